From an optimization exercise on the open Yosys and OpenROAD flow, aimed at small area, a short achievable clock period and few clock cycles per item; shortcuts taken in it are not production practice. The RTL was checked by simulation tests, not by an equivalence proof against the original design. Order is by start time. A run may have started before the one above it ended, and the first run may already hold edits. Some runs may be left out. An edit can pass the tests and still lose a function that they never use. Power figures rest on the tool's default switching activity, not on a simulated workload.

==> flow/design.v <==
package iidl_pkg;
   localparam int CAPACITY_DEF = 64;
   localparam int DATA_W       = 32;
   localparam int OPCODE_W     = 3;
   localparam int POS_W        = 7;
   localparam int STATUS_W     = 2;
   localparam int LEN_W        = 7;
   localparam int READ_GROUP   = 8;
   localparam logic [OPCODE_W-1:0] OP_READ   = 3'd0;
   localparam logic [OPCODE_W-1:0] OP_FRONT  = 3'd1;
   localparam logic [OPCODE_W-1:0] OP_APPEND = 3'd2;
   localparam logic [OPCODE_W-1:0] OP_INSERT = 3'd3;
   localparam logic [OPCODE_W-1:0] OP_DELETE = 3'd4;
   localparam logic [STATUS_W-1:0] ST_DONE  = 2'd0;
   localparam logic [STATUS_W-1:0] ST_RANGE = 2'd1;
   localparam logic [STATUS_W-1:0] ST_FULL  = 2'd2;
   typedef struct packed {
      logic ins;
      logic del;
   } shift_ctl_type;
endpackage
import iidl_pkg::*;
module iidl_cell #(
   parameter int CNT_W = 7,
   parameter int INDEX = 0
) (
   input  logic                      clock,
   input  iidl_pkg::shift_ctl_type   ctl,
   input  logic [CNT_W-1:0]          pos,
   input  logic [iidl_pkg::DATA_W-1:0] ins_value,
   input  logic [iidl_pkg::DATA_W-1:0] left_value,
   input  logic [iidl_pkg::DATA_W-1:0] right_value,
   input  logic [CNT_W-1:0]          read_pos,
   output logic [iidl_pkg::DATA_W-1:0] value,
   output logic [iidl_pkg::DATA_W-1:0] read_hit_value
);
   localparam logic [CNT_W-1:0] MY_INDEX = CNT_W'(INDEX);
   logic [DATA_W-1:0] value_ff;
   logic [DATA_W-1:0] value_in;
   always_comb begin
      value_in = value_ff;
      if (ctl.ins) begin
         if (MY_INDEX > pos) begin
            value_in = left_value;
         end else if (MY_INDEX == pos) begin
            value_in = ins_value;
         end
      end else if (ctl.del && MY_INDEX >= pos) begin
         value_in = right_value;
      end
   end
   always_ff @(posedge clock) begin
      value_ff <= value_in;
   end
   assign value          = value_ff;
   assign read_hit_value = (read_pos == MY_INDEX) ? value_ff : '0;
endmodule
import iidl_pkg::*;
module iidl_read_tree #(
   parameter int CAPACITY = iidl_pkg::CAPACITY_DEF
) (
   input  logic                                  clock,
   input  logic [CAPACITY-1:0][iidl_pkg::DATA_W-1:0] hit_values,
   output logic [iidl_pkg::DATA_W-1:0]           result
);
   localparam int NUM_GROUPS = (CAPACITY + READ_GROUP - 1) / READ_GROUP;
   logic [NUM_GROUPS-1:0][DATA_W-1:0] group_ff;
   logic [NUM_GROUPS-1:0][DATA_W-1:0] group_in;
   always_comb begin
      for (int g = 0; g < NUM_GROUPS; g++) begin
         group_in[g] = '0;
         for (int k = 0; k < READ_GROUP; k++) begin
            if (g * READ_GROUP + k < CAPACITY) begin
               group_in[g] = group_in[g] | hit_values[g * READ_GROUP + k];
            end
         end
      end
   end
   always_ff @(posedge clock) begin
      group_ff <= group_in;
   end
   always_comb begin
      result = '0;
      for (int g = 0; g < NUM_GROUPS; g++) begin
         result = result | group_ff[g];
      end
   end
endmodule
import iidl_pkg::*;
module indexed_insert_delete_list #(
   parameter int CAPACITY = iidl_pkg::CAPACITY_DEF
) (
   input  logic                           clock,
   input  logic                           reset,
   input  logic                           req_valid,
   output logic                           req_ready,
   input  logic [iidl_pkg::OPCODE_W-1:0]  req_opcode,
   input  logic [iidl_pkg::POS_W-1:0]     req_position,
   input  logic [iidl_pkg::DATA_W-1:0]    req_value,
   output logic                           rsp_valid,
   input  logic                           rsp_ready,
   output logic [iidl_pkg::DATA_W-1:0]    rsp_read_value,
   output logic [iidl_pkg::STATUS_W-1:0]  rsp_status,
   output logic [iidl_pkg::LEN_W-1:0]     rsp_length
);
   localparam int CNT_W = $clog2(CAPACITY + 1);
   localparam int CMP_W = (CNT_W > POS_W) ? CNT_W : POS_W;
   logic [CNT_W-1:0]    count_ff, count_in;
   logic                s1_valid_ff, s2_valid_ff, out_valid_ff;
   logic [CNT_W-1:0]    rd_pos_ff;
   logic                rd_hit_ff;
   logic [DATA_W-1:0]   rd_fixed_ff;
   logic [STATUS_W-1:0] status_ff, status_in;
   logic [LEN_W-1:0]    len_ff;
   logic [DATA_W-1:0]   out_read_value_ff;
   logic [STATUS_W-1:0] out_status_ff;
   logic [LEN_W-1:0]    out_length_ff;
   logic                accept, move_out;
   logic [CMP_W-1:0]    pos_ext, count_ext, ins_pos;
   logic                is_ins, do_ins, do_del, rd_ok;
   logic [DATA_W-1:0]   rd_fixed_in;
   iidl_pkg::shift_ctl_type ctl;
   logic [CNT_W-1:0]    cell_pos;
   logic [DATA_W-1:0]   tree_result;
   logic [CAPACITY-1:0][DATA_W-1:0] cell_values;
   logic [CAPACITY-1:0][DATA_W-1:0] hit_values;
   assign req_ready = !s1_valid_ff && !s2_valid_ff;
   assign accept    = req_valid && req_ready;
   assign move_out  = s2_valid_ff && (!out_valid_ff || rsp_ready);
   assign pos_ext   = CMP_W'(req_position);
   assign count_ext = CMP_W'(count_ff);
   always_comb begin
      ins_pos     = pos_ext;
      is_ins      = 1'b0;
      do_ins      = 1'b0;
      do_del      = 1'b0;
      rd_ok       = 1'b0;
      rd_fixed_in = '0;
      status_in   = ST_DONE;
      case (req_opcode)
         OP_READ: begin
            if (pos_ext < count_ext) begin
               rd_ok = 1'b1;
            end else begin
               rd_fixed_in = '1;
               status_in   = ST_RANGE;
            end
         end
         OP_FRONT: begin
            is_ins  = 1'b1;
            ins_pos = '0;
         end
         OP_APPEND: begin
            is_ins  = 1'b1;
            ins_pos = count_ext;
         end
         OP_INSERT: begin
            is_ins = 1'b1;
         end
         OP_DELETE: begin
            if (pos_ext < count_ext) begin
               do_del = 1'b1;
            end else begin
               status_in = ST_RANGE;
            end
         end
         default: begin
         end
      endcase
      if (is_ins) begin
         if (ins_pos > count_ext) begin
            status_in = ST_RANGE;
         end else if (count_ext >= CMP_W'(CAPACITY)) begin
            status_in = ST_FULL;
         end else begin
            do_ins = 1'b1;
         end
      end
   end
   always_comb begin
      count_in = count_ff;
      if (do_ins) begin
         count_in = count_ff + CNT_W'(1);
      end else if (do_del) begin
         count_in = count_ff - CNT_W'(1);
      end
   end
   assign ctl.ins  = accept && do_ins;
   assign ctl.del  = accept && do_del;
   assign cell_pos = CNT_W'(ins_pos);
   for (genvar i = 0; i < CAPACITY; i++) begin : g_cell
      logic [DATA_W-1:0] left_value, right_value;
      if (i == 0) begin : g_first
         assign left_value = '0;
      end else begin : g_left
         assign left_value = cell_values[i-1];
      end
      if (i == CAPACITY - 1) begin : g_last
         assign right_value = '0;
      end else begin : g_right
         assign right_value = cell_values[i+1];
      end
      iidl_cell #(
         .CNT_W (CNT_W),
         .INDEX (i)
      ) u_cell (
         .clock          (clock),
         .ctl            (ctl),
         .pos            (cell_pos),
         .ins_value      (req_value),
         .left_value     (left_value),
         .right_value    (right_value),
         .read_pos       (rd_pos_ff),
         .value          (cell_values[i]),
         .read_hit_value (hit_values[i])
      );
   end
   iidl_read_tree #(
      .CAPACITY (CAPACITY)
   ) u_read_tree (
      .clock      (clock),
      .hit_values (hit_values),
      .result     (tree_result)
   );
   always_ff @(posedge clock) begin
      if (reset) begin
         count_ff     <= '0;
         s1_valid_ff  <= 1'b0;
         s2_valid_ff  <= 1'b0;
         out_valid_ff <= 1'b0;
      end else begin
         if (accept) begin
            count_ff <= count_in;
         end
         s1_valid_ff <= accept;
         if (s1_valid_ff) begin
            s2_valid_ff <= 1'b1;
         end else if (move_out) begin
            s2_valid_ff <= 1'b0;
         end
         if (move_out) begin
            out_valid_ff <= 1'b1;
         end else if (rsp_ready) begin
            out_valid_ff <= 1'b0;
         end
      end
   end
   always_ff @(posedge clock) begin
      if (accept) begin
         rd_pos_ff   <= CNT_W'(pos_ext);
         rd_hit_ff   <= rd_ok;
         rd_fixed_ff <= rd_fixed_in;
         status_ff   <= status_in;
         len_ff      <= LEN_W'(count_in);
      end
      if (move_out) begin
         out_read_value_ff <= rd_hit_ff ? tree_result : rd_fixed_ff;
         out_status_ff     <= status_ff;
         out_length_ff     <= len_ff;
      end
   end
   assign rsp_valid      = out_valid_ff;
   assign rsp_read_value = out_read_value_ff;
   assign rsp_status     = out_status_ff;
   assign rsp_length     = out_length_ff;
endmodule
==> flow/run.sh <==
#!/bin/bash
# synth_recipe.tcl (not shown) runs the flow's synth.tcl, then flattens the netlist and writes it again
# the make line also repeats each setting of config.mk as NAME=value (left out here)
make -C /OpenROAD-flow-scripts/flow DESIGN_CONFIG=/design/flow/config.mk WORK_HOME=/design/flow/orfs CLKGATE_MAP_FILE= SYNTH_SCRIPT=/design/flow/synth_recipe.tcl finish
==> flow/config.mk <==
export PLATFORM = sky130hd
export DESIGN_NAME = indexed_insert_delete_list
export DESIGN_NICKNAME = indexed_insert_delete_list
export VERILOG_FILES = /design/flow/design.v
export SDC_FILE = /design/flow/constraint.sdc
export NUM_CORES = 4
export LEC_CHECK = 0
export CAP_MARGIN = 20
export CELL_PAD_IN_SITES_DETAIL_PLACEMENT = 1
export CELL_PAD_IN_SITES_GLOBAL_PLACEMENT = 2
export CORE_MARGIN = 2
export CORE_UTILIZATION = 30
export PLACE_DENSITY = 0.4
export SLEW_MARGIN = 20
==> flow/constraint.sdc <==
create_clock -name core_clock -period 5.0 [get_ports {clock}]
set_input_delay 1.0000 -clock core_clock [delete_from_list [all_inputs] [get_ports {clock}]]
set_output_delay 1.0000 -clock core_clock [all_outputs]
set_load 0.01 [all_outputs]
==> out/qor.txt, run 1 <==
TIMING
------------------------------------------------------------------------------
Upper clock frequency limit .....................................      240 MHz
RSZ-0062 raised after global routing ............................           no
Number of hold violations in the final report ...................            0
Setup total negative slack ......................................         0 ps
Setup slack after layout ........................................       841 ps
Worst clock skew ................................................      43.3 ps
Tightest Pin Transition .........................................      1300 ps
Final Slew Violations ...........................................            0
Shortest clock period the worst path allows after layout ........      4160 ps
Max_slew headroom ...............................................        0.123
Final setup violation count .....................................            0
Fraction of the cycle the final worst path needs ................        0.832

CTS
------------------------------------------------------------------------------
Clock sinks .....................................................        2,373
Maximum number of buffers from clock root to sink ...............            4
Insertion delay of the later-clocked pin in the worst-skew pair .      1010 ps
Total setup buffers inserted after CTS ..........................            0
Post-cts repair resize count ....................................            0
H-tree levels ...................................................            5
Num CTS Buffers .................................................          311
Clk Tree Root Cell ..............................................    clkbuf_16
Hold buffers post-CTS ...........................................            0
CTS tree ........................................................         done
Clock-pin slew on the worst setup and hold paths ................        50 ps

PLACEMENT
------------------------------------------------------------------------------
Count of input and output buffers ...............................           88
Final weighted congestion in routability-driven placement .......        0.931
Placed insts ....................................................        17.4k
DP Wirelength ................................................... 545,000 microns
Post-place setup slack ..........................................     -40.3 ps

SETUP PATH
------------------------------------------------------------------------------
CP Max Fanout ...................................................           17
Reg2Reg Capture Point ........................................... u_read_tree.group_ff[191]$_DFF_P_
Logic depth of the worst register-to-register path ..............            7
Critical path launch point type .................................    input pin
Critical Path RT ................................................      5670 ps
Endpoint kind of the worst setup timing path ....................         flop
Arrival time of data at the critical path endpoint ..............      4830 ps
Category of the most critical setup path ........................ input pin to flop
Worst reg2reg setup slack .......................................       880 ps
Reg2reg start ................................................... rd_pos_ff[1]$_DFFE_PP_

LOGIC SYNTHESIS
------------------------------------------------------------------------------
Synthesized instance count ......................................        12.1k
Dominant cell type by area after synthesis ......................     edfxtp_1
Number of flops mapped to enable cells by yosys .................        2,107
Total of flip-flops plus latches after synthesis ................        2,373
Yosys Warn Count ................................................           66
Top flip-flop cell by instance count after synthesis ............     edfxtp_1
Sequential-to-total area share from yosys stat ..................        0.548
Cell variety after synth ........................................           71
Area share of the leading cell type in the synthesized netlist ..        0.506
Biggest area contributors in the synthesized netlist ............ edfxtp_1 (51%), mux2i_1 (11%), nand2_1 (7.0%), o21ai_0 (5.3%), a22oi_1 (5.0%)
Post-synth net total ............................................        12.2k
Netlist area before placement ................................... 125,000 sq um
Average instance area after synthesis ...........................   10.3 sq um
Async S/R FF share, synth .......................................            0

LAYOUT
------------------------------------------------------------------------------
Share of cells above drive strength 1 ...........................        0.133
Post-layout nets ................................................        12.3k
Number of standard cells in the layout, taps in and fillers out .        18.1k
Most common cell after layout, fill and taps aside ..............      nand2_1
Layout overhead on the synthesized area .........................        20.8%
Core Util, Final ................................................        0.363
Top library cells by usage in the layout, fill and taps aside ... nand2_1 (2,345), edfxtp_1 (2,107), mux2i_1 (1,349)

HOLD PATH
------------------------------------------------------------------------------
Min-Delay Endpoint .............................................. out_length_ff[2]$_DFFE_PP_
Hold wc startpoint .............................................. len_ff[2]$_DFFE_PP_
Hold Path Class ................................................. flop to flop
Hold Path Stages ................................................            0

POWER AND IR DROP
------------------------------------------------------------------------------
Static leakage power ............................................    0.0554 uW
Peak ir drop on the vdd network .................................       242 uV
Power per Cell Area .............................................  351 nW/um^2

OUTCOME
------------------------------------------------------------------------------
Status ..........................................................  no timing/DRC/antenna violations

GLOBAL ROUTING
------------------------------------------------------------------------------
Wire length of the first global-routing pass .................... 1,020,000 microns
Largest net degree at the start of global routing ...............           82
Overall overflow remaining after global route ...................            0
Via count of the first global-routing pass ......................         111k
Overall fraction of global-route tracks in use ..................        0.351
Initial antenna violation count .................................           97

DIE
------------------------------------------------------------------------------
Die boundary height .............................................  650 microns
Initial core utilization ........................................        0.301
Area of the die ................................................. 422,000 sq um
Row count .......................................................          237
Placeable core region ........................................... 416,000 sq um
Count of boundary I/O pins ......................................           89
Chip width ......................................................  650 microns

ROUTE
------------------------------------------------------------------------------
Aggregate routed wire length .................................... 763,000 microns
Vias ............................................................         111k
Detail Route Antenna Nets .......................................            0
Routed length per instance ...................................... 42.3 microns
Drt pass-1 iters ................................................            8
Iter 0 DRT Violations ...........................................        13.1k
DRC viols .......................................................            0
Via count normalized by instance count ..........................         6.13

JOB
------------------------------------------------------------------------------
Total of max-cap violations .....................................            0

[worst max-delay path, stage by stage]
cell and delay [ps]:
clkdlybuf4s50_1 440, a21o_1 400, a211oi_4 340, inv_2 90, buf_4 280, nor3_2 860
buf_4 510, o21ai_4 190, buf_12 210, nor2_4 190, buf_12 210
[final cells by class]
cell class | instances | area, sq um
diodes | 34 | 85.1
clock inverters | 110 | 887
flip-flops and latches | 2373 | 68600
clock buffers | 463 | 8910
inverters | 74 | 278
repair buffers | 1059 | 12700
well taps | 5497 | 6880
fillers | 45100 | 265000
multi-input cells | 8442 | 52800
[how the worst max path moves through the flow]
| stage | end | startpoint | cells past startpoint |
|---|---|---|---|
| after floorplan | g_cell[30].u_cell.value_ff[0]$_DFFE_PP_ | req_opcode[0] | 13 |
| after global placement | g_cell[2].u_cell.value_ff[3]$_DFFE_PP_ | req_opcode[1] | 15 |
| after detailed placement | g_cell[11].u_cell.value_ff[4]$_DFFE_PP_ | req_opcode[1] | 11 |
| after CTS | g_cell[11].u_cell.value_ff[7]$_DFFE_PP_ | req_opcode[1] | 11 |
| after global routing | g_cell[11].u_cell.value_ff[22]$_DFFE_PP_ | req_opcode[0] | 11 |
| final | g_cell[11].u_cell.value_ff[22]$_DFFE_PP_ | req_opcode[1] | 11 |
[through the flow]
stage | cell area, sq um | power [uW] | hold slack (ps)
2_1_floorplan | 125000 | 26500 | 400
3_3_place_gp | 141000 | 30600 | 408
3_5_place_dp | 141000 | 30700 | 408
4_1_cts | 151000 | 53300 | 424
5_1_grt | 151000 | 54300 | 424
6_report | 151000 | 53000 | 420
[layer usage]
metal,global-route usage,vias up,part of all wire
met1,0.451,58300,0.41
li1,-,45900,-
met2,0.548,5038,0.45
met4,0.206,34,0.068
met5,0,-,0.00030
met3,0.0688,1307,0.076
[power breakdown]
part | switching [uW] | internal [uW]
clock | 9710 | 12900
combinational | 5360 | 2460
sequential | 493 | 22100
[cell families (layout without fill, tap and decap cells)]
family	Yosys count	count (layout)	share of synthesized area
XOR/XNOR	7	7	0.000490
flip-flops	2373	2373	0.548
buffers and inverters	1299	1706	0.0424
AO/OA/AOI/OAI	3653	3653	0.187
other	0	34	0
adder cells (fa/ha/maj)	15	15	0.00150
multiplexers	1355	1355	0.108
AND/OR/NAND/NOR	3412	3412	0.112
[cell usage after synthesis (all sizes together), types with 12 or more instances]
cell and count:
a211oi 27, a21o 230, a21oi 237, a221o 15, a222oi 99, a22oi 829, a31oi 304, a41oi 44
buf 298, clkbuf 927, dfxtp 266, edfxtp 2107, ha 15, inv 72, mux2i 1349, nand2 2348
nand3 298, nand4 170, nor2 468, nor2b 12, nor3 34, nor4 39, o211ai 334, o21ai 1462
o311ai 32
[registers in the layout, indices dropped and copies added (netlist names)]
name,cells
out_valid_ff,1
count_ff,7
s2_valid_ff,1
out_status_ff,2
status_ff,2
rd_pos_ff,7
s1_valid_ff,1
out_read_value_ff,32
rd_fixed_ff,1
u_read_tree.group_ff,256
g_cell.u_cell.value_ff,2048
rd_hit_ff,1
out_length_ff,7
len_ff,7
Testbench counts, summed over its fixed seeds: cycles 14,408, items 4,800.
==> run 2: changes to the inputs <==
==> flow/design.v (replaced) <==
package iidl_pkg;
   localparam int CAPACITY_DEF = 64;
   localparam int DATA_W       = 32;
   localparam int OPCODE_W     = 3;
   localparam int POS_W        = 7;
   localparam int STATUS_W     = 2;
   localparam int LEN_W        = 7;
   localparam int READ_GROUP   = 8;
   localparam logic [OPCODE_W-1:0] OP_READ   = 3'd0;
   localparam logic [OPCODE_W-1:0] OP_FRONT  = 3'd1;
   localparam logic [OPCODE_W-1:0] OP_APPEND = 3'd2;
   localparam logic [OPCODE_W-1:0] OP_INSERT = 3'd3;
   localparam logic [OPCODE_W-1:0] OP_DELETE = 3'd4;
   localparam logic [STATUS_W-1:0] ST_DONE  = 2'd0;
   localparam logic [STATUS_W-1:0] ST_RANGE = 2'd1;
   localparam logic [STATUS_W-1:0] ST_FULL  = 2'd2;
   typedef struct packed {
      logic ins;
      logic del;
   } shift_ctl_type;
endpackage
import iidl_pkg::*;
module iidl_cell (
   input  logic                         clock,
   input  logic                         sel_left,
   input  logic                         sel_ins,
   input  logic                         sel_right,
   input  logic [iidl_pkg::DATA_W-1:0]  ins_value,
   input  logic [iidl_pkg::DATA_W-1:0]  left_value,
   input  logic [iidl_pkg::DATA_W-1:0]  right_value,
   output logic [iidl_pkg::DATA_W-1:0]  value
);
   logic [DATA_W-1:0] value_ff;
   logic              sel_hold;
   assign sel_hold = !(sel_left || sel_ins || sel_right);
   always_ff @(posedge clock) begin
      value_ff <= ({DATA_W{sel_left}}  & left_value)
                | ({DATA_W{sel_ins}}   & ins_value)
                | ({DATA_W{sel_right}} & right_value)
                | ({DATA_W{sel_hold}}  & value_ff);
   end
   assign value = value_ff;
endmodule
import iidl_pkg::*;
module iidl_read_tree #(
   parameter int CAPACITY = iidl_pkg::CAPACITY_DEF
) (
   input  logic [CAPACITY-1:0]                       sel,
   input  logic [CAPACITY-1:0][iidl_pkg::DATA_W-1:0] values,
   output logic [iidl_pkg::DATA_W-1:0]               result
);
   always_comb begin
      result = '0;
      for (int i = 0; i < CAPACITY; i++) begin
         result = result | ({DATA_W{sel[i]}} & values[i]);
      end
   end
endmodule
import iidl_pkg::*;
module indexed_insert_delete_list #(
   parameter int CAPACITY = iidl_pkg::CAPACITY_DEF
) (
   input  logic                           clock,
   input  logic                           reset,
   input  logic                           req_valid,
   output logic                           req_ready,
   input  logic [iidl_pkg::OPCODE_W-1:0]  req_opcode,
   input  logic [iidl_pkg::POS_W-1:0]     req_position,
   input  logic [iidl_pkg::DATA_W-1:0]    req_value,
   output logic                           rsp_valid,
   input  logic                           rsp_ready,
   output logic [iidl_pkg::DATA_W-1:0]    rsp_read_value,
   output logic [iidl_pkg::STATUS_W-1:0]  rsp_status,
   output logic [iidl_pkg::LEN_W-1:0]     rsp_length
);
   localparam int CNT_W = $clog2(CAPACITY + 1);
   localparam int CMP_W = (CNT_W > POS_W) ? CNT_W : POS_W;
   localparam int RSP_W = DATA_W + STATUS_W + LEN_W;
   logic                s0_valid_ff;
   logic [OPCODE_W-1:0] s0_op_ff;
   logic [POS_W-1:0]    s0_pos_ff;
   logic [DATA_W-1:0]   s0_value_ff;
   logic [CNT_W-1:0]    count_ff, count_in;
   logic                out_valid_ff, skid_valid_ff;
   logic [RSP_W-1:0]    out_ff, skid_ff, rsp_in;
   logic                go, out_free;
   logic [CMP_W-1:0]    pos_ext, count_ext;
   logic                is_read, is_front, is_append, is_insert, is_delete;
   logic                full, pos_lt_n, pos_le_n, ins_ok, del_ok;
   logic [STATUS_W-1:0] status_in;
   logic [DATA_W-1:0]   read_value, rd_value_in;
   logic [CAPACITY-1:0] pos_eq, pos_lt, cnt_eq;
   logic [CAPACITY-1:0] sel_left, sel_ins, sel_right;
   logic [CAPACITY-1:0][DATA_W-1:0] cell_values;
   assign req_ready = !(s0_valid_ff && skid_valid_ff);
   assign go        = s0_valid_ff && !skid_valid_ff;
   assign out_free  = !out_valid_ff || rsp_ready;
   always_ff @(posedge clock) begin
      if (req_ready) begin
         s0_op_ff    <= req_opcode;
         s0_pos_ff   <= req_position;
         s0_value_ff <= req_value;
      end
   end
   assign pos_ext   = CMP_W'(s0_pos_ff);
   assign count_ext = CMP_W'(count_ff);
   assign is_read   = (s0_op_ff == OP_READ);
   assign is_front  = (s0_op_ff == OP_FRONT);
   assign is_append = (s0_op_ff == OP_APPEND);
   assign is_insert = (s0_op_ff == OP_INSERT);
   assign is_delete = (s0_op_ff == OP_DELETE);
   assign full      = (count_ext >= CMP_W'(CAPACITY));
   assign pos_lt_n  = (pos_ext < count_ext);
   assign pos_le_n  = (pos_ext <= count_ext);
   assign ins_ok = (is_front || is_append || (is_insert && pos_le_n)) && !full;
   assign del_ok = is_delete && pos_lt_n;
   always_comb begin
      status_in = ST_DONE;
      if ((is_read || is_delete) && !pos_lt_n) begin
         status_in = ST_RANGE;
      end else if (is_insert && !pos_le_n) begin
         status_in = ST_RANGE;
      end else if ((is_front || is_append || is_insert) && full) begin
         status_in = ST_FULL;
      end
   end
   always_comb begin
      count_in = count_ff;
      if (ins_ok) begin
         count_in = count_ff + CNT_W'(1);
      end else if (del_ok) begin
         count_in = count_ff - CNT_W'(1);
      end
   end
   for (genvar i = 0; i < CAPACITY; i++) begin : g_dec
      assign pos_eq[i] = (pos_ext == CMP_W'(i));
      assign pos_lt[i] = (pos_ext < CMP_W'(i));
      assign cnt_eq[i] = (count_ext == CMP_W'(i));
      assign sel_ins[i]   = go && !full && ((is_insert && pos_eq[i]) || (is_append && cnt_eq[i])
                                            || (is_front && (i == 0)));
      assign sel_left[i]  = go && !full && ((is_insert && pos_lt[i]) || (is_front && (i != 0)));
      assign sel_right[i] = go && is_delete && (pos_lt[i] || pos_eq[i]) && (i != CAPACITY - 1);
   end
   for (genvar i = 0; i < CAPACITY; i++) begin : g_cell
      logic [DATA_W-1:0] left_value, right_value;
      if (i == 0) begin : g_first
         assign left_value = '0;
      end else begin : g_left
         assign left_value = cell_values[i-1];
      end
      if (i == CAPACITY - 1) begin : g_last
         assign right_value = '0;
      end else begin : g_right
         assign right_value = cell_values[i+1];
      end
      iidl_cell u_cell (
         .clock       (clock),
         .sel_left    (sel_left[i]),
         .sel_ins     (sel_ins[i]),
         .sel_right   (sel_right[i]),
         .ins_value   (s0_value_ff),
         .left_value  (left_value),
         .right_value (right_value),
         .value       (cell_values[i])
      );
   end
   iidl_read_tree #(
      .CAPACITY (CAPACITY)
   ) u_read_tree (
      .sel    (pos_eq),
      .values (cell_values),
      .result (read_value)
   );
   always_comb begin
      rd_value_in = '0;
      if (is_read) begin
         rd_value_in = pos_lt_n ? read_value : '1;
      end
   end
   assign rsp_in = {rd_value_in, status_in, LEN_W'(count_in)};
   always_ff @(posedge clock) begin
      if (reset) begin
         s0_valid_ff   <= 1'b0;
         count_ff      <= '0;
         out_valid_ff  <= 1'b0;
         skid_valid_ff <= 1'b0;
      end else begin
         if (req_ready) begin
            s0_valid_ff <= req_valid;
         end
         if (go) begin
            count_ff <= count_in;
         end
         if (out_free) begin
            out_valid_ff  <= skid_valid_ff || go;
            skid_valid_ff <= 1'b0;
         end else if (go) begin
            skid_valid_ff <= 1'b1;
         end
      end
   end
   always_ff @(posedge clock) begin
      if (out_free) begin
         out_ff <= skid_valid_ff ? skid_ff : rsp_in;
      end else if (go) begin
         skid_ff <= rsp_in;
      end
   end
   assign rsp_valid      = out_valid_ff;
   assign rsp_read_value = out_ff[RSP_W-1 -: DATA_W];
   assign rsp_status     = out_ff[LEN_W +: STATUS_W];
   assign rsp_length     = out_ff[LEN_W-1:0];
endmodule
==> run 2 against run 1 <==
Compared with the run above:
- the flow now stops in global routing (5_1_grt)
- area after synthesis down 17%
- synthesized cell count up 1.3%
==> out/qor.txt, run 2 <==
DIE
-----------------------------------------------------------------------------
Initial core utilization .......................................        0.301   about the same
Count of boundary I/O pins .....................................           89   unchanged
Chip width .....................................................  592 microns   was 650 microns
Die boundary height ............................................  592 microns   was 650 microns
Row count ......................................................          216   was 237

LOGIC SYNTHESIS
-----------------------------------------------------------------------------
Synthesized instance count .....................................        12.3k   was 12.1k
Top flip-flop cell by instance count after synthesis ...........      dfxtp_1   was edfxtp_1
Async S/R FF share, synth ......................................            0   unchanged
Average instance area after synthesis ..........................   8.46 sq um   was 10.3 sq um
Sequential-to-total area share from yosys stat .................        0.433   was 0.548
Top cells by instance count after synthesis .................... nand2_1 (4,209), dfxtp_1 (2,058), a222oi_1 (2,007)   was nand2_1 (2,348), edfxtp_1 (2,107), mux2i_1 (1,349)
Cell variety after synth .......................................           92   was 71
Number of flops mapped to enable cells by yosys ................          124   was 2,107
Most numerous cell in the Yosys netlist ........................      nand2_1   unchanged
Total of flip-flops plus latches after synthesis ...............        2,182   was 2,373
Yosys Warn Count ...............................................            3   was 66
Dominant cell type by area after synthesis .....................      dfxtp_1   was edfxtp_1
Biggest area contributors in the synthesized netlist ........... dfxtp_1 (40%), a222oi_1 (19%), nand2_1 (15%), a22oi_1 (4.4%), clkbuf_1 (3.9%)   was edfxtp_1 (51%), mux2i_1 (11%), nand2_1 (7.0%), o21ai_0 (5.3%), a22oi_1 (5.0%)
Area share of the leading cell type in the synthesized netlist .        0.397   was 0.506
Post-synth net total ...........................................        12.3k   was 12.2k
Netlist area before placement .................................. 104,000 sq um   was 125,000 sq um

CTS
-----------------------------------------------------------------------------
Total setup buffers inserted after CTS .........................            0   unchanged
Post-cts repair resize count ...................................            4   was 0
H-tree levels ..................................................            5   unchanged
Maximum number of buffers from clock root to sink ..............            4   unchanged
Clock sinks ....................................................        2,182   was 2,373
Clk Tree Root Cell .............................................    clkbuf_16   unchanged
Hold buffers post-CTS ..........................................            0   unchanged
Num CTS Buffers ................................................          265   was 311

OUTCOME
-----------------------------------------------------------------------------
Run-stopping error ............................................. [ERROR GRT-0116] Global routing finished with congestion. Check the congestion regions in the DRC Viewer.
Status ......................................................... did not finish   was no timing/DRC/antenna violations
Stage at which the run stopped ................................. global routing (5_1_grt)

GLOBAL ROUTING
-----------------------------------------------------------------------------
Largest net degree at the start of global routing ..............           65
Overall fraction of global-route tracks in use .................        0.735
Wire length of the first global-routing pass ................... 1,690,000 microns
Via count of the first global-routing pass .....................         144k
Overall overflow remaining after global route ..................            6

PLACEMENT
-----------------------------------------------------------------------------
Final weighted congestion in routability-driven placement ......         1.27   was 0.931
Post-place setup slack .........................................     -73.2 ps   was -40.3 ps
Count of input and output buffers ..............................           88   unchanged
DP Wirelength .................................................. 996,000 microns   was 545,000 microns

## run 2: changes by cell type after synthesis, sizes merged, moves of 1240 or more
| cell | previous run | this run |
|---|---|---|
| a222oi | 99 | 2007 |
| dfxtp | 266 | 2058 |
| edfxtp | 2107 | 124 |
| mux2i | 1349 | 109 |
| nand2 | 2348 | 4209 |
| o21ai | 1462 | 124 |
## run 2: cell families after synthesis
kind of cell | share of synthesized area
simple gates | 0.201
xor+xnor | 0.000506
buf+inv | 0.0537
compound gates | 0.292
mux | 0.0190
fa+ha+maj | 0.00133
flops | 0.433
## run 2: worst min path at each step
stage | from | endpoint | depth (start not counted)
floorplan | g_cell[0].u_cell.value_ff[2]$_DFF_P_ | g_cell[0].u_cell.value_ff[2]$_DFF_P_ | 2
global placement | g_cell[51].u_cell.value_ff[11]$_DFF_P_ | g_cell[51].u_cell.value_ff[11]$_DFF_P_ | 2
detailed placement | g_cell[63].u_cell.value_ff[13]$_DFF_P_ | g_cell[63].u_cell.value_ff[13]$_DFF_P_ | 2
CTS | g_cell[63].u_cell.value_ff[13]$_DFF_P_ | g_cell[63].u_cell.value_ff[13]$_DFF_P_ | 2
## run 2: power by group through the flow
stage	combinational [uW]	clock [uW]	sequential [uW]
2_1_floorplan	1560	0	19300
3_3_place_gp	3950	0	21000
3_5_place_dp	4080	0	21000
4_1_cts	4100	20100	20700
## run 2: metrics by stage
stage	hold slack [ps]	utilization	setup TNS, ps	std cells	instance area (sq um)
2_1_floorplan	431	-	0	12300	104000
3_3_place_gp	436	0.340	-6720	16800	117000
3_5_place_dp	457	0.342	-80.0	16800	118000
4_1_cts	464	0.368	0	17300	127000
## run 2: per-layer routing
| layer | track usage | overflow |
|---|---|---|
| met3 | 0.576 | 0 |
| met2 | 0.880 | 3 |
| met1 | 0.771 | 0 |
| met5 | 0.239 | 0 |
| met4 | 0.699 | 3 |
Testbench counts for the RTL of run 2, summed over its fixed seeds: cycles 4,816, items 4,800.
==> run 3: changes to the inputs <==
--- a/flow/design.v
+++ b/flow/design.v
@@ -44,14 +44,20 @@
 import iidl_pkg::*;
 module iidl_read_tree #(
-   parameter int CAPACITY = iidl_pkg::CAPACITY_DEF
+   parameter int CAPACITY   = iidl_pkg::CAPACITY_DEF,
+   parameter int NUM_GROUPS = (CAPACITY + 15) / 16
 ) (
-   input  logic [CAPACITY-1:0]                       sel,
-   input  logic [CAPACITY-1:0][iidl_pkg::DATA_W-1:0] values,
-   output logic [iidl_pkg::DATA_W-1:0]               result
+   input  logic [CAPACITY-1:0]                         sel,
+   input  logic [CAPACITY-1:0][iidl_pkg::DATA_W-1:0]   values,
+   output logic [NUM_GROUPS-1:0][iidl_pkg::DATA_W-1:0] result
 );
-   always_comb begin
-      result = '0;
-      for (int i = 0; i < CAPACITY; i++) begin
-         result = result | ({DATA_W{sel[i]}} & values[i]);
+   localparam int GROUP = (CAPACITY + NUM_GROUPS - 1) / NUM_GROUPS;
+   always_comb begin
+      for (int g = 0; g < NUM_GROUPS; g++) begin
+         result[g] = '0;
+         for (int k = 0; k < GROUP; k++) begin
+            if (g * GROUP + k < CAPACITY) begin
+               result[g] = result[g] | ({DATA_W{sel[g * GROUP + k]}} & values[g * GROUP + k]);
+            end
+         end
       end
    end
@@ -74,34 +80,57 @@
    output logic [iidl_pkg::LEN_W-1:0]     rsp_length
 );
-   localparam int CNT_W = $clog2(CAPACITY + 1);
-   localparam int CMP_W = (CNT_W > POS_W) ? CNT_W : POS_W;
-   localparam int RSP_W = DATA_W + STATUS_W + LEN_W;
+   localparam int CNT_W  = $clog2(CAPACITY + 1);
+   localparam int CMP_W  = (CNT_W > POS_W) ? CNT_W : POS_W;
+   localparam int RSP_W  = DATA_W + STATUS_W + LEN_W;
+   localparam int GROUPS = (CAPACITY + 15) / 16;
    logic                s0_valid_ff;
    logic [OPCODE_W-1:0] s0_op_ff;
-   logic [POS_W-1:0]    s0_pos_ff;
    logic [DATA_W-1:0]   s0_value_ff;
+   logic [CAPACITY:1]   s0_lt_ff;        
+   logic [CAPACITY-1:0] s0_eq_ff;        
+   logic                s0_lt_n_ff;      
+   logic                s0_le_n_ff;      
+   logic [CNT_W-1:0]    count_next;
+   logic [CMP_W-1:0]    eff_pos;         
+   logic                ready_ff;         
+   logic                f_insert_ff, f_delete_ff;
+   logic                apply_next, full_next;
+   logic [OPCODE_W-1:0] op_next;
+   logic                s2_valid_ff;
+   logic [GROUPS-1:0][DATA_W-1:0] s2_group_ff, group_in;
+   logic                s2_hit_ff, s2_ones_ff;
+   logic [STATUS_W-1:0] s2_status_ff;
+   logic [LEN_W-1:0]    s2_len_ff;
    logic [CNT_W-1:0]    count_ff, count_in;
    logic                out_valid_ff, skid_valid_ff;
    logic [RSP_W-1:0]    out_ff, skid_ff, rsp_in;
-   logic                go, out_free;
-   logic [CMP_W-1:0]    pos_ext, count_ext;
+   logic                s0_load, adv, go, out_free, next_s0_valid, next_skid_valid;
+   logic [CMP_W-1:0]    count_ext;
    logic                is_read, is_front, is_append, is_insert, is_delete;
    logic                full, pos_lt_n, pos_le_n, ins_ok, del_ok;
    logic [STATUS_W-1:0] status_in;
-   logic [DATA_W-1:0]   read_value, rd_value_in;
-   logic [CAPACITY-1:0] pos_eq, pos_lt, cnt_eq;
+   logic [DATA_W-1:0]   read_value, rd_value;
+   logic [CAPACITY-1:0] pos_eq, pos_lt;
    logic [CAPACITY-1:0] sel_left, sel_ins, sel_right;
    logic [CAPACITY-1:0][DATA_W-1:0] cell_values;
-   assign req_ready = !(s0_valid_ff && skid_valid_ff);
-   assign go        = s0_valid_ff && !skid_valid_ff;
+   assign adv       = !skid_valid_ff;
+   assign go        = s0_valid_ff && adv;
    assign out_free  = !out_valid_ff || rsp_ready;
-   always_ff @(posedge clock) begin
-      if (req_ready) begin
+   assign req_ready = ready_ff;
+   assign s0_load   = !(s0_valid_ff && skid_valid_ff);
+   always_ff @(posedge clock) begin
+      if (s0_load) begin
          s0_op_ff    <= req_opcode;
-         s0_pos_ff   <= req_position;
          s0_value_ff <= req_value;
-      end
-   end
-   assign pos_ext   = CMP_W'(s0_pos_ff);
+         for (int i = 1; i <= CAPACITY; i++) begin
+            s0_lt_ff[i] <= (eff_pos < CMP_W'(i));
+         end
+         for (int i = 0; i < CAPACITY; i++) begin
+            s0_eq_ff[i] <= (eff_pos == CMP_W'(i));
+         end
+         s0_lt_n_ff <= (eff_pos < CMP_W'(count_next));
+         s0_le_n_ff <= (eff_pos <= CMP_W'(count_next));
+      end
+   end
    assign count_ext = CMP_W'(count_ff);
    assign is_read   = (s0_op_ff == OP_READ);
@@ -111,6 +140,6 @@
    assign is_delete = (s0_op_ff == OP_DELETE);
    assign full      = (count_ext >= CMP_W'(CAPACITY));
-   assign pos_lt_n  = (pos_ext < count_ext);
-   assign pos_le_n  = (pos_ext <= count_ext);
+   assign pos_lt_n  = s0_lt_n_ff;
+   assign pos_le_n  = s0_le_n_ff;
    assign ins_ok = (is_front || is_append || (is_insert && pos_le_n)) && !full;
    assign del_ok = is_delete && pos_lt_n;
@@ -134,11 +163,13 @@
    end
    for (genvar i = 0; i < CAPACITY; i++) begin : g_dec
-      assign pos_eq[i] = (pos_ext == CMP_W'(i));
-      assign pos_lt[i] = (pos_ext < CMP_W'(i));
-      assign cnt_eq[i] = (count_ext == CMP_W'(i));
-      assign sel_ins[i]   = go && !full && ((is_insert && pos_eq[i]) || (is_append && cnt_eq[i])
-                                            || (is_front && (i == 0)));
-      assign sel_left[i]  = go && !full && ((is_insert && pos_lt[i]) || (is_front && (i != 0)));
-      assign sel_right[i] = go && is_delete && (pos_lt[i] || pos_eq[i]) && (i != CAPACITY - 1);
+      if (i == 0) begin : g_lt0
+         assign pos_lt[i] = 1'b0;
+      end else begin : g_lti
+         assign pos_lt[i] = s0_lt_ff[i];
+      end
+      assign pos_eq[i]    = s0_eq_ff[i];
+      assign sel_ins[i]   = f_insert_ff && pos_eq[i];
+      assign sel_left[i]  = f_insert_ff && pos_lt[i];
+      assign sel_right[i] = f_delete_ff && s0_lt_ff[i+1] && (i != CAPACITY - 1);
    end
    for (genvar i = 0; i < CAPACITY; i++) begin : g_cell
@@ -166,36 +197,66 @@
    end
    iidl_read_tree #(
-      .CAPACITY (CAPACITY)
+      .CAPACITY   (CAPACITY),
+      .NUM_GROUPS (GROUPS)
    ) u_read_tree (
-      .sel    (pos_eq),
+      .sel    (pos_eq & {CAPACITY{adv}}),
       .values (cell_values),
-      .result (read_value)
+      .result (group_in)
    );
-   always_comb begin
-      rd_value_in = '0;
-      if (is_read) begin
-         rd_value_in = pos_lt_n ? read_value : '1;
-      end
-   end
-   assign rsp_in = {rd_value_in, status_in, LEN_W'(count_in)};
+   always_ff @(posedge clock) begin
+      for (int g = 0; g < GROUPS; g++) begin
+         s2_group_ff[g] <= group_in[g] | (s2_group_ff[g] & {DATA_W{!adv}});
+      end
+   end
+   always_ff @(posedge clock) begin
+      if (adv) begin
+         s2_hit_ff    <= is_read && pos_lt_n;
+         s2_ones_ff   <= is_read && !pos_lt_n;
+         s2_status_ff <= status_in;
+         s2_len_ff    <= LEN_W'(count_in);
+      end
+   end
+   always_comb begin
+      read_value = '0;
+      for (int g = 0; g < GROUPS; g++) begin
+         read_value = read_value | s2_group_ff[g];
+      end
+      rd_value = ({DATA_W{s2_hit_ff}} & read_value) | {DATA_W{s2_ones_ff}};
+   end
+   assign rsp_in = {rd_value, s2_status_ff, s2_len_ff};
+   assign next_s0_valid   = s0_load ? req_valid : s0_valid_ff;
+   assign next_skid_valid = !out_free && (skid_valid_ff || s2_valid_ff);
+   assign apply_next      = next_s0_valid && !next_skid_valid;
+   assign op_next         = s0_load ? req_opcode : s0_op_ff;
+   assign count_next      = go ? count_in : count_ff;
+   assign eff_pos         = (req_opcode == OP_APPEND) ? CMP_W'(count_next)
+                          : (req_opcode == OP_FRONT)  ? '0 : CMP_W'(req_position);
+   assign full_next       = (count_next >= CNT_W'(CAPACITY));
    always_ff @(posedge clock) begin
       if (reset) begin
+         ready_ff      <= 1'b1;
+         f_insert_ff   <= 1'b0;
+         f_delete_ff   <= 1'b0;
          s0_valid_ff   <= 1'b0;
+         s2_valid_ff   <= 1'b0;
          count_ff      <= '0;
          out_valid_ff  <= 1'b0;
          skid_valid_ff <= 1'b0;
       end else begin
-         if (req_ready) begin
-            s0_valid_ff <= req_valid;
-         end
+         ready_ff    <= !next_s0_valid || !next_skid_valid;
+         f_insert_ff <= apply_next && !full_next
+                        && (op_next == OP_INSERT || op_next == OP_APPEND || op_next == OP_FRONT);
+         f_delete_ff <= apply_next && (op_next == OP_DELETE);
+         s0_valid_ff <= next_s0_valid;
          if (go) begin
             count_ff <= count_in;
          end
+         if (adv) begin
+            s2_valid_ff <= s0_valid_ff;
+         end
          if (out_free) begin
-            out_valid_ff  <= skid_valid_ff || go;
-            skid_valid_ff <= 1'b0;
-         end else if (go) begin
-            skid_valid_ff <= 1'b1;
-         end
+            out_valid_ff <= skid_valid_ff || s2_valid_ff;
+         end
+         skid_valid_ff <= next_skid_valid;
       end
    end
@@ -203,5 +264,5 @@
       if (out_free) begin
          out_ff <= skid_valid_ff ? skid_ff : rsp_in;
-      end else if (go) begin
+      end else if (adv) begin
          skid_ff <= rsp_in;
       end
==> flow/flow/run.sh (new file) <==
#!/bin/bash
# The standard layout, with the port buffers made of buf_4 cells instead of the
# default choice (a delay buffer) so that the output ports are driven quickly.
set -euo pipefail
export BUFFER_PORTS_ARGS="-buffer_cell sky130_fd_sc_hd__buf_4"
bash standard.sh > standard_flow.log 2>&1
==> flow/standard.sh (new file) <==
#!/bin/bash
# synth_recipe.tcl (not shown) runs the flow's synth.tcl, then flattens the netlist and writes it again
# the make line also repeats each setting of config.mk as NAME=value (left out here)
make -C /OpenROAD-flow-scripts/flow DESIGN_CONFIG=/design/flow/config.mk WORK_HOME=/design/flow/orfs CLKGATE_MAP_FILE= SYNTH_SCRIPT=/design/flow/synth_recipe.tcl "${@:-finish}"
--- a/flow/config.mk
+++ b/flow/config.mk
@@ -6,9 +6,13 @@
 export NUM_CORES = 4
 export LEC_CHECK = 0
-export CAP_MARGIN = 20
+export CAP_MARGIN = 25
 export CELL_PAD_IN_SITES_DETAIL_PLACEMENT = 1
 export CELL_PAD_IN_SITES_GLOBAL_PLACEMENT = 2
 export CORE_MARGIN = 2
-export CORE_UTILIZATION = 30
+export CORE_UTILIZATION = 28
+export CTS_CLUSTER_DIAMETER = 70
+export CTS_CLUSTER_SIZE = 24
 export PLACE_DENSITY = 0.4
+export SETUP_SLACK_MARGIN = 2.4
 export SLEW_MARGIN = 20
+export TNS_END_PERCENT = 20
removed: flow/run.sh
==> run 3 against run 2 <==
Compared with the run above:
- the run now finishes clean
- synthesized cell count down 17%
- area after synthesis up 6.1%
==> out/qor.txt, run 3 <==
OUTCOME
------------------------------------------------------------------------------
Status ..........................................................  no timing/DRC/antenna violations   was did not finish

TIMING
------------------------------------------------------------------------------
Final setup violation count .....................................            0
Fraction of the cycle the final worst path needs ................        0.586
Worst clock skew ................................................      59.1 ps
Number of hold violations in the final report ...................            0
Shortest clock period the worst path allows after layout ........      2930 ps
Final Slew Violations ...........................................            0
Upper clock frequency limit .....................................      341 MHz
RSZ-0062 raised after global routing ............................          yes
Tightest Pin Transition .........................................      1230 ps
Max_slew headroom ...............................................        0.177
Setup slack after layout ........................................      2070 ps
Setup total negative slack ......................................         0 ps

SETUP PATH
------------------------------------------------------------------------------
Critical Path RT ................................................      5920 ps
Worst-path cell with the longest stage delay ....................       nor3_4
Buffers plus inverters on the worst setup path ..................            2
Worst reg2reg setup slack .......................................      2070 ps
Category of the most critical setup path ........................ flop to flop
Endpoint kind of the worst setup timing path ....................         flop
Series of cell instances along the critical path ................ buf_12 -> and2_2 -> nor3_4 -> buf_4 -> a221o_1
CP Max Fanout ...................................................           38
Top cell family by delay on the critical path ................... simple AND/OR/NAND/NOR gates
Stage delay of the slowest cell on the critical path ............       860 ps
Arrival time of data at the critical path endpoint ..............      3850 ps
Critical path launch point type .................................         flop

LAYOUT
------------------------------------------------------------------------------
Share of cells above drive strength 1 ...........................        0.156
Footprint of the multi-input gates .............................. 54,400 sq um
Storage element area ............................................ 51,600 sq um
Filler Cell Count ...............................................        42.2k
Register containing the most flip-flops in the final layout ..... g_cell.u_cell.value_ff
Most common cell after layout, fill and taps aside ..............      dfxtp_1
Layout overhead on the synthesized area .........................        16.0%
Max reg flops ...................................................        2,048
Post-layout nets ................................................        9,802
Biggest registers after layout .................................. g_cell.u_cell.value_ff: 2048 flops, s2_group_ff: 128 flops, s0_eq_ff: 64 flops
Top library cells by usage in the layout, fill and taps aside ... dfxtp_1 (2,180), a22o_1 (2,112), a221o_1 (1,984)

CTS
------------------------------------------------------------------------------
Num CTS Buffers .................................................          236   was 265
Insertion delay of the later-clocked pin in the worst-skew pair .      1020 ps
Clock sinks .....................................................        2,447   was 2,182
Clk Tree Root Cell ..............................................    clkbuf_16   unchanged
CTS tree ........................................................         done
H-tree levels ...................................................            4   was 5
Maximum number of buffers from clock root to sink ...............            4   unchanged
Clock-pin slew on the worst setup and hold paths ................        70 ps
Hold buffers post-CTS ...........................................            0   unchanged

ROUTE
------------------------------------------------------------------------------
Routed length per instance ...................................... 53.0 microns
Via count normalized by instance count ..........................         7.28
Drt pass-1 iters ................................................            9
Iter 0 DRT Violations ...........................................        15.7k
DRC viols .......................................................            0
Detail Route Antenna Nets .......................................            0
Aggregate routed wire length .................................... 808,000 microns
Vias ............................................................         111k

POWER AND IR DROP
------------------------------------------------------------------------------
Part of the total power dissipated in sequential elements .......        0.494
Net switching power figure ......................................    14,900 uW
Internal power ..................................................    33,300 uW
Power per Cell Area .............................................  378 nW/um^2
Peak ir drop on the vdd network .................................       276 uV
Power share of the clock group ..................................        0.429
Fraction of power spent switching nets ..........................        0.310
Total power .....................................................    48,300 uW
Static leakage power ............................................    0.0479 uW
Combinational share of power ....................................        0.077

LOGIC SYNTHESIS
------------------------------------------------------------------------------
Average instance area after synthesis ...........................   10.8 sq um   was 8.46 sq um
Cell variety after synth ........................................           81   was 92
Yosys Warn Count ................................................            3   unchanged
Area share of the leading cell type in the synthesized netlist ..        0.398   was 0.397
Async S/R FF share, synth .......................................            0   unchanged
Top cells by instance count after synthesis ..................... dfxtp_1 (2,193), a22o_1 (2,112), a221o_1 (1,984)   was nand2_1 (4,209), dfxtp_1 (2,058), a222oi_1 (2,007)
Sequential-to-total area share from yosys stat ..................        0.468   was 0.433
Most numerous cell in the Yosys netlist .........................      dfxtp_1   was nand2_1
Post-synth net total ............................................        10.3k   was 12.3k
Netlist area before placement ................................... 110,000 sq um   was 104,000 sq um
Biggest area contributors in the synthesized netlist ............ dfxtp_1 (40%), a221o_1 (18%), a22o_1 (17%), edfxtp_1 (6.9%), clkbuf_1 (4.7%)   was dfxtp_1 (40%), a222oi_1 (19%), nand2_1 (15%), a22oi_1 (4.4%), clkbuf_1 (3.9%)
Number of flops mapped to enable cells by yosys .................          254   was 124
Top flip-flop cell by instance count after synthesis ............      dfxtp_1   unchanged
Total of flip-flops plus latches after synthesis ................        2,447   was 2,182
Synthesized instance count ......................................        10.2k   was 12.3k
Dominant cell type by area after synthesis ......................      dfxtp_1   unchanged

GLOBAL ROUTING
------------------------------------------------------------------------------
Initial antenna violation count .................................           81
Overall overflow remaining after global route ...................            0
Wire length of the first global-routing pass .................... 1,060,000 microns
Overall fraction of global-route tracks in use ..................        0.389
Via count of the first global-routing pass ......................         107k
Largest net degree at the start of global routing ...............           76

DIE
------------------------------------------------------------------------------
Row count .......................................................          230   was 216
Die boundary height .............................................  631 microns   was 592 microns
Initial core utilization ........................................        0.281   was 0.301
Placeable core region ........................................... 392,000 sq um
Area of the die ................................................. 399,000 sq um
Chip width ......................................................  631 microns   was 592 microns
Count of boundary I/O pins ......................................           89   unchanged

PLACEMENT
------------------------------------------------------------------------------
Final weighted congestion in routability-driven placement .......        0.888   was 1.27
DP Wirelength ................................................... 523,000 microns   was 996,000 microns
Post-place setup slack ..........................................      1260 ps   was -73.2 ps
Count of input and output buffers ...............................           88   unchanged

JOB
------------------------------------------------------------------------------
Total of max-cap violations .....................................            0

HOLD PATH
------------------------------------------------------------------------------
Hold Path Class ................................................. input pin to flop

run 3: cell types whose count changed after synthesis, sizes merged, moves of 98 or more:
cell    delta
nand2   -3858
a22o    +1993
a221o   +1971
a222oi  -1751
clkbuf   +295
a22oi    -253
a221oi   +168
buf      -156
and2     +155
nor2     -153
dfxtp    +135
edfxtp   +130
mux2i    -107
a21oi     -98
run 3: path summary, 6_finish.rpt:
path	start	end	cells past startpoint
worst max register to register	f_delete_ff$_SDFF_PP0_	g_cell[39].u_cell.value_ff[21]$_DFF_P_	5
worst min-delay path	req_value[27]	s0_value_ff[27]$_DFFE_PN_	1
worst max-delay path	f_delete_ff$_SDFF_PP0_	g_cell[39].u_cell.value_ff[21]$_DFF_P_	5
worst min register to register	g_cell[0].u_cell.value_ff[19]$_DFF_P_	g_cell[0].u_cell.value_ff[19]$_DFF_P_	2
run 3: repair_timing:
item                                   in CTS  in global routing
pin swaps                                  22                 21
endpoints found under the hold margin       0                  0
setup endpoints to repair                1530                655
setup buffers                              54                 42
gates resized for setup                   108                 54
gates cloned                                5                  2
run 3: logic make-up (layout without fill, tap and decap cells):
family / count (synthesis) / count (layout) / synth area share
XOR/XNOR: 10 / 10 / 0.000795
adder cells (fa/ha/maj): 9 / 9 / 0.00102
flip-flops: 2447 / 2447 / 0.468
other: 0 / 73 / 0
AO/OA/AOI/OAI: 5216 / 5217 / 0.430
multiplexers: 13 / 13 / 0.00134
AND/OR/NAND/NOR: 1008 / 1009 / 0.0474
buffers and inverters: 1505 / 1245 / 0.0519
run 3: per-stage QoR:
step	hold slack, ps	std cells	utilization	cell area (sq um)
3_3_place_gp	451	14600	0.299	117000
2_1_floorplan	435	10200	-	110000
4_1_cts	97.4	15100	0.324	127000
5_1_grt	144	15200	0.326	128000
6_report	148	15200	0.326	128000
3_5_place_dp	463	14600	0.300	118000
run 3: final cells by class:
class | instances | area share
well taps | 5220 | 0.0511
multi-input cells | 6258 | 0.426
flip-flops and latches | 2447 | 0.403
clock buffers | 276 | 0.0499
clock inverters | 165 | 0.0155
repair buffers | 783 | 0.0521
diodes | 73 | 0.00143
inverters | 21 | 0.000910
run 3: metal layers:
metal	track usage	vias up	wire, microns
li1	-	42600	-
met1	0.487	59600	321000
met2	0.601	6789	355000
met3	0.0876	1879	70300
met4	0.250	38	61200
met5	0	-	402
run 3: power by group through the flow:
stage / logic [uW] / clock network [uW] / registers, uW
2_1_floorplan: 2100 / 0 / 22700
3_3_place_gp: 3390 / 0 / 24200
3_5_place_dp: 3470 / 0 / 24200
4_1_cts: 3590 / 20900 / 23800
5_1_grt: 3840 / 21600 / 23900
6_report: 3730 / 20700 / 23900
Testbench counts for the RTL of run 3, summed over its fixed seeds: cycles 4,824, items 4,800.
==> run 4: changes to the inputs <==
--- a/flow/design.v
+++ b/flow/design.v
@@ -26,4 +26,5 @@
    input  logic                         sel_ins,
    input  logic                         sel_right,
+   input  logic                         sel_hold,
    input  logic [iidl_pkg::DATA_W-1:0]  ins_value,
    input  logic [iidl_pkg::DATA_W-1:0]  left_value,
@@ -32,6 +33,4 @@
 );
    logic [DATA_W-1:0] value_ff;
-   logic              sel_hold;
-   assign sel_hold = !(sel_left || sel_ins || sel_right);
    always_ff @(posedge clock) begin
       value_ff <= ({DATA_W{sel_left}}  & left_value)
@@ -94,5 +93,5 @@
    logic [CMP_W-1:0]    eff_pos;         
    logic                ready_ff;         
-   logic                f_insert_ff, f_delete_ff;
+   logic                f_insert_ff, f_delete_ff, f_modify_ff;
    logic                apply_next, full_next;
    logic [OPCODE_W-1:0] op_next;
@@ -112,5 +111,5 @@
    logic [DATA_W-1:0]   read_value, rd_value;
    logic [CAPACITY-1:0] pos_eq, pos_lt;
-   logic [CAPACITY-1:0] sel_left, sel_ins, sel_right;
+   logic [CAPACITY-1:0] sel_left, sel_ins, sel_right, sel_hold;
    logic [CAPACITY-1:0][DATA_W-1:0] cell_values;
    assign adv       = !skid_valid_ff;
@@ -172,4 +171,9 @@
       assign sel_left[i]  = f_insert_ff && pos_lt[i];
       assign sel_right[i] = f_delete_ff && s0_lt_ff[i+1] && (i != CAPACITY - 1);
+      if (i == CAPACITY - 1) begin : g_hold_last
+         assign sel_hold[i] = !(f_insert_ff && s0_lt_ff[i+1]);
+      end else begin : g_hold
+         assign sel_hold[i] = !(f_modify_ff && s0_lt_ff[i+1]);
+      end
    end
    for (genvar i = 0; i < CAPACITY; i++) begin : g_cell
@@ -190,4 +194,5 @@
          .sel_ins     (sel_ins[i]),
          .sel_right   (sel_right[i]),
+         .sel_hold    (sel_hold[i]),
          .ins_value   (s0_value_ff),
          .left_value  (left_value),
@@ -237,4 +242,5 @@
          ready_ff      <= 1'b1;
          f_insert_ff   <= 1'b0;
+         f_modify_ff   <= 1'b0;
          f_delete_ff   <= 1'b0;
          s0_valid_ff   <= 1'b0;
@@ -248,4 +254,7 @@
                         && (op_next == OP_INSERT || op_next == OP_APPEND || op_next == OP_FRONT);
          f_delete_ff <= apply_next && (op_next == OP_DELETE);
+         f_modify_ff <= apply_next && ((!full_next && (op_next == OP_INSERT || op_next == OP_APPEND
+                                                       || op_next == OP_FRONT))
+                                       || op_next == OP_DELETE);
          s0_valid_ff <= next_s0_valid;
          if (go) begin
==> run 4 against run 3 <==
Compared with the run above:
- clock-buffer cell count shrank 16
- non-clock buffer count is 106 lower
- area after synthesis barely moved
- global-route usage increased by 0.40 points
- critical path type unchanged
- sequential share of layout area is 0.63 points higher
- wire length rose by 1.2%
- sequential power fell by 3%
- cell count is 12% higher
- critical endpoint is now s2_group_ff[104]$_DFF_P_
==> out/qor.txt, run 4 <==
POWER AND IR DROP
------------------------------------------------------------------------------------------
Power share of the clock group ..............................................        0.434   was 0.429
Fraction of power spent switching nets ......................................        0.314   was 0.310
Static leakage power ........................................................    0.0505 uW   was 0.0479 uW
Total power .................................................................    47,000 uW   was 48,300 uW
Power per Cell Area .........................................................  373 nW/um^2   was 378 nW/um^2
Part of the total power dissipated in sequential elements ...................        0.495   was 0.494
Combinational share of power ................................................        0.071   was 0.077
Peak ir drop on the vdd network .............................................       279 uV   was 276 uV
Net switching power figure ..................................................    14,800 uW   was 14,900 uW
Internal power ..............................................................    32,300 uW   was 33,300 uW

LOGIC SYNTHESIS
------------------------------------------------------------------------------------------
Cell variety after synth ....................................................           81   unchanged
Area share of the leading cell type in the synthesized netlist ..............        0.399   was 0.398
Compound-gate portion of the synthesized area ...............................        0.363   was 0.430
Xor/xnor share of the synthesized area ......................................      0.00111   was 0.000795
Fraction of the mapped netlist area in simple logic gates ...................        0.111   was 0.0474
Number of flops mapped to enable cells by yosys .............................          255   was 254
Dominant cell type by area after synthesis ..................................      dfxtp_1   unchanged
Yosys Warn Count ............................................................            3   unchanged
Top flip-flop cell by instance count after synthesis ........................      dfxtp_1   unchanged
Sequential-to-total area share from yosys stat ..............................        0.468   about the same
Post-synth net total ........................................................        12.2k   was 10.3k
Most numerous cell in the Yosys netlist .....................................      a22oi_1   was dfxtp_1
Biggest area contributors in the synthesized netlist ........................ dfxtp_1 (40%), a22oi_1 (29%), nand2_1 (7.6%), edfxtp_1 (7.0%), clkbuf_1 (4.7%)   was dfxtp_1 (40%), a221o_1 (18%), a22o_1 (17%), edfxtp_1 (6.9%), clkbuf_1 (4.7%)
Average instance area after synthesis .......................................   9.09 sq um   was 10.8 sq um
Dominant combinational cell family by area after synthesis .................. compound AO/OA/AOI/OAI gates   unchanged
Async S/R FF share, synth ...................................................            0   unchanged
Share of synthesized area spent on multiplexers .............................      0.00129   was 0.00134
Synthesized instance count ..................................................        12.1k   was 10.2k
Netlist area before placement ............................................... 110,000 sq um   about the same
Total of flip-flops plus latches after synthesis ............................        2,449   was 2,447
Share of synthesized cell area in full adder, half adder and majority cells .      0.00102   about the same
Top cells by instance count after synthesis ................................. a22oi_1 (4,283), nand2_1 (2,219), dfxtp_1 (2,194)   was dfxtp_1 (2,193), a22o_1 (2,112), a221o_1 (1,984)

GLOBAL ROUTING
------------------------------------------------------------------------------------------
Overall overflow remaining after global route ...............................            0   unchanged
Wire length of the first global-routing pass ................................ 1,070,000 microns   was 1,060,000 microns
Overall fraction of global-route tracks in use ..............................        0.393   was 0.389
Largest net degree at the start of global routing ...........................           82   was 76
Initial antenna violation count .............................................           93   was 81
Via count of the first global-routing pass ..................................         110k   was 107k

SETUP PATH
------------------------------------------------------------------------------------------
CP endpoint ................................................................. s2_group_ff[104]$_DFF_P_   was g_cell[39].u_cell.value_ff[21]$_DFF_P_
Logic depth of the worst register-to-register path ..........................            5   unchanged
Reg2Reg Capture Point ....................................................... s2_group_ff[104]$_DFF_P_   was g_cell[39].u_cell.value_ff[21]$_DFF_P_
Beginning of the critical path .............................................. s0_eq_ff[56]$_DFFE_PN_   was f_delete_ff$_SDFF_PP0_
CP Max Fanout ...............................................................           17   was 38
Worst reg2reg setup slack ...................................................      2110 ps   was 2070 ps
Top cell family by delay on the critical path ............................... simple AND/OR/NAND/NOR gates   unchanged
Arrival time of data at the critical path endpoint ..........................      3840 ps   was 3850 ps
Series of cell instances along the critical path ............................ nor2b_4 -> a22oi_1 -> nand2_1 -> a221oi_1 -> nand4_1   was buf_12 -> and2_2 -> nor3_4 -> buf_4 -> a221o_1
Critical Path RT ............................................................      5950 ps   was 5920 ps
Path length in cells of the critical path ...................................            5   unchanged
Reg2reg start ............................................................... s0_eq_ff[56]$_DFFE_PN_   was f_delete_ff$_SDFF_PP0_
Worst-path cell with the longest stage delay ................................      nor2b_4   was nor3_4
Critical path launch point type .............................................         flop   unchanged
Category of the most critical setup path .................................... flop to flop   unchanged
Buffers plus inverters on the worst setup path ..............................            0   was 2
Endpoint kind of the worst setup timing path ................................         flop   unchanged
Stage delay of the slowest cell on the critical path ........................      1030 ps   was 860 ps

DIE
------------------------------------------------------------------------------------------
Chip width ..................................................................  631 microns   about the same
Count of boundary I/O pins ..................................................           89   unchanged
Row count ...................................................................          230   unchanged
Die boundary height .........................................................  631 microns   about the same
Placeable core region ....................................................... 392,000 sq um   about the same
Initial core utilization ....................................................        0.281   about the same
Area of the die ............................................................. 398,000 sq um   was 399,000 sq um

LAYOUT
------------------------------------------------------------------------------------------
Number of standard cells in the layout, taps in and fillers out .............        17.0k   was 15.2k
Post-layout nets ............................................................        11.6k   was 9,802
Most common cell after layout, fill and taps aside ..........................      a22oi_1   was dfxtp_1
Register containing the most flip-flops in the final layout ................. g_cell.u_cell.value_ff   unchanged
Share of cells above drive strength 1 .......................................        0.115   was 0.156
Max reg flops ...............................................................        2,048   unchanged
Final non-filler cell area .................................................. 126,000 sq um   was 128,000 sq um
Layout overhead on the synthesized area .....................................        14.4%   was 16.0%
Top library cells by usage in the layout, fill and taps aside ............... a22oi_1 (4,283), nand2_1 (2,204), dfxtp_1 (2,179)   was dfxtp_1 (2,180), a22o_1 (2,112), a221o_1 (1,984)
Biggest registers after layout .............................................. g_cell.u_cell.value_ff: 2048 flops, s2_group_ff: 128 flops   was g_cell.u_cell.value_ff: 2048 flops, s2_group_ff: 128 flops, s0_eq_ff: 64 flops

CTS
------------------------------------------------------------------------------------------
Hold buffers post-CTS .......................................................            0   unchanged
Clock sinks .................................................................        2,449   was 2,447
CTS tree ....................................................................         done   unchanged
Maximum number of buffers from clock root to sink ...........................            4   unchanged
Num CTS Buffers .............................................................          231   was 236
Clock-pin slew on the worst setup and hold paths ............................        90 ps   was 70 ps
Insertion delay of the later-clocked pin in the worst-skew pair .............      1040 ps   was 1020 ps
H-tree levels ...............................................................            4   unchanged
Clk Tree Root Cell ..........................................................    clkbuf_16   unchanged

PLACEMENT
------------------------------------------------------------------------------------------
Placed insts ................................................................        16.4k   was 14.6k
Final weighted congestion in routability-driven placement ...................        0.899   was 0.888
Placed standard-cell area ................................................... 116,000 sq um   was 118,000 sq um
Count of input and output buffers ...........................................           88   unchanged
DP Wirelength ............................................................... 529,000 microns   was 523,000 microns

TIMING
------------------------------------------------------------------------------------------
Shortest clock period the worst path allows after layout ....................      2890 ps   was 2930 ps
Upper clock frequency limit .................................................      346 MHz   was 341 MHz
Worst clock skew ............................................................      63.2 ps   was 59.1 ps
Number of hold violations in the final report ...............................            0   unchanged
RSZ-0062 raised after global routing ........................................          yes   unchanged
Final Slew Violations .......................................................            0   unchanged
Max_slew headroom ...........................................................        0.174   was 0.177
Fraction of the cycle the final worst path needs ............................        0.578   was 0.586
Setup total negative slack ..................................................         0 ps   unchanged
Worst hold margin ...........................................................       133 ps   was 148 ps
Tightest Pin Transition .....................................................      1220 ps   was 1230 ps
Final setup violation count .................................................            0   unchanged

ROUTE
------------------------------------------------------------------------------------------
Iter 0 DRT Violations .......................................................        19.2k   was 15.7k
Drt pass-1 iters ............................................................           12   was 9
Routed length per instance .................................................. 48.0 microns   was 53.0 microns
Vias ........................................................................         117k   was 111k
Detail Route Antenna Nets ...................................................            0   unchanged
Aggregate routed wire length ................................................ 817,000 microns   was 808,000 microns
Via count normalized by instance count ......................................         6.89   was 7.28
DRC viols ...................................................................            0   unchanged

HOLD PATH
------------------------------------------------------------------------------------------
Hold Path Class ............................................................. input pin to flop   unchanged

JOB
------------------------------------------------------------------------------------------
Total of max-cap violations .................................................            0   unchanged

OUTCOME
------------------------------------------------------------------------------------------
Status ......................................................................  no timing/DRC/antenna violations   unchanged

[run 4: cell types whose count changed after synthesis, sizes merged, moves of 6 or more]
cell | before | now
nand2 | 351 | 2224
a221oi | 225 | 197
nor2 | 100 | 82
nor4 | 4 | 12
nand4 | 169 | 195
a221o | 1984 | 0
nor3 | 71 | 32
a21oi | 54 | 43
o21ai | 137 | 143
inv | 20 | 83
a22oi | 354 | 4284
a31oi | 1 | 10
a222oi | 256 | 320
a22o | 2112 | 128
[run 4: worst min path at each step]
stage                                            from                                endpoint  slack, ps  cells past startpoint
3_5_place_dp   g_cell[63].u_cell.value_ff[18]$_DFF_P_  g_cell[62].u_cell.value_ff[18]$_DFF_P_        500                      2
6_report                                req_value[29]               s0_value_ff[29]$_DFFE_PN_        130                      1
3_3_place_gp   g_cell[63].u_cell.value_ff[29]$_DFF_P_  g_cell[62].u_cell.value_ff[29]$_DFF_P_        490                      2
5_1_grt                                 req_value[29]               s0_value_ff[29]$_DFFE_PN_        120                      1
2_1_floorplan                s2_valid_ff$_SDFFE_PP0N_                s2_valid_ff$_SDFFE_PP0N_        450                      2
4_1_cts                                 req_value[29]               s0_value_ff[29]$_DFFE_PN_         80                      1
[run 4: cell type report]
class	count	area [sq um]
Sequential cell	2449	51600
Inverter	85	397
Antenna cell	80	200
Clock buffer	260	6100
Tap cell	5220	6530
Multi-Input combinational cell	8097	53400
Fill cell	44200	266000
Clock inverter	170	2070
Timing Repair Buffer	677	5690
[run 4: metrics by stage]
step	worst slack, ps	util
6_report	2110	0.321
5_1_grt	2170	0.321
3_5_place_dp	1110	0.297
2_1_floorplan	2100	-
4_1_cts	2080	0.320
3_3_place_gp	1110	0.296
[run 4: kinds of logic (layout without fill, tap and decap cells)]
group / Yosys count / count (layout)
AOI/OAI and AO/OA: 5213 / 5213
xor gates and xnor gates: 11 / 11
adders and majority gates: 9 / 9
buffers and inverters: 1569 / 1192
DFF: 2449 / 2449
muxes: 13 / 13
other: 0 / 80
and+or+nand+nor: 2850 / 2851
[run 4: power groups by stage]
stage	registers, uW	clock network [uW]	logic, uW
after floorplan	22300	0	1840
after global placement	23600	0	3020
after detailed placement	23600	0	3110
after CTS	23100	20600	3210
after global routing	23300	21300	3510
final	23300	20400	3340
[run 4: timing repair]
action,CTS,global route
setup buffers,45,27
cloned,2,1
pin swaps,22,25
gates resized for setup,91,41
endpoints found under the setup margin,971,673
[run 4: metal layers]
layer,vias up,part of all wire,track usage
li1,46200,-,-
met1,61600,0.43,0.547
met4,40,0.051,0.173
met3,1533,0.11,0.118
met5,-,0.00032,0
met2,7881,0.40,0.553
Testbench counts for the RTL of run 4, summed over its fixed seeds: cycles 4,824, items 4,800.
==> run 5: changes to the inputs <==
==> flow/design.v: back to that of run 3 <==
--- a/flow/config.mk
+++ b/flow/config.mk
@@ -11,8 +11,8 @@
 export CORE_MARGIN = 2
 export CORE_UTILIZATION = 28
-export CTS_CLUSTER_DIAMETER = 70
-export CTS_CLUSTER_SIZE = 24
+export CTS_CLUSTER_DIAMETER = 85
+export CTS_CLUSTER_SIZE = 30
 export PLACE_DENSITY = 0.4
-export SETUP_SLACK_MARGIN = 2.4
+export SETUP_SLACK_MARGIN = 2.6
 export SLEW_MARGIN = 20
 export TNS_END_PERCENT = 20
==> run 5 against run 4 <==
Compared with the run above:
- register-to-register slack improved by 60 ps
- cell count is 11% lower
- via count is 4.9% lower
- clock-buffer cell count is 58 lower
- largest cell class unchanged
==> out/qor.txt, run 5 <==
SETUP PATH
------------------------------------------------------------------------------
Endpoint kind of the worst setup timing path ....................         flop   unchanged
Critical path launch point type .................................         flop   unchanged
Worst-path cell with the longest stage delay ....................     edfxtp_1   was nor2b_4
Top cell family by delay on the critical path ................... compound AO/OA/AOI/OAI gates   was simple AND/OR/NAND/NOR gates
Logic depth of the worst register-to-register path ..............            5   unchanged
Category of the most critical setup path ........................ flop to flop   unchanged
Arrival time of data at the critical path endpoint ..............      3670 ps   was 3840 ps
Stage delay of the slowest cell on the critical path ............       870 ps   was 1030 ps
CP Max Fanout ...................................................           22   was 17
Critical Path RT ................................................      5840 ps   was 5950 ps
Series of cell instances along the critical path ................ buf_4 -> a222oi_1 -> nand4_1 -> o21ai_0 -> nand4_1   was nor2b_4 -> a22oi_1 -> nand2_1 -> a221oi_1 -> nand4_1
Path length in cells of the critical path .......................            5   unchanged
Crit-path most repeated cell ....................................      nand4_1
Buffers plus inverters on the worst setup path ..................            1   was 0

DIE
------------------------------------------------------------------------------
Area of the die ................................................. 399,000 sq um   was 398,000 sq um
Initial core utilization ........................................        0.281   about the same
Placeable core region ........................................... 392,000 sq um   about the same
Row count .......................................................          230   unchanged
Chip width ......................................................  631 microns   about the same
Die boundary height .............................................  631 microns   about the same
Count of boundary I/O pins ......................................           89   unchanged

TIMING
------------------------------------------------------------------------------
Shortest clock period the worst path allows after layout ........      2830 ps   was 2890 ps
Worst clock skew ................................................      50.5 ps   was 63.2 ps
RSZ-0062 raised after global routing ............................          yes   unchanged
Tightest Pin Transition .........................................      1190 ps   was 1220 ps
Setup total negative slack ......................................         0 ps   unchanged
Fraction of the cycle the final worst path needs ................        0.566   was 0.578
Max_slew headroom ...............................................        0.204   was 0.174
Final setup violation count .....................................            0   unchanged
Final Slew Violations ...........................................            0   unchanged
Number of hold violations in the final report ...................            0   unchanged
Upper clock frequency limit .....................................      353 MHz   was 346 MHz

LAYOUT
------------------------------------------------------------------------------
Layout overhead on the synthesized area .........................        15.9%   was 14.4%
Footprint of the multi-input gates .............................. 55,100 sq um   was 53,400 sq um
Storage element area ............................................ 51,600 sq um   about the same
Biggest registers after layout .................................. g_cell.u_cell.value_ff: 2048 flops, s2_group_ff: 128 flops, s0_eq_ff: 64 flops   was g_cell.u_cell.value_ff: 2048 flops, s2_group_ff: 128 flops
Most common cell after layout, fill and taps aside ..............      dfxtp_1   was a22oi_1
Max reg flops ...................................................        2,048   unchanged
Share of cells above drive strength 1 ...........................        0.164   was 0.115
Top library cells by usage in the layout, fill and taps aside ... dfxtp_1 (2,180), a22o_1 (2,112), a221o_1 (1,984)   was a22oi_1 (4,283), nand2_1 (2,204), dfxtp_1 (2,179)
Filler Cell Count ...............................................        42.3k   was 44.2k
Register containing the most flip-flops in the final layout ..... g_cell.u_cell.value_ff   unchanged
Post-layout nets ................................................        9,853   was 11.6k

CTS
------------------------------------------------------------------------------
Hold buffers post-CTS ...........................................            0   unchanged
CTS tree ........................................................         done   unchanged
Maximum number of buffers from clock root to sink ...............            4   unchanged
Num CTS Buffers .................................................          176   was 231
Clk Tree Root Cell ..............................................    clkbuf_16   unchanged
H-tree levels ...................................................            4   unchanged
Insertion delay of the later-clocked pin in the worst-skew pair .      1000 ps   was 1040 ps
Clock sinks .....................................................        2,447   was 2,449
Clock-pin slew on the worst setup and hold paths ................       110 ps   was 90 ps

LOGIC SYNTHESIS
------------------------------------------------------------------------------
Async S/R FF share, synth .......................................            0   unchanged
Dominant cell type by area after synthesis ......................      dfxtp_1   unchanged
Sequential-to-total area share from yosys stat ..................        0.468   about the same
Top flip-flop cell by instance count after synthesis ............      dfxtp_1   unchanged
Post-synth net total ............................................        10.3k   was 12.2k
Netlist area before placement ................................... 110,000 sq um   about the same
Total of flip-flops plus latches after synthesis ................        2,447   was 2,449
Biggest area contributors in the synthesized netlist ............ dfxtp_1 (40%), a221o_1 (18%), a22o_1 (17%), edfxtp_1 (6.9%), clkbuf_1 (4.7%)   was dfxtp_1 (40%), a22oi_1 (29%), nand2_1 (7.6%), edfxtp_1 (7.0%), clkbuf_1 (4.7%)
Area share of the leading cell type in the synthesized netlist ..        0.398   was 0.399
Most numerous cell in the Yosys netlist .........................      dfxtp_1   was a22oi_1
Yosys Warn Count ................................................            3   unchanged
Number of flops mapped to enable cells by yosys .................          254   was 255
Top cells by instance count after synthesis ..................... dfxtp_1 (2,193), a22o_1 (2,112), a221o_1 (1,984)   was a22oi_1 (4,283), nand2_1 (2,219), dfxtp_1 (2,194)
Average instance area after synthesis ...........................   10.8 sq um   was 9.09 sq um
Synthesized instance count ......................................        10.2k   was 12.1k
Cell variety after synth ........................................           81   unchanged

POWER AND IR DROP
------------------------------------------------------------------------------
Fraction of power spent switching nets ..........................        0.320   was 0.314
Net switching power figure ......................................    14,400 uW   was 14,800 uW
Combinational share of power ....................................        0.088   was 0.071
Peak ir drop on the vdd network .................................       278 uV   was 279 uV
Static leakage power ............................................    0.0478 uW   was 0.0505 uW
Power share of the clock group ..................................        0.380   was 0.434
Part of the total power dissipated in sequential elements .......        0.531   was 0.495
Power per Cell Area .............................................  352 nW/um^2   was 373 nW/um^2
Internal power ..................................................    30,500 uW   was 32,300 uW
Total power .....................................................    44,900 uW   was 47,000 uW

ROUTE
------------------------------------------------------------------------------
Detail Route Antenna Nets .......................................            0   unchanged
Drt pass-1 iters ................................................            7   was 12
Iter 0 DRT Violations ...........................................        16.2k   was 19.2k
Via count normalized by instance count ..........................         7.33   was 6.89
Vias ............................................................         112k   was 117k
Routed length per instance ...................................... 53.6 microns   was 48.0 microns
Aggregate routed wire length .................................... 815,000 microns   was 817,000 microns
DRC viols .......................................................            0   unchanged

PLACEMENT
------------------------------------------------------------------------------
Count of input and output buffers ...............................           88   unchanged
DP Wirelength ................................................... 523,000 microns   was 529,000 microns
Final weighted congestion in routability-driven placement .......        0.897   was 0.899

GLOBAL ROUTING
------------------------------------------------------------------------------
Overall fraction of global-route tracks in use ..................        0.392   was 0.393
Wire length of the first global-routing pass .................... 1,070,000 microns   about the same
Overall overflow remaining after global route ...................            0   unchanged
Largest net degree at the start of global routing ...............          131   was 82
Initial antenna violation count .................................           80   was 93
Via count of the first global-routing pass ......................         107k   was 110k

HOLD PATH
------------------------------------------------------------------------------
Hold Path Stages ................................................            1   unchanged
Hold Path Class ................................................. input pin to flop   unchanged

JOB
------------------------------------------------------------------------------
Total of max-cap violations .....................................            0   unchanged

OUTCOME
------------------------------------------------------------------------------
Status ..........................................................  no timing/DRC/antenna violations   unchanged

## run 5: changes by cell type after synthesis, sizes merged, moves of 6 or more
cell,before,now
a22oi,4284,354
a221o,0,1984
a22o,128,2112
nand2,2224,351
a222oi,320,256
inv,83,20
nor3,32,71
a221oi,197,225
nand4,195,169
nor2,82,100
a21oi,43,54
a31oi,10,1
nor4,12,4
o21ai,143,137
## run 5: routing by layer
metal  vias to the layer above  GRT usage  wire length (microns)  part of all wire
met5                         -          0                    345           0.00042
li1                      42700          -                      -                 -
met3                      1942     0.0994                  73500             0.090
met1                     60000      0.486                 322000              0.40
met4                        50      0.268                  66100             0.081
met2                      6924      0.596                 353000              0.43
## run 5: repair_timing
action / in CTS / in global routing
endpoints found under the setup margin: 2346 / 1139
setup buffers: 148 / 54
gates resized for setup: 299 / 91
cloned: 11 / 4
pin swaps: 100 / 57
## run 5: worst paths after layout
path | endpoint | slack, ps | from
max reg2reg | s2_group_ff[63]$_DFF_P_ | 2170 | s0_eq_ff[31]$_DFFE_PN_
min reg2reg | g_cell[63].u_cell.value_ff[7]$_DFF_P_ | 470 | g_cell[63].u_cell.value_ff[7]$_DFF_P_
max | s2_group_ff[63]$_DFF_P_ | 2170 | s0_eq_ff[31]$_DFFE_PN_
min | s0_value_ff[8]$_DFFE_PN_ | 190 | req_value[8]
## run 5: cells by family (layout without fill, tap and decap cells)
logic type                 count (synthesis)  after routing  share of synthesized area
and+or+nand+nor                         1008           1012                     0.0474
other                                      0             52                          0
adders and majority gates                  9              9                    0.00102
DFF                                     2447           2447                      0.468
muxes                                     13             13                    0.00134
buffers and inverters                   1505           1234                     0.0519
AOI/OAI and AO/OA                       5216           5216                      0.430
xor gates and xnor gates                  10             10                   0.000795
## run 5: layout make-up
cell class,instances,share of cell area
multi-input cells,6260,0.431
flip-flops and latches,2447,0.404
repair buffers,891,0.0635
well taps,5220,0.0511
clock buffers,202,0.0370
clock inverters,119,0.0110
inverters,21,0.00104
diodes,52,0.00102
repair inverters,1,0.0000686
## run 5: worst register-to-register path, cell delays in order, from the launching register on
cell,delay (ps)
edfxtp_1,870
buf_4,550
a222oi_1,870
nand4_1,150
o21ai_0,140
nand4_1,110
## run 5: per-stage QoR
stage | cell area (sq um) | hold WS (ps) | utilization | instances | setup slack [ps]
after floorplan | 110000 | 435 | - | 10200 | 1980
after global placement | 117000 | 448 | 0.299 | 14600 | 1170
after detailed placement | 118000 | 460 | 0.300 | 14600 | 1310
after CTS | 126000 | 150 | 0.323 | 15100 | 2270
after global routing | 128000 | 167 | 0.325 | 15200 | 2240
final | 128000 | 186 | 0.326 | 15200 | 2170
## run 5: power by group through the flow
| stage | clock (uW) | sequential [uW] | combinational (uW) |
|---|---|---|---|
| 6_report | 17100 | 23900 | 3980 |
| 5_1_grt | 17800 | 23900 | 4080 |
| 4_1_cts | 17200 | 23800 | 3790 |
| 3_5_place_dp | 0 | 24200 | 3460 |
| 3_3_place_gp | 0 | 24200 | 3390 |
| 2_1_floorplan | 0 | 22700 | 2100 |
Testbench counts for the RTL of run 5, summed over its fixed seeds: cycles 4,824, items 4,800.
==> run 6: changes to the inputs <==
==> flow/design.v: back to that of run 4 <==
==> run 6 against run 5 <==
Compared with the run above:
- still clean
- utilization decreased by 0.31 points
- global-route usage is 0.51 points higher
- synthesized cell count grew 19%
- maximum frequency fell by 1.5%
- power down 1.4%
- sequential share of layout area grew 0.46 points
- via count rose by 5.5%
- worst hold slack got worse by 3.1 ps
- register-to-register slack lost 40 ps
- largest cell class unchanged
==> out/qor.txt, run 6 <==
POWER AND IR DROP
------------------------------------------------------------------------------
Power per Cell Area .............................................  350 nW/um^2   was 352 nW/um^2
Static leakage power ............................................    0.0504 uW   was 0.0478 uW
Peak ir drop on the vdd network .................................       239 uV   was 278 uV
Total power .....................................................    44,300 uW   was 44,900 uW

LOGIC SYNTHESIS
------------------------------------------------------------------------------
Yosys Warn Count ................................................            3   unchanged
Top flip-flop cell by instance count after synthesis ............      dfxtp_1   unchanged
Biggest area contributors in the synthesized netlist ............ dfxtp_1 (40%), a22oi_1 (29%), nand2_1 (7.6%), edfxtp_1 (7.0%), clkbuf_1 (4.7%)   was dfxtp_1 (40%), a221o_1 (18%), a22o_1 (17%), edfxtp_1 (6.9%), clkbuf_1 (4.7%)
Top cells by instance count after synthesis ..................... a22oi_1 (4,283), nand2_1 (2,219), dfxtp_1 (2,194)   was dfxtp_1 (2,193), a22o_1 (2,112), a221o_1 (1,984)
Average instance area after synthesis ...........................   9.09 sq um   was 10.8 sq um
Netlist area before placement ................................... 110,000 sq um   about the same
Dominant cell type by area after synthesis ......................      dfxtp_1   unchanged
Cell variety after synth ........................................           81   unchanged
Number of flops mapped to enable cells by yosys .................          255   was 254
Synthesized instance count ......................................        12.1k   was 10.2k
Sequential-to-total area share from yosys stat ..................        0.468   about the same
Area share of the leading cell type in the synthesized netlist ..        0.399   was 0.398
Most numerous cell in the Yosys netlist .........................      a22oi_1   was dfxtp_1
Async S/R FF share, synth .......................................            0   unchanged
Total of flip-flops plus latches after synthesis ................        2,449   was 2,447
Post-synth net total ............................................        12.2k   was 10.3k

TIMING
------------------------------------------------------------------------------
Shortest clock period the worst path allows after layout ........      2870 ps   was 2830 ps
Worst clock skew ................................................      57.5 ps   was 50.5 ps
Number of hold violations in the final report ...................            0   unchanged
Max_slew headroom ...............................................        0.120   was 0.204
Setup total negative slack ......................................         0 ps   unchanged
Worst hold margin ...............................................       183 ps   was 186 ps
Final Slew Violations ...........................................            0   unchanged
Fraction of the cycle the final worst path needs ................        0.575   was 0.566
RSZ-0062 raised after global routing ............................          yes   unchanged
Final setup violation count .....................................            0   unchanged
Upper clock frequency limit .....................................      348 MHz   was 353 MHz
Tightest Pin Transition .........................................      1320 ps   was 1190 ps

GLOBAL ROUTING
------------------------------------------------------------------------------
Overall overflow remaining after global route ...................            0   unchanged
Via count of the first global-routing pass ......................         110k   was 107k
Overall fraction of global-route tracks in use ..................        0.397   was 0.392
Wire length of the first global-routing pass .................... 1,090,000 microns   was 1,070,000 microns
Initial antenna violation count .................................           95   was 80
Largest net degree at the start of global routing ...............           67   was 131

DIE
------------------------------------------------------------------------------
Die boundary height .............................................  631 microns   about the same
Placeable core region ........................................... 392,000 sq um   about the same
Row count .......................................................          230   unchanged
Area of the die ................................................. 398,000 sq um   was 399,000 sq um
Initial core utilization ........................................        0.281   about the same
Chip width ......................................................  631 microns   about the same
Count of boundary I/O pins ......................................           89   unchanged

LAYOUT
------------------------------------------------------------------------------
Top library cells by usage in the layout, fill and taps aside ... a22oi_1 (4,282), nand2_1 (2,195), dfxtp_1 (2,180)   was dfxtp_1 (2,180), a22o_1 (2,112), a221o_1 (1,984)
Share of cells above drive strength 1 ...........................        0.124   was 0.164
Core Util, Final ................................................        0.323   was 0.326
Biggest registers after layout .................................. g_cell.u_cell.value_ff: 2048 flops, s2_group_ff: 128 flops   was g_cell.u_cell.value_ff: 2048 flops, s2_group_ff: 128 flops, s0_eq_ff: 64 flops
Max reg flops ...................................................        2,048   unchanged
Post-layout nets ................................................        11.6k   was 9,853
Most common cell after layout, fill and taps aside ..............      a22oi_1   was dfxtp_1
Register containing the most flip-flops in the final layout ..... g_cell.u_cell.value_ff   unchanged
Layout overhead on the synthesized area .........................        14.8%   was 15.9%
Number of standard cells in the layout, taps in and fillers out .        17.0k   was 15.2k

PLACEMENT
------------------------------------------------------------------------------
Placed insts ....................................................        16.4k   was 14.6k
DP Wirelength ................................................... 528,000 microns   was 523,000 microns
Final weighted congestion in routability-driven placement .......        0.911   was 0.897
Count of input and output buffers ...............................           88   unchanged

SETUP PATH
------------------------------------------------------------------------------
Logic depth of the worst register-to-register path ..............           12   was 5
Critical path launch point type .................................         flop   unchanged
Arrival time of data at the critical path endpoint ..............      3610 ps   was 3670 ps
CP Max Fanout ...................................................            5   was 22
Critical Path RT ................................................      5730 ps   was 5840 ps
Endpoint kind of the worst setup timing path ....................         flop   unchanged
Category of the most critical setup path ........................ flop to flop   unchanged
Reg2reg start ................................................... s0_lt_n_ff$_DFFE_PN_   was s0_eq_ff[31]$_DFFE_PN_
Reg2Reg Capture Point ........................................... s0_lt_ff[33]$_DFFE_PN_   was s2_group_ff[63]$_DFF_P_
Worst reg2reg setup slack .......................................      2130 ps   was 2170 ps

CTS
------------------------------------------------------------------------------
Clock sinks .....................................................        2,449   was 2,447
CTS tree ........................................................         done   unchanged
Insertion delay of the later-clocked pin in the worst-skew pair .       980 ps   was 1000 ps
H-tree levels ...................................................            4   unchanged
Maximum number of buffers from clock root to sink ...............            4   unchanged
Clk Tree Root Cell ..............................................    clkbuf_16   unchanged
Hold buffers post-CTS ...........................................            0   unchanged
Num CTS Buffers .................................................          180   was 176
Clock-pin slew on the worst setup and hold paths ................       110 ps   about the same

ROUTE
------------------------------------------------------------------------------
Routed length per instance ...................................... 48.4 microns   was 53.6 microns
Aggregate routed wire length .................................... 825,000 microns   was 815,000 microns
Via count normalized by instance count ..........................         6.91   was 7.33
DRC viols .......................................................            0   unchanged
Iter 0 DRT Violations ...........................................        20.3k   was 16.2k
Vias ............................................................         118k   was 112k
Drt pass-1 iters ................................................           14   was 7
Detail Route Antenna Nets .......................................            0   unchanged

HOLD PATH
------------------------------------------------------------------------------
Hold Path Stages ................................................            1   unchanged
Hold wc startpoint .............................................. req_value[15]   was req_value[8]
Min-Delay Endpoint .............................................. s0_value_ff[15]$_DFFE_PN_   was s0_value_ff[8]$_DFFE_PN_
Hold Path Class ................................................. input pin to flop   unchanged

JOB
------------------------------------------------------------------------------
Total of max-cap violations .....................................            0   unchanged

OUTCOME
------------------------------------------------------------------------------
Status ..........................................................  no timing/DRC/antenna violations   unchanged

run 6: cell count changes after synthesis, sizes merged, moves of 26 or more:
| cell | change |
|---|---|
| a22oi | +3930 |
| a221o | -1984 |
| a22o | -1984 |
| nand2 | +1873 |
| a222oi | +64 |
| inv | +63 |
| nor3 | -39 |
| a221oi | -28 |
| nand4 | +26 |
run 6: through the flow:
stage               setup slack [ps]  area [sq um]
finish                          2130        126000
floorplan                       2100        110000
detailed placement              1160        116000
CTS                             2130        126000
global route                    2090        126000
global placement                1100        116000
run 6: power by group:
group	internal [uW]	switching, uW
Combinational	1170	2390
Sequential	21000	2300
Clock	7850	9570
run 6: cell families after synthesis:
| family | share of synthesized area |
|---|---|
| compound gates | 0.363 |
| xor+xnor | 0.00111 |
| fa+ha+maj | 0.00102 |
| buf+inv | 0.0545 |
| flops | 0.468 |
| mux | 0.00130 |
| simple gates | 0.111 |
run 6: what timing repair did:
item	in CTS	in global routing
setup endpoints to repair	1665	949
setup buffers	132	28
pin swaps	91	42
cloned	12	1
gates resized for setup	318	66
run 6: worst max-delay path: stages, from the launching register on:
cell and delay, ps:
edfxtp_1 480, buf_6 140, nand4bb_4 160, buf_6 160, buf_6 110, or4_4 490, o211ai_4 100, buf_6 140
clkinvlp_4 140, o2111ai_4 360, buf_6 200, nand2b_4 130, a21oi_2 40
run 6: per-layer routing:
metal / wire [microns] / global-route usage / part of all wire / vias to the layer above
li1: - / - / - / 46300
met1: 359000 / 0.559 / 0.44 / 61800
met2: 330000 / 0.555 / 0.40 / 8138
met3: 96400 / 0.124 / 0.12 / 1423
met4: 38900 / 0.163 / 0.047 / 44
met5: 317 / 0 / 0.00038 / -
run 6: cell type report:
cell class,instances,area (sq um)
Timing Repair inverter,3,41.3
Antenna cell,73,183
Fill cell,44200,266000
Clock buffer,198,4740
Tap cell,5220,6530
Timing Repair Buffer,768,7030
Inverter,85,419
Sequential cell,2449,51600
Clock inverter,133,1640
Multi-Input combinational cell,8099,54200
run 6: worst max path at each step:
stage / endpoint / startpoint / slack (ps) / cells after the start
final: s0_lt_ff[33]$_DFFE_PN_ / s0_lt_n_ff$_DFFE_PN_ / 2130 / 12
after global routing: s0_le_n_ff$_DFFE_PN_ / s0_lt_n_ff$_DFFE_PN_ / 2090 / 14
after CTS: rsp_status[0] / out_ff[7]$_DFFE_PP_ / 2130 / 1
after detailed placement: s0_lt_ff[17]$_DFFE_PN_ / req_opcode[1] / 1160 / 9
after global placement: s0_le_n_ff$_DFFE_PN_ / req_opcode[1] / 1100 / 12
after floorplan: out_ff[0]$_DFFE_PP_ / rsp_ready / 2100 / 2
Testbench counts for the RTL of run 6, summed over its fixed seeds: cycles 4,824, items 4,800.
==> run 7: changes to the inputs <==
--- a/flow/config.mk
+++ b/flow/config.mk
@@ -14,5 +14,5 @@
 export CTS_CLUSTER_SIZE = 30
 export PLACE_DENSITY = 0.4
-export SETUP_SLACK_MARGIN = 2.6
+export SETUP_SLACK_MARGIN = 2.8
 export SLEW_MARGIN = 20
-export TNS_END_PERCENT = 20
+export TNS_END_PERCENT = 40
==> run 7 against run 6 <==
Compared with the run above:
- still clean on timing, DRC and antenna
- die area stayed put
- sequential share of layout area is 0.83 points lower
- worst hold slack better by 15 ps
- synthesized cell count stayed put
- power hardly changed
- cell count is 1.1% higher
- worst setup slack worse by 14 ps
- first-iteration DRC count is 0.72% higher
==> out/qor.txt, run 7 <==
CTS
------------------------------------------------------------------------------
Clock-pin slew on the worst setup and hold paths ................       100 ps   was 110 ps
H-tree levels ...................................................            4   unchanged
Clock sinks .....................................................        2,449   unchanged
Num CTS Buffers .................................................          182   was 180
Hold buffers post-CTS ...........................................            0   unchanged
Insertion delay of the later-clocked pin in the worst-skew pair .       980 ps   about the same
Maximum number of buffers from clock root to sink ...............            4   unchanged
CTS tree ........................................................         done   unchanged
Clk Tree Root Cell ..............................................    clkbuf_16   unchanged

TIMING
------------------------------------------------------------------------------
Final setup violation count .....................................            0   unchanged
Max_slew headroom ...............................................       0.0833   was 0.120
Worst clock skew ................................................      61.1 ps   was 57.5 ps
Number of hold violations in the final report ...................            0   unchanged
Upper clock frequency limit .....................................      346 MHz   was 348 MHz
Setup total negative slack ......................................         0 ps   unchanged
Tightest Pin Transition .........................................      1370 ps   was 1320 ps
Final Slew Violations ...........................................            0   unchanged
Fraction of the cycle the final worst path needs ................        0.578   was 0.575
Shortest clock period the worst path allows after layout ........      2890 ps   was 2870 ps
RSZ-0062 raised after global routing ............................          yes   unchanged

LAYOUT
------------------------------------------------------------------------------
Filler Cell Count ...............................................        44.1k   was 44.2k
Biggest registers after layout .................................. g_cell.u_cell.value_ff: 2048 flops, s2_group_ff: 128 flops   unchanged
Footprint of the multi-input gates .............................. 54,700 sq um   was 54,200 sq um
Post-layout nets ................................................        11.8k   was 11.6k
Layout overhead on the synthesized area .........................        17.1%   was 14.8%
Max reg flops ...................................................        2,048   unchanged
Final non-filler cell area ...................................... 129,000 sq um   was 126,000 sq um
Storage element area ............................................ 51,600 sq um   about the same
Register containing the most flip-flops in the final layout ..... g_cell.u_cell.value_ff   unchanged
Share of cells above drive strength 1 ...........................        0.141   was 0.124
Most common cell after layout, fill and taps aside ..............      a22oi_1   unchanged
Top library cells by usage in the layout, fill and taps aside ... a22oi_1 (4,264), nand2_1 (2,194), dfxtp_1 (2,179)   was a22oi_1 (4,282), nand2_1 (2,195), dfxtp_1 (2,180)

GLOBAL ROUTING
------------------------------------------------------------------------------
Initial antenna violation count .................................           95   unchanged
Via count of the first global-routing pass ......................         111k   was 110k
Wire length of the first global-routing pass .................... 1,090,000 microns   about the same
Largest net degree at the start of global routing ...............          107   was 67
Overall fraction of global-route tracks in use ..................        0.399   was 0.397
Overall overflow remaining after global route ...................            0   unchanged

SETUP PATH
------------------------------------------------------------------------------
Category of the most critical setup path ........................ flop to flop   unchanged
CP Max Fanout ...................................................            7   was 5
Critical path launch point type .................................         flop   unchanged
Endpoint kind of the worst setup timing path ....................         flop   unchanged
Critical Path RT ................................................      5830 ps   was 5730 ps
Arrival time of data at the critical path endpoint ..............      3710 ps   was 3610 ps

LOGIC SYNTHESIS
------------------------------------------------------------------------------
Synthesized instance count ......................................        12.1k   unchanged
Area share of the leading cell type in the synthesized netlist ..        0.399   unchanged
Biggest area contributors in the synthesized netlist ............ dfxtp_1 (40%), a22oi_1 (29%), nand2_1 (7.6%), edfxtp_1 (7.0%), clkbuf_1 (4.7%)   unchanged
Sequential-to-total area share from yosys stat ..................        0.468   unchanged
Top cells by instance count after synthesis ..................... a22oi_1 (4,283), nand2_1 (2,219), dfxtp_1 (2,194)   unchanged
Total of flip-flops plus latches after synthesis ................        2,449   unchanged
Dominant cell type by area after synthesis ......................      dfxtp_1   unchanged
Cell variety after synth ........................................           81   unchanged
Post-synth net total ............................................        12.2k   unchanged
Async S/R FF share, synth .......................................            0   unchanged
Most numerous cell in the Yosys netlist .........................      a22oi_1   unchanged
Top flip-flop cell by instance count after synthesis ............      dfxtp_1   unchanged
Netlist area before placement ................................... 110,000 sq um   unchanged
Yosys Warn Count ................................................            3   unchanged
Number of flops mapped to enable cells by yosys .................          255   unchanged
Average instance area after synthesis ...........................   9.09 sq um   unchanged

PLACEMENT
------------------------------------------------------------------------------
Final weighted congestion in routability-driven placement .......        0.906   was 0.911
Placed standard-cell area ....................................... 117,000 sq um   was 116,000 sq um
Count of input and output buffers ...............................           88   unchanged
DP Wirelength ................................................... 527,000 microns   was 528,000 microns

JOB
------------------------------------------------------------------------------
Total of max-cap violations .....................................            0   unchanged

OUTCOME
------------------------------------------------------------------------------
Status ..........................................................  no timing/DRC/antenna violations   unchanged

ROUTE
------------------------------------------------------------------------------
DRC viols .......................................................            0   unchanged
Detail Route Antenna Nets .......................................            0   unchanged
Via count normalized by instance count ..........................         6.89   was 6.91
Aggregate routed wire length .................................... 834,000 microns   was 825,000 microns
Vias ............................................................         119k   was 118k
Iter 0 DRT Violations ...........................................        20.5k   was 20.3k
Routed length per instance ...................................... 48.4 microns   about the same
Drt pass-1 iters ................................................           12   was 14

DIE
------------------------------------------------------------------------------
Placeable core region ........................................... 392,000 sq um   unchanged
Initial core utilization ........................................        0.281   unchanged
Chip width ......................................................  631 microns   unchanged
Die boundary height .............................................  631 microns   unchanged
Count of boundary I/O pins ......................................           89   unchanged
Row count .......................................................          230   unchanged
Area of the die ................................................. 398,000 sq um   unchanged

POWER AND IR DROP
------------------------------------------------------------------------------
Static leakage power ............................................    0.0516 uW   was 0.0504 uW
Power per Cell Area .............................................  343 nW/um^2   was 350 nW/um^2
Peak ir drop on the vdd network .................................       239 uV   about the same

HOLD PATH
------------------------------------------------------------------------------
Hold Path Class ................................................. input pin to flop   unchanged

[run 7: changes by cell type in the layout (fill, tap and decap cells not counted), moves of 18 or more]
cell,before,now
a221oi_1,193,152
a221oi_2,4,39
a22oi_1,4282,4264
a22oi_2,2,20
buf_12,51,86
buf_6,56,123
diode_2,73,103
[run 7: worst paths after layout]
path / startpoint / end / slack [ps] / cells after the start
worst min register to register: g_cell[63].u_cell.value_ff[0]$_DFF_P_ / g_cell[62].u_cell.value_ff[0]$_DFF_P_ / 510 / 2
worst max register to register: s0_lt_n_ff$_DFFE_PN_ / s0_lt_n_ff$_DFFE_PN_ / 2110 / 12
worst max-delay path: s0_lt_n_ff$_DFFE_PN_ / s0_lt_n_ff$_DFFE_PN_ / 2110 / 12
worst min-delay path: req_value[8] / s0_value_ff[8]$_DFFE_PN_ / 200 / 1
[run 7: final cells by class]
class	instances	share of cell area
antenna	103	0.00200
tap	5220	0.0506
clock buffer	204	0.0371
timing repair inverter	3	0.000204
clock inverter	131	0.0121
sequential	2449	0.400
multi-input combinational	8109	0.424
timing repair buffer	903	0.0703
inverter	85	0.00337
[run 7: cell families after synthesis]
| family | synth area share |
|---|---|
| flip-flops | 0.468 |
| adder cells (fa/ha/maj) | 0.00102 |
| XOR/XNOR | 0.00111 |
| AND/OR/NAND/NOR | 0.111 |
| multiplexers | 0.00130 |
| buffers and inverters | 0.0545 |
| AO/OA/AOI/OAI | 0.363 |
[run 7: critical path, cell delays in order, from the launching register on]
cell and delay [ps]:
edfxtp_1 510, and4bb_2 330, a31oi_2 280, mux2i_2 370, nand2_4 180, inv_4 170
ha_1 180, inv_1 50, a21o_1 160, a21oi_1 190, o21ai_2 90, buf_4 140
nor2_2 80
[run 7: layer usage]
layer / vias to the layer above / part of all wire / global-route usage
met5: - / 0.00038 / 0
met4: 46 / 0.050 / 0.175
met3: 1482 / 0.12 / 0.135
met2: 7930 / 0.40 / 0.559
met1: 62400 / 0.43 / 0.550
li1: 46700 / - / -
[run 7: report_power, final]
part | internal [uW] | total (uW) | leakage [uW] | switching, uW
clock | 7790 | 17300 | 0.00303 | 9550
combinational | 1200 | 3630 | 0.0279 | 2430
sequential | 21000 | 23300 | 0.0206 | 2290
[run 7: timing repair]
item,4_1_cts,5_1_grt
setup buffers,188,90
gates cloned,22,10
pin swaps,48,78
endpoints found under the setup margin,2248,762
gates resized for setup,356,250
[run 7: through the flow]
step / worst slack, ps / total power, uW / hold WS [ps] / cells / utilization
after floorplan: 2100 / 24100 / 455 / 12100 / -
after global placement: 1060 / 26600 / 479 / 16400 / 0.296
after detailed placement: 1280 / 26700 / 486 / 16500 / 0.297
after CTS: 2170 / 44000 / 154 / 17000 / 0.323
after global routing: 2070 / 45300 / 184 / 17200 / 0.329
final: 2110 / 44300 / 199 / 17200 / 0.329
==> run 8: changes to the inputs <==
--- a/flow/config.mk
+++ b/flow/config.mk
@@ -10,9 +10,9 @@
 export CELL_PAD_IN_SITES_GLOBAL_PLACEMENT = 2
 export CORE_MARGIN = 2
-export CORE_UTILIZATION = 28
+export CORE_UTILIZATION = 34
 export CTS_CLUSTER_DIAMETER = 85
 export CTS_CLUSTER_SIZE = 30
-export PLACE_DENSITY = 0.4
-export SETUP_SLACK_MARGIN = 2.8
+export PLACE_DENSITY = 0.46
+export SETUP_SLACK_MARGIN = 2.6
 export SLEW_MARGIN = 20
-export TNS_END_PERCENT = 40
+export TNS_END_PERCENT = 20
==> run 8 against run 7 <==
Compared with the run above:
- design area is 4.4% lower
- non-clock buffer count is 192 lower
- clock-buffer cell count is 30 lower
- critical path type unchanged
- critical endpoint is now s0_eq_ff[62]$_DFFE_PN_
- largest cell class unchanged
- largest power group unchanged
==> out/qor.txt, run 8 <==
LOGIC SYNTHESIS
------------------------------------------------------------------------------
Biggest area contributors in the synthesized netlist ............ dfxtp_1 (40%), a22oi_1 (29%), nand2_1 (7.6%), edfxtp_1 (7.0%), clkbuf_1 (4.7%)   unchanged
Average instance area after synthesis ...........................   9.09 sq um   unchanged
Total of flip-flops plus latches after synthesis ................        2,449   unchanged
Netlist area before placement ................................... 110,000 sq um   unchanged
Yosys Warn Count ................................................            3   unchanged
Top cells by instance count after synthesis ..................... a22oi_1 (4,283), nand2_1 (2,219), dfxtp_1 (2,194)   unchanged
Sequential-to-total area share from yosys stat ..................        0.468   unchanged
Number of flops mapped to enable cells by yosys .................          255   unchanged
Synthesized instance count ......................................        12.1k   unchanged
Post-synth net total ............................................        12.2k   unchanged
Async S/R FF share, synth .......................................            0   unchanged
Area share of the leading cell type in the synthesized netlist ..        0.399   unchanged
Cell variety after synth ........................................           81   unchanged
Most numerous cell in the Yosys netlist .........................      a22oi_1   unchanged
Dominant cell type by area after synthesis ......................      dfxtp_1   unchanged
Top flip-flop cell by instance count after synthesis ............      dfxtp_1   unchanged

CTS
------------------------------------------------------------------------------
Clock-pin slew on the worst setup and hold paths ................       110 ps   was 100 ps
Maximum number of buffers from clock root to sink ...............            4   unchanged
H-tree levels ...................................................            4   unchanged
Num CTS Buffers .................................................          154   was 182
Hold buffers post-CTS ...........................................            0   unchanged
Clk Tree Root Cell ..............................................    clkbuf_16   unchanged
Clock sinks .....................................................        2,449   unchanged
CTS tree ........................................................         done   unchanged
Insertion delay of the later-clocked pin in the worst-skew pair .       930 ps   was 980 ps

PLACEMENT
------------------------------------------------------------------------------
Placed insts ....................................................        15.5k   was 16.5k
Count of input and output buffers ...............................           88   unchanged
Final weighted congestion in routability-driven placement .......        0.957   was 0.906
DP Wirelength ................................................... 455,000 microns   was 527,000 microns

LAYOUT
------------------------------------------------------------------------------
Number of standard cells in the layout, taps in and fillers out .        16.0k   was 17.2k
Share of cells above drive strength 1 ...........................        0.113   was 0.141
Register containing the most flip-flops in the final layout ..... g_cell.u_cell.value_ff   unchanged
Post-layout nets ................................................        11.6k   was 11.8k
Biggest registers after layout .................................. g_cell.u_cell.value_ff: 2048 flops, s2_group_ff: 128 flops   unchanged
Core Util, Final ................................................        0.383   was 0.329
Most common cell after layout, fill and taps aside ..............      a22oi_1   unchanged
Top library cells by usage in the layout, fill and taps aside ... a22oi_1 (4,283), nand2_1 (2,190), dfxtp_1 (2,180)   was a22oi_1 (4,264), nand2_1 (2,194), dfxtp_1 (2,179)
Layout overhead on the synthesized area .........................        11.9%   was 17.1%
Max reg flops ...................................................        2,048   unchanged

ROUTE
------------------------------------------------------------------------------
Detail Route Antenna Nets .......................................            0   unchanged
Aggregate routed wire length .................................... 741,000 microns   was 834,000 microns
Routed length per instance ...................................... 46.4 microns   was 48.4 microns
Iter 0 DRT Violations ...........................................        17.9k   was 20.5k
Via count normalized by instance count ..........................         7.35   was 6.89
Drt pass-1 iters ................................................           10   was 12
Vias ............................................................         117k   was 119k
DRC viols .......................................................            0   unchanged

SETUP PATH
------------------------------------------------------------------------------
Worst reg2reg setup slack .......................................      2230 ps   was 2110 ps
Endpoint kind of the worst setup timing path ....................         flop   unchanged
Arrival time of data at the critical path endpoint ..............      3520 ps   was 3710 ps
Reg2Reg Capture Point ........................................... s0_eq_ff[62]$_DFFE_PN_   was s0_lt_n_ff$_DFFE_PN_
Critical Path RT ................................................      5740 ps   was 5830 ps
Logic depth of the worst register-to-register path ..............           12   unchanged
Category of the most critical setup path ........................ flop to flop   unchanged
Critical path launch point type .................................         flop   unchanged
Reg2reg start ................................................... s0_lt_n_ff$_DFFE_PN_   unchanged
CP Max Fanout ...................................................            3   was 7

GLOBAL ROUTING
------------------------------------------------------------------------------
Overall fraction of global-route tracks in use ..................        0.429   was 0.399
Wire length of the first global-routing pass .................... 994,000 microns   was 1,090,000 microns
Via count of the first global-routing pass ......................         114k   was 111k
Overall overflow remaining after global route ...................            0   unchanged
Largest net degree at the start of global routing ...............          105   was 107
Initial antenna violation count .................................           74   was 95

POWER AND IR DROP
------------------------------------------------------------------------------
Internal power ..................................................    28,800 uW   was 30,000 uW
Peak ir drop on the vdd network .................................       271 uV   was 239 uV
Total power .....................................................    41,800 uW   was 44,300 uW
Power per Cell Area .............................................  339 nW/um^2   was 343 nW/um^2
Combinational share of power ....................................        0.084   was 0.082
Part of the total power dissipated in sequential elements .......        0.550   was 0.526
Fraction of power spent switching nets ..........................        0.310   was 0.322
Power share of the clock group ..................................        0.366   was 0.392
Net switching power figure ......................................    13,000 uW   was 14,300 uW
Static leakage power ............................................    0.0495 uW   was 0.0516 uW

TIMING
------------------------------------------------------------------------------
Shortest clock period the worst path allows after layout ........      2770 ps   was 2890 ps
Final setup violation count .....................................            0   unchanged
Upper clock frequency limit .....................................      361 MHz   was 346 MHz
Worst clock skew ................................................      38.9 ps   was 61.1 ps
Tightest Pin Transition .........................................      1230 ps   was 1370 ps
Final Slew Violations ...........................................            0   unchanged
Setup total negative slack ......................................         0 ps   unchanged
Fraction of the cycle the final worst path needs ................        0.554   was 0.578
Max_slew headroom ...............................................        0.175   was 0.0833
RSZ-0062 raised after global routing ............................          yes   unchanged
Number of hold violations in the final report ...................            0   unchanged

HOLD PATH
------------------------------------------------------------------------------
Hold Path Stages ................................................            1   unchanged
Min-Delay Endpoint .............................................. s0_value_ff[31]$_DFFE_PN_   was s0_value_ff[8]$_DFFE_PN_
Hold wc startpoint .............................................. req_value[31]   was req_value[8]
Hold Path Class ................................................. input pin to flop   unchanged

DIE
------------------------------------------------------------------------------
Chip width ......................................................  573 microns   was 631 microns
Placeable core region ........................................... 322,000 sq um   was 392,000 sq um
Row count .......................................................          208   was 230
Die boundary height .............................................  573 microns   was 631 microns
Initial core utilization ........................................        0.342   was 0.281
Area of the die ................................................. 329,000 sq um   was 398,000 sq um
Count of boundary I/O pins ......................................           89   unchanged

JOB
------------------------------------------------------------------------------
Total of max-cap violations .....................................            0   unchanged

OUTCOME
------------------------------------------------------------------------------
Status ..........................................................  no timing/DRC/antenna violations   unchanged

## run 8: area by class of cell
| type | count | area, sq um |
|---|---|---|
| Timing Repair Buffer | 711 | 6350 |
| Fill cell | 36100 | 198000 |
| Sequential cell | 2449 | 51600 |
| Multi-Input combinational cell | 8101 | 54100 |
| Clock buffer | 174 | 4140 |
| Clock inverter | 103 | 1180 |
| Antenna cell | 34 | 85.1 |
| Tap cell | 4305 | 5390 |
| Inverter | 85 | 390 |
## run 8: per-stage QoR
step                      setup WS (ps)  area (sq um)  hold slack, ps
after global placement             1220        114000             478
after CTS                          2250        123000             201
after floorplan                    2100        110000             455
final                              2230        123000             240
after global routing               2170        123000             223
after detailed placement           1310        115000             501
## run 8: power groups by stage
stage          registers [uW]  clock network (uW)  logic (uW)
3_3_place_gp            23300                   0        2900
6_report                23000               15300        3500
5_1_grt                 23100               16000        3660
3_5_place_dp            23300                   0        3010
2_1_floorplan           22300                   0        1840
4_1_cts                 22900               15400        3320
## run 8: logic make-up (layout without fill, tap and decap cells)
family / count (synthesis) / in the layout / synth area share
AO/OA/AOI/OAI: 5213 / 5213 / 0.363
XOR/XNOR: 11 / 11 / 0.00111
adder cells (fa/ha/maj): 9 / 9 / 0.00102
buffers and inverters: 1569 / 1073 / 0.0545
flip-flops: 2449 / 2449 / 0.468
multiplexers: 13 / 13 / 0.00130
other: 0 / 34 / 0
AND/OR/NAND/NOR: 2850 / 2855 / 0.111
## run 8: worst max-delay path by stage
stage,from,endpoint,depth (start not counted)
floorplan,rsp_ready,out_ff[0]$_DFFE_PP_,2
global placement,req_opcode[1],s0_lt_ff[17]$_DFFE_PN_,9
detailed placement,req_opcode[1],s0_lt_ff[17]$_DFFE_PN_,9
CTS,out_ff[13]$_DFFE_PP_,rsp_read_value[4],1
global route,s0_lt_n_ff$_DFFE_PN_,s0_le_n_ff$_DFFE_PN_,14
finish,s0_lt_n_ff$_DFFE_PN_,s0_eq_ff[62]$_DFFE_PN_,12
## run 8: worst max-delay path, stage by stage, from the launching register on
cell       delay (ps)
edfxtp_1          440
buf_6             130
nand4bb_4         150
buf_4             180
or4_4             520
o211ai_4          150
a21boi_2          100
buf_6             160
buf_6             120
buf_6             120
nor2_4            160
nand2_2           120
nor4_4            240
## run 8: layer usage
layer,global-route usage,share of wire,vias up
met3,0.127,0.11,2350
met2,0.637,0.42,8351
met4,0.301,0.083,26
met5,0.00363,0.00040,-
li1,-,-,46000
met1,0.532,0.38,60600
## run 8: timing repair
action                      CTS  global route
setup buffers               130            24
pin swaps                    78            36
gates cloned                  6             1
resized for setup           299            53
setup endpoints to repair  1568           706
==> run 9: changes to the inputs <==
==> flow/design.v: back to that of run 3 <==
==> run 9 against run 8 <==
Compared with the run above:
- still clean
- clock power about the same
- area after synthesis about the same
- global-route usage increased by 0.34 points
==> out/qor.txt, run 9 <==
LOGIC SYNTHESIS
------------------------------------------------------------------------------
Dominant cell type by area after synthesis ......................      dfxtp_1   unchanged
Top cells by instance count after synthesis ..................... dfxtp_1 (2,193), a22o_1 (2,112), a221o_1 (1,984)   was a22oi_1 (4,283), nand2_1 (2,219), dfxtp_1 (2,194)
Most numerous cell in the Yosys netlist .........................      dfxtp_1   was a22oi_1
Cell variety after synth ........................................           81   unchanged
Async S/R FF share, synth .......................................            0   unchanged
Netlist area before placement ................................... 110,000 sq um   about the same
Average instance area after synthesis ...........................   10.8 sq um   was 9.09 sq um
Area share of the leading cell type in the synthesized netlist ..        0.398   was 0.399
Post-synth net total ............................................        10.3k   was 12.2k
Yosys Warn Count ................................................            3   unchanged
Number of flops mapped to enable cells by yosys .................          254   was 255
Total of flip-flops plus latches after synthesis ................        2,447   was 2,449
Synthesized instance count ......................................        10.2k   was 12.1k
Sequential-to-total area share from yosys stat ..................        0.468   about the same
Top flip-flop cell by instance count after synthesis ............      dfxtp_1   unchanged
Biggest area contributors in the synthesized netlist ............ dfxtp_1 (40%), a221o_1 (18%), a22o_1 (17%), edfxtp_1 (6.9%), clkbuf_1 (4.7%)   was dfxtp_1 (40%), a22oi_1 (29%), nand2_1 (7.6%), edfxtp_1 (7.0%), clkbuf_1 (4.7%)

SETUP PATH
------------------------------------------------------------------------------
Stage delay of the slowest cell on the critical path ............       700 ps   was 520 ps
Critical Path RT ................................................      5850 ps   was 5740 ps
Buffers plus inverters on the worst setup path ..................            2   was 5
Worst-path cell with the longest stage delay ....................        buf_4   was or4_4
Critical path launch point type .................................         flop   unchanged
Category of the most critical setup path ........................ flop to flop   unchanged
Top cell family by delay on the critical path ................... simple AND/OR/NAND/NOR gates   unchanged
Beginning of the critical path .................................. f_insert_ff$_SDFF_PP0_   was s0_lt_n_ff$_DFFE_PN_
Logic depth of the worst register-to-register path ..............            5   was 12
Arrival time of data at the critical path endpoint ..............      3610 ps   was 3520 ps
CP Max Fanout ...................................................           29   was 3
Endpoint kind of the worst setup timing path ....................         flop   unchanged
Reg2reg start ................................................... f_insert_ff$_SDFF_PP0_   was s0_lt_n_ff$_DFFE_PN_
Reg2Reg Capture Point ........................................... g_cell[20].u_cell.value_ff[14]$_DFF_P_   was s0_eq_ff[62]$_DFFE_PN_
Worst reg2reg setup slack .......................................      2240 ps   was 2230 ps
Series of cell instances along the critical path ................ buf_12 -> and2_1 -> nor3_4 -> buf_4 -> a221o_1   was buf_6 -> nand4bb_4 -> buf_4 -> or4_4 -> o211ai_4 -> a21boi_2 -> buf_6 -> buf_6 -> buf_6 -> nor2_4 -> nand2_2 -> nor4_4

PLACEMENT
------------------------------------------------------------------------------
Placed insts ....................................................        13.7k   was 15.5k
Placed standard-cell area ....................................... 116,000 sq um   was 115,000 sq um
Post-place setup slack ..........................................      1460 ps   was 1310 ps
DP Wirelength ................................................... 484,000 microns   was 455,000 microns
Count of input and output buffers ...............................           88   unchanged
Final weighted congestion in routability-driven placement .......        0.955   was 0.957

CTS
------------------------------------------------------------------------------
Maximum number of buffers from clock root to sink ...............            4   unchanged
Num CTS Buffers .................................................          152   was 154
Clock sinks .....................................................        2,447   was 2,449
CTS tree ........................................................         done   unchanged
Insertion delay of the later-clocked pin in the worst-skew pair .       960 ps   was 930 ps
H-tree levels ...................................................            4   unchanged
Clock-pin slew on the worst setup and hold paths ................       110 ps   about the same
Clk Tree Root Cell ..............................................    clkbuf_16   unchanged

HOLD PATH
------------------------------------------------------------------------------
Hold wc startpoint .............................................. req_value[29]   was req_value[31]
Hold Path Class ................................................. input pin to flop   unchanged
Min-Delay Endpoint .............................................. s0_value_ff[29]$_DFFE_PN_   was s0_value_ff[31]$_DFFE_PN_
Hold Path Stages ................................................            1   unchanged

GLOBAL ROUTING
------------------------------------------------------------------------------
Wire length of the first global-routing pass .................... 992,000 microns   was 994,000 microns
Largest net degree at the start of global routing ...............           70   was 105
Via count of the first global-routing pass ......................         107k   was 114k
Overall fraction of global-route tracks in use ..................        0.433   was 0.429
Initial antenna violation count .................................           93   was 74
Overall overflow remaining after global route ...................            0   unchanged

JOB
------------------------------------------------------------------------------
Total of max-cap violations .....................................            0   unchanged

POWER AND IR DROP
------------------------------------------------------------------------------
Static leakage power ............................................    0.0468 uW   was 0.0495 uW
Power per Cell Area .............................................  345 nW/um^2   was 339 nW/um^2
Peak ir drop on the vdd network .................................       294 uV   was 271 uV

ROUTE
------------------------------------------------------------------------------
Drt pass-1 iters ................................................            9   was 10
Detail Route Antenna Nets .......................................            0   unchanged
Aggregate routed wire length .................................... 744,000 microns   was 741,000 microns
Iter 0 DRT Violations ...........................................        16.4k   was 17.9k
Routed length per instance ...................................... 52.4 microns   was 46.4 microns
DRC viols .......................................................            0   unchanged
Vias ............................................................         111k   was 117k
Via count normalized by instance count ..........................         7.80   was 7.35

TIMING
------------------------------------------------------------------------------
Max_slew headroom ...............................................        0.181   was 0.175
RSZ-0062 raised after global routing ............................          yes   unchanged
Tightest Pin Transition .........................................      1230 ps   about the same
Final setup violation count .....................................            0   unchanged
Number of hold violations in the final report ...................            0   unchanged
Shortest clock period the worst path allows after layout ........      2760 ps   was 2770 ps
Setup slack after layout ........................................      2240 ps   was 2230 ps
Fraction of the cycle the final worst path needs ................        0.553   was 0.554
Final Slew Violations ...........................................            0   unchanged
Upper clock frequency limit .....................................      362 MHz   was 361 MHz
Worst clock skew ................................................      76.1 ps   was 38.9 ps
Setup total negative slack ......................................         0 ps   unchanged

LAYOUT
------------------------------------------------------------------------------
Most common cell after layout, fill and taps aside ..............      dfxtp_1   was a22oi_1
Share of cells above drive strength 1 ...........................        0.153   was 0.113
Filler Cell Count ...............................................        34.4k   was 36.1k
Number of standard cells in the layout, taps in and fillers out .        14.2k   was 16.0k
Biggest registers after layout .................................. g_cell.u_cell.value_ff: 2048 flops, s2_group_ff: 128 flops, s0_eq_ff: 64 flops   was g_cell.u_cell.value_ff: 2048 flops, s2_group_ff: 128 flops
Core Util, Final ................................................        0.386   was 0.383
Layout overhead on the synthesized area .........................        13.3%   was 11.9%
Max reg flops ...................................................        2,048   unchanged
Top library cells by usage in the layout, fill and taps aside ... dfxtp_1 (2,180), a22o_1 (2,111), a221o_1 (1,984)   was a22oi_1 (4,283), nand2_1 (2,190), dfxtp_1 (2,180)
Register containing the most flip-flops in the final layout ..... g_cell.u_cell.value_ff   unchanged
Final non-filler cell area ...................................... 125,000 sq um   was 123,000 sq um
Post-layout nets ................................................        9,760   was 11.6k

DIE
------------------------------------------------------------------------------
Chip width ......................................................  573 microns   about the same
Initial core utilization ........................................        0.341   was 0.342
Row count .......................................................          209   was 208
Count of boundary I/O pins ......................................           89   unchanged
Area of the die ................................................. 329,000 sq um   about the same
Die boundary height .............................................  573 microns   about the same
Placeable core region ........................................... 323,000 sq um   was 322,000 sq um

OUTCOME
------------------------------------------------------------------------------
Status ..........................................................  no timing/DRC/antenna violations   unchanged

run 9: cell types whose count changed after synthesis, sizes merged, moves of 28 or more:
cell / delta
nand2: -1873
a22oi: -3930
inv: -63
a221oi: +28
nor3: +39
a221o: +1984
a222oi: -64
a22o: +1984
run 9: cell type report:
class,count,area (sq um),share of cell area
multi-input combinational,6262,55200,0.442
inverter,21,135,0.00108
clock inverter,98,1150,0.00925
clock buffer,176,4090,0.0328
antenna,54,135,0.00108
timing repair inverter,1,8.76,0.0000701
timing repair buffer,820,7200,0.0576
sequential,2447,51600,0.413
tap,4325,5410,0.0433
run 9: metrics by stage:
stage / hold WS (ps) / total power (uW)
after floorplan: 435 / 24800
after global placement: 444 / 27500
after detailed placement: 456 / 27500
after CTS: 203 / 42700
after global routing: 205 / 43900
final: 215 / 43100
run 9: worst register-to-register path: stages, from the launching register on:
cell and delay, ps:
dfxtp_4 460, buf_12 210, and2_1 320, nor3_4 650, buf_4 720, a221o_1 310
run 9: how the worst max path moves through the flow:
stage / end / slack (ps) / depth (start not counted)
after floorplan: s0_le_n_ff$_DFFE_PN_ / 1980 / 11
after global placement: s0_le_n_ff$_DFFE_PN_ / 1300 / 10
after detailed placement: s0_eq_ff[37]$_DFFE_PN_ / 1460 / 7
after CTS: s0_le_n_ff$_DFFE_PN_ / 2200 / 11
after global routing: s0_eq_ff[15]$_DFFE_PN_ / 2230 / 11
final: g_cell[20].u_cell.value_ff[14]$_DFF_P_ / 2240 / 5
run 9: logic make-up (layout without fill, tap and decap cells):
| logic type | after synthesis | in the layout | synth area share |
|---|---|---|---|
| AO/OA/AOI/OAI | 5216 | 5216 | 0.430 |
| adder cells (fa/ha/maj) | 9 | 9 | 0.00102 |
| buffers and inverters | 1505 | 1116 | 0.0519 |
| other | 0 | 54 | 0 |
| flip-flops | 2447 | 2447 | 0.468 |
| XOR/XNOR | 10 | 10 | 0.000795 |
| AND/OR/NAND/NOR | 1008 | 1014 | 0.0474 |
| multiplexers | 13 | 13 | 0.00134 |
run 9: layer usage:
metal | track usage | up-vias | share of wire
met5 | 0 | - | 0.00040
met4 | 0.355 | 46 | 0.098
met3 | 0.120 | 2314 | 0.10
met2 | 0.655 | 7644 | 0.43
met1 | 0.512 | 58400 | 0.37
li1 | - | 42400 | -
run 9: where the power goes:
group,internal (uW),leakage [uW],switching [uW],total (uW)
combinational,1610,0.0237,2190,3800
sequential,21300,0.0206,2670,23900
clock,6670,0.00256,8670,15300
run 9: what timing repair did:
item                                     CTS  global route
setup buffers                            126            58
gates resized for setup                  303           134
gates cloned                              12             0
hold buffers                               0             0
endpoints found under the setup margin  2441          1255
pin swaps                                105            71
Testbench counts for the RTL of run 9, summed over its fixed seeds: cycles 4,824, items 4,800.
==> run 10: changes to the inputs <==
==> flow/design.v: back to that of run 4 <==
--- a/flow/config.mk
+++ b/flow/config.mk
@@ -10,8 +10,8 @@
 export CELL_PAD_IN_SITES_GLOBAL_PLACEMENT = 2
 export CORE_MARGIN = 2
-export CORE_UTILIZATION = 34
+export CORE_UTILIZATION = 40
 export CTS_CLUSTER_DIAMETER = 85
 export CTS_CLUSTER_SIZE = 30
-export PLACE_DENSITY = 0.46
+export PLACE_DENSITY = 0.52
 export SETUP_SLACK_MARGIN = 2.6
 export SLEW_MARGIN = 20
==> run 10 against run 9 <==
Compared with the run above:
- clock-buffer cell count shrank 17
- flip-flop and latch count grew 2
- sequential share of layout area grew 0.78 points
- die area shrank 15%
- critical path type unchanged
- power shrank 3.9%
- wire length shrank 3.9%
- combinational power shrank 5.5%
- critical endpoint is now g_cell[62].u_cell.value_ff[12]$_DFF_P_
- sequential power shrank 4%
- utilization grew 6.2 points
==> out/qor.txt, run 10 <==
SETUP PATH
------------------------------------------------------------------------------
Endpoint kind of the worst setup timing path ....................         flop   unchanged
Top cell family by delay on the critical path ................... simple AND/OR/NAND/NOR gates   unchanged
Critical Path RT ................................................      5870 ps   was 5850 ps
Worst-path cell with the longest stage delay ....................       and2_1   was buf_4
Category of the most critical setup path ........................ flop to flop   unchanged
CP Max Fanout ...................................................           19   was 29
Buffers plus inverters on the worst setup path ..................            1   was 2
Series of cell instances along the critical path ................ and2_1 -> buf_4 -> a22oi_1 -> nand2_1   was buf_12 -> and2_1 -> nor3_4 -> buf_4 -> a221o_1
Stage delay of the slowest cell on the critical path ............       990 ps   was 700 ps
Arrival time of data at the critical path endpoint ..............      3680 ps   was 3610 ps
Critical path launch point type .................................         flop   unchanged

LOGIC SYNTHESIS
------------------------------------------------------------------------------
Sequential-to-total area share from yosys stat ..................        0.468   about the same
Total of flip-flops plus latches after synthesis ................        2,449   was 2,447
Cell variety after synth ........................................           81   unchanged
Top flip-flop cell by instance count after synthesis ............      dfxtp_1   unchanged
Yosys Warn Count ................................................            3   unchanged
Post-synth net total ............................................        12.2k   was 10.3k
Async S/R FF share, synth .......................................            0   unchanged
Synthesized instance count ......................................        12.1k   was 10.2k
Biggest area contributors in the synthesized netlist ............ dfxtp_1 (40%), a22oi_1 (29%), nand2_1 (7.6%), edfxtp_1 (7.0%), clkbuf_1 (4.7%)   was dfxtp_1 (40%), a221o_1 (18%), a22o_1 (17%), edfxtp_1 (6.9%), clkbuf_1 (4.7%)
Most numerous cell in the Yosys netlist .........................      a22oi_1   was dfxtp_1
Number of flops mapped to enable cells by yosys .................          255   was 254
Average instance area after synthesis ...........................   9.09 sq um   was 10.8 sq um
Area share of the leading cell type in the synthesized netlist ..        0.399   was 0.398
Netlist area before placement ................................... 110,000 sq um   about the same
Top cells by instance count after synthesis ..................... a22oi_1 (4,283), nand2_1 (2,219), dfxtp_1 (2,194)   was dfxtp_1 (2,193), a22o_1 (2,112), a221o_1 (1,984)
Dominant cell type by area after synthesis ......................      dfxtp_1   unchanged

POWER AND IR DROP
------------------------------------------------------------------------------
Peak ir drop on the vdd network .................................       251 uV   was 294 uV
Static leakage power ............................................    0.0495 uW   was 0.0468 uW
Power per Cell Area .............................................  337 nW/um^2   was 345 nW/um^2
Total power .....................................................    41,400 uW   was 43,100 uW

HOLD PATH
------------------------------------------------------------------------------
Hold Path Class ................................................. input pin to flop   unchanged

DIE
------------------------------------------------------------------------------
Row count .......................................................          192   was 209
Area of the die ................................................. 280,000 sq um   was 329,000 sq um
Chip width ......................................................  529 microns   was 573 microns
Placeable core region ........................................... 274,000 sq um   was 323,000 sq um
Count of boundary I/O pins ......................................           89   unchanged
Die boundary height .............................................  529 microns   was 573 microns
Initial core utilization ........................................        0.402   was 0.341

LAYOUT
------------------------------------------------------------------------------
Register containing the most flip-flops in the final layout ..... g_cell.u_cell.value_ff   unchanged
Top library cells by usage in the layout, fill and taps aside ... a22oi_1 (4,283), nand2_1 (2,187), dfxtp_1 (2,180)   was dfxtp_1 (2,180), a22o_1 (2,111), a221o_1 (1,984)
Most common cell after layout, fill and taps aside ..............      a22oi_1   was dfxtp_1
Share of cells above drive strength 1 ...........................        0.118   was 0.153
Max reg flops ...................................................        2,048   unchanged
Biggest registers after layout .................................. g_cell.u_cell.value_ff: 2048 flops, s2_group_ff: 128 flops   was g_cell.u_cell.value_ff: 2048 flops, s2_group_ff: 128 flops, s0_eq_ff: 64 flops
Layout overhead on the synthesized area .........................        11.4%   was 13.3%
Filler Cell Count ...............................................        30.5k   was 34.4k
Post-layout nets ................................................        11.6k   was 9,760

CTS
------------------------------------------------------------------------------
CTS tree ........................................................         done   unchanged
Clock-pin slew on the worst setup and hold paths ................       120 ps   was 110 ps
Insertion delay of the later-clocked pin in the worst-skew pair .       960 ps   about the same
H-tree levels ...................................................            4   unchanged
Maximum number of buffers from clock root to sink ...............            4   unchanged
Num CTS Buffers .................................................          147   was 152
Clock sinks .....................................................        2,449   was 2,447
Clk Tree Root Cell ..............................................    clkbuf_16   unchanged

PLACEMENT
------------------------------------------------------------------------------
Count of input and output buffers ...............................           88   unchanged
Final weighted congestion in routability-driven placement .......        0.956   was 0.955
DP Wirelength ................................................... 425,000 microns   was 484,000 microns

TIMING
------------------------------------------------------------------------------
Upper clock frequency limit .....................................      357 MHz   was 362 MHz
Final setup violation count .....................................            0   unchanged
Worst hold margin ...............................................       237 ps   was 215 ps
Final Slew Violations ...........................................            0   unchanged
Max_slew headroom ...............................................        0.147   was 0.181
Tightest Pin Transition .........................................      1280 ps   was 1230 ps
RSZ-0062 raised after global routing ............................          yes   unchanged
Shortest clock period the worst path allows after layout ........      2800 ps   was 2760 ps
Setup total negative slack ......................................         0 ps   unchanged
Fraction of the cycle the final worst path needs ................        0.560   was 0.553
Number of hold violations in the final report ...................            0   unchanged
Worst clock skew ................................................      56.7 ps   was 76.1 ps

GLOBAL ROUTING
------------------------------------------------------------------------------
Via count of the first global-routing pass ......................         116k   was 107k
Wire length of the first global-routing pass .................... 965,000 microns   was 992,000 microns
Largest net degree at the start of global routing ...............          108   was 70
Overall overflow remaining after global route ...................            0   unchanged
Overall fraction of global-route tracks in use ..................        0.489   was 0.433
Initial antenna violation count .................................           59   was 93

JOB
------------------------------------------------------------------------------
Total of max-cap violations .....................................            0   unchanged

ROUTE
------------------------------------------------------------------------------
Drt pass-1 iters ................................................           14   was 9
Aggregate routed wire length .................................... 715,000 microns   was 744,000 microns
Via count normalized by instance count ..........................         7.87   was 7.80
DRC viols .......................................................            0   unchanged
Detail Route Antenna Nets .......................................            0   unchanged
Vias ............................................................         120k   was 111k
Iter 0 DRT Violations ...........................................        21.9k   was 16.4k
Routed length per instance ...................................... 46.8 microns   was 52.4 microns

OUTCOME
------------------------------------------------------------------------------
Status ..........................................................  no timing/DRC/antenna violations   unchanged

## run 10: changes by cell type after synthesis, sizes merged, moves of 18 or more
cell | before | now
a22oi | 354 | 4284
a221o | 1984 | 0
a22o | 2112 | 128
nand2 | 351 | 2224
a222oi | 256 | 320
inv | 20 | 83
nor3 | 71 | 32
a221oi | 225 | 197
nand4 | 169 | 195
nor2 | 100 | 82
## run 10: layout make-up
type / count / area (sq um) / share of cell area
diodes: 47 / 118 / 0.000958
clock buffers: 159 / 3870 / 0.0315
repair buffers: 730 / 6610 / 0.0538
well taps: 3589 / 4490 / 0.0366
multi-input cells: 8102 / 54400 / 0.443
flip-flops and latches: 2449 / 51600 / 0.421
inverters: 85 / 379 / 0.00309
clock inverters: 103 / 1220 / 0.00991
## run 10: stage by stage
step / utilization / area (sq um) / setup slack (ps) / instances
after floorplan: - / 110000 / 2100 / 12100
after detailed placement: 0.416 / 114000 / 1270 / 14800
after global routing: 0.448 / 123000 / 2180 / 15200
after CTS: 0.444 / 122000 / 2240 / 15200
final: 0.448 / 123000 / 2200 / 15300
after global placement: 0.414 / 113000 / 1190 / 14700
## run 10: logic make-up after synthesis
kind of cell | Yosys count | synth area share
buf+inv | 1569 | 0.0545
fa+ha+maj | 9 | 0.00102
xor+xnor | 11 | 0.00111
flops | 2449 | 0.468
simple gates | 2850 | 0.111
mux | 13 | 0.00130
compound gates | 5213 | 0.363
## run 10: report_power, final
group          total (uW)  leakage, uW  internal (uW)  switching [uW]
clock               14900      0.00246           6330            8550
combinational        3590       0.0265           1210            2380
sequential          22900       0.0206          21000            1910
## run 10: what timing repair did
item / 4_1_cts / 5_1_grt
setup buffers: 116 / 41
gates resized for setup: 315 / 92
pin swaps: 105 / 53
setup endpoints to repair: 1320 / 452
gates cloned: 12 / 2
hold endpoints to repair: 0 / 0
hold buffers: 0 / 0
## run 10: worst paths after layout
check | startpoint | end | slack [ps] | depth (start not counted)
max | s0_eq_ff[62]$_DFFE_PN_ | g_cell[62].u_cell.value_ff[12]$_DFF_P_ | 2200 | 4
min | req_value[9] | s0_value_ff[9]$_DFFE_PN_ | 240 | 1
max reg2reg | s0_eq_ff[62]$_DFFE_PN_ | g_cell[62].u_cell.value_ff[12]$_DFF_P_ | 2200 | 4
min reg2reg | g_cell[63].u_cell.value_ff[30]$_DFF_P_ | g_cell[62].u_cell.value_ff[30]$_DFF_P_ | 520 | 2
## run 10: metal layers
layer  GRT usage  wire [microns]
met4       0.388           69200
met2       0.685          285000
met5     0.00190             398
met1       0.594          257000
met3       0.189          102000
Testbench counts for the RTL of run 10, summed over its fixed seeds: cycles 4,824, items 4,800.
==> run 11: changes to the inputs <==
--- a/flow/config.mk
+++ b/flow/config.mk
@@ -10,8 +10,8 @@
 export CELL_PAD_IN_SITES_GLOBAL_PLACEMENT = 2
 export CORE_MARGIN = 2
-export CORE_UTILIZATION = 40
-export CTS_CLUSTER_DIAMETER = 85
-export CTS_CLUSTER_SIZE = 30
-export PLACE_DENSITY = 0.52
+export CORE_UTILIZATION = 38
+export CTS_CLUSTER_DIAMETER = 75
+export CTS_CLUSTER_SIZE = 26
+export PLACE_DENSITY = 0.5
 export SETUP_SLACK_MARGIN = 2.6
 export SLEW_MARGIN = 20
==> run 11 against run 10 <==
Compared with the run above:
- largest cell class unchanged
- sequential power hardly changed
- area after synthesis did not move
- power is 2.3% higher
- still clean on timing, DRC and antenna
- global-route usage fell by 2.0 points
- largest power group unchanged
- non-clock buffer count shrank 17
- worst setup slack got worse by 14 ps
- highest routed layer unchanged
- worst hold slack got worse by 9.4 ps
- synthesized cell count did not move
- sequential share of layout area is 0.31 points lower
==> out/qor.txt, run 11 <==
OUTCOME
------------------------------------------------------------------------------
Status ..........................................................  no timing/DRC/antenna violations   unchanged

LOGIC SYNTHESIS
------------------------------------------------------------------------------
Cell variety after synth ........................................           81   unchanged
Netlist area before placement ................................... 110,000 sq um   unchanged
Synthesized instance count ......................................        12.1k   unchanged
Dominant cell type by area after synthesis ......................      dfxtp_1   unchanged
Most numerous cell in the Yosys netlist .........................      a22oi_1   unchanged
Average instance area after synthesis ...........................   9.09 sq um   unchanged
Total of flip-flops plus latches after synthesis ................        2,449   unchanged
Top flip-flop cell by instance count after synthesis ............      dfxtp_1   unchanged
Area share of the leading cell type in the synthesized netlist ..        0.399   unchanged
Sequential-to-total area share from yosys stat ..................        0.468   unchanged
Top cells by instance count after synthesis ..................... a22oi_1 (4,283), nand2_1 (2,219), dfxtp_1 (2,194)   unchanged
Number of flops mapped to enable cells by yosys .................          255   unchanged
Async S/R FF share, synth .......................................            0   unchanged
Biggest area contributors in the synthesized netlist ............ dfxtp_1 (40%), a22oi_1 (29%), nand2_1 (7.6%), edfxtp_1 (7.0%), clkbuf_1 (4.7%)   unchanged
Post-synth net total ............................................        12.2k   unchanged
Yosys Warn Count ................................................            3   unchanged

CTS
------------------------------------------------------------------------------
H-tree levels ...................................................            4   unchanged
Insertion delay of the later-clocked pin in the worst-skew pair .       940 ps   was 960 ps
Maximum number of buffers from clock root to sink ...............            4   unchanged
Num CTS Buffers .................................................          167   was 147
Clk Tree Root Cell ..............................................    clkbuf_16   unchanged
Clock sinks .....................................................        2,449   unchanged
Clock-pin slew on the worst setup and hold paths ................       100 ps   was 120 ps
CTS tree ........................................................         done   unchanged

PLACEMENT
------------------------------------------------------------------------------
Final weighted congestion in routability-driven placement .......        0.964   was 0.956
Placed standard-cell area ....................................... 114,000 sq um   about the same
DP Wirelength ................................................... 430,000 microns   was 425,000 microns
Count of input and output buffers ...............................           88   unchanged

GLOBAL ROUTING
------------------------------------------------------------------------------
Overall fraction of global-route tracks in use ..................        0.469   was 0.489
Wire length of the first global-routing pass .................... 972,000 microns   was 965,000 microns
Via count of the first global-routing pass ......................         115k   was 116k
Largest net degree at the start of global routing ...............          117   was 108
Initial antenna violation count .................................           52   was 59
Overall overflow remaining after global route ...................            0   unchanged

POWER AND IR DROP
------------------------------------------------------------------------------
Total power .....................................................    42,400 uW   was 41,400 uW
Peak ir drop on the vdd network .................................       291 uV   was 251 uV
Fraction of power spent switching nets ..........................        0.305   was 0.310
Combinational share of power ....................................        0.084   was 0.087
Power share of the clock group ..................................        0.373   was 0.360
Internal power ..................................................    29,400 uW   was 28,600 uW
Static leakage power ............................................    0.0499 uW   was 0.0495 uW
Net switching power figure ......................................    12,900 uW   was 12,800 uW
Power per Cell Area .............................................  343 nW/um^2   was 337 nW/um^2
Part of the total power dissipated in sequential elements .......        0.542   was 0.554

TIMING
------------------------------------------------------------------------------
Tightest Pin Transition .........................................      1250 ps   was 1280 ps
Shortest clock period the worst path allows after layout ........      2820 ps   was 2800 ps
Final setup violation count .....................................            0   unchanged
RSZ-0062 raised after global routing ............................          yes   unchanged
Fraction of the cycle the final worst path needs ................        0.563   was 0.560
Setup total negative slack ......................................         0 ps   unchanged
Final Slew Violations ...........................................            0   unchanged
Worst clock skew ................................................      40.9 ps   was 56.7 ps
Max_slew headroom ...............................................        0.166   was 0.147
Upper clock frequency limit .....................................      355 MHz   was 357 MHz
Number of hold violations in the final report ...................            0   unchanged

LAYOUT
------------------------------------------------------------------------------
Layout overhead on the synthesized area .........................        12.2%   was 11.4%
Final non-filler cell area ...................................... 124,000 sq um   was 123,000 sq um
Top library cells by usage in the layout, fill and taps aside ... a22oi_1 (4,283), nand2_1 (2,189), dfxtp_1 (2,181)   was a22oi_1 (4,283), nand2_1 (2,187), dfxtp_1 (2,180)
Register containing the most flip-flops in the final layout ..... g_cell.u_cell.value_ff   unchanged
Max reg flops ...................................................        2,048   unchanged
Core Util, Final ................................................        0.429   was 0.448
Post-layout nets ................................................        11.6k   about the same
Share of cells above drive strength 1 ...........................        0.117   was 0.118
Biggest registers after layout .................................. g_cell.u_cell.value_ff: 2048 flops, s2_group_ff: 128 flops   unchanged
Most common cell after layout, fill and taps aside ..............      a22oi_1   unchanged

DIE
------------------------------------------------------------------------------
Chip width ......................................................  542 microns   was 529 microns
Placeable core region ........................................... 288,000 sq um   was 274,000 sq um
Count of boundary I/O pins ......................................           89   unchanged
Die boundary height .............................................  542 microns   was 529 microns
Initial core utilization ........................................        0.382   was 0.402
Area of the die ................................................. 294,000 sq um   was 280,000 sq um
Row count .......................................................          197   was 192

SETUP PATH
------------------------------------------------------------------------------
Endpoint kind of the worst setup timing path ....................         flop   unchanged
CP Max Fanout ...................................................            3   was 19
Category of the most critical setup path ........................ flop to flop   unchanged
Critical Path RT ................................................      5670 ps   was 5870 ps
Arrival time of data at the critical path endpoint ..............      3490 ps   was 3680 ps
Critical path launch point type .................................         flop   unchanged

HOLD PATH
------------------------------------------------------------------------------
Hold Path Class ................................................. input pin to flop   unchanged

ROUTE
------------------------------------------------------------------------------
Detail Route Antenna Nets .......................................            0   unchanged
Drt pass-1 iters ................................................           10   was 14
Aggregate routed wire length .................................... 722,000 microns   was 715,000 microns
Vias ............................................................         119k   was 120k
Routed length per instance ...................................... 46.7 microns   was 46.8 microns
DRC viols .......................................................            0   unchanged
Iter 0 DRT Violations ...........................................        21.0k   was 21.9k
Via count normalized by instance count ..........................         7.69   was 7.87

JOB
------------------------------------------------------------------------------
Total of max-cap violations .....................................            0   unchanged

run 11: cell count changes in the layout (fill, tap and decap cells not counted), moves of 12 or more:
cell       before  now
clkinv_2        6   20
clkbuf_1        2   14
diode_2        47   33
buf_12         42   55
clkbuf_16     153  174
buf_6          45   61
buf_4         606  561
run 11: cells by family (layout without fill, tap and decap cells):
| logic type | Yosys count | in the layout | share of synthesized area |
|---|---|---|---|
| simple gates | 2850 | 2855 | 0.111 |
| buf+inv | 1569 | 1097 | 0.0545 |
| other cells | 0 | 33 | 0 |
| xor+xnor | 11 | 11 | 0.00111 |
| flops | 2449 | 2449 | 0.468 |
| mux | 13 | 13 | 0.00130 |
| compound gates | 5213 | 5213 | 0.363 |
| fa+ha+maj | 9 | 9 | 0.00102 |
run 11: timing repair:
item	in CTS	in global routing
hold buffers	0	0
endpoints found under the setup margin	1433	855
cloned	9	1
setup buffers	126	38
pin swaps	121	68
gates resized for setup	335	103
run 11: layer usage:
layer  routed length (microns)  vias to the layer above  track usage
met5                       234                        -     0.000822
met4                     65700                       26        0.365
met3                     97700                     2713        0.166
met2                    292000                     9726        0.661
met1                    266000                    60400        0.580
li1                          -                    46000            -
run 11: final timing paths:
check,start,to,slack [ps],cells after the start
worst min-delay path,req_value[26],s0_value_ff[26]$_DFFE_PN_,230,1
worst max register to register,s0_lt_n_ff$_DFFE_PN_,s0_le_n_ff$_DFFE_PN_,2180,11
worst min register to register,g_cell[63].u_cell.value_ff[18]$_DFF_P_,g_cell[62].u_cell.value_ff[18]$_DFF_P_,520,2
worst max-delay path,s0_lt_n_ff$_DFFE_PN_,s0_le_n_ff$_DFFE_PN_,2180,11
run 11: power groups by stage:
stage	Clock (uW)	Sequential (uW)	Combinational [uW]
floorplan	0	22300	1840
global placement	0	23200	2860
detailed placement	0	23300	2980
CTS	15800	22800	3290
global route	16500	23000	3710
finish	15800	23000	3570
run 11: final cells by class:
| class | instances | area [sq um] |
|---|---|---|
| inverter | 85 | 395 |
| clock inverter | 105 | 1160 |
| sequential | 2449 | 51600 |
| tap | 3781 | 4730 |
| timing repair buffer | 713 | 6720 |
| fill | 32000 | 165000 |
| antenna | 33 | 82.6 |
| multi-input combinational | 8101 | 54400 |
| clock buffer | 194 | 4480 |
run 11: metrics by stage:
step | hold WS (ps) | std cells | setup WS [ps]
6_report | 228 | 15500 | 2180
5_1_grt | 233 | 15400 | 2090
4_1_cts | 190 | 15400 | 2250
3_5_place_dp | 495 | 14900 | 1200
3_3_place_gp | 475 | 14900 | 1240
2_1_floorplan | 455 | 12100 | 2100
run 11: critical path: stages, from the launching register on:
cell,delay [ps]
edfxtp_1,530
buf_6,180
and4bb_4,220
buf_4,140
and4_4,180
a211oi_4,310
o31ai_4,90
buf_12,150
ha_4,260
nand4_1,170
o21ai_2,210
o22ai_2,110
==> run 12: changes to the inputs <==
--- a/flow/config.mk
+++ b/flow/config.mk
@@ -6,12 +6,12 @@
 export NUM_CORES = 4
 export LEC_CHECK = 0
-export CAP_MARGIN = 25
+export CAP_MARGIN = 20
 export CELL_PAD_IN_SITES_DETAIL_PLACEMENT = 1
 export CELL_PAD_IN_SITES_GLOBAL_PLACEMENT = 2
 export CORE_MARGIN = 2
-export CORE_UTILIZATION = 38
-export CTS_CLUSTER_DIAMETER = 75
-export CTS_CLUSTER_SIZE = 26
-export PLACE_DENSITY = 0.5
+export CORE_UTILIZATION = 34
+export CTS_CLUSTER_DIAMETER = 85
+export CTS_CLUSTER_SIZE = 30
+export PLACE_DENSITY = 0.46
 export SETUP_SLACK_MARGIN = 2.6
 export SLEW_MARGIN = 20
==> run 12 against run 11 <==
Compared with the run above:
- still clean
- area after synthesis stayed put
- synthesized cell count stayed put
- utilization is 4.6 points lower
- register-to-register slack better by 70 ps
- worst setup slack better by 70 ps
- flip-flop and latch count stayed put
- critical endpoint is now g_cell[26].u_cell.value_ff[24]$_DFF_P_
- highest routed layer unchanged
==> out/qor.txt, run 12 <==
PLACEMENT
------------------------------------------------------------------------------
Count of input and output buffers ...............................           88   unchanged
Placed insts ....................................................        15.5k   was 14.9k
DP Wirelength ................................................... 453,000 microns   was 430,000 microns
Final weighted congestion in routability-driven placement .......        0.957   was 0.964

ROUTE
------------------------------------------------------------------------------
Routed length on met1 ........................................... 284,000 microns   was 266,000 microns
Routed length per instance ...................................... 46.6 microns   was 46.7 microns
Detail Route Antenna Nets .......................................            0   unchanged
Met2 Wirelength ................................................. 312,000 microns   was 292,000 microns
Drt pass-1 iters ................................................           10   unchanged
Via count normalized by instance count ..........................         7.36   was 7.69
Vias ............................................................         117k   was 119k
Aggregate routed wire length .................................... 743,000 microns   was 722,000 microns
Routed met3 length .............................................. 85,200 microns   was 97,700 microns
Iter 0 DRT Violations ...........................................        17.7k   was 21.0k
Top routing layer used ..........................................         met5   unchanged
DRC viols .......................................................            0   unchanged

LAYOUT
------------------------------------------------------------------------------
Max reg flops ...................................................        2,048   unchanged
Share of cells above drive strength 1 ...........................        0.115   was 0.117
Number of standard cells in the layout, taps in and fillers out .        16.0k   was 15.5k
Layout overhead on the synthesized area .........................        11.9%   was 12.2%
Biggest registers after layout .................................. g_cell.u_cell.value_ff: 2048 flops, s2_group_ff: 128 flops   unchanged
Filler Cell Count ...............................................        36.0k   was 32.0k
Top library cells by usage in the layout, fill and taps aside ... a22oi_1 (4,283), nand2_1 (2,189), dfxtp_1 (2,180)   was a22oi_1 (4,283), nand2_1 (2,189), dfxtp_1 (2,181)
Most common cell after layout, fill and taps aside ..............      a22oi_1   unchanged
Post-layout nets ................................................        11.5k   was 11.6k
Core Util, Final ................................................        0.383   was 0.429
Register containing the most flip-flops in the final layout ..... g_cell.u_cell.value_ff   unchanged

SETUP PATH
------------------------------------------------------------------------------
Stage delay of the slowest cell on the critical path ............      1010 ps   was 530 ps
Worst reg2reg setup slack .......................................      2250 ps   was 2180 ps
Series of cell instances along the critical path ................ buf_4 -> and2_1 -> buf_4 -> a22oi_1 -> nand2_1   was buf_6 -> and4bb_4 -> buf_4 -> and4_4 -> a211oi_4 -> o31ai_4 -> buf_12 -> ha_4 -> nand4_1 -> o21ai_2 -> o22ai_2
Crit-path most repeated cell ....................................        buf_4
Top cell family by delay on the critical path ................... buffers and inverters   was compound AO/OA/AOI/OAI gates
Endpoint kind of the worst setup timing path ....................         flop   unchanged
Worst-path cell with the longest stage delay ....................     edfxtp_1   unchanged
Category of the most critical setup path ........................ flop to flop   unchanged
Critical path launch point type .................................         flop   unchanged
CP Max Fanout ...................................................           32   was 3
Critical Path RT ................................................      5840 ps   was 5670 ps
Arrival time of data at the critical path endpoint ..............      3590 ps   was 3490 ps
Buffers plus inverters on the worst setup path ..................            2   was 3

LOGIC SYNTHESIS
------------------------------------------------------------------------------
Number of flops mapped to enable cells by yosys .................          255   unchanged
Area share of the leading cell type in the synthesized netlist ..        0.399   unchanged
Sequential-to-total area share from yosys stat ..................        0.468   unchanged
Async S/R FF share, synth .......................................            0   unchanged
Yosys Warn Count ................................................            3   unchanged
Average instance area after synthesis ...........................   9.09 sq um   unchanged
Total of flip-flops plus latches after synthesis ................        2,449   unchanged
Biggest area contributors in the synthesized netlist ............ dfxtp_1 (40%), a22oi_1 (29%), nand2_1 (7.6%), edfxtp_1 (7.0%), clkbuf_1 (4.7%)   unchanged
Most numerous cell in the Yosys netlist .........................      a22oi_1   unchanged
Post-synth net total ............................................        12.2k   unchanged
Synthesized instance count ......................................        12.1k   unchanged
Top flip-flop cell by instance count after synthesis ............      dfxtp_1   unchanged
Dominant cell type by area after synthesis ......................      dfxtp_1   unchanged
Top cells by instance count after synthesis ..................... a22oi_1 (4,283), nand2_1 (2,219), dfxtp_1 (2,194)   unchanged
Cell variety after synth ........................................           81   unchanged
Netlist area before placement ................................... 110,000 sq um   unchanged

DIE
------------------------------------------------------------------------------
Area of the die ................................................. 329,000 sq um   was 294,000 sq um
Die boundary height .............................................  573 microns   was 542 microns
Initial core utilization ........................................        0.342   was 0.382
Placeable core region ........................................... 322,000 sq um   was 288,000 sq um
Count of boundary I/O pins ......................................           89   unchanged
Chip width ......................................................  573 microns   was 542 microns
Row count .......................................................          208   was 197

POWER AND IR DROP
------------------------------------------------------------------------------
Static leakage power ............................................    0.0494 uW   was 0.0499 uW
Combinational share of power ....................................        0.084   about the same
Power per Cell Area .............................................  338 nW/um^2   was 343 nW/um^2
Fraction of power spent switching nets ..........................        0.309   was 0.305
Peak ir drop on the vdd network .................................       313 uV   was 291 uV
Part of the total power dissipated in sequential elements .......        0.553   was 0.542
Internal power ..................................................    28,800 uW   was 29,400 uW
Power share of the clock group ..................................        0.363   was 0.373
Net switching power figure ......................................    12,900 uW   about the same

CTS
------------------------------------------------------------------------------
Maximum number of buffers from clock root to sink ...............            4   unchanged
H-tree levels ...................................................            4   unchanged
Insertion delay of the later-clocked pin in the worst-skew pair .       930 ps   was 940 ps
Num CTS Buffers .................................................          152   was 167
Clock sinks .....................................................        2,449   unchanged
Clock-pin slew on the worst setup and hold paths ................       110 ps   was 100 ps
Clk Tree Root Cell ..............................................    clkbuf_16   unchanged
CTS tree ........................................................         done   unchanged

GLOBAL ROUTING
------------------------------------------------------------------------------
Overall fraction of global-route tracks in use ..................        0.430   was 0.469
Via count of the first global-routing pass ......................         114k   was 115k
Wire length of the first global-routing pass .................... 996,000 microns   was 972,000 microns
Largest net degree at the start of global routing ...............          105   was 117
Overall overflow remaining after global route ...................            0   unchanged
Initial antenna violation count .................................           72   was 52

TIMING
------------------------------------------------------------------------------
Worst clock skew ................................................      48.5 ps   was 40.9 ps
Final setup violation count .....................................            0   unchanged
Setup total negative slack ......................................         0 ps   unchanged
Fraction of the cycle the final worst path needs ................        0.549   was 0.563
Upper clock frequency limit .....................................      364 MHz   was 355 MHz
Tightest Pin Transition .........................................      1260 ps   was 1250 ps
Shortest clock period the worst path allows after layout ........      2750 ps   was 2820 ps
Final Slew Violations ...........................................            0   unchanged
RSZ-0062 raised after global routing ............................          yes   unchanged
Max_slew headroom ...............................................        0.157   was 0.166
Number of hold violations in the final report ...................            0   unchanged

JOB
------------------------------------------------------------------------------
Total of max-cap violations .....................................            0   unchanged

HOLD PATH
------------------------------------------------------------------------------
Hold Path Class ................................................. input pin to flop   unchanged

OUTCOME
------------------------------------------------------------------------------
Status ..........................................................  no timing/DRC/antenna violations   unchanged

[run 12: changes by cell type in the layout (fill, tap and decap cells not counted), moves of 6 or more]
cell / previous run / this run
buf_4: 561 / 597
buf_6: 61 / 43
clkbuf_16: 174 / 158
buf_8: 21 / 8
clkinv_2: 20 / 8
buf_16: 11 / 3
inv_6: 22 / 30
buf_12: 55 / 48
nor2b_2: 20 / 27
clkinvlp_2: 0 / 6
dfxtp_4: 6 / 12
inv_8: 21 / 15
[run 12: layout make-up]
class,count,area (sq um),area share
multi-input combinational,8101,54300,0.441
sequential,2449,51600,0.419
timing repair buffer,702,6200,0.0503
tap,4305,5390,0.0437
clock buffer,172,4060,0.0329
clock inverter,101,1130,0.00920
inverter,85,400,0.00325
antenna,35,87.6,0.000711
[run 12: path summary, 6_finish.rpt]
check	from	endpoint	cells past startpoint
max reg2reg	s0_eq_ff[26]$_DFFE_PN_	g_cell[26].u_cell.value_ff[24]$_DFF_P_	5
min	req_value[3]	s0_value_ff[3]$_DFFE_PN_	1
max	s0_eq_ff[26]$_DFFE_PN_	g_cell[26].u_cell.value_ff[24]$_DFF_P_	5
min reg2reg	g_cell[63].u_cell.value_ff[21]$_DFF_P_	g_cell[62].u_cell.value_ff[21]$_DFF_P_	2
[run 12: cells by family (layout without fill, tap and decap cells)]
| kind of cell | Yosys count | count (layout) | synth area share |
|---|---|---|---|
| AO/OA/AOI/OAI | 5213 | 5213 | 0.363 |
| XOR/XNOR | 11 | 11 | 0.00111 |
| adder cells (fa/ha/maj) | 9 | 9 | 0.00102 |
| buffers and inverters | 1569 | 1060 | 0.0545 |
| flip-flops | 2449 | 2449 | 0.468 |
| multiplexers | 13 | 13 | 0.00130 |
| other | 0 | 35 | 0 |
| AND/OR/NAND/NOR | 2850 | 2855 | 0.111 |
[run 12: layer usage]
layer / global-route usage / vias to the layer above
met5: 0 / -
met4: 0.307 / 52
met3: 0.129 / 2310
met2: 0.633 / 8309
met1: 0.535 / 60800
li1: - / 45900
[run 12: worst reg2reg max path, delay by kind of cell, from the launching register on]
| kind | cells | cell delay [ps] |
|---|---|---|
| buffers and inverters | 2 | 1130 |
| DFF | 1 | 1010 |
| and+or+nand+nor | 2 | 300 |
| AOI/OAI and AO/OA | 1 | 240 |
[run 12: metrics by stage]
stage	total power (uW)	cell area [sq um]	setup WS (ps)	hold slack [ps]
after floorplan	24100	110000	2100	455
after global placement	26200	114000	1220	478
after detailed placement	26300	114000	1310	502
after CTS	41400	122000	2260	213
after global routing	42600	123000	2260	247
final	41600	123000	2250	248
[run 12: what timing repair did]
item / in CTS / in global routing
hold endpoints to repair: 0 / 0
setup endpoints to repair: 1649 / 806
setup buffers: 132 / 29
resized for setup: 327 / 81
pin swaps: 92 / 58
hold buffers: 0 / 0
cloned: 7 / 2
[run 12: power by group through the flow]
| stage | Combinational, uW | Clock (uW) | Sequential, uW |
|---|---|---|---|
| finish | 3510 | 15100 | 23000 |
| global placement | 2900 | 0 | 23300 |
| CTS | 3300 | 15200 | 22900 |
| floorplan | 1840 | 0 | 22300 |
| detailed placement | 3000 | 0 | 23300 |
| global route | 3670 | 15800 | 23100 |
==> run 13: changes to the inputs <==
--- a/flow/config.mk
+++ b/flow/config.mk
@@ -6,5 +6,5 @@
 export NUM_CORES = 4
 export LEC_CHECK = 0
-export CAP_MARGIN = 20
+export CAP_MARGIN = 25
 export CELL_PAD_IN_SITES_DETAIL_PLACEMENT = 1
 export CELL_PAD_IN_SITES_GLOBAL_PLACEMENT = 2
@@ -13,5 +13,5 @@
 export CTS_CLUSTER_DIAMETER = 85
 export CTS_CLUSTER_SIZE = 30
-export PLACE_DENSITY = 0.46
+export PLACE_DENSITY = 0.4
 export SETUP_SLACK_MARGIN = 2.6
 export SLEW_MARGIN = 20
==> run 13 against run 12 <==
Compared with the run above:
- die area is the same
- sequential share of layout area about the same
- maximum frequency shrank 0.92%
- register-to-register slack lost 30 ps
- critical path depth up 7
- sequential power about the same
- still clean on timing, DRC and antenna
- clock skew down 9.7 ps
- synthesized cell count is the same
- power up 0.41%
- critical endpoint is now s0_eq_ff[62]$_DFFE_PN_
- cell count barely moved
- largest power group unchanged
- global-route usage is 0.094 points lower
==> out/qor.txt, run 13 <==
LAYOUT
------------------------------------------------------------------------------
Storage element area ............................................ 51,600 sq um   about the same
Filler Cell Count ...............................................        36.1k   was 36.0k
Share of cells above drive strength 1 ...........................        0.113   was 0.115
Layout overhead on the synthesized area .........................        11.9%   about the same
Biggest registers after layout .................................. g_cell.u_cell.value_ff: 2048 flops, s2_group_ff: 128 flops   unchanged
Most common cell after layout, fill and taps aside ..............      a22oi_1   unchanged
Footprint of the multi-input gates .............................. 54,100 sq um   was 54,300 sq um
Register containing the most flip-flops in the final layout ..... g_cell.u_cell.value_ff   unchanged
Max reg flops ...................................................        2,048   unchanged
Top library cells by usage in the layout, fill and taps aside ... a22oi_1 (4,283), nand2_1 (2,190), dfxtp_1 (2,180)   was a22oi_1 (4,283), nand2_1 (2,189), dfxtp_1 (2,180)
Number of standard cells in the layout, taps in and fillers out .        16.0k   about the same
Post-layout nets ................................................        11.6k   was 11.5k

GLOBAL ROUTING
------------------------------------------------------------------------------
Via count of the first global-routing pass ......................         114k   about the same
Largest net degree at the start of global routing ...............          105   unchanged
Overall fraction of global-route tracks in use ..................        0.429   was 0.430
Overall overflow remaining after global route ...................            0   unchanged
Wire length of the first global-routing pass .................... 994,000 microns   was 996,000 microns
Initial antenna violation count .................................           74   was 72

SETUP PATH
------------------------------------------------------------------------------
Arrival time of data at the critical path endpoint ..............      3520 ps   was 3590 ps
Reg2reg start ................................................... s0_lt_n_ff$_DFFE_PN_   was s0_eq_ff[26]$_DFFE_PN_
Beginning of the critical path .................................. s0_lt_n_ff$_DFFE_PN_   was s0_eq_ff[26]$_DFFE_PN_
Category of the most critical setup path ........................ flop to flop   unchanged
Critical path launch point type .................................         flop   unchanged
Critical Path RT ................................................      5740 ps   was 5840 ps
CP Max Fanout ...................................................            3   was 32
Stage delay of the slowest cell on the critical path ............       520 ps   was 1010 ps
Endpoint kind of the worst setup timing path ....................         flop   unchanged
CP endpoint ..................................................... s0_eq_ff[62]$_DFFE_PN_   was g_cell[26].u_cell.value_ff[24]$_DFF_P_
Reg2Reg Capture Point ........................................... s0_eq_ff[62]$_DFFE_PN_   was g_cell[26].u_cell.value_ff[24]$_DFF_P_
Series of cell instances along the critical path ................ buf_6 -> nand4bb_4 -> buf_4 -> or4_4 -> o211ai_4 -> a21boi_2 -> buf_6 -> buf_6 -> buf_6 -> nor2_4 -> nand2_2 -> nor4_4   was buf_4 -> and2_1 -> buf_4 -> a22oi_1 -> nand2_1
Logic depth of the worst register-to-register path ..............           12   was 5
Worst-path cell with the longest stage delay ....................        or4_4   was edfxtp_1
Crit-path most repeated cell ....................................        buf_6   was buf_4
Worst reg2reg setup slack .......................................      2230 ps   was 2250 ps

LOGIC SYNTHESIS
------------------------------------------------------------------------------
Area share of the leading cell type in the synthesized netlist ..        0.399   unchanged
Synthesized instance count ......................................        12.1k   unchanged
Sequential-to-total area share from yosys stat ..................        0.468   unchanged
Yosys Warn Count ................................................            3   unchanged
Netlist area before placement ................................... 110,000 sq um   unchanged
Biggest area contributors in the synthesized netlist ............ dfxtp_1 (40%), a22oi_1 (29%), nand2_1 (7.6%), edfxtp_1 (7.0%), clkbuf_1 (4.7%)   unchanged
Number of flops mapped to enable cells by yosys .................          255   unchanged
Post-synth net total ............................................        12.2k   unchanged
Top cells by instance count after synthesis ..................... a22oi_1 (4,283), nand2_1 (2,219), dfxtp_1 (2,194)   unchanged
Cell variety after synth ........................................           81   unchanged
Dominant cell type by area after synthesis ......................      dfxtp_1   unchanged
Top flip-flop cell by instance count after synthesis ............      dfxtp_1   unchanged
Async S/R FF share, synth .......................................            0   unchanged
Total of flip-flops plus latches after synthesis ................        2,449   unchanged
Most numerous cell in the Yosys netlist .........................      a22oi_1   unchanged
Average instance area after synthesis ...........................   9.09 sq um   unchanged

TIMING
------------------------------------------------------------------------------
Upper clock frequency limit .....................................      361 MHz   was 364 MHz
Final Slew Violations ...........................................            0   unchanged
Setup total negative slack ......................................         0 ps   unchanged
Shortest clock period the worst path allows after layout ........      2770 ps   was 2750 ps
Worst clock skew ................................................      38.9 ps   was 48.5 ps
Final setup violation count .....................................            0   unchanged
Max_slew headroom ...............................................        0.175   was 0.157
RSZ-0062 raised after global routing ............................          yes   unchanged
Fraction of the cycle the final worst path needs ................        0.554   was 0.549
Number of hold violations in the final report ...................            0   unchanged
Tightest Pin Transition .........................................      1230 ps   was 1260 ps

ROUTE
------------------------------------------------------------------------------
Detail Route Antenna Nets .......................................            0   unchanged
Via count normalized by instance count ..........................         7.35   was 7.36
Drt pass-1 iters ................................................           10   unchanged
Routed length per instance ...................................... 46.4 microns   was 46.6 microns
Vias ............................................................         117k   about the same
Iter 0 DRT Violations ...........................................        17.9k   was 17.7k
Aggregate routed wire length .................................... 741,000 microns   was 743,000 microns
DRC viols .......................................................            0   unchanged

CTS
------------------------------------------------------------------------------
Clock-pin slew on the worst setup and hold paths ................       110 ps   about the same
Num CTS Buffers .................................................          154   was 152
Hold buffers post-CTS ...........................................            0   unchanged
H-tree levels ...................................................            4   unchanged
Maximum number of buffers from clock root to sink ...............            4   unchanged
Clock sinks .....................................................        2,449   unchanged
Insertion delay of the later-clocked pin in the worst-skew pair .       930 ps   about the same
CTS tree ........................................................         done   unchanged
Clk Tree Root Cell ..............................................    clkbuf_16   unchanged

DIE
------------------------------------------------------------------------------
Chip width ......................................................  573 microns   unchanged
Count of boundary I/O pins ......................................           89   unchanged
Placeable core region ........................................... 322,000 sq um   unchanged
Die boundary height .............................................  573 microns   unchanged
Initial core utilization ........................................        0.342   unchanged
Row count .......................................................          208   unchanged
Area of the die ................................................. 329,000 sq um   unchanged

POWER AND IR DROP
------------------------------------------------------------------------------
Total power .....................................................    41,800 uW   was 41,600 uW
Peak ir drop on the vdd network .................................       271 uV   was 313 uV
Power per Cell Area .............................................  339 nW/um^2   was 338 nW/um^2
Static leakage power ............................................    0.0495 uW   was 0.0494 uW

PLACEMENT
------------------------------------------------------------------------------
Final weighted congestion in routability-driven placement .......        0.957   unchanged
Count of input and output buffers ...............................           88   unchanged
Placed insts ....................................................        15.5k   about the same
DP Wirelength ................................................... 455,000 microns   was 453,000 microns

HOLD PATH
------------------------------------------------------------------------------
Hold Path Class ................................................. input pin to flop   unchanged

JOB
------------------------------------------------------------------------------
Total of max-cap violations .....................................            0   unchanged

OUTCOME
------------------------------------------------------------------------------
Status ..........................................................  no timing/DRC/antenna violations   unchanged

## run 13: changes by cell type in the layout (fill, tap and decap cells not counted), moves of 5 or more
| cell | change |
|---|---|
| buf_16 | +6 |
| clkinv_4 | +5 |
| inv_6 | -5 |
| nor2_1 | +8 |
| nor2_2 | -6 |
| a21oi_1 | +11 |
| a21oi_2 | -9 |
| and2_1 | +5 |
## run 13: through the flow
stage	hold slack [ps]	cell area [sq um]	setup WS [ps]	utilization
floorplan	455	110000	2100	-
global placement	478	114000	1220	0.356
detailed placement	501	115000	1310	0.357
CTS	201	123000	2250	0.382
global route	223	123000	2170	0.383
finish	240	123000	2230	0.383
## run 13: critical path: cells and delay by family, from the launching register on
| kind | cells | cell delay (ps) |
|---|---|---|
| buf+inv | 5 | 710 |
| compound gates | 2 | 250 |
| flops | 1 | 440 |
| simple gates | 5 | 1190 |
## run 13: kinds of logic after synthesis
| family | Yosys count | synth area share |
|---|---|---|
| AOI/OAI and AO/OA | 5213 | 0.363 |
| xor gates and xnor gates | 11 | 0.00111 |
| adders and majority gates | 9 | 0.00102 |
| buffers and inverters | 1569 | 0.0545 |
| DFF | 2449 | 0.468 |
| muxes | 13 | 0.00130 |
| and+or+nand+nor | 2850 | 0.111 |
## run 13: how the worst min path moves through the flow
stage	from	to	depth (start not counted)
2_1_floorplan	s2_valid_ff$_SDFFE_PP0N_	s2_valid_ff$_SDFFE_PP0N_	2
3_3_place_gp	g_cell[63].u_cell.value_ff[3]$_DFF_P_	g_cell[62].u_cell.value_ff[3]$_DFF_P_	2
3_5_place_dp	g_cell[63].u_cell.value_ff[26]$_DFF_P_	g_cell[62].u_cell.value_ff[26]$_DFF_P_	2
4_1_cts	req_value[7]	s0_value_ff[7]$_DFFE_PN_	1
5_1_grt	req_value[7]	s0_value_ff[7]$_DFFE_PN_	1
6_report	req_value[31]	s0_value_ff[31]$_DFFE_PN_	1
## run 13: what timing repair did
action,in CTS,in global routing
cloned,6,1
pin swaps,78,36
endpoints found under the setup margin,1568,706
gates resized for setup,299,53
setup buffers,130,24
## run 13: area by class of cell
| type | count | share of cell area |
|---|---|---|
| inverter | 85 | 0.00317 |
| timing repair buffer | 711 | 0.0515 |
| sequential | 2449 | 0.419 |
| multi-input combinational | 8101 | 0.439 |
| clock inverter | 103 | 0.00956 |
| antenna | 34 | 0.000690 |
| clock buffer | 174 | 0.0335 |
| tap | 4305 | 0.0437 |
## run 13: metal layers
metal / vias up / track usage / part of all wire
met5: - / 0.00363 / 0.00040
met4: 26 / 0.301 / 0.083
met3: 2350 / 0.127 / 0.11
met2: 8351 / 0.637 / 0.42
met1: 60600 / 0.532 / 0.38
li1: 46000 / - / -
## run 13: power breakdown
part | internal [uW] | total (uW) | switching (uW)
clock network | 6630 | 15300 | 8670
logic | 1180 | 3500 | 2320
registers | 21000 | 23000 | 1990

## afterwards: timing with drivers on the ports
The flow's constraints put no driver on any port. The routed layouts listed below were extracted and timed again, unchanged, in two steps.
Step 1 assumes that a clkbuf_16 drives the clock port and a buf_2 every other input.
Step 2 adds t to the input delays and takes it off the output delays; t is the mean of the earliest and latest rising clock arrival at the registers after step 1. Input paths then give back, and output paths get back, about the clock's delay inside the block.
a / b / c = ideal ports / drivers / drivers and shift; a / b = the first two.
run | t, ns | setup slack, ns | clock arrival spread, ns | pins driven straight from the clock port
run 1 | 1.086 | 0.841 / 0.883 / -0.168 | 0.044 / 0.043 | 1
run 3 | 1.108 | 2.071 / 2.071 / 1.590 | 0.072 / 0.072 | 1
run 4 | 1.123 | 2.110 / 2.024 / 1.681 | 0.070 / 0.070 | 1
run 5 | 1.076 | 2.169 / 2.169 / 1.550 | 0.061 / 0.062 | 1
run 6 | 1.074 | 2.125 / 2.091 / 1.640 | 0.059 / 0.059 | 1
run 7 | 1.064 | 2.111 / 2.111 / 1.444 | 0.062 / 0.062 | 1
run 8 | 1.022 | 2.229 / 2.147 / 1.626 | 0.043 / 0.043 | 1
run 9 | 1.033 | 2.236 / 2.236 / 1.771 | 0.076 / 0.076 | 1
run 10 | 1.043 | 2.199 / 2.129 / 1.502 | 0.060 / 0.060 | 1
run 11 | 1.029 | 2.185 / 2.158 / 1.466 | 0.052 / 0.052 | 1
run 12 | 1.025 | 2.255 / 2.185 / 1.626 | 0.051 / 0.050 | 1
run 13 | 1.022 | 2.229 / 2.147 / 1.626 | 0.043 / 0.043 | 1
Met with ideal ports but missed after step 2: setup timing in run 1. The setup slack of run 1, which loses most, moves by +0.042 ns with the drivers and by -1.009 ns with both steps.
